Source: an optimization exercise on an open RTL-to-GDS flow (aim: small area, a short achievable clock period and few clock cycles). Production flows keep margins and buffers that such runs may drop. Where RTL was checked, it was by simulation tests only, not by an equivalence proof against the original. Runs are listed by start time; runs that overlapped did not see each other's results, and the first one shown may already differ from the original design. The series may have gaps, and a smaller design here may also do less where the tests do not look. For runs 3 to 6, 9 and 13, only the layout was checked, not whether the RTL still works. Power and IR drop assume default switching activity.

<file path="design/flow/run.sh">
#!/bin/bash
# synth_recipe.tcl (not shown) runs the flow's synth.tcl, then flattens the netlist and writes it again
# the make line also repeats each setting of config.mk as NAME=value (left out here)
make -C /OpenROAD-flow-scripts/flow DESIGN_CONFIG=/design/flow/config.mk WORK_HOME=/design/flow/orfs CLKGATE_MAP_FILE= SYNTH_SCRIPT=/design/flow/synth_recipe.tcl finish
</file>
<file path="design/flow/config.mk">
export PLATFORM = sky130hd
export DESIGN_NAME = obj_line_scan
export DESIGN_NICKNAME = obj_line_scan
export VERILOG_FILES = /design/flow/design.v
export SDC_FILE = /design/flow/constraint.sdc
export NUM_CORES = 4
export LEC_CHECK = 0
export CAP_MARGIN = 20
export CORE_MARGIN = 2
export CORE_UTILIZATION = 45
export SLEW_MARGIN = 20
</file>
<file path="design/flow/constraint.sdc">
create_clock -name core_clock -period 8.0 [get_ports {CLK20}]
set_input_delay 1.6000 -clock core_clock [delete_from_list [all_inputs] [get_ports {CLK20}]]
set_output_delay 1.6000 -clock core_clock [all_outputs]
set_load 0.01 [all_outputs]
</file>
<file path="design/flow/design.v">
package obj_pkg;
    localparam int OBJ_MAX_DEF  = 64;
    localparam int LINE_MAX_DEF = 8;
    localparam int OBJ_H_DEF    = 16;
    localparam int OBJ_W     = 29;
    localparam int X_LSB     = 0;
    localparam int Y_LSB     = 8;
    localparam int CODE_LSB  = 16;
    localparam int COL_LSB   = 24;
    localparam int FLIPH_BIT = 27;
    localparam int FLIPV_BIT = 28;
    typedef struct packed {
        logic [3:0]       row;
        logic [OBJ_W-1:0] word;
    } lst_entry_t;
    typedef enum logic {
        S_IDLE,
        S_SCAN
    } scan_state_t;
endpackage
module obj_line_fifo #(
    parameter int DEPTH = 8,
    parameter int WIDTH = 33,
    parameter int CNT_W = $clog2(DEPTH + 1)
) (
    input  logic             clk,
    input  logic             rst,
    input  logic             clr,
    input  logic             push,
    input  logic             pop,
    input  logic [WIDTH-1:0] wdata,
    output logic [WIDTH-1:0] rdata,
    output logic [CNT_W-1:0] count,
    output logic             empty
);
    localparam int AW = $clog2(DEPTH);
    logic [WIDTH-1:0] mem [DEPTH];
    logic [AW-1:0]    wr_ptr;
    logic [AW-1:0]    rd_ptr;
    logic             push_ok;
    logic             pop_ok;
    assign empty   = (count == '0);
    assign push_ok = push & (count != CNT_W'(DEPTH));
    assign pop_ok  = pop & ~empty;
    assign rdata   = empty ? '0 : mem[rd_ptr];
    always_ff @(posedge clk) begin
        if (push_ok) begin
            mem[wr_ptr] <= wdata;
        end
    end
    always_ff @(posedge clk) begin
        if (rst || clr) begin
            wr_ptr <= '0;
            rd_ptr <= '0;
            count  <= '0;
        end else begin
            if (push_ok) wr_ptr <= wr_ptr + AW'(1);
            if (pop_ok)  rd_ptr <= rd_ptr + AW'(1);
            case ({push_ok, pop_ok})
                2'b10:   count <= count + CNT_W'(1);
                2'b01:   count <= count - CNT_W'(1);
                default: count <= count;
            endcase
        end
    end
endmodule
module obj_line_scan #(
    parameter int OBJ_MAX  = obj_pkg::OBJ_MAX_DEF,
    parameter int LINE_MAX = obj_pkg::LINE_MAX_DEF,
    parameter int OBJ_H    = obj_pkg::OBJ_H_DEF
) (
    input  logic        CLK20,
    input  logic        RESET,
    input  logic        DMCS,
    input  logic [28:0] DO,
    input  logic [7:0]  V,
    input  logic        HBDn,
    input  logic        VB,
    input  logic        LST_RD,
    output logic [32:0] LST_DATA,
    output logic        LST_EMPTY,
    output logic [3:0]  LST_CNT,
    output logic        LST_RDY,
    output logic        OVF
);
    localparam int AW = $clog2(OBJ_MAX);
    localparam int CW = $clog2(OBJ_MAX + 1);
    logic [obj_pkg::OBJ_W-1:0] obj_table [OBJ_MAX];
    logic [CW-1:0]    obj_cnt;
    logic [CW-1:0]    rd_idx;
    logic [AW-1:0]    wr_idx;
    logic             vb_q, hbdn_q;
    logic             vb_rise, hb_fall, hb_rise, wr_en;
    logic [7:0]       tgt, d;
    logic [obj_pkg::OBJ_W-1:0] word_rd;
    logic [3:0]       row;
    logic             hit;
    logic             start, finish, push, rd_adv, pop, fifo_empty, lst_rdy;
    obj_pkg::lst_entry_t       push_data;
    obj_pkg::scan_state_t      state, state_nxt;
    logic             ovf_set;
    logic             ovf;
    assign vb_rise = VB & ~vb_q;
    assign hb_fall = hbdn_q & ~HBDn;
    assign hb_rise = HBDn & ~hbdn_q;
    assign wr_en   = DMCS & (vb_rise | (obj_cnt != CW'(OBJ_MAX)));
    assign wr_idx  = vb_rise ? '0 : obj_cnt[AW-1:0];
    always_ff @(posedge CLK20) begin
        if (wr_en) begin
            obj_table[wr_idx] <= DO;
        end
    end
    always_ff @(posedge CLK20) begin
        if (RESET) begin
            vb_q    <= 1'b0;
            hbdn_q  <= 1'b1;
            obj_cnt <= '0;
        end else begin
            vb_q   <= VB;
            hbdn_q <= HBDn;
            if (vb_rise)    obj_cnt <= wr_en ? CW'(1) : '0;
            else if (wr_en) obj_cnt <= obj_cnt + CW'(1);
        end
    end
    assign word_rd   = obj_table[rd_idx[AW-1:0]];
    assign d         = tgt - word_rd[obj_pkg::Y_LSB +: 8];
    assign hit       = (d < 8'(OBJ_H));
    assign row       = word_rd[obj_pkg::FLIPV_BIT] ? ~d[3:0] : d[3:0];
    assign push_data = {row, word_rd};
    always_comb begin
        state_nxt = state;
        start     = 1'b0;
        finish    = 1'b0;
        push      = 1'b0;
        rd_adv    = 1'b0;
        ovf_set   = 1'b0;
        case (state)
            obj_pkg::S_IDLE: begin
                if (hb_fall && !VB) begin
                    start = 1'b1;
                    if (obj_cnt == '0) finish    = 1'b1;
                    else               state_nxt = obj_pkg::S_SCAN;
                end
            end
            obj_pkg::S_SCAN: begin
                if (hb_rise) begin
                    finish    = 1'b1;
                    state_nxt = obj_pkg::S_IDLE;
                end else if (wr_en) begin
                    state_nxt = obj_pkg::S_SCAN;
                end else if (rd_idx >= obj_cnt) begin
                    finish    = 1'b1;
                    state_nxt = obj_pkg::S_IDLE;
                end else begin
                    rd_adv = 1'b1;
                    if ((rd_idx + CW'(1)) >= obj_cnt) begin
                        finish    = 1'b1;
                        state_nxt = obj_pkg::S_IDLE;
                    end
                    if (hit) begin
                        if (LST_CNT < 4'(LINE_MAX)) push = 1'b1;
                        else begin
                            ovf_set   = 1'b1;
                            finish    = 1'b1;
                            state_nxt = obj_pkg::S_IDLE;
                        end
                    end
                end
            end
            default: state_nxt = obj_pkg::S_IDLE;
        endcase
    end
    always_ff @(posedge CLK20) begin
        if (RESET) begin
            state   <= obj_pkg::S_IDLE;
            rd_idx  <= '0;
            tgt     <= '0;
            lst_rdy <= 1'b0;
        end else begin
            state <= state_nxt;
            if (start) begin
                tgt     <= V + 8'd1;
                rd_idx  <= '0;
                lst_rdy <= 1'b0;
            end else if (rd_adv) begin
                rd_idx <= rd_idx + CW'(1);
            end
            if (finish) lst_rdy <= 1'b1;
        end
    end
    always_ff @(posedge CLK20) begin
        if (RESET || start) ovf <= 1'b0;
        else if (ovf_set)   ovf <= 1'b1;
    end
    assign OVF = ovf;
    assign LST_EMPTY = fifo_empty | (state == obj_pkg::S_SCAN);
    assign pop       = LST_RD & ~LST_EMPTY;
    assign LST_RDY   = lst_rdy;
    obj_line_fifo #(
        .DEPTH (LINE_MAX),
        .WIDTH (4 + obj_pkg::OBJ_W),
        .CNT_W (4)
    ) u_fifo (
        .clk   (CLK20),
        .rst   (RESET),
        .clr   (start),
        .push  (push),
        .pop   (pop),
        .wdata (push_data),
        .rdata (LST_DATA),
        .count (LST_CNT),
        .empty (fifo_empty)
    );
endmodule
</file>
==> results.sh, run 1 <==
export IMPL_synth_ff_type="edfxtp_1"
export IMPL_clock_sinks=2166
export IMPL_num_io_pins=83
export IMPL_worstRegToRegCells=18
export IMPL_stdcell_count=6325
export IMPL_final_common_cell="edfxtp_1"
export IMPL_synth_top_cell_area_share=0.7660
export IMPL_cts_tree="built"
export IMPL_drt_first_pass_iters=5
export IMPL_finalNetCount=3753
export IMPL_worst_ep_required_time_ps=8780
export IMPL_clkSlewWorstSetupHoldPaths_ps=70
export IMPL_wl_per_cell_um=31.58
export IMPL_tightestPinTransition_ps=1114
export IMPL_status="complete, no violations"
export IMPL_pre_cts_slack_ps=1678
export IMPL_fp_dieW_um=433.7
export IMPL_cts_root_buf="clkbuf_16"
export IMPL_grt_ovfl_total=0
export IMPL_slew_violations=0
export IMPL_synthesis_nets=3504
export IMPL_cts_path_max_buffers=3
export IMPL_hold_class="reg -> reg"
export IMPL_initial_utilization=0.4535
export IMPL_fin_ws_ps=1720
export IMPL_p_per_area_nw_per_um2=239.5
export IMPL_post_cts_buffers=0
export IMPL_track_usage=0.2149
export IMPL_avgViaCountPerCell=5.952
export IMPL_vias=37648
export IMPL_grt_pass1_wl_mm=284.0
export IMPL_cts_resized=0
export IMPL_total_power_uw=22680
export IMPL_yosysTopAreaCell="edfxtp_1"
export IMPL_vdd_drop_max_mv=0.2116
export IMPL_htreeDepth=4
export IMPL_crit_arrival_ps=7060
export IMPL_clock_latency_ps=850
export IMPL_yosys_warnings=2
export IMPL_p_leak_uw=0.02807
export IMPL_area_delta_synth_final_pct=13.97
export IMPL_hold_viol=0
export IMPL_max_freq_mhz=159.2
export IMPL_grt_pass1_vias=38001
export IMPL_cts_buffers=213
export IMPL_max_cap_violations=0
export IMPL_synthTopCellsByArea="edfxtp_1, mux4_2, dfxtp_1, nor2_1, mux2i_1"
export IMPL_portBuffers=82
export IMPL_end_kind="register"
export IMPL_startpoint_type="register"
export IMPL_antenna_found_initial=17
export IMPL_synth_cell_types=49
export IMPL_rsz0062_at_grt="false"
export IMPL_coreArea_um2=183300
export IMPL_setup_viol_count_final=0
export IMPL_criticalPathCategory="reg -> reg"
export IMPL_synthesis_area_um2=83110
export IMPL_period_needed_ps=6280
export IMPL_reg2reg_slack_ps=1720
export IMPL_crit_reg2reg_capture="u_fifo.count[3]$_SDFFE_PP0P_"
export IMPL_dieArea_um2=188100
export IMPL_synth_seq_cells=2166
export IMPL_synth_seq_area_share=0.7771
export IMPL_layout_drive_gt1_share=0.3118
export IMPL_relSlewSlack=0.2554
export IMPL_async_reset_ff_frac=0
export IMPL_routabilityCongestion=0.8153
export IMPL_fin_tns_setup_ps=0
export IMPL_die_height_um=433.7
export IMPL_synth_edf_count=2120
export IMPL_place_inst=5924
export IMPL_path_max_fanout=29
export IMPL_finalWirelength_mm=199.8
export IMPL_crit_path_end="u_fifo.count[3]$_SDFFE_PP0P_"
export IMPL_rows=157
export IMPL_drtAntennaViolNets=0
export IMPL_netlist_instances=3428
export IMPL_final_cell_mix="edfxtp_1, mux4_2, clkbuf_16, buf_4, nor2_1"
export IMPL_drt_iter0_markers=4473
export IMPL_period_share=0.7851
export IMPL_hold_buffers=0
export IMPL_drc=0
export IMPL_skew_ps=30.42
export IMPL_dp_final_hpwl_mm=114.5
export IMPL_grt_max_degree=151
export IMPL_avgSynthCellArea_um2=24.24
[kinds of logic after synthesis]
kind of cell | Yosys count | synth area share
AND/OR/NAND/NOR | 227 | 0.01216
flip-flops | 2166 | 0.7771
multiplexers | 721 | 0.1885
AO/OA/AOI/OAI | 58 | 0.004486
buffers and inverters | 193 | 0.009244
adder cells (fa/ha/maj) | 33 | 0.005149
XOR/XNOR | 30 | 0.003327
[stage by stage]
step / utilization / hold WS, ps / instance area (µm²)
global route: 0.5168 / 554.6 / 94710
floorplan: - / 471.0 / 83110
detailed placement: 0.4787 / 501.1 / 87730
finish: 0.5168 / 500.3 / 94710
global placement: 0.4786 / 489.5 / 87720
CTS: 0.5162 / 517.1 / 94610
[critical path, stage by stage, from the launching register on]
cell and delay [ps]:
dfxtp_4 610, buf_4 590, mux4_2 590, mux4_2 510, mux4_2 660, ha_1 250
nand2b_1 150, a21oi_1 230, o31a_1 180, o22ai_1 100, xnor3_1 250, or4_1 640
ha_1 270, ha_1 280, a21o_1 180, a21oi_1 160, xnor2_1 80, or3_1 300
a21oi_1 140
[power breakdown]
part | switching [µW] | leakage (µW) | internal [µW]
registers | 9.25 | 0.0194 | 12500
logic | 270 | 0.00529 | 82.6
clock network | 4230 | 0.00333 | 5600
[worst min-delay path by stage]
stage,start,slack (ps),cells after the start,endpoint
2_1_floorplan,u_fifo.wr_ptr[2]$_SDFFE_PP0P_,470,2,u_fifo.wr_ptr[2]$_SDFFE_PP0P_
3_3_place_gp,tgt[0]$_SDFFE_PP0P_,490,2,tgt[0]$_SDFFE_PP0P_
3_5_place_dp,ovf$_SDFFE_PP0P_,500,1,ovf$_SDFFE_PP0P_
4_1_cts,ovf$_SDFFE_PP0P_,520,1,ovf$_SDFFE_PP0P_
5_1_grt,ovf$_SDFFE_PP0P_,550,1,ovf$_SDFFE_PP0P_
6_report,ovf$_SDFFE_PP0P_,500,1,ovf$_SDFFE_PP0P_
[cell usage after synthesis (3+ instances only)]
| library cell | n |
|---|---|
| nand3_1 | 15 |
| nor2b_1 | 3 |
| o21ai_0 | 12 |
| mux4_2 | 662 |
| nand2b_1 | 8 |
| nor2_1 | 139 |
| nand2_1 | 18 |
| ha_1 | 31 |
| or2_2 | 4 |
| nand4_1 | 6 |
| a21o_1 | 4 |
| o21a_1 | 7 |
| buf_6 | 3 |
| nor3_1 | 9 |
| inv_1 | 25 |
| xnor2_1 | 20 |
| a211oi_1 | 8 |
| or3_1 | 11 |
| a21oi_1 | 15 |
| buf_2 | 4 |
| mux2i_1 | 47 |
| mux4_1 | 10 |
| edfxtp_1 | 2120 |
| xor2_1 | 9 |
| nor4_1 | 6 |
| buf_1 | 52 |
| clkbuf_1 | 107 |
| dfxtp_1 | 46 |
[per-layer routing]
| metal | global-route usage | wire [µm] |
|---|---|---|
| met1 | 0.3116 | 84460 |
| met2 | 0.3329 | 94560 |
| met3 | 0.04795 | 16170 |
| met4 | 0.05541 | 4526 |
| met5 | 0 | 51 |
[state kept, by name, summed over array words and instances (netlist names), named ones only]
| register | flops |
|---|---|
| u_fifo.mem | 264 |
| u_fifo.wr_ptr | 3 |
| u_fifo.count | 4 |
| obj_cnt | 7 |
| ovf | 1 |
| rd_idx | 7 |
| hbdn_q | 1 |
| tgt | 8 |
| state | 1 |
| obj_table | 1856 |
| vb_q | 1 |
| u_fifo.rd_ptr | 3 |
| lst_rdy | 1 |
[area by class of cell]
| type | count | area [µm²] |
|---|---|---|
| antenna | 6 | 15.01 |
| clock buffer | 266 | 5623 |
| clock inverter | 127 | 1259 |
| fill | 13966 | 88560 |
| inverter | 26 | 97.59 |
| multi-input combinational | 1069 | 18300 |
| sequential | 2166 | 64610 |
| tap | 2464 | 3083 |
| timing repair buffer | 201 | 1729 |
Testbench counts, summed over its fixed seeds: cycles 21,203.
==> run 2: changes to the inputs <==
==> design/flow/design.v (replaced) <==
package obj_pkg;
    localparam int OBJ_MAX_DEF  = 64;
    localparam int LINE_MAX_DEF = 8;
    localparam int OBJ_H_DEF    = 16;
    localparam int OBJ_W     = 29;
    localparam int X_LSB     = 0;
    localparam int Y_LSB     = 8;
    localparam int CODE_LSB  = 16;
    localparam int COL_LSB   = 24;
    localparam int FLIPH_BIT = 27;
    localparam int FLIPV_BIT = 28;
    typedef struct packed {
        logic [3:0]       row;
        logic [OBJ_W-1:0] word;
    } lst_entry_t;
    typedef enum logic {
        S_IDLE,
        S_SCAN
    } scan_state_t;
endpackage
module obj_line_fifo #(
    parameter int DEPTH = 8,
    parameter int WIDTH = 33
) (
    input  logic             clk,
    input  logic [DEPTH-1:0] wr_oh,     
    input  logic [WIDTH-1:0] wdata,
    input  logic [DEPTH-1:0] rd_oh,     
    output logic [WIDTH-1:0] rdata
);
    logic [WIDTH-1:0] mem [DEPTH];
    always_ff @(posedge clk) begin
        for (int k = 0; k < DEPTH; k++)
            if (wr_oh[k]) mem[k] <= wdata;
    end
    always_comb begin
        rdata = '0;
        for (int k = 0; k < DEPTH; k++)
            rdata = rdata | (mem[k] & {WIDTH{rd_oh[k]}});
    end
endmodule
module obj_line_scan #(
    parameter int OBJ_MAX  = obj_pkg::OBJ_MAX_DEF,
    parameter int LINE_MAX = obj_pkg::LINE_MAX_DEF,
    parameter int OBJ_H    = obj_pkg::OBJ_H_DEF
) (
    input  logic        CLK20,
    input  logic        RESET,
    input  logic        DMCS,
    input  logic [28:0] DO,
    input  logic [7:0]  V,
    input  logic        HBDn,
    input  logic        VB,
    input  logic        LST_RD,
    output logic [32:0] LST_DATA,
    output logic        LST_EMPTY,
    output logic [3:0]  LST_CNT,
    output logic        LST_RDY,
    output logic        OVF
);
    localparam int AW = $clog2(OBJ_MAX);
    localparam int CW = $clog2(OBJ_MAX + 1);
    localparam int W  = obj_pkg::OBJ_W;
    logic [W-1:0]  obj_table [OBJ_MAX];
    logic [CW-1:0] obj_cnt;
    logic [AW-1:0] wr_idx;
    logic          vb_q, hbdn_q;
    logic          vb_rise, hb_fall, wr_en, start;
    assign vb_rise = VB & ~vb_q;
    assign hb_fall = hbdn_q & ~HBDn;
    assign start   = hb_fall & ~VB;
    assign wr_en   = DMCS & (vb_rise | (obj_cnt != CW'(OBJ_MAX)));
    assign wr_idx  = vb_rise ? '0 : obj_cnt[AW-1:0];
    always_ff @(posedge CLK20) begin
        for (int i = 0; i < OBJ_MAX; i++)
            if (wr_en && wr_idx == AW'(i)) obj_table[i] <= DO;
    end
    always_ff @(posedge CLK20) begin
        if (RESET) begin
            vb_q    <= 1'b0;
            hbdn_q  <= 1'b1;
            obj_cnt <= '0;
        end else begin
            vb_q   <= VB;
            hbdn_q <= HBDn;
            if (vb_rise)    obj_cnt <= wr_en ? CW'(1) : '0;
            else if (wr_en) obj_cnt <= obj_cnt + CW'(1);
        end
    end
    logic [7:0]         tgt_in, tgt;
    logic [OBJ_MAX-1:0] hit_now;
    assign tgt_in = V + 8'd1;
    always_comb begin
        for (int i = 0; i < OBJ_MAX; i++) begin
            logic [7:0] di;
            di = tgt_in - obj_table[i][obj_pkg::Y_LSB +: 8];
            hit_now[i] = (di < 8'(OBJ_H)) && (CW'(i) < obj_cnt);
        end
    end
    logic [OBJ_MAX-1:0] hmask;       
    logic [OBJ_MAX-1:0] first;       
    logic [OBJ_MAX-1:0] below;       
    logic [W-1:0]       word_sel;
    logic [7:0]         d_sel;
    logic [3:0]         row_sel;
    logic [LINE_MAX-1:0] ext_oh;     
    logic               pend;        
    always_comb begin
        logic [OBJ_MAX-1:0] p;
        p = hmask;
        for (int s = 1; s < OBJ_MAX; s = s * 2)
            for (int i = 0; i < OBJ_MAX; i++)
                if ((i / s) % 2 == 1) p[i] = p[i] | p[(i / s) * s - 1];
        below = {p[OBJ_MAX-2:0], 1'b0};
    end
    assign first = hmask & ~below;
    always_comb begin
        word_sel = '0;
        for (int i = 0; i < OBJ_MAX; i++)
            word_sel = word_sel | (obj_table[i] & {W{first[i]}});
    end
    assign d_sel   = tgt - word_sel[obj_pkg::Y_LSB +: 8];
    assign row_sel = word_sel[obj_pkg::FLIPV_BIT] ? ~d_sel[3:0] : d_sel[3:0];
    always_ff @(posedge CLK20) begin
        if (RESET) begin
            hmask  <= '0;
            ext_oh <= '0;
            pend   <= 1'b0;
            tgt    <= '0;
        end else if (start) begin
            hmask  <= hit_now;
            ext_oh <= LINE_MAX'(1);
            pend   <= 1'b1;
            tgt    <= tgt_in;
        end else begin
            hmask  <= hmask & ~first;
            ext_oh <= ext_oh << 1;
            pend   <= 1'b0;
        end
    end
    logic [CW-1:0] nhit;
    always_comb begin
        logic [CW-1:0] s [2*OBJ_MAX];
        for (int i = 0; i < OBJ_MAX; i++) s[OBJ_MAX + i] = CW'(hmask[i]);
        for (int i = OBJ_MAX - 1; i >= 1; i--) s[i] = s[2*i] + s[2*i + 1];
        nhit = s[1];
    end
    logic [LINE_MAX-1:0] hsel;       
    logic [3:0]          lcnt;
    logic                lempty, lrdy, pop;
    logic                ovf;
    assign pop = LST_RD & ~lempty;
    always_ff @(posedge CLK20) begin
        if (RESET) begin
            lrdy   <= 1'b0;
            lempty <= 1'b1;
            lcnt   <= '0;
            hsel   <= '0;
        end else if (start) begin
            lrdy   <= 1'b0;
            lempty <= 1'b1;
            hsel   <= '0;
        end else if (pend) begin
            lrdy   <= 1'b1;
            if (nhit >= CW'(LINE_MAX)) begin
                lcnt   <= 4'(LINE_MAX);
                lempty <= 1'b0;
                hsel   <= LINE_MAX'(1);
            end else begin
                lcnt   <= 4'(nhit);
                lempty <= (nhit == '0);
                hsel   <= (nhit == '0) ? '0 : LINE_MAX'(1);
            end
        end else if (pop) begin
            lcnt   <= lcnt - 4'd1;
            lempty <= (lcnt == 4'd1);
            hsel   <= (lcnt == 4'd1) ? '0 : (hsel << 1);
        end
    end
    always_ff @(posedge CLK20) begin
        if (RESET || start) ovf <= 1'b0;
        else if (pend)      ovf <= (nhit > CW'(LINE_MAX));
    end
    assign OVF = ovf;
    assign LST_EMPTY = lempty;
    assign LST_CNT   = lcnt;
    assign LST_RDY   = lrdy;
    obj_line_fifo #(
        .DEPTH (LINE_MAX),
        .WIDTH (4 + W)
    ) u_fifo (
        .clk   (CLK20),
        .wr_oh (ext_oh),
        .wdata ({row_sel, word_sel}),
        .rd_oh (hsel),
        .rdata (LST_DATA)
    );
endmodule
==> run 2 against run 1 <==
  * Still clean on timing, DRC and antenna
  * Wire length grew 82%
  * Power grew 6.3%
  * Combinational power grew to 3.1 times the previous value
  * Setup slack lost 850 ps
  * Sequential power is essentially flat
  * Cell count grew 58%
  * First-iteration DRC count grew to 2.6 times the previous value
  * Synthesized cell count grew 96%
  * Maximum frequency shrank 12%
  * Non-clock buffer count grew 149
  * Largest power group unchanged
==> results.sh, run 2 <==
export IMPL_die_height_um=467.4
export IMPL_path_max_fanout=31
export IMPL_rows=170
export IMPL_crit_reg2reg_capture="u_fifo.mem[6][32]$_DFFE_PP_"
export IMPL_drt_first_pass_iters=10
export IMPL_place_area_um2=102500
export IMPL_regMostFlops="obj_table"
export IMPL_fin_area_um2=109800
export IMPL_portBuffers=82
export IMPL_crit_arrival_ps=7740
export IMPL_skew_ps=66.11
export IMPL_whs_endpoint="hsel[0]$_SDFFE_PP0N_"
export IMPL_clock_latency_ps=910
export IMPL_max_cap_violations=0
export IMPL_status="complete, no violations"
export IMPL_synth_ff_type="edfxtp_1"
export IMPL_vias=65876
export IMPL_cts_root_buf="clkbuf_16"
export IMPL_layout_drive_gt1_share=0.1091
export IMPL_worstRegToRegCells=20
export IMPL_tightestPinTransition_ps=1367
export IMPL_synth_seq_area_share=0.6797
export IMPL_grt_pass1_vias=61155
export IMPL_clkSlewWorstSetupHoldPaths_ps=60
export IMPL_htreeDepth=4
export IMPL_relSlewSlack=0.08639
export IMPL_synth_seq_cells=2220
export IMPL_setup_viol_count_final=0
export IMPL_yosysTopAreaCell="edfxtp_1"
export IMPL_hold_buffers=0
export IMPL_top_regs="obj_table: 1856 flops, u_fifo.mem: 264 flops, hmask: 64 flops"
export IMPL_hold_viol=0
export IMPL_slew_violations=0
export IMPL_hold_ws_ps=466.7
export IMPL_synth_edf_count=2120
export IMPL_drtAntennaViolNets=0
export IMPL_startpoint_type="register"
export IMPL_worst_ep_required_time_ps=8610
export IMPL_min_from="hsel[0]$_SDFFE_PP0N_"
export IMPL_routabilityCongestion=1.028
export IMPL_avgViaCountPerCell=6.578
export IMPL_drc=0
export IMPL_synthesis_nets=7216
export IMPL_rsz0062_at_grt="false"
export IMPL_post_cts_buffers=0
export IMPL_reg2reg_slack_ps=870
export IMPL_fp_dieW_um=467.4
export IMPL_synth_cell_types=94
export IMPL_hold_class="reg -> reg"
export IMPL_grt_ovfl_total=0
export IMPL_finalWirelength_mm=364.0
export IMPL_dp_final_hpwl_mm=243.3
export IMPL_largest_reg_flops=1856
export IMPL_synthTopCellsByCount="edfxtp_1, inv_1, a22oi_1, ha_1, nand2_1"
export IMPL_total_power_uw=24100
export IMPL_final_common_cell="edfxtp_1"
export IMPL_max_freq_mhz=140.3
export IMPL_wl_per_cell_um=36.35
export IMPL_period_needed_ps=7127
export IMPL_cts_resized=0
export IMPL_criticalPathCategory="reg -> reg"
export IMPL_netlist_instances=6708
export IMPL_async_reset_ff_frac=0
export IMPL_final_cell_mix="edfxtp_1, inv_1, a22oi_1, ha_1, nand2_1"
export IMPL_initial_utilization=0.4515
export IMPL_period_share=0.8908
export IMPL_synthTopCellsByArea="edfxtp_1, ha_1, a22oi_1, dfxtp_1, inv_1"
export IMPL_fill_cells=17825
export IMPL_cts_tree="built"
export IMPL_end_kind="register"
export IMPL_fin_util=0.5129
export IMPL_coreArea_um2=214000
export IMPL_synth_top_cell_area_share=0.6589
export IMPL_r2r_start="hmask[0]$_SDFF_PP0_"
export IMPL_dieArea_um2=218400
export IMPL_synthesis_area_um2=96610
export IMPL_clock_sinks=2220
export IMPL_track_usage=0.3272
export IMPL_avgSynthCellArea_um2=14.40
export IMPL_vdd_drop_max_mv=0.2526
export IMPL_antenna_found_initial=34
export IMPL_grt_pass1_wl_mm=497.1
export IMPL_p_per_area_nw_per_um2=219.6
export IMPL_synth_most_common_cell="edfxtp_1"
export IMPL_yosys_warnings=5
export IMPL_finalNetCount=7488
export IMPL_area_delta_synth_final_pct=13.61
export IMPL_fin_tns_setup_ps=0
export IMPL_p_leak_uw=0.03864
export IMPL_cts_buffers=216
export IMPL_num_io_pins=83
export IMPL_grt_max_degree=65
export IMPL_worstHoldPathCells=2
export IMPL_drt_iter0_markers=11518
export IMPL_cts_path_max_buffers=3
run 2: worst max-delay path by stage:
stage	startpoint	end
detailed placement	hmask[0]$_SDFF_PP0_	u_fifo.mem[2][32]$_DFFE_PP_
CTS	hmask[0]$_SDFF_PP0_	u_fifo.mem[4][32]$_DFFE_PP_
global placement	hmask[0]$_SDFF_PP0_	u_fifo.mem[2][32]$_DFFE_PP_
floorplan	V[0]	hmask[1]$_SDFF_PP0_
global route	hmask[0]$_SDFF_PP0_	u_fifo.mem[4][32]$_DFFE_PP_
finish	hmask[0]$_SDFF_PP0_	u_fifo.mem[6][32]$_DFFE_PP_
run 2: routing by layer:
layer | track usage | part of all wire
met5 | 0 | 0.00049
met4 | 0.1400 | 0.049
met3 | 0.08458 | 0.13
met2 | 0.4797 | 0.43
met1 | 0.4610 | 0.39
run 2: where the power goes:
part	switching (µW)	internal, µW	total (µW)
combinational	759	318	1080
clock	4620	5660	10300
sequential	15.9	12700	12700
run 2: logic make-up (layout without fill, tap and decap cells):
logic type	Yosys count	count (layout)	share of synthesized area
flops	2220	2220	0.6797
fa+ha+maj	465	465	0.06449
other cells	0	9	0
xor+xnor	187	187	0.01695
mux	10	10	0.001049
compound gates	1614	1614	0.1262
buf+inv	809	1268	0.03356
simple gates	1403	1403	0.07814
run 2: worst max-delay path, stage by stage (launching register included):
cell and delay, ps:
dfxtp_1 340, buf_4 410, inv_1 140, ha_1 320, or4b_1 570, nor3_2 90
buf_4 260, a22o_1 220, a221o_1 250, a2111oi_0 1030, nand4_1 540, a221oi_1 380
o2111ai_1 280, or3_1 640, ha_1 300, inv_1 70, a21o_1 110, a21oi_1 70
xnor2_1 180, xnor2_1 160, xor2_1 460
run 2: layout make-up:
cell class                 count  area, µm²  share of cell area
antenna                        9      22.52           0.0002052
inverter                     513       1926             0.01754
timing repair buffer         350       2985             0.02720
clock inverter               123       1264             0.01151
tap                         2838       3551             0.03235
sequential                  2220      65670              0.5983
multi-input combinational   3679      28540              0.2600
clock buffer                 282       5796             0.05280
run 2: stage by stage:
step,std cells,worst slack (ps)
5_1_grt,10006,674.3
2_1_floorplan,6708,1181
4_1_cts,9998,1010
3_3_place_gp,9583,1286
3_5_place_dp,9593,1044
6_report,10014,873.5
Testbench counts for the RTL of run 2, summed over its fixed seeds: cycles 4,872.
==> run 3: changes to the inputs <==
--- a/design/flow/design.v
+++ b/design/flow/design.v
@@ -24,18 +24,45 @@
 ) (
     input  logic             clk,
+    input  logic             rst,
+    input  logic             clr,       
+    input  logic             load,      
+    input  logic             any,       
+    input  logic             pop,       
+    input  logic             last,      
     input  logic [DEPTH-1:0] wr_oh,     
-    input  logic [WIDTH-1:0] wdata,
-    input  logic [DEPTH-1:0] rd_oh,     
-    output logic [WIDTH-1:0] rdata
+    input  logic [WIDTH-1:0] wdata,     
+    output logic [WIDTH-1:0] head
 );
-    logic [WIDTH-1:0] mem [DEPTH];
+    logic [WIDTH-1:0] mem [1:DEPTH-1];
+    logic [DEPTH-1:0] nxt_oh;           
+    logic [WIDTH-1:0] nxt_mem;
+    logic             nxt_now;          
     always_ff @(posedge clk) begin
-        for (int k = 0; k < DEPTH; k++)
+        for (int k = 1; k < DEPTH; k++)
             if (wr_oh[k]) mem[k] <= wdata;
     end
     always_comb begin
-        rdata = '0;
-        for (int k = 0; k < DEPTH; k++)
-            rdata = rdata | (mem[k] & {WIDTH{rd_oh[k]}});
+        nxt_mem = '0;
+        for (int k = 1; k < DEPTH; k++)
+            nxt_mem = nxt_mem | (mem[k] & {WIDTH{nxt_oh[k]}});
+    end
+    assign nxt_now = |(nxt_oh & wr_oh);
+    always_ff @(posedge clk) begin
+        if (rst || clr) begin
+            nxt_oh <= DEPTH'(2);
+        end else if (pop) begin
+            nxt_oh <= nxt_oh << 1;
+        end
+    end
+    always_ff @(posedge clk) begin
+        if (rst) begin
+            head <= '0;
+        end else if (load) begin
+            head <= any ? wdata : '0;
+        end else if (pop) begin
+            if (last)         head <= '0;
+            else if (nxt_now) head <= wdata;
+            else              head <= nxt_mem;
+        end
     end
 endmodule
@@ -62,4 +89,6 @@
     localparam int CW = $clog2(OBJ_MAX + 1);
     localparam int W  = obj_pkg::OBJ_W;
+    localparam int YL = obj_pkg::Y_LSB;
+    localparam int NC = LINE_MAX + 1;           
     logic [W-1:0]  obj_table [OBJ_MAX];
     logic [CW-1:0] obj_cnt;
@@ -89,21 +118,25 @@
     end
     logic [7:0]         tgt_in, tgt;
+    logic [3:0]         tgt_hm;
     logic [OBJ_MAX-1:0] hit_now;
     assign tgt_in = V + 8'd1;
+    assign tgt_hm = tgt_in[7:4] - 4'd1;
     always_comb begin
         for (int i = 0; i < OBJ_MAX; i++) begin
-            logic [7:0] di;
-            di = tgt_in - obj_table[i][obj_pkg::Y_LSB +: 8];
-            hit_now[i] = (di < 8'(OBJ_H)) && (CW'(i) < obj_cnt);
-        end
-    end
-    logic [OBJ_MAX-1:0] hmask;       
-    logic [OBJ_MAX-1:0] first;       
-    logic [OBJ_MAX-1:0] below;       
-    logic [W-1:0]       word_sel;
-    logic [7:0]         d_sel;
-    logic [3:0]         row_sel;
+            logic [7:0] y;
+            logic       brw;
+            y   = obj_table[i][YL +: 8];
+            brw = tgt_in[3:0] < y[3:0];
+            hit_now[i] = (brw ? (y[7:4] == tgt_hm) : (y[7:4] == tgt_in[7:4]))
+                         && (CW'(i) < obj_cnt);
+        end
+    end
+    logic [OBJ_MAX-1:0]  hmask;      
+    logic [OBJ_MAX-1:0]  first;      
+    logic [OBJ_MAX-1:0]  below;      
+    logic [W-1:0]        word_sel;
+    logic [3:0]          d_sel, row_sel;
     logic [LINE_MAX-1:0] ext_oh;     
-    logic               pend;        
+    logic                pend;       
     always_comb begin
         logic [OBJ_MAX-1:0] p;
@@ -120,6 +153,6 @@
             word_sel = word_sel | (obj_table[i] & {W{first[i]}});
     end
-    assign d_sel   = tgt - word_sel[obj_pkg::Y_LSB +: 8];
-    assign row_sel = word_sel[obj_pkg::FLIPV_BIT] ? ~d_sel[3:0] : d_sel[3:0];
+    assign d_sel   = tgt[3:0] - word_sel[YL +: 4];
+    assign row_sel = word_sel[obj_pkg::FLIPV_BIT] ? ~d_sel : d_sel;
     always_ff @(posedge CLK20) begin
         if (RESET) begin
@@ -139,15 +172,25 @@
         end
     end
-    logic [CW-1:0] nhit;
-    always_comb begin
-        logic [CW-1:0] s [2*OBJ_MAX];
-        for (int i = 0; i < OBJ_MAX; i++) s[OBJ_MAX + i] = CW'(hmask[i]);
-        for (int i = OBJ_MAX - 1; i >= 1; i--) s[i] = s[2*i] + s[2*i + 1];
-        nhit = s[1];
-    end
-    logic [LINE_MAX-1:0] hsel;       
-    logic [3:0]          lcnt;
-    logic                lempty, lrdy, pop;
-    logic                ovf;
+    logic [NC:1] ge;
+    always_comb begin
+        logic [NC:0] t [2*OBJ_MAX];
+        for (int i = 0; i < OBJ_MAX; i++) t[OBJ_MAX + i] = {(NC - 1)'(0), hmask[i], 1'b1};
+        for (int i = OBJ_MAX - 1; i >= 1; i--) begin
+            t[i] = (NC + 1)'(1);
+            for (int k = 1; k <= NC; k++)
+                for (int a = 0; a <= k; a++)
+                    t[i][k] = t[i][k] | (t[2*i][a] & t[2*i+1][k-a]);
+        end
+        ge = t[1][NC:1];
+    end
+    logic [3:0] ncnt;                
+    always_comb begin
+        ncnt = '0;
+        for (int k = 1; k <= LINE_MAX; k++)
+            if (ge[k] && !(k < LINE_MAX && ge[k+1])) ncnt = 4'(k);
+    end
+    logic [3:0] lcnt;
+    logic       lempty, lrdy, pop;
+    logic       ovf;
     assign pop = LST_RD & ~lempty;
     always_ff @(posedge CLK20) begin
@@ -156,29 +199,19 @@
             lempty <= 1'b1;
             lcnt   <= '0;
-            hsel   <= '0;
         end else if (start) begin
             lrdy   <= 1'b0;
             lempty <= 1'b1;
-            hsel   <= '0;
         end else if (pend) begin
             lrdy   <= 1'b1;
-            if (nhit >= CW'(LINE_MAX)) begin
-                lcnt   <= 4'(LINE_MAX);
-                lempty <= 1'b0;
-                hsel   <= LINE_MAX'(1);
-            end else begin
-                lcnt   <= 4'(nhit);
-                lempty <= (nhit == '0);
-                hsel   <= (nhit == '0) ? '0 : LINE_MAX'(1);
-            end
+            lcnt   <= ncnt;
+            lempty <= ~ge[1];
         end else if (pop) begin
             lcnt   <= lcnt - 4'd1;
             lempty <= (lcnt == 4'd1);
-            hsel   <= (lcnt == 4'd1) ? '0 : (hsel << 1);
         end
     end
     always_ff @(posedge CLK20) begin
         if (RESET || start) ovf <= 1'b0;
-        else if (pend)      ovf <= (nhit > CW'(LINE_MAX));
+        else if (pend)      ovf <= ge[NC];
     end
     assign OVF = ovf;
@@ -191,8 +224,13 @@
     ) u_fifo (
         .clk   (CLK20),
+        .rst   (RESET),
+        .clr   (start),
+        .load  (pend),
+        .any   (ge[1]),
+        .pop   (pop),
+        .last  (lcnt == 4'd1),
         .wr_oh (ext_oh),
         .wdata ({row_sel, word_sel}),
-        .rd_oh (hsel),
-        .rdata (LST_DATA)
+        .head  (LST_DATA)
     );
 endmodule
--- a/design/flow/config.mk
+++ b/design/flow/config.mk
@@ -9,3 +9,4 @@
 export CORE_MARGIN = 2
 export CORE_UTILIZATION = 45
+export SETUP_SLACK_MARGIN = 4.8
 export SLEW_MARGIN = 20
==> run 3 against run 2 <==
  * Still clean on timing, DRC and antenna
  * Global-route usage grew 2.3 points
  * Flip-flop and latch count shrank 1
  * Hold slack gained 5.9 ps
  * Combinational power grew 96%
  * Critical path depth grew 1
  * Maximum frequency grew 40%
  * Cell area grew 13%
  * Die area shrank 1.7%
  * Wire length grew 7.5%
  * Clock skew shrank 17 ps
  * First-iteration DRC count grew 12%
  * Critical path type unchanged
==> results.sh, run 3 <==
export IMPL_p_int_uw=19210
export IMPL_initial_utilization=0.4529
export IMPL_seq_power_share=0.508
export IMPL_startpoint_type="register"
export IMPL_portBuffers=82
export IMPL_wl_met3_mm=49.73
export IMPL_status="complete, no violations"
export IMPL_synth_seq_area_share=0.6882
export IMPL_area_delta_synth_final_pct=30.54
export IMPL_p_sw_frac=0.2324
export IMPL_top_regs="obj_table: 1856 flops, u_fifo.mem: 231 flops, hmask: 64 flops"
export IMPL_dieArea_um2=214600
export IMPL_drt_first_pass_iters=10
export IMPL_synth_fa_ha_area_frac=0.02704
export IMPL_p_per_area_nw_per_um2=202.0
export IMPL_top_layer_used="met5"
export IMPL_synth_cell_types=92
export IMPL_synth_ff_type="edfxtp_1"
export IMPL_clkSlewWorstSetupHoldPaths_ps=60
export IMPL_path_delay_family="simple AND/OR/NAND/NOR gates"
export IMPL_avgViaCountPerCell=6.809
export IMPL_cp_cell_sequence="buf_12 > buf_16 > buf_4 > buf_4 > nand3b_1 > a21oi_1 > a221oi_1 > nand3_1 > a2111oi_4 > and3_1 > nand4_1 > nor3_2 > nand3_2 > inv_2 > ha_4 > a21oi_4 > xor2_2 > xnor2_2 > xnor2_2 > o21ai_1 > a311oi_1"
export IMPL_relSlewSlack=0.1204
export IMPL_critPathLaunch="hmask[1]$_SDFF_PP0_"
export IMPL_finalNetCount=7736
export IMPL_final_cell_mix="edfxtp_1, buf_4, a22oi_1, nand2_1, nor2_1"
export IMPL_num_io_pins=83
export IMPL_end_kind="register"
export IMPL_criticalPathCategory="reg -> reg"
export IMPL_drc=0
export IMPL_synthTopCellsByArea="edfxtp_1, a22oi_1, dfxtp_1, ha_1, a222oi_1"
export IMPL_grt_pass1_wl_mm=529.5
export IMPL_slowest_delay_ps=580
export IMPL_cts_tree="built"
export IMPL_synthTopCellsByCount="edfxtp_1, a22oi_1, nor2_1, nand2_1, clkbuf_1"
export IMPL_switchingPower_uw=5815
export IMPL_grt_ovfl_total=0
export IMPL_hold_ws_ps=472.6
export IMPL_synthesis_area_um2=94910
export IMPL_min_from="lrdy$_SDFFE_PP0P_"
export IMPL_regMostFlops="obj_table"
export IMPL_period_share=0.6381
export IMPL_routabilityCongestion=0.9359
export IMPL_slew_violations=0
export IMPL_finalWirelength_mm=391.4
export IMPL_die_height_um=463.2
export IMPL_synth_mux_area_frac=0.01300
export IMPL_route_met2_wl_mm=170.8
export IMPL_p_comb_frac=0.085
export IMPL_layout_drive_gt1_share=0.3072
export IMPL_cts_buffers=217
export IMPL_wl_per_cell_um=37.34
export IMPL_clock_sinks=2219
export IMPL_async_reset_ff_frac=0
export IMPL_coreArea_um2=209600
export IMPL_worst_ep_required_time_ps=8810
export IMPL_final_common_cell="edfxtp_1"
export IMPL_fin_area_um2=123900
export IMPL_grt_max_degree=65
export IMPL_synth_xor_area_frac=0.02658
export IMPL_htreeDepth=4
export IMPL_synth_top_cell_area_share=0.6603
export IMPL_clkPwrFrac=0.407
export IMPL_synthesis_nets=6880
export IMPL_setup_viol_count_final=0
export IMPL_synth_compound_area_share=0.1426
export IMPL_clock_latency_ps=920
export IMPL_cts_path_max_buffers=3
export IMPL_skew_ps=48.90
export IMPL_fin_tns_setup_ps=0
export IMPL_max_freq_mhz=195.9
export IMPL_drt_iter0_markers=12923
export IMPL_synthSimpleGateAreaFrac=0.07611
export IMPL_crit_buf_inv=5
export IMPL_synth_most_common_cell="edfxtp_1"
export IMPL_grt_pass1_vias=66045
export IMPL_drtAntennaViolNets=0
export IMPL_max_cap_violations=0
export IMPL_hold_buffers=0
export IMPL_netlist_instances=6635
export IMPL_drt_met1_wl_mm=143.0
export IMPL_vdd_drop_max_mv=0.2095
export IMPL_crit_arrival_ps=5920
export IMPL_avgSynthCellArea_um2=14.30
export IMPL_hold_viol=0
export IMPL_hold_class="reg -> reg"
export IMPL_vias=71368
export IMPL_synth_edf_count=2087
export IMPL_yosysTopAreaCell="edfxtp_1"
export IMPL_synth_comb_area_leader="compound AO/OA/AOI/OAI gates"
export IMPL_dp_final_hpwl_mm=216.4
export IMPL_rows=168
export IMPL_period_needed_ps=5105
export IMPL_tightestPinTransition_ps=1319
export IMPL_synth_seq_cells=2219
export IMPL_place_area_um2=101400
export IMPL_yosys_warnings=5
export IMPL_rsz0062_at_grt="true"
export IMPL_track_usage=0.3497
export IMPL_slowest_stage="a2111oi_4"
export IMPL_path_max_fanout=9
export IMPL_largest_reg_flops=1856
export IMPL_r2r_start="hmask[1]$_SDFF_PP0_"
export IMPL_fp_dieW_um=463.2
export IMPL_fill_cells=15747
export IMPL_antenna_found_initial=16
export IMPL_p_leak_uw=0.04230
export IMPL_cts_root_buf="clkbuf_16"
==> run 3: path summary, 6_finish.rpt <==
path	endpoint	slack, ps	cells past startpoint
hold / removal	lrdy$_SDFFE_PP0P_	470	2
hold reg to reg	lrdy$_SDFFE_PP0P_	470	2
setup / recovery	u_fifo.head[32]$_SDFFE_PP0N_	2900	21
setup reg to reg	u_fifo.head[32]$_SDFFE_PP0N_	2900	21
==> run 3: area by class of cell <==
type / instances / area [µm²] / area share
Antenna cell: 4 / 10.01 / 0.00008079
Clock buffer: 298 / 5921 / 0.04779
Clock inverter: 103 / 1069 / 0.008624
Inverter: 234 / 904.6 / 0.007301
Multi-Input combinational cell: 3794 / 34660 / 0.2797
Sequential cell: 2219 / 65510 / 0.5287
Tap cell: 2805 / 3510 / 0.02833
Timing Repair Buffer: 1025 / 12320 / 0.09943
==> run 3: per-stage QoR <==
step | utilization | cells | power, µW | worst slack [ps]
after global placement | 0.4819 | 9332 | 14190 | 1418
after CTS | 0.5726 | 10320 | 24720 | 3195
after global routing | 0.5911 | 10479 | 25540 | 2842
after floorplan | - | 6635 | 13680 | 3526
after detailed placement | 0.4837 | 9347 | 14210 | 1460
final | 0.5912 | 10482 | 25020 | 2895
==> run 3: kinds of logic after synthesis <==
group,count (synthesis)
flops,2219
compound gates,1753
simple gates,1412
buf+inv,635
xor+xnor,288
fa+ha+maj,205
mux,123
==> run 3: timing repair <==
| action | 4_1_cts | 5_1_grt |
|---|---|---|
| endpoints found under the setup margin | 2108 | 1007 |
| cloned | 72 | 8 |
| pin swaps | 517 | 385 |
| hold endpoints to repair | 0 | 0 |
| setup buffers | 500 | 149 |
| gates resized for setup | 1226 | 496 |
==> run 3: power groups by stage <==
stage               sequential, µW  combinational (µW)  clock, µW
CTS                          12700                1790      10200
global placement             13000                1220          0
floorplan                    13000                 703          0
global route                 12700                2170      10700
detailed placement           13000                1240          0
finish                       12700                2120      10200
==> run 3: metal layers <==
| layer | global-route usage | up-vias |
|---|---|---|
| met3 | 0.07707 | 1103 |
| met5 | 0 | - |
| met4 | 0.1994 | 10 |
| li1 | - | 28506 |
| met2 | 0.5229 | 5594 |
| met1 | 0.4722 | 36155 |
==> run 3: worst reg2reg max path, stage by stage, from the launching register on <==
cell,delay (ps)
dfxtp_4,400
buf_12,140
buf_16,120
buf_4,110
buf_4,250
nand3b_1,210
a21oi_1,100
a221oi_1,290
nand3_1,280
a2111oi_4,590
and3_1,290
nand4_1,290
nor3_2,310
nand3_2,200
inv_2,120
ha_4,210
a21oi_4,160
xor2_2,190
xnor2_2,110
xnor2_2,290
o21ai_1,110
a311oi_1,270
==> run 4: changes to the inputs <==
--- a/design/flow/design.v
+++ b/design/flow/design.v
@@ -36,6 +36,6 @@
     logic [WIDTH-1:0] mem [1:DEPTH-1];
     logic [DEPTH-1:0] nxt_oh;           
-    logic [WIDTH-1:0] nxt_mem;
-    logic             nxt_now;          
+    logic [WIDTH-1:0] nxt_mem, other;
+    logic             take_w, upd;
     always_ff @(posedge clk) begin
         for (int k = 1; k < DEPTH; k++)
@@ -47,22 +47,13 @@
             nxt_mem = nxt_mem | (mem[k] & {WIDTH{nxt_oh[k]}});
     end
-    assign nxt_now = |(nxt_oh & wr_oh);
     always_ff @(posedge clk) begin
-        if (rst || clr) begin
-            nxt_oh <= DEPTH'(2);
-        end else if (pop) begin
-            nxt_oh <= nxt_oh << 1;
-        end
-    end
+        if (rst || clr) nxt_oh <= DEPTH'(2);
+        else if (pop)   nxt_oh <= nxt_oh << 1;
+    end
+    assign take_w = ~rst & (load ? any : (pop & ~last & |(nxt_oh & wr_oh)));
+    assign upd    = rst | load | pop;
+    assign other  = (rst | load | last) ? '0 : nxt_mem;
     always_ff @(posedge clk) begin
-        if (rst) begin
-            head <= '0;
-        end else if (load) begin
-            head <= any ? wdata : '0;
-        end else if (pop) begin
-            if (last)         head <= '0;
-            else if (nxt_now) head <= wdata;
-            else              head <= nxt_mem;
-        end
+        if (upd) head <= take_w ? wdata : other;
     end
 endmodule
@@ -91,4 +82,6 @@
     localparam int YL = obj_pkg::Y_LSB;
     localparam int NC = LINE_MAX + 1;           
+    localparam int GS = 8;                      
+    localparam int NG = OBJ_MAX / GS;
     logic [W-1:0]  obj_table [OBJ_MAX];
     logic [CW-1:0] obj_cnt;
@@ -117,9 +110,24 @@
         end
     end
+    logic [OBJ_MAX-1:0] valid;
+    always_comb begin
+        for (int i = 0; i < OBJ_MAX; i++) begin
+            logic gt, eq;
+            gt = 1'b0;
+            eq = 1'b1;
+            for (int b = CW - 1; b >= 0; b--) begin
+                gt = gt | (eq & obj_cnt[b] & ~((i >> b) & 1));
+                eq = eq & ~(obj_cnt[b] ^ ((i >> b) & 1));
+            end
+            valid[i] = gt;
+        end
+    end
     logic [7:0]         tgt_in, tgt;
     logic [3:0]         tgt_hm;
     logic [OBJ_MAX-1:0] hit_now;
-    assign tgt_in = V + 8'd1;
-    assign tgt_hm = tgt_in[7:4] - 4'd1;
+    always_comb begin
+        for (int b = 0; b < 8; b++) tgt_in[b] = V[b] ^ (&(V | ~8'((1 << b) - 1)));
+        for (int b = 0; b < 4; b++) tgt_hm[b] = tgt_in[4 + b] ^ ~(|(tgt_in[7:4] & 4'((1 << b) - 1)));
+    end
     always_comb begin
         for (int i = 0; i < OBJ_MAX; i++) begin
@@ -127,32 +135,51 @@
             logic       brw;
             y   = obj_table[i][YL +: 8];
-            brw = tgt_in[3:0] < y[3:0];
-            hit_now[i] = (brw ? (y[7:4] == tgt_hm) : (y[7:4] == tgt_in[7:4]))
-                         && (CW'(i) < obj_cnt);
+            brw = 1'b0;
+            for (int b = 0; b < 4; b++)
+                brw = (~tgt_in[b] & y[b]) | (~(tgt_in[b] ^ y[b]) & brw);
+            hit_now[i] = (brw ? (y[7:4] == tgt_hm) : (y[7:4] == tgt_in[7:4])) & valid[i];
         end
     end
     logic [OBJ_MAX-1:0]  hmask;      
+    logic [OBJ_MAX-1:0]  lsel;       
+    logic [NG-1:0]       gany, gsel;
     logic [OBJ_MAX-1:0]  first;      
-    logic [OBJ_MAX-1:0]  below;      
+    logic [W-1:0]        gword [NG];
     logic [W-1:0]        word_sel;
-    logic [3:0]          d_sel, row_sel;
+    logic [3:0]          row_sel;
     logic [LINE_MAX-1:0] ext_oh;     
     logic                pend;       
     always_comb begin
-        logic [OBJ_MAX-1:0] p;
-        p = hmask;
-        for (int s = 1; s < OBJ_MAX; s = s * 2)
-            for (int i = 0; i < OBJ_MAX; i++)
-                if ((i / s) % 2 == 1) p[i] = p[i] | p[(i / s) * s - 1];
-        below = {p[OBJ_MAX-2:0], 1'b0};
-    end
-    assign first = hmask & ~below;
-    always_comb begin
+        for (int g = 0; g < NG; g++) begin
+            logic seen;
+            seen = 1'b0;
+            for (int j = 0; j < GS; j++) begin
+                lsel[g*GS + j] = hmask[g*GS + j] & ~seen;
+                seen = seen | hmask[g*GS + j];
+            end
+            gany[g] = seen;
+        end
+        for (int g = 0; g < NG; g++) gsel[g] = gany[g] & ~(|(gany & NG'((1 << g) - 1)));
+        for (int i = 0; i < OBJ_MAX; i++) first[i] = lsel[i] & gsel[i / GS];
+    end
+    always_comb begin
+        for (int g = 0; g < NG; g++) begin
+            gword[g] = '0;
+            for (int j = 0; j < GS; j++)
+                gword[g] = gword[g] | (obj_table[g*GS + j] & {W{lsel[g*GS + j]}});
+        end
         word_sel = '0;
-        for (int i = 0; i < OBJ_MAX; i++)
-            word_sel = word_sel | (obj_table[i] & {W{first[i]}});
-    end
-    assign d_sel   = tgt[3:0] - word_sel[YL +: 4];
-    assign row_sel = word_sel[obj_pkg::FLIPV_BIT] ? ~d_sel : d_sel;
+        for (int g = 0; g < NG; g++) word_sel = word_sel | (gword[g] & {W{gsel[g]}});
+    end
+    always_comb begin
+        logic [3:0] y;
+        logic       brw;
+        y   = word_sel[YL +: 4];
+        brw = 1'b0;
+        for (int b = 0; b < 4; b++) begin
+            row_sel[b] = tgt[b] ^ y[b] ^ brw ^ word_sel[obj_pkg::FLIPV_BIT];
+            brw = (~tgt[b] & y[b]) | (~(tgt[b] ^ y[b]) & brw);
+        end
+    end
     always_ff @(posedge CLK20) begin
         if (RESET) begin
==> run 4 against run 3 <==
  * Clock skew up 13 ps
  * Synthesized area grew 0.10%
  * Sequential power about the same
  * Cell area is 4.4% lower
  * Largest cell class unchanged
  * Die area grew 0.10%
  * Hold slack got worse by 11 ps
  * Critical path depth decreased by 4
  * Critical endpoint is now u_fifo.head[31]$_DFFE_PP_
  * Flip-flop and latch count unchanged
  * Combinational power down 51%
  * Synthesized cell count rose by 3.2%
  * Largest power group unchanged
==> results.sh, run 4 <==
export IMPL_regArea_um2=65790
export IMPL_clkSlewWorstSetupHoldPaths_ps=60
export IMPL_dp_final_hpwl_mm=201.2
export IMPL_critPathLaunch="hmask[19]$_SDFF_PP0_"
export IMPL_synth_ff_type="edfxtp_1"
export IMPL_vdd_drop_max_mv=0.2345
export IMPL_clock_latency_ps=940
export IMPL_avgSynthCellArea_um2=13.88
export IMPL_cts_tree="built"
export IMPL_startpoint_type="register"
export IMPL_reg2reg_slack_ps=3760
export IMPL_hold_buffers=0
export IMPL_max_cap_violations=0
export IMPL_synth_seq_cells=2219
export IMPL_antenna_found_initial=14
export IMPL_hold_ws_ps=461.2
export IMPL_routabilityCongestion=0.9795
export IMPL_synth_edf_count=2120
export IMPL_skew_ps=61.58
export IMPL_largest_reg_flops=1856
export IMPL_grt_pass1_wl_mm=483.4
export IMPL_cts_root_buf="clkbuf_16"
export IMPL_portBuffers=82
export IMPL_rows=168
export IMPL_rsz0062_at_grt="true"
export IMPL_crit_reg2reg_capture="u_fifo.head[31]$_DFFE_PP_"
export IMPL_slew_violations=0
export IMPL_wl_per_cell_um=33.97
export IMPL_p_leak_uw=0.03779
export IMPL_drt_first_pass_iters=10
export IMPL_wl_met3_mm=38.26
export IMPL_area_delta_synth_final_pct=24.67
export IMPL_fin_area_um2=118400
export IMPL_synthTopCellsByArea="edfxtp_1, ha_1, a222oi_1, nand2_1, a22oi_1"
export IMPL_drc=0
export IMPL_synthTopCellsByCount="edfxtp_1, nand2_1, nor2_1, clkbuf_1, a21oi_1"
export IMPL_vias=68532
export IMPL_initial_utilization=0.4529
export IMPL_finalWirelength_mm=353.5
export IMPL_grt_max_degree=68
export IMPL_final_common_cell="edfxtp_1"
export IMPL_top_layer_used="met5"
export IMPL_synthesis_area_um2=95000
export IMPL_synth_cell_types=86
export IMPL_fin_tns_setup_ps=0
export IMPL_drt_iter0_markers=10573
export IMPL_synth_top_cell_area_share=0.6701
export IMPL_synthesis_nets=7091
export IMPL_grt_ovfl_total=0
export IMPL_r2r_start="hmask[19]$_SDFF_PP0_"
export IMPL_finalNetCount=7647
export IMPL_dieArea_um2=214800
export IMPL_top_regs="obj_table: 1856 flops, u_fifo.mem: 231 flops, hmask: 64 flops"
export IMPL_drtAntennaViolNets=0
export IMPL_end_kind="register"
export IMPL_avgViaCountPerCell=6.585
export IMPL_regMostFlops="obj_table"
export IMPL_p_per_area_nw_per_um2=203.7
export IMPL_track_usage=0.3137
export IMPL_async_reset_ff_frac=0
export IMPL_path_max_fanout=6
export IMPL_yosys_warnings=6
export IMPL_netlist_instances=6847
export IMPL_cts_path_max_buffers=3
export IMPL_crit_arrival_ps=4930
export IMPL_tightestPinTransition_ps=1219
export IMPL_layout_drive_gt1_share=0.2416
export IMPL_final_cell_mix="edfxtp_1, nand2_1, nor2_1, buf_4, a22oi_1"
export IMPL_drt_met1_wl_mm=143.3
export IMPL_clock_sinks=2219
export IMPL_htreeDepth=4
export IMPL_setup_viol_count_final=0
export IMPL_worstHoldPathCells=2
export IMPL_place_area_um2=100100
export IMPL_period_share=0.5295
export IMPL_num_io_pins=83
export IMPL_max_freq_mhz=236.1
export IMPL_crit_path_end="u_fifo.head[31]$_DFFE_PP_"
export IMPL_worstRegToRegCells=17
export IMPL_grt_pass1_vias=63454
export IMPL_relSlewSlack=0.1853
export IMPL_fill_cells=16773
export IMPL_die_height_um=463.5
export IMPL_fp_dieW_um=463.5
export IMPL_status="complete, no violations"
export IMPL_period_needed_ps=4236
export IMPL_criticalPathCategory="reg -> reg"
export IMPL_worst_ep_required_time_ps=8700
export IMPL_hold_viol=0
export IMPL_cts_buffers=221
export IMPL_multi_input_area_um2=33380
export IMPL_hold_class="reg -> reg"
export IMPL_synth_most_common_cell="edfxtp_1"
export IMPL_synth_seq_area_share=0.6909
export IMPL_route_met2_wl_mm=153.9
export IMPL_coreArea_um2=209800
export IMPL_yosysTopAreaCell="edfxtp_1"
[run 4: worst min-delay path by stage]
| stage | from | endpoint | slack [ps] |
|---|---|---|---|
| 3_5_place_dp | tgt[2]$_SDFFE_PP0P_ | tgt[2]$_SDFFE_PP0P_ | 450 |
| 3_3_place_gp | tgt[0]$_SDFFE_PP0P_ | tgt[0]$_SDFFE_PP0P_ | 450 |
| 5_1_grt | tgt[0]$_SDFFE_PP0P_ | tgt[0]$_SDFFE_PP0P_ | 500 |
| 6_report | tgt[0]$_SDFFE_PP0P_ | tgt[0]$_SDFFE_PP0P_ | 460 |
| 2_1_floorplan | tgt[0]$_SDFFE_PP0P_ | tgt[0]$_SDFFE_PP0P_ | 440 |
| 4_1_cts | tgt[0]$_SDFFE_PP0P_ | tgt[0]$_SDFFE_PP0P_ | 460 |
[run 4: final cells by class]
| type | count | area share |
|---|---|---|
| antenna | 3 | 0.00006338 |
| clock buffer | 265 | 0.04844 |
| clock inverter | 155 | 0.01239 |
| inverter | 32 | 0.001310 |
| multi-input combinational | 4211 | 0.2818 |
| sequential | 2219 | 0.5555 |
| tap | 2805 | 0.02963 |
| timing repair buffer | 718 | 0.07088 |
[run 4: what timing repair did]
action | CTS | global route
resized for setup | 900 | 356
gates cloned | 88 | 20
setup buffers | 219 | 176
pin swaps | 202 | 208
setup endpoints to repair | 2230 | 777
[run 4: logic make-up after synthesis]
| kind of cell | Yosys count | synth area share |
|---|---|---|
| flip-flops | 2219 | 0.6909 |
| AO/OA/AOI/OAI | 2017 | 0.1557 |
| AND/OR/NAND/NOR | 1644 | 0.08011 |
| buffers and inverters | 479 | 0.01921 |
| XOR/XNOR | 268 | 0.02471 |
| adder cells (fa/ha/maj) | 210 | 0.02759 |
| multiplexers | 10 | 0.001712 |
[run 4: metal layers]
layer | vias up | GRT usage
li1 | 28873 | -
met1 | 34842 | 0.4538
met2 | 4159 | 0.4647
met3 | 656 | 0.05831
met4 | 2 | 0.1326
met5 | - | 0
[run 4: worst max-delay path, cell delays in order, from the launching register on]
cell	delay (ps)
dfxtp_4	370
or4_4	640
nor2_4	210
nand2_2	110
nor2_4	230
nand4_1	210
buf_12	210
buf_12	130
a31oi_4	220
nor4_4	100
nand4_1	150
nor3_4	60
buf_12	140
fa_2	340
inv_2	60
fa_2	460
xor2_4	190
a21o_1	180
[run 4: stage by stage]
step	std cells	total power [µW]	worst slack (ps)	util
final	10408	24120	3764	0.5646
after global routing	10407	24710	3731	0.5646
after CTS	10209	24110	3825	0.5470
after detailed placement	9482	13850	1836	0.4773
after global placement	9478	13830	1895	0.4771
after floorplan	6847	13400	3669	-
[run 4: power breakdown]
part	leakage [µW]	switching [µW]	internal [µW]
sequential	0.0201	19.3	12700
clock	0.00349	4610	5720
combinational	0.0143	732	310
total	0.0378	5360	18800
==> run 5: changes to the inputs <==
--- a/design/flow/design.v
+++ b/design/flow/design.v
@@ -84,7 +84,6 @@
     localparam int GS = 8;                      
     localparam int NG = OBJ_MAX / GS;
-    logic [W-1:0]  obj_table [OBJ_MAX];
+    logic [OBJ_MAX-1:0][W-1:0] obj_table;
     logic [CW-1:0] obj_cnt;
-    logic [AW-1:0] wr_idx;
     logic          vb_q, hbdn_q;
     logic          vb_rise, hb_fall, wr_en, start;
@@ -93,8 +92,6 @@
     assign start   = hb_fall & ~VB;
     assign wr_en   = DMCS & (vb_rise | (obj_cnt != CW'(OBJ_MAX)));
-    assign wr_idx  = vb_rise ? '0 : obj_cnt[AW-1:0];
-    always_ff @(posedge CLK20) begin
-        for (int i = 0; i < OBJ_MAX; i++)
-            if (wr_en && wr_idx == AW'(i)) obj_table[i] <= DO;
+    always_ff @(posedge CLK20) begin
+        if (wr_en) obj_table <= {obj_table[OBJ_MAX-2:0], DO};
     end
     always_ff @(posedge CLK20) begin
@@ -127,6 +124,15 @@
     logic [OBJ_MAX-1:0] hit_now;
     always_comb begin
-        for (int b = 0; b < 8; b++) tgt_in[b] = V[b] ^ (&(V | ~8'((1 << b) - 1)));
-        for (int b = 0; b < 4; b++) tgt_hm[b] = tgt_in[4 + b] ^ ~(|(tgt_in[7:4] & 4'((1 << b) - 1)));
+        logic cy, bw;
+        cy = 1'b1;
+        for (int b = 0; b < 8; b++) begin
+            tgt_in[b] = V[b] ^ cy;
+            cy        = cy & V[b];
+        end
+        bw = 1'b1;
+        for (int b = 0; b < 4; b++) begin
+            tgt_hm[b] = tgt_in[4 + b] ^ bw;
+            bw        = bw & ~tgt_in[4 + b];
+        end
     end
     always_comb begin
@@ -154,5 +160,5 @@
             logic seen;
             seen = 1'b0;
-            for (int j = 0; j < GS; j++) begin
+            for (int j = GS - 1; j >= 0; j--) begin
                 lsel[g*GS + j] = hmask[g*GS + j] & ~seen;
                 seen = seen | hmask[g*GS + j];
@@ -160,5 +166,12 @@
             gany[g] = seen;
         end
-        for (int g = 0; g < NG; g++) gsel[g] = gany[g] & ~(|(gany & NG'((1 << g) - 1)));
+        begin
+            logic gseen;
+            gseen = 1'b0;
+            for (int g = NG - 1; g >= 0; g--) begin
+                gsel[g] = gany[g] & ~gseen;
+                gseen   = gseen | gany[g];
+            end
+        end
         for (int i = 0; i < OBJ_MAX; i++) first[i] = lsel[i] & gsel[i / GS];
     end
@@ -194,5 +207,6 @@
             tgt    <= tgt_in;
         end else begin
-            hmask  <= hmask & ~first;
+            hmask  <= wr_en ? {hmask[OBJ_MAX-2:0] & ~first[OBJ_MAX-2:0], 1'b0}
+                            : hmask & ~first;
             ext_oh <= ext_oh << 1;
             pend   <= 1'b0;
==> run 5 against run 4 <==
  * Non-clock buffer count shrank 13
  * Clock-buffer cell count up 7
  * Register-to-register slack lost 260 ps
  * Synthesized area is 0.57% higher
  * Critical path depth increased by 1
==> results.sh, run 5 <==
export IMPL_coreArea_um2=211700
export IMPL_synth_cell_types=92
export IMPL_hold_class="reg -> reg"
export IMPL_drtAntennaViolNets=0
export IMPL_wl_per_cell_um=32.73
export IMPL_top_regs="obj_table: 1856 flops, u_fifo.mem: 231 flops, hmask: 64 flops"
export IMPL_drc=0
export IMPL_path_max_fanout=5
export IMPL_cts_path_max_buffers=3
export IMPL_finalWirelength_mm=340.2
export IMPL_largest_reg_flops=1856
export IMPL_synthesis_area_um2=95550
export IMPL_routabilityCongestion=0.9493
export IMPL_worstRegToRegCells=18
export IMPL_dp_final_hpwl_mm=197.5
export IMPL_final_common_cell="edfxtp_1"
export IMPL_synth_mux_area_frac=0.0006809
export IMPL_clock_latency_ps=900
export IMPL_startpoint_type="register"
export IMPL_vdd_drop_max_mv=0.2455
export IMPL_diodes=0
export IMPL_avgViaCountPerCell=6.700
export IMPL_skew_ps=98.60
export IMPL_reg2reg_slack_ps=3510
export IMPL_netlist_instances=6913
export IMPL_hold_viol=0
export IMPL_rsz0062_at_grt="true"
export IMPL_vias=69655
export IMPL_relSlewSlack=0.2037
export IMPL_synth_fa_ha_area_frac=0.02918
export IMPL_synthSimpleGateAreaFrac=0.06908
export IMPL_portBuffers=82
export IMPL_cts_root_buf="clkbuf_16"
export IMPL_clkSlewWorstSetupHoldPaths_ps=60
export IMPL_max_cap_violations=0
export IMPL_htreeDepth=4
export IMPL_dieArea_um2=216000
export IMPL_worstHoldPathCells=0
export IMPL_synth_top_cell_area_share=0.6663
export IMPL_status="complete, no violations"
export IMPL_track_usage=0.3017
export IMPL_p_leak_uw=0.03958
export IMPL_grt_pass1_vias=64957
export IMPL_tightestPinTransition_ps=1182
export IMPL_synth_edf_count=2120
export IMPL_place_inst=9511
export IMPL_antenna_found_initial=8
export IMPL_drt_first_pass_iters=10
export IMPL_crit_arrival_ps=5120
export IMPL_synth_compound_area_share=0.1696
export IMPL_max_freq_mhz=222.6
export IMPL_synth_seq_cells=2219
export IMPL_synth_most_common_cell="edfxtp_1"
export IMPL_cts_tree="built"
export IMPL_initial_utilization=0.4514
export IMPL_synthesis_nets=7163
export IMPL_synth_comb_area_leader="compound AO/OA/AOI/OAI gates"
export IMPL_worst_ep_required_time_ps=8630
export IMPL_die_height_um=464.8
export IMPL_crit_reg2reg_capture="u_fifo.head[32]$_DFFE_PP_"
export IMPL_hold_ws_ps=424.8
export IMPL_rows=169
export IMPL_drt_iter0_markers=11400
export IMPL_cts_buffers=221
export IMPL_setup_viol_count_final=0
export IMPL_grt_ovfl_total=0
export IMPL_grt_max_degree=169
export IMPL_num_io_pins=83
export IMPL_avgSynthCellArea_um2=13.82
export IMPL_layout_drive_gt1_share=0.2392
export IMPL_synth_ff_type="edfxtp_1"
export IMPL_synthTopCellsByCount="edfxtp_1, nand2_1, a21oi_1, clkbuf_1, a22oi_1"
export IMPL_finalNetCount=7636
export IMPL_fin_tns_setup_ps=0
export IMPL_regMostFlops="obj_table"
export IMPL_area_delta_synth_final_pct=24.13
export IMPL_r2r_start="hmask[6]$_SDFF_PP0_"
export IMPL_place_area_um2=99760
export IMPL_synthTopCellsByArea="edfxtp_1, a22oi_1, ha_1, nand2_1, xnor2_1"
export IMPL_whs_endpoint="obj_table[1021]$_DFFE_PP_"
export IMPL_min_from="obj_table[992]$_DFFE_PP_"
export IMPL_synth_seq_area_share=0.6870
export IMPL_yosysTopAreaCell="edfxtp_1"
export IMPL_p_per_area_nw_per_um2=225.8
export IMPL_stdcell_count=10396
export IMPL_period_share=0.5615
export IMPL_fin_area_um2=118600
export IMPL_end_kind="register"
export IMPL_grt_pass1_wl_mm=475.3
export IMPL_yosys_warnings=5
export IMPL_async_reset_ff_frac=0
export IMPL_final_cell_mix="edfxtp_1, nand2_1, a22oi_1, buf_4, o21ai_0"
export IMPL_synth_xor_area_frac=0.02502
export IMPL_fin_util=0.5604
export IMPL_clock_sinks=2219
export IMPL_criticalPathCategory="reg -> reg"
export IMPL_fp_dieW_um=464.8
export IMPL_period_needed_ps=4492
export IMPL_slew_violations=0
export IMPL_hold_buffers=0
[run 5: changes by cell type in the layout (fill, tap and decap cells not counted), sizes merged, moves of 60 or more]
| cell | previous run | this run |
|---|---|---|
| nor2 | 549 | 295 |
| a21oi | 351 | 428 |
| nand2b | 82 | 21 |
| o21ai | 295 | 383 |
| xnor2 | 204 | 264 |
| a22oi | 290 | 379 |
| a31o | 1 | 66 |
[run 5: through the flow]
step | setup slack [ps] | total power, µW
finish | 3508 | 26780
global route | 3522 | 27500
CTS | 3662 | 26650
detailed placement | 1783 | 15630
global placement | 1062 | 15590
floorplan | 704.5 | 15000
[run 5: final cells by class]
cell class                      instances  area (µm²)
Fill cell                           16558       93060
Sequential cell                      2219       65830
Multi-Input combinational cell       4206       32940
Timing Repair Buffer                  705        8798
Clock buffer                          272        5867
Tap cell                             2821        3530
Clock inverter                        140        1403
Inverter                               29       195.2
Timing Repair inverter                  4       40.04
[run 5: logic make-up (layout without fill, tap and decap cells)]
family	count (synthesis)	in the layout
compound gates	2283	2283
flops	2219	2219
simple gates	1421	1421
fa+ha+maj	225	225
buf+inv	488	1150
xor+xnor	273	273
mux	4	4
[run 5: report_power, final]
part           total (µW)  switching [µW]  leakage (µW)  internal (µW)
Combinational        2420            1430        0.0146            984
Clock               10500            4640       0.00355           5900
Sequential          13800             441        0.0214          13400
[run 5: worst max-delay path by stage]
stage / slack [ps] / to / from / cells past startpoint
floorplan: 700 / hmask[32]$_SDFF_PP0_ / VB / 9
global placement: 1060 / u_fifo.head[32]$_DFFE_PP_ / hmask[38]$_SDFF_PP0_ / 14
detailed placement: 1780 / u_fifo.head[31]$_DFFE_PP_ / hmask[38]$_SDFF_PP0_ / 13
CTS: 3660 / u_fifo.head[32]$_DFFE_PP_ / hmask[6]$_SDFF_PP0_ / 18
global route: 3520 / u_fifo.head[31]$_DFFE_PP_ / hmask[22]$_SDFF_PP0_ / 17
finish: 3510 / u_fifo.head[32]$_DFFE_PP_ / hmask[6]$_SDFF_PP0_ / 18
[run 5: timing repair]
action                                  in CTS  in global routing
endpoints found under the setup margin    2234               1392
setup buffers                              315                 95
pin swaps                                  390                238
cloned                                      54                  9
gates resized for setup                   1224                301
[run 5: per-layer routing]
layer / GRT usage / part of all wire
met1: 0.4090 / 0.38
met2: 0.4554 / 0.44
met3: 0.05909 / 0.10
met4: 0.1703 / 0.069
met5: 0 / 0.00015
[run 5: critical path, cell delays in order (launching register included)]
cell	delay [ps]
dfxtp_4	370
buf_4	120
nor4_4	50
nand2b_1	140
nor3b_4	80
buf_12	140
a222oi_1	850
a21oi_2	130
nor3_2	230
nand4_1	140
or4_4	640
ha_4	190
inv_2	50
fa_2	200
inv_2	40
fa_2	340
xor2_2	170
xnor2_2	200
a21o_1	180
==> run 6: changes to the inputs <==
--- a/design/flow/design.v
+++ b/design/flow/design.v
@@ -77,5 +77,4 @@
     output logic        OVF
 );
-    localparam int AW = $clog2(OBJ_MAX);
     localparam int CW = $clog2(OBJ_MAX + 1);
     localparam int W  = obj_pkg::OBJ_W;
@@ -84,4 +83,6 @@
     localparam int GS = 8;                      
     localparam int NG = OBJ_MAX / GS;
+    localparam int CS = 16;                     
+    localparam int NCG = OBJ_MAX / CS;
     logic [OBJ_MAX-1:0][W-1:0] obj_table;
     logic [CW-1:0] obj_cnt;
@@ -152,8 +153,8 @@
     logic [OBJ_MAX-1:0]  first;      
     logic [W-1:0]        gword [NG];
-    logic [W-1:0]        word_sel;
-    logic [3:0]          row_sel;
-    logic [LINE_MAX-1:0] ext_oh;     
-    logic                pend;       
+    logic [W-1:0]        word_sel, word_q;
+    logic [LINE_MAX-1:0] a_oh;       
+    logic [LINE_MAX-1:0] b_oh;       
+    logic                pend1, pend2;
     always_comb begin
         for (int g = 0; g < NG; g++) begin
@@ -185,37 +186,64 @@
         for (int g = 0; g < NG; g++) word_sel = word_sel | (gword[g] & {W{gsel[g]}});
     end
+    always_ff @(posedge CLK20) begin
+        if (RESET) begin
+            hmask <= '0;
+            a_oh  <= '0;
+            b_oh  <= '0;
+            pend1 <= 1'b0;
+            pend2 <= 1'b0;
+            tgt   <= '0;
+        end else begin
+            if (start) begin
+                hmask <= hit_now;
+                tgt   <= tgt_in;
+            end else if (wr_en) begin
+                hmask <= {hmask[OBJ_MAX-2:0] & ~first[OBJ_MAX-2:0], 1'b0};
+            end else begin
+                hmask <= hmask & ~first;
+            end
+            a_oh  <= start ? LINE_MAX'(1) : a_oh << 1;
+            b_oh  <= start ? '0 : a_oh;
+            pend1 <= start;
+            pend2 <= pend1 & ~start;
+        end
+    end
+    always_ff @(posedge CLK20) begin
+        word_q <= word_sel;
+    end
+    logic [3:0] row_q;
     always_comb begin
         logic [3:0] y;
         logic       brw;
-        y   = word_sel[YL +: 4];
+        y   = word_q[YL +: 4];
         brw = 1'b0;
         for (int b = 0; b < 4; b++) begin
-            row_sel[b] = tgt[b] ^ y[b] ^ brw ^ word_sel[obj_pkg::FLIPV_BIT];
+            row_q[b] = tgt[b] ^ y[b] ^ brw ^ word_q[obj_pkg::FLIPV_BIT];
             brw = (~tgt[b] & y[b]) | (~(tgt[b] ^ y[b]) & brw);
         end
     end
-    always_ff @(posedge CLK20) begin
-        if (RESET) begin
-            hmask  <= '0;
-            ext_oh <= '0;
-            pend   <= 1'b0;
-            tgt    <= '0;
-        end else if (start) begin
-            hmask  <= hit_now;
-            ext_oh <= LINE_MAX'(1);
-            pend   <= 1'b1;
-            tgt    <= tgt_in;
-        end else begin
-            hmask  <= wr_en ? {hmask[OBJ_MAX-2:0] & ~first[OBJ_MAX-2:0], 1'b0}
-                            : hmask & ~first;
-            ext_oh <= ext_oh << 1;
-            pend   <= 1'b0;
-        end
-    end
+    logic [NC:1] cg [NCG];
+    logic [NC:1] cg_q [NCG];
     logic [NC:1] ge;
     always_comb begin
-        logic [NC:0] t [2*OBJ_MAX];
-        for (int i = 0; i < OBJ_MAX; i++) t[OBJ_MAX + i] = {(NC - 1)'(0), hmask[i], 1'b1};
-        for (int i = OBJ_MAX - 1; i >= 1; i--) begin
+        for (int g = 0; g < NCG; g++) begin
+            logic [NC:0] t [2*CS];
+            for (int i = 0; i < CS; i++) t[CS + i] = {(NC - 1)'(0), hmask[g*CS + i], 1'b1};
+            for (int i = CS - 1; i >= 1; i--) begin
+                t[i] = (NC + 1)'(1);
+                for (int k = 1; k <= NC; k++)
+                    for (int a = 0; a <= k; a++)
+                        t[i][k] = t[i][k] | (t[2*i][a] & t[2*i+1][k-a]);
+            end
+            cg[g] = t[1][NC:1];
+        end
+    end
+    always_ff @(posedge CLK20) begin
+        for (int g = 0; g < NCG; g++) cg_q[g] <= cg[g];
+    end
+    always_comb begin
+        logic [NC:0] t [2*NCG];
+        for (int g = 0; g < NCG; g++) t[NCG + g] = {cg_q[g], 1'b1};
+        for (int i = NCG - 1; i >= 1; i--) begin
             t[i] = (NC + 1)'(1);
             for (int k = 1; k <= NC; k++)
@@ -243,5 +271,5 @@
             lrdy   <= 1'b0;
             lempty <= 1'b1;
-        end else if (pend) begin
+        end else if (pend2) begin
             lrdy   <= 1'b1;
             lcnt   <= ncnt;
@@ -254,5 +282,5 @@
     always_ff @(posedge CLK20) begin
         if (RESET || start) ovf <= 1'b0;
-        else if (pend)      ovf <= ge[NC];
+        else if (pend2)     ovf <= ge[NC];
     end
     assign OVF = ovf;
@@ -267,10 +295,10 @@
         .rst   (RESET),
         .clr   (start),
-        .load  (pend),
+        .load  (pend2),
         .any   (ge[1]),
         .pop   (pop),
         .last  (lcnt == 4'd1),
-        .wr_oh (ext_oh),
-        .wdata ({row_sel, word_sel}),
+        .wr_oh (b_oh),
+        .wdata ({row_q, word_q}),
         .head  (LST_DATA)
     );
==> run 6 against run 5 <==
  * Critical path depth rose by 1
  * Hold slack improved by 2.9 ps
  * Register-to-register slack improved by 1200 ps
  * Still clean on timing, DRC and antenna
  * Clock power rose by 5%
  * Sequential share of layout area rose by 4.1 points
  * Die area rose by 1.0%
  * Global-route usage fell by 3.3 points
  * Highest routed layer unchanged
  * Sequential power rose by 4%
  * Clock skew fell by 20 ps
  * Cell area fell by 5.2%
  * Power rose by 2.2%
  * Synthesized cell count fell by 1.5%
==> results.sh, run 6 <==
export IMPL_status="complete, no violations"
export IMPL_synthTopCellsByCount="edfxtp_1, nand2_1, a22oi_1, clkbuf_1, o21ai_0"
export IMPL_p_sw_frac=0.2396
export IMPL_max_freq_mhz=258.1
export IMPL_period_share=0.4843
export IMPL_yosys_warnings=11
export IMPL_period_needed_ps=3874
export IMPL_drtAntennaViolNets=0
export IMPL_slew_violations=0
export IMPL_finalWirelength_mm=304.0
export IMPL_crit_reg2reg_capture="word_q[18]$_DFF_P_"
export IMPL_finalNetCount=7198
export IMPL_cts_root_buf="clkbuf_16"
export IMPL_seq_power_share=0.521
export IMPL_regArea_um2=67030
export IMPL_pre_cts_slack_ps=1338
export IMPL_synthesis_nets=7062
export IMPL_min_from="obj_table[1737]$_DFFE_PP_"
export IMPL_synthSimpleGateAreaFrac=0.06338
export IMPL_clkSlewWorstSetupHoldPaths_ps=60
export IMPL_multi_input_area_um2=29290
export IMPL_hold_viol=0
export IMPL_place_inst=9415
export IMPL_rsz0062_at_grt="true"
export IMPL_grt_ovfl_total=0
export IMPL_coreArea_um2=214000
export IMPL_synth_seq_area_share=0.6939
export IMPL_switchingPower_uw=6561
export IMPL_synth_seq_cells=2286
export IMPL_max_cap_violations=0
export IMPL_avgSynthCellArea_um2=14.17
export IMPL_whs_endpoint="obj_table[1766]$_DFFE_PP_"
export IMPL_synth_comb_area_leader="compound AO/OA/AOI/OAI gates"
export IMPL_startpoint_type="input pin"
export IMPL_synth_xor_area_frac=0.03375
export IMPL_cts_buffers=224
export IMPL_initial_utilization=0.4511
export IMPL_synth_ff_type="edfxtp_1"
export IMPL_p_leak_uw=0.03676
export IMPL_fp_dieW_um=467.2
export IMPL_r2r_start="hmask[55]$_SDFF_PP0_"
export IMPL_synth_mux_area_frac=0.004562
export IMPL_fin_ws_ps=4126
export IMPL_grt_pass1_vias=61637
export IMPL_dieArea_um2=218200
export IMPL_hold_class="reg -> reg"
export IMPL_relSlewSlack=0.2651
export IMPL_worstRegToRegCells=12
export IMPL_p_per_area_nw_per_um2=243.6
export IMPL_slowest_stage="ha_4"
export IMPL_p_int_uw=20820
export IMPL_p_comb_frac=0.076
export IMPL_routabilityCongestion=0.9146
export IMPL_grt_pass1_wl_mm=431.2
export IMPL_synth_fa_ha_area_frac=0.02907
export IMPL_synthesis_area_um2=96530
export IMPL_netlist_instances=6812
export IMPL_clock_latency_ps=890
export IMPL_cts_path_max_buffers=3
export IMPL_worst_ep_required_time_ps=8720
export IMPL_dp_final_hpwl_mm=184.1
export IMPL_synth_cell_types=89
export IMPL_drc=0
export IMPL_synth_most_common_cell="edfxtp_1"
export IMPL_drt_iter0_markers=10572
export IMPL_vdd_drop_max_mv=0.2595
export IMPL_largest_reg_flops=1856
export IMPL_cts_tree="built"
export IMPL_hold_ws_ps=427.7
export IMPL_clock_sinks=2286
export IMPL_clkPwrFrac=0.403
export IMPL_htreeDepth=4
export IMPL_criticalPathCategory="in -> reg"
export IMPL_reg2reg_slack_ps=4690
export IMPL_rows=170
export IMPL_antenna_found_initial=20
export IMPL_wl_per_cell_um=30.44
export IMPL_stdcell_count=9987
export IMPL_async_reset_ff_frac=0
export IMPL_tightestPinTransition_ps=1100
export IMPL_grt_max_degree=163
export IMPL_final_cell_mix="edfxtp_1, nand2_1, a22oi_1, a21oi_1, o21ai_0"
export IMPL_end_kind="register"
export IMPL_worstHoldPathCells=0
export IMPL_avgViaCountPerCell=6.576
export IMPL_cp_cell_sequence="buf_8 > ha_4 > ha_4 > ha_4 > ha_4 > ha_4 > clkinvlp_4 > ha_4 > ha_4 > xor2_4 > buf_6 > buf_12 > buf_16 > buf_4 > xnor2_2 > nor4_2 > a41oi_1 > nor3_1 > a22o_1"
export IMPL_final_common_cell="edfxtp_1"
export IMPL_synth_compound_area_share=0.1546
export IMPL_top_regs="obj_table: 1856 flops, u_fifo.mem: 231 flops, hmask: 64 flops"
export IMPL_drt_first_pass_iters=10
export IMPL_crit_arrival_ps=4600
export IMPL_cp_common_cell="ha_4"
export IMPL_synth_edf_count=2120
export IMPL_die_height_um=467.2
export IMPL_yosysTopAreaCell="edfxtp_1"
export IMPL_slowest_delay_ps=270
export IMPL_total_power_uw=27380
export IMPL_setup_viol_count_final=0
export IMPL_vias=65678
export IMPL_skew_ps=78.22
export IMPL_fill_cells=17532
export IMPL_fin_tns_setup_ps=0
export IMPL_layout_drive_gt1_share=0.1433
export IMPL_synth_top_cell_area_share=0.6595
export IMPL_synthTopCellsByArea="edfxtp_1, dfxtp_1, a22oi_1, ha_1, a222oi_1"
export IMPL_num_io_pins=83
export IMPL_regMostFlops="obj_table"
export IMPL_path_max_fanout=6
export IMPL_area_delta_synth_final_pct=16.46
export IMPL_portBuffers=82
export IMPL_track_usage=0.2682
export IMPL_hold_buffers=0
[run 6: changes by cell type in the layout (fill, tap and decap cells not counted), moves of 46 or more]
| cell | delta |
|---|---|
| a21o_1 | -76 |
| nor3_1 | +58 |
| nand2_1 | -100 |
| o22ai_1 | -46 |
| buf_12 | -54 |
| a21oi_2 | -98 |
| buf_4 | -152 |
| buf_6 | -65 |
| a31oi_1 | +147 |
| a21oi_4 | -81 |
| dfxtp_1 | +111 |
| xor2_1 | +112 |
[run 6: worst max path at each step]
stage / startpoint / endpoint / slack, ps
after floorplan: VB / hmask[7]$_SDFF_PP0_ / 860
after global placement: V[1] / hmask[32]$_SDFF_PP0_ / 1370
after detailed placement: V[1] / hmask[32]$_SDFF_PP0_ / 1340
after CTS: V[0] / hmask[32]$_SDFF_PP0_ / 4230
after global routing: V[0] / hmask[47]$_SDFF_PP0_ / 4080
final: V[0] / hmask[47]$_SDFF_PP0_ / 4130
[run 6: metrics by stage]
stage | util | area, µm²
after floorplan | - | 96600
final | 0.5254 | 112400
after global routing | 0.5254 | 112400
after global placement | 0.4708 | 100700
after detailed placement | 0.4708 | 100700
after CTS | 0.5199 | 111300
[run 6: logic make-up (layout without fill, tap and decap cells)]
logic type / after synthesis / after routing
compound gates: 2088 / 2088
simple gates: 1292 / 1293
mux: 40 / 40
xor+xnor: 372 / 372
other cells: 0 / 4
buf+inv: 507 / 839
flops: 2286 / 2286
fa+ha+maj: 227 / 227
[run 6: critical path, delay by kind of cell]
kind	cells	cell delay (ps)
adder cells (fa/ha/maj)	7	1350
AO/OA/AOI/OAI	2	390
buffers and inverters	6	800
AND/OR/NAND/NOR	2	110
XOR/XNOR	2	300
[run 6: final cells by class]
type,count,share of cell area
inverter,27,0.001358
sequential,2286,0.5962
clock inverter,140,0.01508
multi-input combinational,4020,0.2605
timing repair buffer,389,0.04156
tap,2838,0.03158
antenna,4,0.00008903
clock buffer,283,0.05355
[run 6: what timing repair did]
action | CTS | global route
gates resized for setup | 397 | 162
gates cloned | 22 | 9
setup buffers | 85 | 29
pin swaps | 109 | 87
setup endpoints to repair | 1868 | 793
[run 6: power groups by stage]
stage	clock, µW	combinational, µW	sequential (µW)
after global placement	0	1670	14500
after global routing	11700	2220	14300
final	11000	2090	14300
after CTS	11200	1950	14200
after floorplan	0	1110	14400
after detailed placement	0	1700	14500
[run 6: layer usage]
metal | up-vias | global-route usage | wire [µm]
met3 | 667 | 0.05251 | 32580
met2 | 3981 | 0.4002 | 134500
li1 | 27899 | - | -
met5 | - | 0 | 64
met1 | 33123 | 0.3783 | 121100
met4 | 8 | 0.1261 | 15680
==> run 7: changes to the inputs <==
--- a/design/flow/design.v
+++ b/design/flow/design.v
@@ -124,16 +124,11 @@
     logic [3:0]         tgt_hm;
     logic [OBJ_MAX-1:0] hit_now;
-    always_comb begin
-        logic cy, bw;
-        cy = 1'b1;
-        for (int b = 0; b < 8; b++) begin
-            tgt_in[b] = V[b] ^ cy;
-            cy        = cy & V[b];
-        end
-        bw = 1'b1;
-        for (int b = 0; b < 4; b++) begin
-            tgt_hm[b] = tgt_in[4 + b] ^ bw;
-            bw        = bw & ~tgt_in[4 + b];
-        end
+    assign tgt_in[0] = ~V[0];
+    assign tgt_hm[0] = ~tgt_in[4];
+    for (genvar b = 1; b < 8; b++) begin : g_inc
+        assign tgt_in[b] = V[b] ^ (&V[b-1:0]);
+    end
+    for (genvar b = 1; b < 4; b++) begin : g_dec
+        assign tgt_hm[b] = tgt_in[4 + b] ^ ~(|tgt_in[4 +: b]);
     end
     always_comb begin
==> run 7 against run 6 <==
  * Flip-flop and latch count unchanged
  * Clock power hardly changed
  * Hold slack worse by 6.5 ps
  * Sequential power about the same
  * Clock-buffer cell count grew 9
  * Still clean
  * Non-clock buffer count fell by 16
  * Critical endpoint is now hmask[13]$_SDFF_PP0_
  * Synthesized cell count is 0.60% lower
  * Setup slack improved by 420 ps
  * Largest power group unchanged
  * Clock skew down 42 ps
  * Cell area up 0.35%
  * Critical path depth fell by 5
==> results.sh, run 7 <==
export IMPL_clkSlewWorstSetupHoldPaths_ps=70
export IMPL_total_power_uw=27880
export IMPL_switchingPower_uw=6906
export IMPL_synthTopCellsByArea="edfxtp_1, a22oi_1, dfxtp_1, ha_1, nand2_1"
export IMPL_synth_top_cell_area_share=0.6595
export IMPL_slowest_delay_ps=500
export IMPL_fp_dieW_um=467.1
export IMPL_final_common_cell="edfxtp_1"
export IMPL_path_max_fanout=7
export IMPL_clock_latency_ps=890
export IMPL_drt_first_pass_iters=10
export IMPL_vias=64300
export IMPL_dieArea_um2=218200
export IMPL_synth_most_common_cell="edfxtp_1"
export IMPL_r2r_start="hmask[39]$_SDFF_PP0_"
export IMPL_grt_pass1_vias=60517
export IMPL_cts_tree="built"
export IMPL_drt_iter0_markers=9675
export IMPL_async_reset_ff_frac=0
export IMPL_status="complete, no violations"
export IMPL_antenna_found_initial=13
export IMPL_layout_drive_gt1_share=0.1508
export IMPL_fin_ws_ps=4544
export IMPL_finalWirelength_mm=292.8
export IMPL_avgViaCountPerCell=6.452
export IMPL_setup_viol_count_final=0
export IMPL_grt_pass1_wl_mm=420.9
export IMPL_path_delay_family="adder cells"
export IMPL_yosysTopAreaCell="edfxtp_1"
export IMPL_critPathLaunch="V[0]"
export IMPL_relSlewSlack=0.1866
export IMPL_wl_per_cell_um=29.38
export IMPL_rsz0062_at_grt="true"
export IMPL_hold_viol=0
export IMPL_drc=0
export IMPL_clock_sinks=2286
export IMPL_yosys_warnings=11
export IMPL_dp_final_hpwl_mm=174.5
export IMPL_synthesis_nets=7018
export IMPL_coreArea_um2=214000
export IMPL_seq_power_share=0.515
export IMPL_slowest_stage="or4_1"
export IMPL_top_regs="obj_table: 1856 flops, u_fifo.mem: 231 flops, hmask: 64 flops"
export IMPL_place_inst=9396
export IMPL_grt_ovfl_total=0
export IMPL_cts_buffers=225
export IMPL_vdd_drop_max_mv=0.2240
export IMPL_final_cell_mix="edfxtp_1, nand2_1, a22oi_1, clkbuf_16, a221oi_1"
export IMPL_crit_arrival_ps=4270
export IMPL_hold_class="reg -> reg"
export IMPL_htreeDepth=4
export IMPL_portBuffers=82
export IMPL_synthTopCellsByCount="edfxtp_1, nand2_1, a22oi_1, clkbuf_1, o21ai_0"
export IMPL_regMostFlops="obj_table"
export IMPL_p_sw_frac=0.2477
export IMPL_initial_utilization=0.4511
export IMPL_largest_reg_flops=1856
export IMPL_period_needed_ps=3456
export IMPL_p_leak_uw=0.03737
export IMPL_cp_cell_sequence="buf_12 > ha_4 > and3_4 > ha_4 > xor2_4 > inv_8 > ha_4 > ha_4 > buf_12 > buf_12 > mux2i_4 > xor2_1 > or4_1 > o22ai_1"
export IMPL_min_from="b_oh[0]$_SDFF_PP0_"
export IMPL_pre_cts_slack_ps=1532
export IMPL_synth_ff_type="edfxtp_1"
export IMPL_hold_ws_ps=421.2
export IMPL_startpoint_type="input pin"
export IMPL_cts_root_buf="clkbuf_16"
export IMPL_period_share=0.4320
export IMPL_synth_seq_cells=2286
export IMPL_criticalPathCategory="in -> reg"
export IMPL_max_freq_mhz=289.3
export IMPL_synth_seq_area_share=0.6940
export IMPL_netlist_instances=6771
export IMPL_tightestPinTransition_ps=1211
export IMPL_worst_ep_required_time_ps=8810
export IMPL_skew_ps=36.17
export IMPL_die_height_um=467.1
export IMPL_avgSynthCellArea_um2=14.26
export IMPL_synth_cell_types=82
export IMPL_p_comb_frac=0.097
export IMPL_p_per_area_nw_per_um2=247.1
export IMPL_track_usage=0.2589
export IMPL_synth_edf_count=2120
export IMPL_clkPwrFrac=0.388
export IMPL_finalNetCount=7166
export IMPL_grt_max_degree=209
export IMPL_drtAntennaViolNets=0
export IMPL_crit_buf_inv=4
export IMPL_num_io_pins=83
export IMPL_slew_violations=0
export IMPL_cts_path_max_buffers=3
export IMPL_cp_common_cell="ha_4"
export IMPL_end_kind="register"
export IMPL_max_cap_violations=0
export IMPL_area_delta_synth_final_pct=16.88
export IMPL_p_int_uw=20970
export IMPL_routabilityCongestion=0.9181
export IMPL_fin_tns_setup_ps=0
export IMPL_synthesis_area_um2=96520
export IMPL_rows=170
export IMPL_stdcell_count=9966
==> run 7: per-layer routing <==
metal | GRT usage | share of wire | vias to the layer above
met4 | 0.08983 | 0.035 | 6
li1 | - | - | 27728
met5 | 0 | 0.00014 | -
met2 | 0.3800 | 0.44 | 3471
met3 | 0.05916 | 0.10 | 524
met1 | 0.3781 | 0.42 | 32571
==> run 7: area by class of cell <==
| class | count | area [µm²] |
|---|---|---|
| inverter | 30 | 180.2 |
| fill | 17551 | 101200 |
| timing repair inverter | 4 | 35.03 |
| timing repair buffer | 373 | 4378 |
| antenna | 18 | 45.04 |
| multi-input combinational | 3999 | 30100 |
| clock buffer | 292 | 6045 |
| clock inverter | 126 | 1440 |
| tap | 2838 | 3551 |
| sequential | 2286 | 67040 |
==> run 7: worst paths after layout <==
check                              end  slack, ps  depth (start not counted)
hold / removal      b_oh[1]$_SDFF_PP0_        420                          1
hold reg to reg     b_oh[1]$_SDFF_PP0_        420                          1
setup / recovery  hmask[13]$_SDFF_PP0_       4540                         14
setup reg to reg  hmask[10]$_SDFF_PP0_       4740                          7
==> run 7: worst reg2reg max path, stage by stage, from the launching register on <==
cell      delay [ps]
dfxtp_2          410
or4_4            670
nor4_4           620
nand2_2          310
nor3_2           510
a311oi_1         210
o21ai_0          290
o41ai_1          120
==> run 7: power groups by stage <==
stage / Clock (µW) / Combinational (µW) / Sequential (µW)
floorplan: 0 / 1360 / 14500
global placement: 0 / 2140 / 14600
detailed placement: 0 / 2180 / 14600
CTS: 11000 / 2520 / 14300
global route: 11400 / 2860 / 14400
finish: 10800 / 2700 / 14400
==> run 7: through the flow <==
| stage | cell area, µm² | util |
|---|---|---|
| floorplan | 96580 | - |
| global placement | 101000 | 0.4719 |
| detailed placement | 101000 | 0.4719 |
| CTS | 111400 | 0.5206 |
| global route | 112800 | 0.5271 |
| finish | 112800 | 0.5272 |
==> run 7: cells by family (layout without fill, tap and decap cells) <==
logic type,Yosys count,count (layout),synth area share
adders and majority gates,221,221,0.02836
AOI/OAI and AO/OA,2019,2019,0.1520
muxes,102,102,0.01099
other,0,18,0
and+or+nand+nor,1271,1271,0.06046
xor gates and xnor gates,385,386,0.03493
DFF,2286,2286,0.6940
buffers and inverters,487,825,0.01928
==> run 7: repair_timing <==
item / 4_1_cts / 5_1_grt
setup endpoints to repair: 1946 / 715
hold buffers: 0 / 0
pin swaps: 78 / 87
gates resized for setup: 450 / 194
setup buffers: 85 / 19
gates cloned: 19 / 10
hold endpoints to repair: 0 / 0
Testbench counts for the RTL of run 7, summed over its fixed seeds: cycles 5,256.
==> run 8: changes to the inputs <==
--- a/design/flow/config.mk
+++ b/design/flow/config.mk
@@ -8,5 +8,7 @@
 export CAP_MARGIN = 20
 export CORE_MARGIN = 2
-export CORE_UTILIZATION = 45
+export CORE_UTILIZATION = 60
+export CTS_CLUSTER_DIAMETER = 100
+export CTS_CLUSTER_SIZE = 20
 export SETUP_SLACK_MARGIN = 4.8
 export SLEW_MARGIN = 20
==> run 8 against run 7 <==
  * Die area shrank 25%
  * Clock power down 34%
  * Clock skew up 16 ps
  * First-iteration DRC count increased by 19%
  * Maximum frequency rose by 0.52%
  * Critical path depth fell by 3
  * Critical path type unchanged
  * Still clean on timing, DRC and antenna
  * Hold slack better by 16 ps
  * Wire length increased by 8.4%
  * Via count up 3.9%
==> results.sh, run 8 <==
export IMPL_fp_dieW_um=405.1
export IMPL_synthesis_area_um2=96520
export IMPL_p_leak_uw=0.03640
export IMPL_top_layer_used="met5"
export IMPL_grt_ovfl_total=0
export IMPL_drt_met1_wl_mm=123.8
export IMPL_worst_ep_required_time_ps=8740
export IMPL_top_regs="obj_table: 1856 flops, u_fifo.mem: 231 flops, hmask: 64 flops"
export IMPL_synth_seq_cells=2286
export IMPL_clkSlewWorstSetupHoldPaths_ps=90
export IMPL_grt_pass1_vias=60262
export IMPL_grt_pass1_wl_mm=437.0
export IMPL_status="complete, no violations"
export IMPL_netlist_instances=6771
export IMPL_criticalPathCategory="in -> reg"
export IMPL_avgSynthCellArea_um2=14.26
export IMPL_synth_edf_count=2120
export IMPL_place_inst=8733
export IMPL_p_sw_frac=0.2596
export IMPL_skew_ps=51.86
export IMPL_slowest_stage="or4_1"
export IMPL_stdcell_count=9183
export IMPL_synthTopCellsByArea="edfxtp_1, a22oi_1, dfxtp_1, ha_1, nand2_1"
export IMPL_seq_power_share=0.587
export IMPL_synth_top_cell_area_share=0.6595
export IMPL_drt_first_pass_iters=7
export IMPL_drc=0
export IMPL_max_freq_mhz=290.8
export IMPL_tightestPinTransition_ps=1159
export IMPL_num_io_pins=83
export IMPL_yosys_warnings=11
export IMPL_final_common_cell="edfxtp_1"
export IMPL_grt_max_degree=163
export IMPL_routabilityCongestion=0.9282
export IMPL_final_cell_mix="edfxtp_1, nand2_1, a22oi_1, a31oi_1, a221oi_1"
export IMPL_track_usage=0.3709
export IMPL_fin_util=0.6875
export IMPL_wl_met3_mm=39.59
export IMPL_largest_reg_flops=1856
export IMPL_synth_most_common_cell="edfxtp_1"
export IMPL_slew_violations=0
export IMPL_p_comb_frac=0.121
export IMPL_async_reset_ff_frac=0
export IMPL_hold_buffers=0
export IMPL_area_delta_synth_final_pct=14.10
export IMPL_route_met2_wl_mm=137.3
export IMPL_end_kind="register"
export IMPL_clock_sinks=2286
export IMPL_p_int_uw=18140
export IMPL_dieArea_um2=164100
export IMPL_synth_ff_type="edfxtp_1"
export IMPL_die_height_um=405.1
export IMPL_vdd_drop_max_mv=0.2274
export IMPL_cts_root_buf="clkbuf_16"
export IMPL_avgViaCountPerCell=7.272
export IMPL_initial_utilization=0.6025
export IMPL_wl_per_cell_um=34.56
export IMPL_cp_cell_sequence="buf_12 > ha_4 > and3_4 > buf_4 > nand3_1 > xor2_4 > buf_8 > mux2i_1 > xor2_1 > or4_1 > o22ai_2"
export IMPL_cts_buffers=132
export IMPL_fill_cells=10998
export IMPL_coreArea_um2=160200
export IMPL_finalNetCount=7175
export IMPL_startpoint_type="input pin"
export IMPL_yosysTopAreaCell="edfxtp_1"
export IMPL_synthTopCellsByCount="edfxtp_1, nand2_1, a22oi_1, clkbuf_1, o21ai_0"
export IMPL_layout_drive_gt1_share=0.1388
export IMPL_cts_tree="built"
export IMPL_hold_viol=0
export IMPL_crit_arrival_ps=4180
export IMPL_max_cap_violations=0
export IMPL_synth_seq_area_share=0.6940
export IMPL_clkPwrFrac=0.292
export IMPL_drt_iter0_markers=11534
export IMPL_period_needed_ps=3439
export IMPL_vias=66782
export IMPL_portBuffers=82
export IMPL_relSlewSlack=0.2243
export IMPL_slowest_delay_ps=520
export IMPL_regMostFlops="obj_table"
export IMPL_rsz0062_at_grt="true"
export IMPL_finalWirelength_mm=317.4
export IMPL_period_share=0.4298
export IMPL_synth_cell_types=82
export IMPL_switchingPower_uw=6359
export IMPL_drtAntennaViolNets=0
export IMPL_clock_latency_ps=830
export IMPL_hold_ws_ps=437.5
export IMPL_rows=147
export IMPL_synthesis_nets=7018
export IMPL_dp_final_hpwl_mm=181.6
export IMPL_hold_class="reg -> reg"
export IMPL_antenna_found_initial=26
export IMPL_p_per_area_nw_per_um2=222.5
export IMPL_fin_tns_setup_ps=0
export IMPL_path_max_fanout=43
export IMPL_setup_viol_count_final=0
export IMPL_htreeDepth=4
export IMPL_cts_path_max_buffers=3
==> run 8: cell counts after synthesis <==
Identical to the previous run, type by type.
==> run 8: cell type report <==
| cell class | count | area, µm² | share of cell area |
|---|---|---|---|
| clock buffers | 202 | 3630 | 0.03296 |
| diodes | 13 | 32.53 | 0.0002954 |
| flip-flops and latches | 2286 | 67030 | 0.6086 |
| multi-input cells | 4002 | 30180 | 0.2741 |
| repair buffers | 472 | 6115 | 0.05552 |
| inverters | 30 | 172.7 | 0.001568 |
| clock inverters | 14 | 230.2 | 0.002090 |
| well taps | 2160 | 2703 | 0.02454 |
| repair inverters | 4 | 35.03 | 0.0003181 |
==> run 8: stage by stage <==
stage	worst slack, ps	total power (µW)	instance area (µm²)
floorplan	682.8	15820	96580
global placement	1961	16740	100100
detailed placement	1923	16810	100100
CTS	4666	24190	108000
global route	4582	25120	110100
finish	4561	24500	110100
==> run 8: final timing paths <==
path,startpoint,to,slack [ps],cells past startpoint
worst max-delay path,V[1],hmask[13]$_SDFF_PP0_,4560,11
worst min-delay path,obj_table[960]$_DFFE_PP_,obj_table[989]$_DFFE_PP_,440,0
worst max register to register,hmask[53]$_SDFF_PP0_,word_q[11]$_DFF_P_,4720,7
worst min register to register,obj_table[960]$_DFFE_PP_,obj_table[989]$_DFFE_PP_,440,0
==> run 8: worst max-delay path, delay by kind of cell <==
kind	cells	cell delay, ps
XOR/XNOR	2	420
adder cells (fa/ha/maj)	1	150
AO/OA/AOI/OAI	1	100
multiplexers	1	170
buffers and inverters	3	680
AND/OR/NAND/NOR	3	970
==> run 8: cells by family (layout without fill, tap and decap cells) <==
| family | after synthesis | after routing | share of synthesized area |
|---|---|---|---|
| XOR/XNOR | 385 | 385 | 0.03493 |
| multiplexers | 102 | 102 | 0.01099 |
| AO/OA/AOI/OAI | 2019 | 2019 | 0.1520 |
| AND/OR/NAND/NOR | 1271 | 1275 | 0.06046 |
| adder cells (fa/ha/maj) | 221 | 221 | 0.02836 |
| buffers and inverters | 487 | 722 | 0.01928 |
| other | 0 | 13 | 0 |
| flip-flops | 2286 | 2286 | 0.6940 |
==> run 8: what timing repair did <==
action                                   CTS  global route
gates resized for setup                  498           214
cloned                                    43            16
setup buffers                             94            68
pin swaps                                 85           106
endpoints found under the setup margin  1964           685
hold endpoints to repair                   0             0
==> run 8: routing by layer <==
metal / global-route usage / up-vias
met4: 0.1526 / 14
li1: - / 27670
met5: 0 / -
met2: 0.5382 / 4758
met3: 0.08672 / 858
met1: 0.5425 / 33482
==> run 8: power by group through the flow <==
stage          clock, µW  sequential (µW)  combinational, µW
2_1_floorplan          0            14500               1360
3_3_place_gp           0            14600               2150
3_5_place_dp           0            14600               2190
4_1_cts             7200            14400               2640
5_1_grt             7600            14400               3080
6_report            7150            14400               2960
==> run 9: changes to the inputs <==
--- a/design/flow/design.v
+++ b/design/flow/design.v
@@ -89,4 +89,9 @@
     logic          vb_q, hbdn_q;
     logic          vb_rise, hb_fall, wr_en, start;
+    logic [W-1:0]  do_ym;                       
+    always_comb begin
+        do_ym = DO;
+        do_ym[YL +: 8] = DO[YL +: 8] - 8'd1;
+    end
     assign vb_rise = VB & ~vb_q;
     assign hb_fall = hbdn_q & ~HBDn;
@@ -94,5 +99,5 @@
     assign wr_en   = DMCS & (vb_rise | (obj_cnt != CW'(OBJ_MAX)));
     always_ff @(posedge CLK20) begin
-        if (wr_en) obj_table <= {obj_table[OBJ_MAX-2:0], DO};
+        if (wr_en) obj_table <= {obj_table[OBJ_MAX-2:0], do_ym};
     end
     always_ff @(posedge CLK20) begin
@@ -121,14 +126,10 @@
         end
     end
-    logic [7:0]         tgt_in, tgt;
-    logic [3:0]         tgt_hm;
+    logic [7:0]         vq;              
+    logic [3:0]         vh_m;            
     logic [OBJ_MAX-1:0] hit_now;
-    assign tgt_in[0] = ~V[0];
-    assign tgt_hm[0] = ~tgt_in[4];
-    for (genvar b = 1; b < 8; b++) begin : g_inc
-        assign tgt_in[b] = V[b] ^ (&V[b-1:0]);
-    end
+    assign vh_m[0] = ~V[4];
     for (genvar b = 1; b < 4; b++) begin : g_dec
-        assign tgt_hm[b] = tgt_in[4 + b] ^ ~(|tgt_in[4 +: b]);
+        assign vh_m[b] = V[4 + b] ^ ~(|V[4 +: b]);
     end
     always_comb begin
@@ -139,6 +140,6 @@
             brw = 1'b0;
             for (int b = 0; b < 4; b++)
-                brw = (~tgt_in[b] & y[b]) | (~(tgt_in[b] ^ y[b]) & brw);
-            hit_now[i] = (brw ? (y[7:4] == tgt_hm) : (y[7:4] == tgt_in[7:4])) & valid[i];
+                brw = (~V[b] & y[b]) | (~(V[b] ^ y[b]) & brw);
+            hit_now[i] = (brw ? (y[7:4] == vh_m) : (y[7:4] == V[7:4])) & valid[i];
         end
     end
@@ -188,9 +189,9 @@
             pend1 <= 1'b0;
             pend2 <= 1'b0;
-            tgt   <= '0;
+            vq    <= '0;
         end else begin
             if (start) begin
                 hmask <= hit_now;
-                tgt   <= tgt_in;
+                vq    <= V;
             end else if (wr_en) begin
                 hmask <= {hmask[OBJ_MAX-2:0] & ~first[OBJ_MAX-2:0], 1'b0};
@@ -207,5 +208,6 @@
         word_q <= word_sel;
     end
-    logic [3:0] row_q;
+    logic [3:0]   row_q;
+    logic [W-1:0] word_out;
     always_comb begin
         logic [3:0] y;
@@ -214,7 +216,9 @@
         brw = 1'b0;
         for (int b = 0; b < 4; b++) begin
-            row_q[b] = tgt[b] ^ y[b] ^ brw ^ word_q[obj_pkg::FLIPV_BIT];
-            brw = (~tgt[b] & y[b]) | (~(tgt[b] ^ y[b]) & brw);
+            row_q[b] = vq[b] ^ y[b] ^ brw ^ word_q[obj_pkg::FLIPV_BIT];
+            brw = (~vq[b] & y[b]) | (~(vq[b] ^ y[b]) & brw);
         end
+        word_out = word_q;
+        word_out[YL +: 8] = word_q[YL +: 8] + 8'd1;
     end
     logic [NC:1] cg [NCG];
@@ -295,5 +299,5 @@
         .last  (lcnt == 4'd1),
         .wr_oh (b_oh),
-        .wdata ({row_q, word_q}),
+        .wdata ({row_q, word_out}),
         .head  (LST_DATA)
     );
==> run 9 against run 8 <==
  * Via count decreased by 4.2%
  * Synthesized area increased by 0.44%
  * Power decreased by 5.7%
  * Clock-buffer cell count decreased by 32
  * Cell count decreased by 1.2%
  * Combinational power decreased by 38%
  * Flip-flop and latch count unchanged
  * Highest routed layer unchanged
==> results.sh, run 9 <==
export IMPL_status="complete, no violations"
export IMPL_cts_buffers=132
export IMPL_p_comb_frac=0.080
export IMPL_htreeDepth=4
export IMPL_rows=147
export IMPL_setup_viol_count_final=0
export IMPL_synth_xor_area_frac=0.03090
export IMPL_period_share=0.4114
export IMPL_crit_reg2reg_capture="word_q[26]$_DFF_P_"
export IMPL_min_from="b_oh[0]$_SDFF_PP0_"
export IMPL_startpoint_type="register"
export IMPL_p_per_area_nw_per_um2=212.5
export IMPL_drt_first_pass_iters=8
export IMPL_synth_cell_types=89
export IMPL_initial_utilization=0.6038
export IMPL_fin_area_um2=108700
export IMPL_antenna_found_initial=38
export IMPL_avgSynthCellArea_um2=14.38
export IMPL_path_delay_family="buffers and inverters"
export IMPL_routabilityCongestion=0.9249
export IMPL_end_kind="register"
export IMPL_fill_cells=11248
export IMPL_netlist_instances=6742
export IMPL_synth_mux_area_frac=0.01684
export IMPL_seq_power_share=0.616
export IMPL_hold_buffers=0
export IMPL_hold_viol=0
export IMPL_dp_final_hpwl_mm=180.6
export IMPL_worstRegToRegCells=10
export IMPL_clock_sinks=2286
export IMPL_synth_seq_area_share=0.6909
export IMPL_num_io_pins=83
export IMPL_slew_violations=0
export IMPL_max_cap_violations=0
export IMPL_grt_max_degree=147
export IMPL_synth_comb_area_leader="compound AO/OA/AOI/OAI gates"
export IMPL_yosys_warnings=11
export IMPL_reg2reg_slack_ps=4710
export IMPL_slowest_delay_ps=820
export IMPL_finalNetCount=7070
export IMPL_crit_arrival_ps=3890
export IMPL_layout_drive_gt1_share=0.1241
export IMPL_final_cell_mix="edfxtp_1, nand2_1, a22oi_1, xnor2_1, a221oi_1"
export IMPL_avgViaCountPerCell=7.053
export IMPL_p_int_uw=17620
export IMPL_drtAntennaViolNets=0
export IMPL_die_height_um=406.0
export IMPL_crit_buf_inv=5
export IMPL_synthesis_area_um2=96950
export IMPL_wl_per_cell_um=32.60
export IMPL_cp_cell_sequence="buf_12 > nor4_2 > buf_4 > nand4_1 > buf_8 > buf_4 > nor2_2 > nand3_1 > clkbuf_16 > o211ai_1"
export IMPL_grt_ovfl_total=0
export IMPL_cts_path_max_buffers=3
export IMPL_async_reset_ff_frac=0
export IMPL_coreArea_um2=160600
export IMPL_finalWirelength_mm=295.8
export IMPL_synth_fa_ha_area_frac=0.02821
export IMPL_area_delta_synth_final_pct=12.07
export IMPL_hold_class="reg -> reg"
export IMPL_hold_ws_ps=433.1
export IMPL_cp_common_cell="buf_4"
export IMPL_yosysTopAreaCell="edfxtp_1"
export IMPL_grt_pass1_wl_mm=413.1
export IMPL_whs_endpoint="b_oh[1]$_SDFF_PP0_"
export IMPL_tightestPinTransition_ps=1401
export IMPL_r2r_start="hmask[55]$_SDFF_PP0_"
export IMPL_p_leak_uw=0.03609
export IMPL_skew_ps=62.76
export IMPL_cts_root_buf="clkbuf_16"
export IMPL_synthTopCellsByArea="edfxtp_1, dfxtp_1, a22oi_1, xnor2_1, ha_1"
export IMPL_largest_reg_flops=1856
export IMPL_max_freq_mhz=303.8
export IMPL_switchingPower_uw=5469
export IMPL_drt_iter0_markers=10531
export IMPL_track_usage=0.3449
export IMPL_worst_ep_required_time_ps=8600
export IMPL_drc=0
export IMPL_synth_compound_area_share=0.1499
export IMPL_rsz0062_at_grt="true"
export IMPL_synth_ff_type="edfxtp_1"
export IMPL_portBuffers=82
export IMPL_regMostFlops="obj_table"
export IMPL_synthSimpleGateAreaFrac=0.06297
export IMPL_p_sw_frac=0.2369
export IMPL_synthTopCellsByCount="edfxtp_1, nand2_1, a22oi_1, clkbuf_1, xnor2_1"
export IMPL_clkSlewWorstSetupHoldPaths_ps=90
export IMPL_clock_latency_ps=820
export IMPL_fin_tns_setup_ps=0
export IMPL_path_max_fanout=31
export IMPL_place_area_um2=100200
export IMPL_dieArea_um2=164800
export IMPL_top_regs="obj_table: 1856 flops, u_fifo.mem: 231 flops, hmask: 64 flops"
export IMPL_slowest_stage="o211ai_1"
export IMPL_cts_tree="built"
export IMPL_clkPwrFrac=0.305
export IMPL_criticalPathCategory="reg -> reg"
export IMPL_synth_edf_count=2120
export IMPL_synth_most_common_cell="edfxtp_1"
export IMPL_worstHoldPathCells=1
export IMPL_period_needed_ps=3291
export IMPL_synthesis_nets=6988
export IMPL_final_common_cell="edfxtp_1"
export IMPL_vias=63996
export IMPL_grt_pass1_vias=58649
export IMPL_synth_seq_cells=2286
export IMPL_vdd_drop_max_mv=0.2259
export IMPL_relSlewSlack=0.06273
export IMPL_fp_dieW_um=406.0
export IMPL_synth_top_cell_area_share=0.6566
## run 9: changes by cell type after synthesis, sizes merged, moves of 43 or more
cell	before	now
a21oi	213	261
a222oi	134	190
a22oi	448	399
a31oi	239	141
mux2i	70	126
nand2	593	527
o211ai	40	83
o21ai	265	194
o21bai	0	64
or4	22	67
xnor2	198	313
xor2	187	29
## run 9: timing repair
action | in CTS | in global routing
setup buffers | 52 | 63
pin swaps | 37 | 38
cloned | 34 | 15
gates resized for setup | 445 | 119
endpoints found under the setup margin | 1732 | 953
## run 9: worst register-to-register path, stage by stage, from the launching register on
cell	delay, ps
dfxtp_4	380
buf_12	170
nor4_2	260
buf_4	180
nand4_1	130
buf_8	180
buf_4	180
nor2_2	340
nand3_1	180
clkbuf_16	280
o211ai_1	820
## run 9: how the worst max path moves through the flow
stage | start | endpoint | slack, ps | cells past startpoint
floorplan | VB | hmask[33]$_SDFF_PP0_ | 850 | 7
global placement | V[2] | hmask[35]$_SDFF_PP0_ | 2830 | 10
detailed placement | V[2] | hmask[33]$_SDFF_PP0_ | 2720 | 10
CTS | hmask[7]$_SDFF_PP0_ | word_q[17]$_DFF_P_ | 4700 | 8
global route | hmask[55]$_SDFF_PP0_ | word_q[4]$_DFF_P_ | 4710 | 12
finish | hmask[55]$_SDFF_PP0_ | word_q[26]$_DFF_P_ | 4710 | 10
## run 9: layout make-up
| cell class | instances | area, µm² | area share |
|---|---|---|---|
| clock buffers | 170 | 3502 | 0.03223 |
| repair buffers | 402 | 5129 | 0.04720 |
| repair inverters | 5 | 46.29 | 0.0004261 |
| inverters | 42 | 240.2 | 0.002211 |
| flip-flops and latches | 2286 | 67070 | 0.6173 |
| clock inverters | 15 | 279.0 | 0.002568 |
| well taps | 2160 | 2703 | 0.02487 |
| multi-input cells | 3955 | 29590 | 0.2723 |
| diodes | 39 | 97.59 | 0.0008982 |
## run 9: logic make-up after synthesis
logic type / count (synthesis)
buffers and inverters: 502
DFF: 2286
AOI/OAI and AO/OA: 1975
and+or+nand+nor: 1257
muxes: 159
adders and majority gates: 221
xor gates and xnor gates: 342
## run 9: power by group through the flow
| stage | Clock, µW | Sequential [µW] | Combinational, µW |
|---|---|---|---|
| floorplan | 0 | 14400 | 959 |
| global placement | 0 | 14400 | 1520 |
| detailed placement | 0 | 14500 | 1550 |
| CTS | 7130 | 14200 | 1730 |
| global route | 7520 | 14300 | 1940 |
| finish | 7040 | 14200 | 1840 |
## run 9: routing by layer
| metal | wire length, µm | GRT usage | vias to the layer above |
|---|---|---|---|
| met3 | 32120 | 0.07824 | 628 |
| met4 | 15820 | 0.1574 | 16 |
| met2 | 126800 | 0.4913 | 3853 |
| li1 | - | - | 27378 |
| met5 | 99 | 0 | - |
| met1 | 120900 | 0.5075 | 32121 |
## run 9: per-stage QoR
step / power (µW) / worst slack [ps] / utilization / cells
final: 23090 / 4709 / 0.6767 / 9074
after global routing: 23730 / 4712 / 0.6765 / 9060
after CTS: 23050 / 4695 / 0.6674 / 8957
after detailed placement: 16020 / 2721 / 0.6237 / 8686
after global placement: 15960 / 2834 / 0.6235 / 8684
after floorplan: 15320 / 845.7 / - / 6742
==> run 10: changes to the inputs <==
--- a/design/flow/design.v
+++ b/design/flow/design.v
@@ -21,5 +21,7 @@
 module obj_line_fifo #(
     parameter int DEPTH = 8,
-    parameter int WIDTH = 33
+    parameter int WIDTH = 29,
+    parameter int YL    = 8,        
+    parameter int FV    = 28        
 ) (
     input  logic             clk,
@@ -30,12 +32,14 @@
     input  logic             pop,       
     input  logic             last,      
+    input  logic [3:0]       tlo,       
     input  logic [DEPTH-1:0] wr_oh,     
     input  logic [WIDTH-1:0] wdata,     
-    output logic [WIDTH-1:0] head
+    output logic [WIDTH+3:0] head       
 );
     logic [WIDTH-1:0] mem [1:DEPTH-1];
     logic [DEPTH-1:0] nxt_oh;           
-    logic [WIDTH-1:0] nxt_mem, other;
-    logic             take_w, upd;
+    logic [WIDTH-1:0] nxt_mem, w_next;
+    logic [3:0]       r_next;
+    logic             take_w, zero, upd;
     always_ff @(posedge clk) begin
         for (int k = 1; k < DEPTH; k++)
@@ -51,9 +55,18 @@
         else if (pop)   nxt_oh <= nxt_oh << 1;
     end
-    assign take_w = ~rst & (load ? any : (pop & ~last & |(nxt_oh & wr_oh)));
+    assign take_w = load ? any : (pop & ~last & |(nxt_oh & wr_oh));
+    assign zero   = rst | (load & ~any) | (pop & last);
     assign upd    = rst | load | pop;
-    assign other  = (rst | load | last) ? '0 : nxt_mem;
+    assign w_next = take_w ? wdata : nxt_mem;
+    always_comb begin
+        logic brw;
+        brw = 1'b0;
+        for (int b = 0; b < 4; b++) begin
+            r_next[b] = tlo[b] ^ w_next[YL + b] ^ brw ^ w_next[FV];
+            brw = (~tlo[b] & w_next[YL + b]) | (~(tlo[b] ^ w_next[YL + b]) & brw);
+        end
+    end
     always_ff @(posedge clk) begin
-        if (upd) head <= take_w ? wdata : other;
+        if (upd) head <= zero ? '0 : {r_next, w_next};
     end
 endmodule
@@ -126,5 +139,5 @@
         end
     end
-    logic [7:0]         vq;              
+    logic [3:0]         tq;              
     logic [3:0]         vh_m;            
     logic [OBJ_MAX-1:0] hit_now;
@@ -189,9 +202,9 @@
             pend1 <= 1'b0;
             pend2 <= 1'b0;
-            vq    <= '0;
+            tq    <= '0;
         end else begin
             if (start) begin
                 hmask <= hit_now;
-                vq    <= V;
+                tq    <= V[3:0] + 4'd1;
             end else if (wr_en) begin
                 hmask <= {hmask[OBJ_MAX-2:0] & ~first[OBJ_MAX-2:0], 1'b0};
@@ -208,15 +221,6 @@
         word_q <= word_sel;
     end
-    logic [3:0]   row_q;
     logic [W-1:0] word_out;
     always_comb begin
-        logic [3:0] y;
-        logic       brw;
-        y   = word_q[YL +: 4];
-        brw = 1'b0;
-        for (int b = 0; b < 4; b++) begin
-            row_q[b] = vq[b] ^ y[b] ^ brw ^ word_q[obj_pkg::FLIPV_BIT];
-            brw = (~vq[b] & y[b]) | (~(vq[b] ^ y[b]) & brw);
-        end
         word_out = word_q;
         word_out[YL +: 8] = word_q[YL +: 8] + 8'd1;
@@ -289,5 +293,7 @@
     obj_line_fifo #(
         .DEPTH (LINE_MAX),
-        .WIDTH (4 + W)
+        .WIDTH (W),
+        .YL    (YL),
+        .FV    (obj_pkg::FLIPV_BIT)
     ) u_fifo (
         .clk   (CLK20),
@@ -299,5 +305,6 @@
         .last  (lcnt == 4'd1),
         .wr_oh (b_oh),
-        .wdata ({row_q, word_out}),
+        .tlo   (tq),
+        .wdata (word_out),
         .head  (LST_DATA)
     );
==> run 10 against run 9 <==
  * Sequential power about the same
  * Highest routed layer unchanged
  * Utilization is 0.69 points lower
  * Clock skew fell by 14 ps
  * Still clean on timing, DRC and antenna
  * Combinational power decreased by 19%
  * First-iteration DRC count is 7.6% higher
  * Cell area decreased by 2.4%
  * Setup slack better by 36 ps
  * Sequential share of layout area is 0.68 points higher
  * Synthesized cell count grew 0.82%
  * Critical endpoint is now hmask[62]$_SDFF_PP0_
==> results.sh, run 10 <==
export IMPL_setup_viol_count_final=0
export IMPL_skew_ps=48.64
export IMPL_layout_drive_gt1_share=0.1129
export IMPL_synth_seq_area_share=0.6919
export IMPL_final_common_cell="edfxtp_1"
export IMPL_hold_viol=0
export IMPL_synthesis_area_um2=95600
export IMPL_synth_top_cell_area_share=0.6571
export IMPL_synthTopCellsByArea="edfxtp_1, dfxtp_1, a22oi_1, ha_1, a222oi_1"
export IMPL_max_cap_violations=0
export IMPL_place_area_um2=98920
export IMPL_relSlewSlack=0.2307
export IMPL_synth_seq_cells=2258
export IMPL_dieArea_um2=162500
export IMPL_grt_use_met1=0.5210
export IMPL_fin_tns_setup_ps=0
export IMPL_portBuffers=82
export IMPL_synthTopCellsByCount="edfxtp_1, nand2_1, a22oi_1, clkbuf_1, nor2_1"
export IMPL_area_delta_synth_final_pct=10.96
export IMPL_rows=146
export IMPL_clock_sinks=2258
export IMPL_synth_edf_count=2092
export IMPL_grt_pass1_wl_mm=432.0
export IMPL_p_per_area_nw_per_um2=213.0
export IMPL_avgSynthCellArea_um2=14.06
export IMPL_hold_class="reg -> reg"
export IMPL_period_needed_ps=3255
export IMPL_synth_fa_ha_area_frac=0.02895
export IMPL_clkSlewWorstSetupHoldPaths_ps=90
export IMPL_fp_dieW_um=403.2
export IMPL_place_inst=8673
export IMPL_clock_latency_ps=830
export IMPL_netlist_instances=6797
export IMPL_grt_max_degree=192
export IMPL_wl_per_cell_um=33.92
export IMPL_synth_most_common_cell="edfxtp_1"
export IMPL_cts_buffers=131
export IMPL_rsz0062_at_grt="true"
export IMPL_grt_ovfl_total=0
export IMPL_async_reset_ff_frac=0
export IMPL_drt_iter0_markers=11336
export IMPL_vias=65522
export IMPL_synthesis_nets=7044
export IMPL_grt_use_met3=0.07885
export IMPL_cts_tree="built"
export IMPL_antenna_found_initial=15
export IMPL_stdcell_count=8991
export IMPL_drtAntennaViolNets=0
export IMPL_yosys_warnings=11
export IMPL_synth_xor_area_frac=0.03436
export IMPL_total_power_uw=22590
export IMPL_num_io_pins=83
export IMPL_htreeDepth=4
export IMPL_worst_ep_required_time_ps=8680
export IMPL_coreArea_um2=158400
export IMPL_slew_violations=0
export IMPL_period_share=0.4069
export IMPL_status="complete, no violations"
export IMPL_yosysTopAreaCell="edfxtp_1"
export IMPL_synthSimpleGateAreaFrac=0.06722
export IMPL_drc=0
export IMPL_crit_arrival_ps=3940
export IMPL_finalWirelength_mm=305.0
export IMPL_synth_cell_types=90
export IMPL_hold_ws_ps=438.4
export IMPL_die_height_um=403.2
export IMPL_synth_comb_area_leader="compound AO/OA/AOI/OAI gates"
export IMPL_criticalPathCategory="in -> reg"
export IMPL_dp_final_hpwl_mm=191.2
export IMPL_drt_first_pass_iters=10
export IMPL_synth_mux_area_frac=0.005130
export IMPL_initial_utilization=0.6036
export IMPL_finalNetCount=7082
export IMPL_startpoint_type="input pin"
export IMPL_avgViaCountPerCell=7.288
export IMPL_vdd_drop_max_mv=0.2369
export IMPL_synth_compound_area_share=0.1521
export IMPL_fin_area_um2=106100
export IMPL_cts_root_buf="clkbuf_16"
export IMPL_grt_pass1_vias=60468
export IMPL_path_max_fanout=16
export IMPL_busiest_layer="met2"
export IMPL_routabilityCongestion=0.9584
export IMPL_final_cell_mix="edfxtp_1, nand2_1, a22oi_1, nor2_1, a21oi_1"
export IMPL_max_freq_mhz=307.2
export IMPL_tightestPinTransition_ps=1150
export IMPL_regMostFlops="obj_table"
export IMPL_p_leak_uw=0.03507
export IMPL_end_kind="register"
export IMPL_cts_path_max_buffers=3
export IMPL_top_regs="obj_table: 1856 flops, u_fifo.mem: 203 flops, hmask: 64 flops"
export IMPL_use_met2=0.5402
export IMPL_largest_reg_flops=1856
export IMPL_track_usage=0.3664
export IMPL_synth_ff_type="edfxtp_1"
-- run 10: cell types whose count changed in the layout (fill, tap and decap cells not counted), moves of 61 or more --
cell / previous run / this run
xor2_1: 29 / 207
xnor2_1: 312 / 165
nor2_1: 211 / 337
mux2i_1: 126 / 45
o21ai_0: 188 / 266
a21oi_1: 220 / 292
nand2_1: 522 / 459
a21o_1: 69 / 8
-- run 10: final cells by class --
type                       instances  area (µm²)
antenna                            8       20.02
inverter                          51       302.8
clock buffer                     192        3528
timing repair inverter             5       46.29
fill                           11201       52300
timing repair buffer             342        3797
clock inverter                    17       349.1
multi-input combinational       4046       29240
tap                             2072        2592
sequential                      2258       66200
-- run 10: report_power, final --
part / total (µW) / internal [µW] / switching, µW
clock: 7100 / 3150 / 3950
combinational: 1490 / 512 / 981
sequential: 14000 / 13600 / 447
total: 22600 / 17200 / 5380
-- run 10: what timing repair did --
action / in CTS / in global routing
pin swaps: 45 / 34
setup buffers: 46 / 30
gates cloned: 18 / 7
hold buffers: 0 / 0
setup endpoints to repair: 1892 / 817
resized for setup: 424 / 124
-- run 10: metal layers --
metal	share of wire	wire, µm	up-vias
li1	-	-	27380
met1	0.38	116400	32805
met2	0.44	134300	4635
met3	0.12	37350	694
met4	0.055	16890	8
met5	0.00015	45	-
-- run 10: critical path: stages --
cell	delay [ps]
buf_4	220
bufinv_16	260
buf_4	220
ha_1	320
a21oi_1	210
o21ai_2	170
nor3b_2	200
a31oi_1	50
or3_1	340
o32ai_1	310
-- run 10: worst paths after layout --
check | startpoint | to | slack [ps] | cells after the start
max | V[3] | hmask[62]$_SDFF_PP0_ | 4740 | 10
min | b_oh[0]$_SDFF_PP0_ | b_oh[1]$_SDFF_PP0_ | 440 | 1
max reg2reg | hmask[30]$_SDFF_PP0_ | word_q[11]$_DFF_P_ | 4770 | 8
min reg2reg | b_oh[0]$_SDFF_PP0_ | b_oh[1]$_SDFF_PP0_ | 440 | 1
-- run 10: through the flow --
step	setup WS, ps	utilization
detailed placement	2671	0.6246
CTS	4721	0.6640
global placement	2735	0.6246
global route	4720	0.6697
floorplan	922.9	-
finish	4745	0.6698
-- run 10: cells by family (layout without fill, tap and decap cells) --
group	count (synthesis)	count (layout)
compound gates	2046	2047
simple gates	1348	1351
flops	2258	2258
other cells	0	8
xor+xnor	375	375
fa+ha+maj	224	224
buf+inv	497	607
mux	49	49
Testbench counts for the RTL of run 10, summed over its fixed seeds: cycles 5,256.
==> run 11: changes to the inputs <==
--- a/design/flow/config.mk
+++ b/design/flow/config.mk
@@ -8,7 +8,7 @@
 export CAP_MARGIN = 20
 export CORE_MARGIN = 2
-export CORE_UTILIZATION = 60
+export CORE_UTILIZATION = 70
 export CTS_CLUSTER_DIAMETER = 100
-export CTS_CLUSTER_SIZE = 20
+export CTS_CLUSTER_SIZE = 24
 export SETUP_SLACK_MARGIN = 4.8
 export SLEW_MARGIN = 20
==> run 11 against run 10 <==
  * Cell area down 0.81%
  * Cell count down 3.5%
  * Sequential share of layout area up 0.52 points
  * Clock skew up 27 ps
  * First-iteration DRC count up 15%
  * Via count up 1.1%
  * Setup slack worse by 53 ps
  * Critical endpoint is now word_q[13]$_DFF_P_
  * Highest routed layer unchanged
==> results.sh, run 11 <==
export IMPL_cts_root_buf="clkbuf_16"
export IMPL_criticalPathCategory="reg -> reg"
export IMPL_coreArea_um2=135500
export IMPL_drc=0
export IMPL_synthesis_area_um2=95600
export IMPL_top_regs="obj_table: 1856 flops, u_fifo.mem: 203 flops, hmask: 64 flops"
export IMPL_slowest_delay_ps=650
export IMPL_fin_tns_setup_ps=0
export IMPL_switchingPower_uw=5077
export IMPL_seq_power_share=0.647
export IMPL_clock_sinks=2258
export IMPL_critPathLaunch="hmask[23]$_SDFF_PP0_"
export IMPL_synthTopCellsByCount="edfxtp_1, nand2_1, a22oi_1, clkbuf_1, nor2_1"
export IMPL_cts_path_max_buffers=3
export IMPL_p_sw_frac=0.2350
export IMPL_synth_top_cell_area_share=0.6571
export IMPL_r2r_start="hmask[23]$_SDFF_PP0_"
export IMPL_end_kind="register"
export IMPL_p_int_uw=16530
export IMPL_cts_tree="built"
export IMPL_worstHoldPathCells=0
export IMPL_synth_edf_count=2092
export IMPL_antenna_found_initial=20
export IMPL_synth_seq_area_share=0.6919
export IMPL_synth_seq_cells=2258
export IMPL_synthTopCellsByArea="edfxtp_1, dfxtp_1, a22oi_1, ha_1, a222oi_1"
export IMPL_crit_arrival_ps=3910
export IMPL_max_cap_violations=0
export IMPL_crit_buf_inv=2
export IMPL_layout_drive_gt1_share=0.1112
export IMPL_async_reset_ff_frac=0
export IMPL_area_delta_synth_final_pct=10.07
export IMPL_total_power_uw=21600
export IMPL_p_leak_uw=0.03478
export IMPL_p_per_area_nw_per_um2=205.3
export IMPL_tightestPinTransition_ps=1105
export IMPL_relSlewSlack=0.2604
export IMPL_fin_util=0.7767
export IMPL_setup_viol_count_final=0
export IMPL_grt_max_degree=170
export IMPL_dp_final_hpwl_mm=181.0
export IMPL_netlist_instances=6797
export IMPL_synth_cell_types=90
export IMPL_portBuffers=82
export IMPL_rsz0062_at_grt="true"
export IMPL_hold_class="reg -> reg"
export IMPL_use_met2=0.5796
export IMPL_htreeDepth=3
export IMPL_cp_cell_sequence="buf_12 > or4_1 > nor2_2 > and2_1 > buf_6 > a222oi_1 > a21oi_2 > nor4_1 > nand3_1"
export IMPL_grt_use_met1=0.5722
export IMPL_initial_utilization=0.7057
export IMPL_startpoint_type="register"
export IMPL_skew_ps=75.79
export IMPL_hold_viol=0
export IMPL_vias=66220
export IMPL_min_from="obj_table[48]$_DFFE_PP_"
export IMPL_finalNetCount=7070
export IMPL_fill_cells=7993
export IMPL_period_needed_ps=3308
export IMPL_wl_per_cell_um=34.10
export IMPL_num_io_pins=83
export IMPL_path_delay_family="simple AND/OR/NAND/NOR gates"
export IMPL_final_cell_mix="edfxtp_1, nand2_1, a22oi_1, nor2_1, a21oi_1"
export IMPL_p_comb_frac=0.069
export IMPL_cts_buffers=104
export IMPL_drt_iter0_markers=13045
export IMPL_clkPwrFrac=0.284
export IMPL_finalWirelength_mm=295.9
export IMPL_grt_use_met3=0.1426
export IMPL_avgSynthCellArea_um2=14.06
export IMPL_worstRegToRegCells=9
export IMPL_busiest_layer="met2"
export IMPL_grt_pass1_wl_mm=419.3
export IMPL_slew_violations=0
export IMPL_status="complete, no violations"
export IMPL_synthesis_nets=7044
export IMPL_grt_pass1_vias=61007
export IMPL_grt_ovfl_total=0
export IMPL_rows=135
export IMPL_vdd_drop_max_mv=0.2628
export IMPL_final_common_cell="edfxtp_1"
export IMPL_track_usage=0.4110
export IMPL_largest_reg_flops=1856
export IMPL_yosys_warnings=11
export IMPL_worst_ep_required_time_ps=8600
export IMPL_regMostFlops="obj_table"
export IMPL_path_max_fanout=34
export IMPL_synth_ff_type="edfxtp_1"
export IMPL_clock_latency_ps=810
export IMPL_avgViaCountPerCell=7.630
export IMPL_die_height_um=373.6
export IMPL_yosysTopAreaCell="edfxtp_1"
export IMPL_synth_most_common_cell="edfxtp_1"
export IMPL_slowest_stage="nor4_1"
export IMPL_dieArea_um2=139500
export IMPL_drt_first_pass_iters=10
export IMPL_fp_dieW_um=373.6
export IMPL_routabilityCongestion=0.9886
export IMPL_drtAntennaViolNets=0
export IMPL_crit_cells=9
export IMPL_clkSlewWorstSetupHoldPaths_ps=110
export IMPL_period_share=0.4135
export IMPL_max_freq_mhz=302.3
==> run 11: cell count changes in the layout (fill, tap and decap cells not counted), sizes merged, moves of 2 or more <==
cell,previous run,this run
bufbuf,10,13
clkinv,14,11
clkbuf,203,174
buf,249,262
bufinv,2,0
diode,8,10
inv,55,52
==> run 11: worst reg2reg max path, cell delays in order, from the launching register on <==
cell and delay (ps):
dfxtp_4 450, buf_12 250, or4_1 280, nor2_2 100, and2_1 200, buf_6 210
a222oi_1 500, a21oi_2 200, nor4_1 660, nand3_1 300
==> run 11: final timing paths <==
kind                             endpoint  slack (ps)
setup / recovery       word_q[13]$_DFF_P_        4690
hold reg to reg   obj_table[77]$_DFFE_PP_         440
setup reg to reg       word_q[13]$_DFF_P_        4690
hold / removal    obj_table[77]$_DFFE_PP_         440
==> run 11: final cells by class <==
type,count,area [µm²],share of cell area
flip-flops and latches,2258,66210,0.6293
well taps,1781,2228,0.02118
multi-input cells,4045,29290,0.2784
diodes,10,25.02,0.0002378
clock inverters,10,151.4,0.001439
repair buffers,360,4183,0.03975
clock buffers,161,2816,0.02677
inverters,51,284.0,0.002699
repair inverters,3,26.28,0.0002497
==> run 11: timing repair <==
item | in CTS | in global routing
setup buffers | 63 | 31
resized for setup | 449 | 131
hold buffers | 0 | 0
endpoints found under the hold margin | 0 | 0
pin swaps | 47 | 39
setup endpoints to repair | 1869 | 324
gates cloned | 21 | 9
==> run 11: kinds of logic (layout without fill, tap and decap cells) <==
logic type,Yosys count,after routing,synth area share
flip-flops,2258,2258,0.6919
AO/OA/AOI/OAI,2046,2046,0.1521
AND/OR/NAND/NOR,1348,1351,0.06722
buffers and inverters,497,585,0.02039
XOR/XNOR,375,375,0.03436
adder cells (fa/ha/maj),224,224,0.02895
multiplexers,49,49,0.005130
other,0,10,0
==> run 11: per-layer routing <==
| metal | vias to the layer above | part of all wire |
|---|---|---|
| met5 | - | 0.00027 |
| met4 | 12 | 0.061 |
| met3 | 859 | 0.16 |
| met2 | 5460 | 0.42 |
| met1 | 32490 | 0.35 |
| li1 | 27399 | - |
==> run 11: metrics by stage <==
| stage | instances | hold WS (ps) | setup WS [ps] | cell area (µm²) |
|---|---|---|---|---|
| after detailed placement | 8374 | 425.5 | 2712 | 98510 |
| final | 8679 | 442.0 | 4692 | 105200 |
| after floorplan | 6797 | 405.7 | 922.9 | 95670 |
| after CTS | 8629 | 431.8 | 4743 | 104200 |
| after global placement | 8373 | 420.6 | 2752 | 98470 |
| after global routing | 8671 | 443.4 | 4606 | 105200 |
==> run 11: power groups by stage <==
stage                     clock (µW)  sequential (µW)  combinational, µW
after floorplan                    0            14100                840
after global placement             0            14200               1230
after detailed placement           0            14200               1270
after CTS                       6110            14000               1410
after global routing            6500            14000               1580
final                           6130            14000               1490
==> run 12: changes to the inputs <==
--- a/design/flow/config.mk
+++ b/design/flow/config.mk
@@ -8,7 +8,7 @@
 export CAP_MARGIN = 20
 export CORE_MARGIN = 2
-export CORE_UTILIZATION = 70
+export CORE_UTILIZATION = 60
 export CTS_CLUSTER_DIAMETER = 100
-export CTS_CLUSTER_SIZE = 24
-export SETUP_SLACK_MARGIN = 4.8
+export CTS_CLUSTER_SIZE = 20
+export SETUP_SLACK_MARGIN = 5
 export SLEW_MARGIN = 20
==> run 12 against run 11 <==
  * Register-to-register slack improved by 120 ps
  * Sequential share of layout area fell by 1.3 points
  * Setup slack improved by 120 ps
  * Cell area rose by 2.1%
  * Critical path type unchanged
==> results.sh, run 12 <==
export IMPL_synthesis_nets=7044
export IMPL_slowest_stage="nor4_2"
export IMPL_yosys_warnings=11
export IMPL_fin_tns_setup_ps=0
export IMPL_status="complete, no violations"
export IMPL_reg2reg_slack_ps=4810
export IMPL_synth_most_common_cell="edfxtp_1"
export IMPL_crit_arrival_ps=3790
export IMPL_total_power_uw=22660
export IMPL_drt_iter0_markers=11650
export IMPL_avgSynthCellArea_um2=14.06
export IMPL_cp_cell_sequence="nor4_4 > buf_4 > and2_1 > buf_4 > a222oi_1 > a21oi_1 > nor4_2 > nand3_1"
export IMPL_synth_cell_types=90
export IMPL_synth_seq_area_share=0.6919
export IMPL_cts_root_buf="clkbuf_16"
export IMPL_fin_area_um2=107500
export IMPL_max_cap_violations=0
export IMPL_criticalPathCategory="reg -> reg"
export IMPL_p_per_area_nw_per_um2=210.9
export IMPL_fp_dieW_um=403.2
export IMPL_vias=66299
export IMPL_finalWirelength_mm=313.1
export IMPL_yosysTopAreaCell="edfxtp_1"
export IMPL_cts_tree="built"
export IMPL_hold_ws_ps=434.4
export IMPL_cts_buffers=131
export IMPL_largest_reg_flops=1856
export IMPL_slew_violations=0
export IMPL_synth_ff_type="edfxtp_1"
export IMPL_setup_viol_count_final=0
export IMPL_grt_max_degree=175
export IMPL_async_reset_ff_frac=0
export IMPL_num_io_pins=83
export IMPL_tightestPinTransition_ps=1172
export IMPL_period_needed_ps=3185
export IMPL_htreeDepth=4
export IMPL_regMostFlops="obj_table"
export IMPL_final_common_cell="edfxtp_1"
export IMPL_startpoint_type="register"
export IMPL_place_area_um2=98920
export IMPL_grt_ovfl_total=0
export IMPL_end_kind="register"
export IMPL_synth_edf_count=2092
export IMPL_dp_final_hpwl_mm=191.2
export IMPL_hold_viol=0
export IMPL_clock_latency_ps=830
export IMPL_final_cell_mix="edfxtp_1, nand2_1, a22oi_1, nor2_1, a21oi_1"
export IMPL_synthesis_area_um2=95600
export IMPL_cts_path_max_buffers=3
export IMPL_track_usage=0.3742
export IMPL_relSlewSlack=0.2155
export IMPL_netlist_instances=6797
export IMPL_dieArea_um2=162500
export IMPL_period_share=0.3982
export IMPL_synthTopCellsByArea="edfxtp_1, dfxtp_1, a22oi_1, ha_1, a222oi_1"
export IMPL_drc=0
export IMPL_finalNetCount=7141
export IMPL_hold_class="reg -> reg"
export IMPL_area_delta_synth_final_pct=12.41
export IMPL_layout_drive_gt1_share=0.1380
export IMPL_drt_first_pass_iters=12
export IMPL_drtAntennaViolNets=0
export IMPL_cp_common_cell="buf_4"
export IMPL_synth_seq_cells=2258
export IMPL_rsz0062_at_grt="true"
export IMPL_avgViaCountPerCell=7.324
export IMPL_coreArea_um2=158400
export IMPL_die_height_um=403.2
export IMPL_wl_per_cell_um=34.59
export IMPL_clkSlewWorstSetupHoldPaths_ps=90
export IMPL_path_max_fanout=29
export IMPL_slowest_delay_ps=670
export IMPL_top_regs="obj_table: 1856 flops, u_fifo.mem: 203 flops, hmask: 64 flops"
export IMPL_antenna_found_initial=13
export IMPL_routabilityCongestion=0.9584
export IMPL_synth_top_cell_area_share=0.6571
export IMPL_max_freq_mhz=313.9
export IMPL_worst_ep_required_time_ps=8610
export IMPL_synthTopCellsByCount="edfxtp_1, nand2_1, a22oi_1, clkbuf_1, nor2_1"
export IMPL_portBuffers=82
export IMPL_rows=146
export IMPL_skew_ps=47.02
export IMPL_grt_pass1_vias=60982
export IMPL_initial_utilization=0.6036
export IMPL_vdd_drop_max_mv=0.2373
export IMPL_p_leak_uw=0.03558
export IMPL_grt_pass1_wl_mm=439.5
export IMPL_clock_sinks=2258
run 12: cell counts after synthesis:
No cell type changed its count.
run 12: path summary, 6_finish.rpt:
kind | cells past startpoint | start | endpoint
setup / recovery | 8 | hmask[21]$_SDFF_PP0_ | word_q[14]$_DFF_P_
hold / removal | 0 | obj_table[171]$_DFFE_PP_ | obj_table[200]$_DFFE_PP_
setup reg to reg | 8 | hmask[21]$_SDFF_PP0_ | word_q[14]$_DFF_P_
hold reg to reg | 0 | obj_table[171]$_DFFE_PP_ | obj_table[200]$_DFFE_PP_
run 12: worst max-delay path: cells and delay by family, from the launching register on:
| kind | cells | cell delay (ps) |
|---|---|---|
| AO/OA/AOI/OAI | 2 | 590 |
| AND/OR/NAND/NOR | 4 | 1300 |
| buffers and inverters | 2 | 490 |
| flip-flops | 1 | 570 |
run 12: layer usage:
| layer | GRT usage | vias to the layer above | part of all wire |
|---|---|---|---|
| li1 | - | 27527 | - |
| met1 | 0.5281 | 33188 | 0.38 |
| met2 | 0.5447 | 4819 | 0.43 |
| met3 | 0.08953 | 761 | 0.13 |
| met4 | 0.1938 | 4 | 0.061 |
| met5 | 0 | - | 0.000064 |
run 12: through the flow:
stage | cells | setup slack, ps | util
after floorplan | 6797 | 922.9 | -
after global placement | 8673 | 2735 | 0.6246
after detailed placement | 8673 | 2671 | 0.6246
after CTS | 8991 | 4849 | 0.6699
after global routing | 9044 | 4766 | 0.6784
final | 9052 | 4815 | 0.6785
run 12: logic make-up after synthesis:
kind of cell,after synthesis,synth area share
flip-flops,2258,0.6919
multiplexers,49,0.005130
XOR/XNOR,375,0.03436
AND/OR/NAND/NOR,1348,0.06722
AO/OA/AOI/OAI,2046,0.1521
buffers and inverters,497,0.02039
adder cells (fa/ha/maj),224,0.02895
run 12: cell type report:
class                   count  area (µm²)
flip-flops and latches   2258       66250
repair buffers            400        4697
multi-input cells        4046       29650
diodes                     10       25.02
fillers                 11052       50920
well taps                2072        2592
inverters                  51       314.1
repair inverters            6       55.05
clock inverters            17       349.1
clock buffers             192        3528
run 12: timing repair:
action	in CTS	in global routing
setup buffers	79	38
gates resized for setup	677	172
pin swaps	67	61
hold buffers	0	0
endpoints found under the setup margin	1903	1060
cloned	30	13
run 12: power breakdown:
part | switching [µW] | internal [µW]
Sequential | 450 | 13500
Clock | 3960 | 3150
Combinational | 1020 | 546
Total | 5420 | 17200
==> run 13: changes to the inputs <==
--- a/design/flow/design.v
+++ b/design/flow/design.v
@@ -127,15 +127,8 @@
     end
     logic [OBJ_MAX-1:0] valid;
-    always_comb begin
-        for (int i = 0; i < OBJ_MAX; i++) begin
-            logic gt, eq;
-            gt = 1'b0;
-            eq = 1'b1;
-            for (int b = CW - 1; b >= 0; b--) begin
-                gt = gt | (eq & obj_cnt[b] & ~((i >> b) & 1));
-                eq = eq & ~(obj_cnt[b] ^ ((i >> b) & 1));
-            end
-            valid[i] = gt;
-        end
+    always_ff @(posedge CLK20) begin
+        if (RESET)        valid <= '0;
+        else if (vb_rise) valid <= {{(OBJ_MAX-1){1'b0}}, wr_en};
+        else if (wr_en)   valid <= {valid[OBJ_MAX-2:0], 1'b1};
     end
     logic [3:0]         tq;              
==> run 13 against run 12 <==
  * Still clean
  * First-iteration DRC count down 13%
  * Cell area is 3.8% higher
  * Flip-flop and latch count grew 64
  * Global-route usage fell by 2.3 points
  * Maximum frequency is 10% lower
  * Utilization is 0.91 points higher
  * Critical path type unchanged
==> results.sh, run 13 <==
export IMPL_status="complete, no violations"
export IMPL_coreArea_um2=162200
export IMPL_p_int_uw=17680
export IMPL_synth_ff_type="edfxtp_1"
export IMPL_portBuffers=82
export IMPL_period_needed_ps=3552
export IMPL_yosys_warnings=11
export IMPL_final_cell_mix="edfxtp_1, nand2_1, a22oi_1, xnor2_1, a21oi_1"
export IMPL_rows=148
export IMPL_htreeDepth=4
export IMPL_grt_ovfl_total=0
export IMPL_num_io_pins=83
export IMPL_r2r_start="hmask[55]$_SDFF_PP0_"
export IMPL_fp_dieW_um=407.4
export IMPL_finalNetCount=7372
export IMPL_worstRegToRegCells=9
export IMPL_vias=65686
export IMPL_relSlewSlack=0.2439
export IMPL_crit_buf_inv=4
export IMPL_rsz0062_at_grt="true"
export IMPL_finalWirelength_mm=303.7
export IMPL_drt_first_pass_iters=9
export IMPL_clkSlewWorstSetupHoldPaths_ps=100
export IMPL_stdcell_count=9380
export IMPL_p_per_area_nw_per_um2=207.9
export IMPL_synth_seq_area_share=0.6904
export IMPL_async_reset_ff_frac=0
export IMPL_cts_path_max_buffers=3
export IMPL_period_share=0.4440
export IMPL_grt_pass1_vias=60545
export IMPL_avgSynthCellArea_um2=14.01
export IMPL_drt_iter0_markers=10141
export IMPL_die_height_um=407.4
export IMPL_synthesis_area_um2=97660
export IMPL_p_leak_uw=0.03715
export IMPL_drtAntennaViolNets=0
export IMPL_area_delta_synth_final_pct=14.23
export IMPL_track_usage=0.3516
export IMPL_routabilityCongestion=0.9215
export IMPL_skew_ps=30.55
export IMPL_dp_final_hpwl_mm=183.2
export IMPL_p_sw_frac=0.2378
export IMPL_max_freq_mhz=281.6
export IMPL_end_kind="register"
export IMPL_yosysTopAreaCell="edfxtp_1"
export IMPL_startpoint_type="register"
export IMPL_place_inst=8928
export IMPL_hold_buffers=0
export IMPL_total_power_uw=23190
export IMPL_cts_tree="built"
export IMPL_crit_arrival_ps=3940
export IMPL_hold_viol=0
export IMPL_multi_input_area_um2=31130
export IMPL_fill_cells=11288
export IMPL_synth_seq_cells=2322
export IMPL_tightestPinTransition_ps=1129
export IMPL_grt_max_degree=191
export IMPL_regArea_um2=67560
export IMPL_slew_violations=0
export IMPL_clock_latency_ps=810
export IMPL_synthTopCellsByCount="edfxtp_1, nand2_1, clkbuf_1, a21oi_1, a22oi_1"
export IMPL_synth_cell_types=75
export IMPL_regMostFlops="obj_table"
export IMPL_switchingPower_uw=5515
export IMPL_crit_cells=9
export IMPL_cp_cell_sequence="buf_12 > or4_4 > o211ai_1 > buf_4 > buf_16 > a31oi_2 > buf_6 > nor4_4 > nand4_1"
export IMPL_top_regs="obj_table: 1856 flops, u_fifo.mem: 203 flops"
export IMPL_p_comb_frac=0.072
export IMPL_crit_path_end="word_q[17]$_DFF_P_"
export IMPL_cts_root_buf="clkbuf_16"
export IMPL_path_delay_family="simple AND/OR/NAND/NOR gates"
export IMPL_max_cap_violations=0
export IMPL_final_common_cell="edfxtp_1"
export IMPL_hold_class="reg -> reg"
export IMPL_setup_viol_count_final=0
export IMPL_antenna_found_initial=15
export IMPL_criticalPathCategory="reg -> reg"
export IMPL_synthesis_nets=7218
export IMPL_drc=0
export IMPL_netlist_instances=6971
export IMPL_reg2reg_slack_ps=4450
export IMPL_critPathLaunch="hmask[55]$_SDFF_PP0_"
export IMPL_cts_buffers=134
export IMPL_initial_utilization=0.6020
export IMPL_slowest_delay_ps=760
export IMPL_path_max_fanout=6
export IMPL_clock_sinks=2322
export IMPL_avgViaCountPerCell=7.003
export IMPL_synth_edf_count=2092
export IMPL_seq_power_share=0.617
export IMPL_clkPwrFrac=0.311
export IMPL_crit_reg2reg_capture="word_q[17]$_DFF_P_"
export IMPL_slowest_stage="nand4_1"
export IMPL_worst_ep_required_time_ps=8390
export IMPL_wl_per_cell_um=32.38
export IMPL_synthTopCellsByArea="edfxtp_1, dfxtp_1, a22oi_1, nand2_1, ha_1"
export IMPL_grt_pass1_wl_mm=428.4
export IMPL_synth_top_cell_area_share=0.6433
export IMPL_vdd_drop_max_mv=0.2249
export IMPL_fin_tns_setup_ps=0
export IMPL_synth_most_common_cell="edfxtp_1"
export IMPL_layout_drive_gt1_share=0.1487
export IMPL_largest_reg_flops=1856
export IMPL_dieArea_um2=166000
==> run 13: worst min-delay path by stage <==
stage                                    startpoint                        end  cells after the start
after floorplan                  b_oh[0]$_SDFF_PP0_         b_oh[1]$_SDFF_PP0_                      1
after global placement           b_oh[0]$_SDFF_PP0_         b_oh[1]$_SDFF_PP0_                      1
after detailed placement         b_oh[0]$_SDFF_PP0_         b_oh[1]$_SDFF_PP0_                      1
after CTS                          pend1$_SDFF_PP0_           pend2$_SDFF_PP0_                      1
after global routing      obj_table[1039]$_DFFE_PP_  obj_table[1068]$_DFFE_PP_                      0
final                     obj_table[1093]$_DFFE_PP_  obj_table[1122]$_DFFE_PP_                      0
==> run 13: logic make-up (layout without fill, tap and decap cells) <==
| logic type | Yosys count | count (layout) | synth area share |
|---|---|---|---|
| AO/OA/AOI/OAI | 1952 | 1952 | 0.1462 |
| XOR/XNOR | 343 | 343 | 0.03076 |
| adder cells (fa/ha/maj) | 223 | 223 | 0.02824 |
| buffers and inverters | 512 | 738 | 0.01987 |
| flip-flops | 2322 | 2322 | 0.6904 |
| multiplexers | 137 | 137 | 0.01404 |
| other | 0 | 8 | 0 |
| AND/OR/NAND/NOR | 1482 | 1482 | 0.07046 |
==> run 13: cell type report <==
class	instances	area share
Sequential cell	2322	0.6056
Multi-Input combinational cell	4137	0.2790
Timing Repair Buffer	482	0.05326
Clock buffer	191	0.03198
Tap cell	2175	0.02440
Clock inverter	17	0.003028
Inverter	43	0.002109
Timing Repair inverter	5	0.0003926
Antenna cell	8	0.0001795
==> run 13: worst register-to-register path: stages (launching register included) <==
cell and delay, ps:
dfxtp_4 370, buf_12 130, or4_4 560, o211ai_1 260, buf_4 180, buf_16 140, a31oi_2 70, buf_6 180
nor4_4 470, nand4_1 770
==> run 13: per-layer routing <==
layer  vias to the layer above  track usage  part of all wire
met2                      3827       0.5110              0.44
li1                      28071            -                 -
met4                        16       0.1761             0.058
met1                     33203       0.5005              0.39
met3                       569      0.08212              0.11
met5                         -            0           0.00034
==> run 13: power by group through the flow <==
stage                     clock network [µW]  registers (µW)  logic, µW
after global placement                     0           14500       1290
after detailed placement                   0           14600       1320
after floorplan                            0           14400        871
final                                   7220           14300       1660
after global routing                    7700           14400       1760
after CTS                               7310           14300       1540
==> run 13: what timing repair did <==
item	4_1_cts	5_1_grt
pin swaps	95	127
setup buffers	120	61
endpoints found under the setup margin	2090	615
resized for setup	752	244
cloned	42	13
==> run 13: per-stage QoR <==
step | area [µm²] | hold WS (ps) | setup WS (ps) | util
detailed placement | 101100 | 429.2 | 2751 | 0.6232
global route | 111500 | 447.6 | 4490 | 0.6875
finish | 111500 | 440.8 | 4448 | 0.6877
floorplan | 97730 | 405.7 | 788.4 | -
global placement | 101000 | 410.4 | 2779 | 0.6228
CTS | 109600 | 439.2 | 4571 | 0.6754
==> run 14: changes to the inputs <==
--- a/design/flow/design.v
+++ b/design/flow/design.v
@@ -127,8 +127,15 @@
     end
     logic [OBJ_MAX-1:0] valid;
-    always_ff @(posedge CLK20) begin
-        if (RESET)        valid <= '0;
-        else if (vb_rise) valid <= {{(OBJ_MAX-1){1'b0}}, wr_en};
-        else if (wr_en)   valid <= {valid[OBJ_MAX-2:0], 1'b1};
+    always_comb begin
+        for (int i = 0; i < OBJ_MAX; i++) begin
+            logic gt, eq;
+            gt = 1'b0;
+            eq = 1'b1;
+            for (int b = CW - 1; b >= 0; b--) begin
+                gt = gt | (eq & obj_cnt[b] & ~((i >> b) & 1));
+                eq = eq & ~(obj_cnt[b] ^ ((i >> b) & 1));
+            end
+            valid[i] = gt;
+        end
     end
     logic [3:0]         tq;              
--- a/design/flow/config.mk
+++ b/design/flow/config.mk
@@ -8,5 +8,5 @@
 export CAP_MARGIN = 20
 export CORE_MARGIN = 2
-export CORE_UTILIZATION = 60
+export CORE_UTILIZATION = 55
 export CTS_CLUSTER_DIAMETER = 100
 export CTS_CLUSTER_SIZE = 20
==> run 14 against run 13 <==
  * Sequential power about the same
  * Via count is essentially flat
  * Register-to-register slack improved by 490 ps
  * Synthesized area fell by 2.1%
  * Maximum frequency is 13% higher
  * Cell area fell by 2.7%
  * Utilization fell by 6.1 points
  * Clock power down 2%
  * Die area is 6.7% higher
  * Wire length increased by 3.9%
  * Critical path depth is 6 higher
  * Power is 2.3% lower
==> results.sh, run 14 <==
export IMPL_status="complete, no violations"
export IMPL_tightestPinTransition_ps=1059
export IMPL_cts_tree="built"
export IMPL_yosys_warnings=11
export IMPL_period_share=0.3924
export IMPL_netlist_instances=6797
export IMPL_cts_path_max_buffers=3
export IMPL_hold_ws_ps=441.2
export IMPL_switchingPower_uw=5339
export IMPL_track_usage=0.3439
export IMPL_rows=153
export IMPL_avgViaCountPerCell=7.033
export IMPL_crit_arrival_ps=3700
export IMPL_regMostFlops="obj_table"
export IMPL_max_freq_mhz=318.6
export IMPL_hold_buffers=0
export IMPL_top_regs="obj_table: 1856 flops, u_fifo.mem: 203 flops, hmask: 64 flops"
export IMPL_clock_latency_ps=840
export IMPL_fill_cells=12965
export IMPL_p_int_uw=17320
export IMPL_drt_met1_wl_mm=126.4
export IMPL_synth_top_cell_area_share=0.6571
export IMPL_vias=65744
export IMPL_avgSynthCellArea_um2=14.06
export IMPL_clkPwrFrac=0.314
export IMPL_max_cap_violations=0
export IMPL_criticalPathCategory="in -> reg"
export IMPL_routabilityCongestion=0.9399
export IMPL_worst_ep_required_time_ps=8560
export IMPL_async_reset_ff_frac=0
export IMPL_synth_cell_types=90
export IMPL_grt_pass1_vias=60535
export IMPL_p_leak_uw=0.03602
export IMPL_route_met2_wl_mm=139.4
export IMPL_largest_reg_flops=1856
export IMPL_p_comb_frac=0.069
export IMPL_synthesis_nets=7044
export IMPL_coreArea_um2=173200
export IMPL_antenna_found_initial=16
export IMPL_hold_class="reg -> reg"
export IMPL_total_power_uw=22660
export IMPL_finalWirelength_mm=315.4
export IMPL_synthTopCellsByArea="edfxtp_1, dfxtp_1, a22oi_1, ha_1, a222oi_1"
export IMPL_finalNetCount=7188
export IMPL_path_max_fanout=4
export IMPL_fp_dieW_um=420.9
export IMPL_synthesis_area_um2=95600
export IMPL_wl_per_cell_um=33.74
export IMPL_drt_iter0_markers=11569
export IMPL_synth_seq_cells=2258
export IMPL_yosysTopAreaCell="edfxtp_1"
export IMPL_place_inst=8934
export IMPL_top_layer_used="met5"
export IMPL_stdcell_count=9348
export IMPL_fin_ws_ps=4861
export IMPL_die_height_um=420.9
export IMPL_relSlewSlack=0.2942
export IMPL_hold_viol=0
export IMPL_drtAntennaViolNets=0
export IMPL_synth_seq_area_share=0.6919
export IMPL_synth_edf_count=2092
export IMPL_synth_most_common_cell="edfxtp_1"
export IMPL_cts_root_buf="clkbuf_16"
export IMPL_clkSlewWorstSetupHoldPaths_ps=80
export IMPL_drt_first_pass_iters=10
export IMPL_fin_tns_setup_ps=0
export IMPL_final_cell_mix="edfxtp_1, nand2_1, a22oi_1, nor2_1, a21oi_1"
export IMPL_htreeDepth=4
export IMPL_p_sw_frac=0.2356
export IMPL_slew_violations=0
export IMPL_grt_pass1_wl_mm=444.0
export IMPL_vdd_drop_max_mv=0.2329
export IMPL_portBuffers=82
export IMPL_grt_ovfl_total=0
export IMPL_clock_sinks=2258
export IMPL_drc=0
export IMPL_wl_met3_mm=35.82
export IMPL_setup_viol_count_final=0
export IMPL_area_delta_synth_final_pct=13.55
export IMPL_period_needed_ps=3139
export IMPL_cts_buffers=131
export IMPL_p_per_area_nw_per_um2=208.7
export IMPL_layout_drive_gt1_share=0.1476
export IMPL_initial_utilization=0.5518
export IMPL_dp_final_hpwl_mm=193.9
export IMPL_skew_ps=33.64
export IMPL_seq_power_share=0.617
export IMPL_pre_cts_slack_ps=2870
export IMPL_synth_ff_type="edfxtp_1"
export IMPL_final_common_cell="edfxtp_1"
export IMPL_num_io_pins=83
export IMPL_synthTopCellsByCount="edfxtp_1, nand2_1, a22oi_1, clkbuf_1, nor2_1"
export IMPL_startpoint_type="input pin"
export IMPL_grt_max_degree=189
export IMPL_dieArea_um2=177200
export IMPL_rsz0062_at_grt="true"
export IMPL_end_kind="register"
## run 14: through the flow
stage	area, µm²	util
2_1_floorplan	95670	-
3_3_place_gp	99290	0.5731
3_5_place_dp	99300	0.5732
4_1_cts	107100	0.6182
5_1_grt	108500	0.6265
6_report	108600	0.6266
## run 14: per-layer routing
metal,up-vias,global-route usage
met4,6,0.1357
met2,4220,0.5089
met5,-,0
li1,27644,-
met3,552,0.07489
met1,33322,0.4982
## run 14: worst paths after layout
kind	start	to	slack, ps	depth (start not counted)
setup / recovery	LST_RD	u_fifo.head[32]$_SDFFCE_PP0P_	4860	15
hold / removal	obj_table[152]$_DFFE_PP_	obj_table[181]$_DFFE_PP_	440	0
setup reg to reg	hmask[46]$_SDFF_PP0_	word_q[2]$_DFF_P_	4940	9
hold reg to reg	obj_table[152]$_DFFE_PP_	obj_table[181]$_DFFE_PP_	440	0
## run 14: layout make-up
type / count / area [µm²] / share of cell area
inverter: 51 / 320.3 / 0.002951
tap: 2325 / 2909 / 0.02680
antenna: 4 / 10.01 / 0.00009221
timing repair buffer: 451 / 5299 / 0.04881
multi-input combinational: 4044 / 29910 / 0.2755
sequential: 2258 / 66270 / 0.6104
clock buffer: 196 / 3628 / 0.03343
timing repair inverter: 4 / 37.54 / 0.0003458
clock inverter: 15 / 173.9 / 0.001602
## run 14: what timing repair did
item,4_1_cts,5_1_grt
gates resized for setup,765,156
pin swaps,70,62
endpoints found under the hold margin,0,0
setup endpoints to repair,1830,1270
setup buffers,91,65
cloned,33,10
## run 14: power groups by stage
stage,logic [µW],registers (µW),clock network [µW]
3_3_place_gp,1260,14200,0
4_1_cts,1470,14000,7210
2_1_floorplan,840,14100,0
3_5_place_dp,1290,14200,0
5_1_grt,1670,14000,7590
6_report,1560,14000,7110
## run 14: worst max-delay path: stages
cell and delay (ps):
buf_8 80, nand2b_4 60, a211oi_4 290, a21oi_4 110
nor2_2 100, a41oi_2 50, ha_2 220, inv_2 50
fa_2 180, inv_2 40, fa_2 350, xnor2_2 150
xnor2_1 190, xnor2_1 150, nor2_1 60
## run 14: cells by family (layout without fill, tap and decap cells)
family / count (synthesis) / after routing / synth area share
flops: 2258 / 2258 / 0.6919
other cells: 0 / 4 / 0
mux: 49 / 49 / 0.005130
simple gates: 1348 / 1349 / 0.06722
xor+xnor: 375 / 375 / 0.03436
fa+ha+maj: 224 / 224 / 0.02895
compound gates: 2046 / 2047 / 0.1521
buf+inv: 497 / 717 / 0.02039
Testbench counts for the RTL of run 14, summed over its fixed seeds: cycles 5,256.
==> run 15: changes to the inputs <==
--- a/design/flow/design.v
+++ b/design/flow/design.v
@@ -40,5 +40,5 @@
     logic [DEPTH-1:0] nxt_oh;           
     logic [WIDTH-1:0] nxt_mem, w_next;
-    logic [3:0]       r_next;
+    logic [3:0]       r_next, r_w, r_mem;
     logic             take_w, zero, upd;
     always_ff @(posedge clk) begin
@@ -60,11 +60,15 @@
     assign w_next = take_w ? wdata : nxt_mem;
     always_comb begin
-        logic brw;
-        brw = 1'b0;
+        logic bw, bm;
+        bw = 1'b0;
+        bm = 1'b0;
         for (int b = 0; b < 4; b++) begin
-            r_next[b] = tlo[b] ^ w_next[YL + b] ^ brw ^ w_next[FV];
-            brw = (~tlo[b] & w_next[YL + b]) | (~(tlo[b] ^ w_next[YL + b]) & brw);
+            r_w[b]   = tlo[b] ^ wdata[YL + b] ^ bw ^ wdata[FV];
+            bw       = (~tlo[b] & wdata[YL + b]) | (~(tlo[b] ^ wdata[YL + b]) & bw);
+            r_mem[b] = tlo[b] ^ nxt_mem[YL + b] ^ bm ^ nxt_mem[FV];
+            bm       = (~tlo[b] & nxt_mem[YL + b]) | (~(tlo[b] ^ nxt_mem[YL + b]) & bm);
         end
     end
+    assign r_next = take_w ? r_w : r_mem;
     always_ff @(posedge clk) begin
         if (upd) head <= zero ? '0 : {r_next, w_next};
--- a/design/flow/config.mk
+++ b/design/flow/config.mk
@@ -8,5 +8,5 @@
 export CAP_MARGIN = 20
 export CORE_MARGIN = 2
-export CORE_UTILIZATION = 55
+export CORE_UTILIZATION = 60
 export CTS_CLUSTER_DIAMETER = 100
 export CTS_CLUSTER_SIZE = 20
==> run 15 against run 14 <==
  * Largest power group unchanged
  * Non-clock buffer count down 18
  * Critical path type unchanged
  * Via count about the same
  * Utilization increased by 5.8 points
  * Cell count down 3.2%
  * Die area shrank 7.8%
  * Hold slack lost 11 ps
  * Sequential share of layout area is essentially flat
  * Combinational power is essentially flat
  * Highest routed layer unchanged
  * Wire length shrank 2.4%
==> results.sh, run 15 <==
export IMPL_synth_cell_types=83
export IMPL_drc=0
export IMPL_whs_endpoint="obj_table[900]$_DFFE_PP_"
export IMPL_vias=65764
export IMPL_p_leak_uw=0.03613
export IMPL_path_max_fanout=31
export IMPL_synth_edf_count=2092
export IMPL_netlist_instances=6788
export IMPL_setup_viol_count_final=0
export IMPL_slowest_delay_ps=320
export IMPL_startpoint_type="input pin"
export IMPL_cts_root_buf="clkbuf_16"
export IMPL_reg2reg_slack_ps=4940
export IMPL_period_needed_ps=3079
export IMPL_cp_cell_sequence="clkdlybuf4s15_2 > nor3b_4 > buf_8 > nand2b_1 > buf_12 > clkinv_8 > buf_8 > nand2_2 > a21oi_2 > o21ai_0 > o32ai_2"
export IMPL_synthTopCellsByArea="edfxtp_1, dfxtp_1, xnor2_1, a22oi_1, ha_1"
export IMPL_yosysTopAreaCell="edfxtp_1"
export IMPL_cts_tree="built"
export IMPL_drt_first_pass_iters=10
export IMPL_tightestPinTransition_ps=1122
export IMPL_drt_iter0_markers=12511
export IMPL_status="complete, no violations"
export IMPL_avgViaCountPerCell=7.265
export IMPL_yosys_warnings=11
export IMPL_slew_violations=0
export IMPL_async_reset_ff_frac=0
export IMPL_relSlewSlack=0.2461
export IMPL_worstHoldPathCells=0
export IMPL_crit_arrival_ps=3810
export IMPL_avgSynthCellArea_um2=14.16
export IMPL_clock_sinks=2258
export IMPL_grt_pass1_vias=60135
export IMPL_skew_ps=56.82
export IMPL_p_per_area_nw_per_um2=208.2
export IMPL_r2r_start="hmask[22]$_SDFF_PP0_"
export IMPL_synth_ff_type="edfxtp_1"
export IMPL_crit_reg2reg_capture="word_q[1]$_DFF_P_"
export IMPL_routabilityCongestion=0.9470
export IMPL_synthTopCellsByCount="edfxtp_1, nand2_1, clkbuf_1, a22oi_1, xnor2_1"
export IMPL_max_freq_mhz=324.8
export IMPL_clkSlewWorstSetupHoldPaths_ps=100
export IMPL_drtAntennaViolNets=0
export IMPL_clock_latency_ps=820
export IMPL_slowest_stage="nor3b_4"
export IMPL_dp_final_hpwl_mm=175.6
export IMPL_die_height_um=404.2
export IMPL_layout_drive_gt1_share=0.1399
export IMPL_grt_pass1_wl_mm=432.2
export IMPL_fin_tns_setup_ps=0
export IMPL_hold_ws_ps=430.2
export IMPL_track_usage=0.3666
export IMPL_worst_ep_required_time_ps=8730
export IMPL_hold_class="reg -> reg"
export IMPL_period_share=0.3848
export IMPL_coreArea_um2=158700
export IMPL_min_from="obj_table[871]$_DFFE_PP_"
export IMPL_final_common_cell="edfxtp_1"
export IMPL_finalWirelength_mm=307.8
export IMPL_dieArea_um2=163400
export IMPL_initial_utilization=0.6055
export IMPL_hold_viol=0
export IMPL_largest_reg_flops=1856
export IMPL_antenna_found_initial=24
export IMPL_fp_dieW_um=404.2
export IMPL_synth_seq_area_share=0.6882
export IMPL_rsz0062_at_grt="true"
export IMPL_finalNetCount=7157
export IMPL_synthesis_nets=7038
export IMPL_worstRegToRegCells=10
export IMPL_synth_most_common_cell="edfxtp_1"
export IMPL_cts_path_max_buffers=3
export IMPL_rows=146
export IMPL_synth_top_cell_area_share=0.6536
export IMPL_max_cap_violations=0
export IMPL_vdd_drop_max_mv=0.2107
export IMPL_synth_seq_cells=2258
export IMPL_cp_common_cell="buf_8"
export IMPL_end_kind="register"
export IMPL_num_io_pins=83
export IMPL_criticalPathCategory="in -> reg"
export IMPL_fill_cells=11026
export IMPL_portBuffers=82
export IMPL_hold_buffers=0
export IMPL_synthesis_area_um2=96110
export IMPL_wl_per_cell_um=34.00
export IMPL_area_delta_synth_final_pct=13.10
export IMPL_grt_ovfl_total=0
export IMPL_final_cell_mix="edfxtp_1, nand2_1, a22oi_1, xnor2_1, o21ai_0"
export IMPL_grt_max_degree=192
export IMPL_regMostFlops="obj_table"
export IMPL_cts_buffers=131
export IMPL_top_regs="obj_table: 1856 flops, u_fifo.mem: 203 flops, hmask: 64 flops"
export IMPL_htreeDepth=4
run 15: cell types whose count changed after synthesis, sizes merged, moves of 53 or more:
cell,delta
and3,+53
mux2i,+83
xor2,-188
nor2,-156
o21bai,+55
a31oi,-129
a21o,+62
xnor2,+168
nand2,+90
run 15: critical path: cells and delay by family:
kind / cells / cell delay (ps)
buf+inv: 5 / 880
simple gates: 3 / 610
compound gates: 3 / 660
run 15: cells by family (layout without fill, tap and decap cells):
family | count (synthesis) | in the layout | synth area share
DFF | 2258 | 2258 | 0.6882
AOI/OAI and AO/OA | 2027 | 2027 | 0.1520
and+or+nand+nor | 1289 | 1292 | 0.06440
buffers and inverters | 501 | 685 | 0.02010
xor gates and xnor gates | 355 | 355 | 0.03235
adders and majority gates | 225 | 225 | 0.02913
muxes | 133 | 133 | 0.01386
other | 0 | 5 | 0
run 15: timing repair:
item / 4_1_cts / 5_1_grt
pin swaps: 60 / 83
cloned: 52 / 8
setup buffers: 127 / 21
gates resized for setup: 705 / 190
setup endpoints to repair: 2039 / 325
run 15: metal layers:
metal | part of all wire | vias to the layer above | track usage | wire, µm
met2 | 0.41 | 4696 | 0.5027 | 126600
li1 | - | 27520 | - | -
met5 | 0.00050 | - | 0 | 153
met4 | 0.042 | 24 | 0.1303 | 12960
met1 | 0.40 | 32916 | 0.5579 | 122300
met3 | 0.15 | 608 | 0.1053 | 45740
run 15: final cells by class:
cell class,instances,area (µm²),share of cell area
timing repair buffer,433,5513,0.05071
clock buffer,184,3498,0.03218
clock inverter,17,367.9,0.003384
timing repair inverter,6,57.56,0.0005295
multi-input combinational,4032,30100,0.2769
sequential,2258,66310,0.6100
inverter,45,251.5,0.002313
antenna,5,12.51,0.0001151
tap,2072,2592,0.02385
run 15: worst max-delay path by stage:
stage | from | endpoint | slack (ps) | cells past startpoint
finish | VB | hmask[45]$_SDFF_PP0_ | 4920 | 11
global route | hmask[63]$_SDFF_PP0_ | word_q[1]$_DFF_P_ | 4930 | 11
CTS | hmask[62]$_SDFF_PP0_ | word_q[28]$_DFF_P_ | 5000 | 11
detailed placement | V[5] | hmask[3]$_SDFF_PP0_ | 2660 | 12
global placement | V[5] | hmask[3]$_SDFF_PP0_ | 2670 | 12
floorplan | VB | hmask[3]$_SDFF_PP0_ | 870 | 7
run 15: where the power goes:
group | internal (µW) | switching (µW)
logic | 608 | 973
registers | 13500 | 437
clock network | 3160 | 3920
run 15: metrics by stage:
stage          utilization  instance area, µm²  power, µW  cells  setup WS, ps
6_report            0.6848              108700      22640   9052          4921
2_1_floorplan            -               96170      14930   6788         874.2
3_3_place_gp        0.6254               99280      15380   8638          2666
3_5_place_dp        0.6254               99290      15430   8638          2660
4_1_cts             0.6775              107500      22590   9018          4995
5_1_grt             0.6847              108700      23230   9047          4935
Testbench counts for the RTL of run 15, summed over its fixed seeds: cycles 5,256.
==> run 16: changes to the inputs <==
--- a/design/flow/config.mk
+++ b/design/flow/config.mk
@@ -8,5 +8,5 @@
 export CAP_MARGIN = 20
 export CORE_MARGIN = 2
-export CORE_UTILIZATION = 60
+export CORE_UTILIZATION = 55
 export CTS_CLUSTER_DIAMETER = 100
 export CTS_CLUSTER_SIZE = 20
==> run 16 against run 15 <==
  * Wire length up 2.9%
  * Hold slack better by 2.6 ps
  * Sequential share of layout area down 0.58 points
  * Maximum frequency down 1.9%
  * Utilization down 5.3 points
  * Combinational power about the same
  * Setup slack worse by 60 ps
  * Cell count up 3.2%
  * Synthesized area unchanged
  * Cell area up 0.97%
  * Critical path depth down 2
  * Largest cell class unchanged
  * Highest routed layer unchanged
==> results.sh, run 16 <==
export IMPL_grt_max_degree=100
export IMPL_synth_seq_area_share=0.6882
export IMPL_max_cap_violations=0
export IMPL_drt_met1_wl_mm=131.5
export IMPL_synth_edf_count=2092
export IMPL_avgViaCountPerCell=7.020
export IMPL_cts_buffers=131
export IMPL_vias=65586
export IMPL_status="complete, no violations"
export IMPL_synthTopCellsByCount="edfxtp_1, nand2_1, clkbuf_1, a22oi_1, xnor2_1"
export IMPL_fp_dieW_um=422.0
export IMPL_num_io_pins=83
export IMPL_netlist_instances=6788
export IMPL_criticalPathCategory="in -> reg"
export IMPL_finalNetCount=7194
export IMPL_rsz0062_at_grt="true"
export IMPL_fin_tns_setup_ps=0
export IMPL_top_regs="obj_table: 1856 flops, u_fifo.mem: 203 flops, hmask: 64 flops"
export IMPL_slowest_delay_ps=590
export IMPL_setup_viol_count_final=0
export IMPL_area_delta_synth_final_pct=14.20
export IMPL_clock_sinks=2258
export IMPL_grt_pass1_wl_mm=435.3
export IMPL_grt_pass1_vias=59709
export IMPL_htreeDepth=4
export IMPL_total_power_uw=22660
export IMPL_drc=0
export IMPL_hold_viol=0
export IMPL_cts_path_max_buffers=3
export IMPL_place_area_um2=99620
export IMPL_hold_ws_ps=432.7
export IMPL_regMostFlops="obj_table"
export IMPL_rows=153
export IMPL_fin_area_um2=109800
export IMPL_cts_tree="built"
export IMPL_avgSynthCellArea_um2=14.16
export IMPL_worst_ep_required_time_ps=8710
export IMPL_drt_iter0_markers=11836
export IMPL_wl_met3_mm=40.23
export IMPL_max_freq_mhz=318.6
export IMPL_synthTopCellsByArea="edfxtp_1, dfxtp_1, xnor2_1, a22oi_1, ha_1"
export IMPL_synth_ff_type="edfxtp_1"
export IMPL_slowest_stage="clkdlybuf4s50_1"
export IMPL_async_reset_ff_frac=0
export IMPL_initial_utilization=0.5529
export IMPL_end_kind="register"
export IMPL_cp_cell_sequence="clkdlybuf4s50_1 > o41ai_4 > buf_4 > bufinv_16 > buf_12 > mux2i_1 > a31oi_1 > o21ai_0 > o31ai_1"
export IMPL_crit_arrival_ps=3850
export IMPL_period_needed_ps=3139
export IMPL_final_cell_mix="edfxtp_1, nand2_1, a22oi_1, xnor2_1, o21ai_0"
export IMPL_dieArea_um2=178100
export IMPL_die_height_um=422.0
export IMPL_skew_ps=53.43
export IMPL_final_common_cell="edfxtp_1"
export IMPL_relSlewSlack=0.2783
export IMPL_portBuffers=82
export IMPL_synth_most_common_cell="edfxtp_1"
export IMPL_path_max_fanout=55
export IMPL_yosys_warnings=11
export IMPL_hold_buffers=0
export IMPL_clock_latency_ps=840
export IMPL_p_leak_uw=0.03652
export IMPL_wl_per_cell_um=33.90
export IMPL_cts_root_buf="clkbuf_16"
export IMPL_layout_drive_gt1_share=0.1446
export IMPL_tightestPinTransition_ps=1074
export IMPL_grt_ovfl_total=0
export IMPL_vdd_drop_max_mv=0.2088
export IMPL_startpoint_type="input pin"
export IMPL_top_layer_used="met5"
export IMPL_coreArea_um2=173800
export IMPL_period_share=0.3924
export IMPL_p_per_area_nw_per_um2=206.5
export IMPL_synth_top_cell_area_share=0.6536
export IMPL_synth_seq_cells=2258
export IMPL_clkSlewWorstSetupHoldPaths_ps=100
export IMPL_synthesis_nets=7038
export IMPL_track_usage=0.3360
export IMPL_route_met2_wl_mm=132.6
export IMPL_slew_violations=0
export IMPL_finalWirelength_mm=316.7
export IMPL_synthesis_area_um2=96110
export IMPL_drt_first_pass_iters=10
export IMPL_crit_buf_inv=4
export IMPL_drtAntennaViolNets=0
export IMPL_dp_final_hpwl_mm=179.9
export IMPL_path_delay_family="buffers and inverters"
export IMPL_largest_reg_flops=1856
export IMPL_hold_class="reg -> reg"
export IMPL_yosysTopAreaCell="edfxtp_1"
export IMPL_routabilityCongestion=0.9287
export IMPL_antenna_found_initial=32
export IMPL_synth_cell_types=83
run 16: changes by cell type in the layout (fill, tap and decap cells not counted), sizes merged, moves of 2 or more:
cell / delta
and2: +2
buf: +26
bufbuf: -4
clkbuf: +23
clkdlybuf4s15: -3
clkdlybuf4s50: +2
clkinv: -4
clkinvlp: +2
inv: -3
run 16: layer usage:
metal	global-route usage	vias up
met3	0.07982	580
met1	0.5179	33151
met4	0.1096	12
met2	0.4686	4283
met5	0	-
li1	-	27560
run 16: area by class of cell:
type | count | area, µm²
antenna | 4 | 10.01
clock buffer | 193 | 3692
clock inverter | 10 | 132.6
fill | 13080 | 64060
inverter | 45 | 267.8
multi-input combinational | 4033 | 30130
sequential | 2258 | 66320
tap | 2325 | 2909
timing repair buffer | 468 | 6237
timing repair inverter | 7 | 60.06
run 16: worst paths after layout:
path | from | endpoint | slack [ps] | cells after the start
worst min-delay path | b_oh[0]$_SDFF_PP0_ | b_oh[1]$_SDFF_PP0_ | 430 | 1
worst max-delay path | DMCS | hmask[33]$_SDFF_PP0_ | 4860 | 9
worst min register to register | b_oh[0]$_SDFF_PP0_ | b_oh[1]$_SDFF_PP0_ | 430 | 1
worst max register to register | hmask[54]$_SDFF_PP0_ | word_q[5]$_DFF_P_ | 4910 | 10
run 16: worst reg2reg max path, cell delays in order (launching register included):
cell       delay [ps]
dfxtp_4           370
nor4_4            420
and4_4            340
inv_6             100
or4_4             700
buf_12            200
clkbuf_16         150
buf_4             150
a21oi_1           210
or4_4             210
or4_4             160
run 16: per-stage QoR:
stage,util,std cells,worst slack (ps)
floorplan,-,6788,874.2
global placement,0.5730,8894,2715
detailed placement,0.5731,8894,2648
CTS,0.6191,9236,4899
global route,0.6314,9341,4864
finish,0.6315,9343,4861
run 16: power breakdown:
group	internal (µW)	switching, µW
clock	3240	3870
sequential	13500	435
combinational	614	978
total	17400	5280
run 16: timing repair:
item,in CTS,in global routing
setup buffers,90,77
cloned,49,26
endpoints found under the setup margin,2088,558
pin swaps,59,78
resized for setup,730,201
run 16: cell families after synthesis:
| kind of cell | synth area share |
|---|---|
| muxes | 0.01386 |
| AOI/OAI and AO/OA | 0.1520 |
| and+or+nand+nor | 0.06440 |
| buffers and inverters | 0.02010 |
| adders and majority gates | 0.02913 |
| DFF | 0.6882 |
| xor gates and xnor gates | 0.03235 |
==> run 17: changes to the inputs <==
--- a/design/flow/config.mk
+++ b/design/flow/config.mk
@@ -8,7 +8,7 @@
 export CAP_MARGIN = 20
 export CORE_MARGIN = 2
-export CORE_UTILIZATION = 55
+export CORE_UTILIZATION = 60
 export CTS_CLUSTER_DIAMETER = 100
-export CTS_CLUSTER_SIZE = 20
+export CTS_CLUSTER_SIZE = 23
 export SETUP_SLACK_MARGIN = 5
 export SLEW_MARGIN = 20
==> run 17 against run 16 <==
  * Non-clock buffer count shrank 2
  * Die area shrank 8.3%
  * Clock power shrank 11%
  * Wire length shrank 2.8%
  * Power shrank 3.3%
  * Combinational power grew 4%
  * Flip-flop and latch count is the same
  * Synthesized cell count is the same
  * Sequential share of layout area grew 0.63 points
  * Critical path depth grew 2
  * Clock-buffer cell count shrank 19
  * Still clean on timing, DRC and antenna
  * Hold slack gained 3.3 ps
==> results.sh, run 17 <==
export IMPL_cts_tree="built"
export IMPL_final_common_cell="edfxtp_1"
export IMPL_antenna_found_initial=19
export IMPL_fin_area_um2=108600
export IMPL_clock_sinks=2258
export IMPL_synth_seq_area_share=0.6882
export IMPL_routabilityCongestion=0.9470
export IMPL_yosysTopAreaCell="edfxtp_1"
export IMPL_fill_cells=11049
export IMPL_avgViaCountPerCell=7.248
export IMPL_cts_path_max_buffers=3
export IMPL_rows=146
export IMPL_period_needed_ps=3163
export IMPL_drt_first_pass_iters=10
export IMPL_finalNetCount=7167
export IMPL_area_delta_synth_final_pct=13.03
export IMPL_status="complete, no violations"
export IMPL_drt_iter0_markers=12223
export IMPL_avgSynthCellArea_um2=14.16
export IMPL_period_share=0.3953
export IMPL_skew_ps=50.15
export IMPL_relSlewSlack=0.2169
export IMPL_place_area_um2=99290
export IMPL_grt_pass1_wl_mm=429.1
export IMPL_crit_arrival_ps=3760
export IMPL_fin_tns_setup_ps=0
export IMPL_total_power_uw=21920
export IMPL_coreArea_um2=158700
export IMPL_worst_ep_required_time_ps=8590
export IMPL_grt_ovfl_total=0
export IMPL_num_io_pins=83
export IMPL_track_usage=0.3628
export IMPL_rsz0062_at_grt="true"
export IMPL_wl_per_cell_um=33.93
export IMPL_synthesis_area_um2=96110
export IMPL_final_cell_mix="edfxtp_1, nand2_1, a22oi_1, xnor2_1, o21ai_0"
export IMPL_end_kind="register"
export IMPL_setup_viol_count_final=0
export IMPL_top_regs="obj_table: 1856 flops, u_fifo.mem: 203 flops, hmask: 64 flops"
export IMPL_die_height_um=404.2
export IMPL_synth_cell_types=83
export IMPL_async_reset_ff_frac=0
export IMPL_clock_latency_ps=800
export IMPL_synth_edf_count=2092
export IMPL_hold_ws_ps=436.0
export IMPL_grt_max_degree=128
export IMPL_dp_final_hpwl_mm=175.6
export IMPL_dieArea_um2=163400
export IMPL_synth_most_common_cell="edfxtp_1"
export IMPL_synthTopCellsByCount="edfxtp_1, nand2_1, clkbuf_1, a22oi_1, xnor2_1"
export IMPL_max_cap_violations=0
export IMPL_layout_drive_gt1_share=0.1422
export IMPL_synth_seq_cells=2258
export IMPL_criticalPathCategory="reg -> reg"
export IMPL_hold_class="reg -> reg"
export IMPL_initial_utilization=0.6055
export IMPL_drc=0
export IMPL_grt_pass1_vias=59632
export IMPL_synthTopCellsByArea="edfxtp_1, dfxtp_1, xnor2_1, a22oi_1, ha_1"
export IMPL_synth_top_cell_area_share=0.6536
export IMPL_tightestPinTransition_ps=1166
export IMPL_drtAntennaViolNets=0
export IMPL_hold_viol=0
export IMPL_cts_buffers=108
export IMPL_fp_dieW_um=404.2
export IMPL_slew_violations=0
export IMPL_synth_ff_type="edfxtp_1"
export IMPL_vias=65735
export IMPL_htreeDepth=3
export IMPL_portBuffers=82
export IMPL_largest_reg_flops=1856
export IMPL_yosys_warnings=11
export IMPL_vdd_drop_max_mv=0.1882
export IMPL_multi_input_area_um2=30340
export IMPL_p_per_area_nw_per_um2=201.8
export IMPL_cts_root_buf="clkbuf_16"
export IMPL_startpoint_type="register"
export IMPL_netlist_instances=6788
export IMPL_regArea_um2=66320
export IMPL_regMostFlops="obj_table"
export IMPL_max_freq_mhz=316.2
export IMPL_finalWirelength_mm=307.8
export IMPL_synthesis_nets=7038
export IMPL_p_leak_uw=0.03601
export IMPL_path_max_fanout=8
export IMPL_clkSlewWorstSetupHoldPaths_ps=100
==> run 17: cell counts after synthesis <==
Identical to the previous run, type by type.
==> run 17: worst paths after layout <==
check | from | to | slack [ps] | cells after the start
worst max-delay path | hmask[22]$_SDFF_PP0_ | word_q[7]$_DFF_P_ | 4840 | 11
worst min-delay path | b_oh[0]$_SDFF_PP0_ | b_oh[1]$_SDFF_PP0_ | 440 | 1
worst max register to register | hmask[22]$_SDFF_PP0_ | word_q[7]$_DFF_P_ | 4840 | 11
worst min register to register | b_oh[0]$_SDFF_PP0_ | b_oh[1]$_SDFF_PP0_ | 440 | 1
==> run 17: cell families (layout without fill, tap and decap cells) <==
| family | count (synthesis) | in the layout | synth area share |
|---|---|---|---|
| AO/OA/AOI/OAI | 2027 | 2027 | 0.1520 |
| XOR/XNOR | 355 | 355 | 0.03235 |
| adder cells (fa/ha/maj) | 225 | 225 | 0.02913 |
| buffers and inverters | 501 | 698 | 0.02010 |
| flip-flops | 2258 | 2258 | 0.6882 |
| multiplexers | 133 | 133 | 0.01386 |
| other | 0 | 10 | 0 |
| AND/OR/NAND/NOR | 1289 | 1292 | 0.06440 |
==> run 17: final cells by class <==
class	instances	share of cell area
Clock buffer	174	0.02773
Tap cell	2072	0.02386
Multi-Input combinational cell	4032	0.2793
Inverter	45	0.002442
Sequential cell	2258	0.6105
Timing Repair inverter	6	0.0005528
Clock inverter	7	0.001025
Timing Repair Buffer	466	0.05440
Antenna cell	10	0.0002304
==> run 17: stage by stage <==
stage / std cells / setup slack (ps) / utilization
3_3_place_gp: 8638 / 2666 / 0.6254
6_report: 9070 / 4837 / 0.6843
3_5_place_dp: 8638 / 2660 / 0.6254
5_1_grt: 9060 / 4841 / 0.6842
2_1_floorplan: 6788 / 874.2 / -
4_1_cts: 9004 / 4944 / 0.6751
==> run 17: power breakdown <==
part           internal [µW]  total (µW)  switching (µW)
Combinational            652        1650             994
Clock                   2610        6310            3700
Sequential             13500       14000             438
Total                  16800       21900            5130
==> run 17: routing by layer <==
metal  vias to the layer above  global-route usage  wire (µm)
met4                        16              0.1246      11980
met1                     32987              0.5522     124400
met5                         -                   0         94
met2                      4634              0.4979     127100
met3                       567              0.1063      44210
li1                      27531                   -          -
==> run 17: critical path, cell delays in order (launching register included) <==
cell and delay [ps]:
dfxtp_4 380, buf_12 130, nor4_4 310, nand4_1 280
buf_4 230, or3_4 360, or2_4 340, buf_12 180
a21oi_4 190, nor4_2 60, buf_4 180, o211ai_1 320
==> run 17: timing repair <==
item	4_1_cts	5_1_grt
pin swaps	92	100
gates cloned	52	13
setup endpoints to repair	2042	115
hold buffers	0	0
gates resized for setup	728	191
setup buffers	133	43

-- separate check: timing with driven ports --
The flow's constraints put no driver on any port. The routed layouts listed below were extracted and timed again, unchanged, in two steps.
Step 1, drivers: a clkbuf_16 drives CLK20 and a buf_2 each remaining input, both assumed.
Step 2 times the ports against the registers' clock, not the clock port: input delays grow and output delays shrink by t, the midpoint of the rising clock arrivals with the driver on.
Slacks: no drivers / after step 1 / after step 2; pairs: no drivers / after step 1.
| run | t (ns) | setup slack, ns | hold slack, ns | slew at the worst register clock pin (ns) | worst slew at a driven data input, ns |
|---|---|---|---|---|---|
| run 1 | 0.919 | 1.720 / 1.720 / 1.720 | 0.500 / 0.500 / 0.500 | 0.07 / 0.07 | 0.17 |
| run 2 | 0.971 | 0.873 / 0.873 / 0.873 | 0.467 / 0.467 / 0.467 | 0.07 / 0.07 | 0.10 |
| run 3 | 0.982 | 2.895 / 2.895 / 2.895 | 0.473 / 0.473 / 0.473 | 0.07 / 0.07 | 0.08 |
| run 4 | 0.991 | 3.764 / 3.764 / 3.764 | 0.461 / 0.461 / 0.461 | 0.08 / 0.08 | 0.14 |
| run 5 | 0.940 | 3.508 / 3.508 / 3.399 | 0.425 / 0.425 / 0.425 | 0.07 / 0.07 | 0.11 |
| run 6 | 0.945 | 4.126 / 4.173 / 3.228 | 0.428 / 0.428 / 0.428 | 0.07 / 0.07 | 0.12 |
| run 7 | 0.963 | 4.544 / 4.580 / 3.617 | 0.421 / 0.421 / 0.421 | 0.07 / 0.07 | 0.09 |
| run 8 | 0.887 | 4.561 / 4.365 / 3.478 | 0.438 / 0.438 / 0.438 | 0.10 / 0.10 | 0.34 |
| run 9 | 0.867 | 4.709 / 4.625 / 3.758 | 0.433 / 0.433 / 0.433 | 0.10 / 0.10 | 0.29 |
| run 10 | 0.885 | 4.745 / 4.774 / 3.912 | 0.438 / 0.438 / 0.438 | 0.11 / 0.11 | 0.14 |
| run 11 | 0.859 | 4.692 / 4.692 / 3.860 | 0.442 / 0.442 / 0.442 | 0.12 / 0.12 | 0.17 |
| run 12 | 0.889 | 4.815 / 4.769 / 3.880 | 0.434 / 0.434 / 0.434 | 0.11 / 0.11 | 0.37 |
| run 13 | 0.881 | 4.448 / 4.448 / 3.908 | 0.441 / 0.441 / 0.441 | 0.10 / 0.10 | 0.22 |
| run 14 | 0.910 | 4.861 / 4.898 / 3.988 | 0.441 / 0.441 / 0.441 | 0.10 / 0.10 | 0.21 |
| run 15 | 0.883 | 4.921 / 4.901 / 4.019 | 0.430 / 0.430 / 0.430 | 0.10 / 0.10 | 0.16 |
| run 16 | 0.902 | 4.861 / 4.913 / 4.023 | 0.433 / 0.433 / 0.433 | 0.10 / 0.10 | 0.17 |
| run 17 | 0.865 | 4.837 / 4.798 / 3.934 | 0.436 / 0.436 / 0.436 | 0.11 / 0.11 | 0.16 |
After both steps every run listed still meets setup and hold. For run 8, which loses most, drivers alone change the setup slack by -0.196 ns; drivers and shift together by -1.083 ns.
